Source: an optimization exercise on an open RTL-to-GDS flow (aim: small area). Production flows keep margins and buffers that such runs may drop.
RTL that was checked went through simulation tests only; none was proved equivalent to the original.
The runs stand in the order in which they began. Some may have run side by side, so a run need not build on the results above it, and the first need not be the original design.
The series may have gaps, and a smaller design here may also do less where the tests do not look.
Function not checked in runs 3 to 8, 13 and 14: the RTL went through the layout flow alone. No driver is modelled on the clock port, so clocking that relies on it looks cheaper here than on a real chip.

$ cat design.v
package bcdPkg;
	typedef logic [3:0] bcdDigitT;  
	localparam int NumDigits = 4;  
	typedef bcdDigitT [NumDigits-1:0] bcdCountT;  
	function automatic bcdCountT bcdAdd(input bcdCountT a, input bcdCountT b);
		logic [4*NumDigits-1:0] aFlat;
		logic [4*NumDigits-1:0] bFlat;
		logic [4*NumDigits-1:0] result;
		logic carry;
		logic [4:0] digitSum;
		aFlat = a;
		bFlat = b;
		result = '0;
		carry = 1'b0;
		for (int i = 0; i < NumDigits; i++) begin
			digitSum = {1'b0, aFlat[4*i +: 4]} + {1'b0, bFlat[4*i +: 4]} + {4'b0, carry};
			carry = (digitSum > 5'd9);
			if (carry) begin
				digitSum = digitSum - 5'd10;  
			end
			result[4*i +: 4] = digitSum[3:0];
		end
		bcdAdd = result;
	endfunction
endpackage
package gamePkg;
	localparam int NumMoles = 8;  
	localparam int HeightMax = 20;  
	localparam int HeightWidth = 5;
	localparam int WaitCount = 4;  
	localparam int WaitWidth = $clog2(WaitCount + 1);
	typedef logic [HeightWidth-1:0] heightT;
	localparam int StepPeriod = 2;
	localparam int WaitPeriod = 4;
	localparam int TickWidth = $clog2((StepPeriod > WaitPeriod ? StepPeriod : WaitPeriod) + 1);
	localparam int LfsrWidth = 16;  
	localparam int SlotSpacing = 60;  
	localparam int SeqLength = NumMoles * SlotSpacing;
	localparam logic [1:0] WhackIdle = 2'b00;
	localparam logic [1:0] WhackPressed = 2'b01;
	localparam logic [1:0] WhackHit = 2'b11;
	localparam logic [1:0] MoleHiding = 2'b00;
	localparam logic [1:0] MoleRising = 2'b01;
	localparam logic [1:0] MoleWaiting = 2'b11;
	localparam logic [1:0] MoleLowering = 2'b10;
endpackage
`timescale 1ns/10ps
module tickGenerator (
	input logic Clock,
	input logic reset,
	output logic stepTick,
	output logic waitTick
);
	logic [1:0] strobes;  
	for (genvar t = 0; t < 2; t++) begin : gTick
		logic [gamePkg::TickWidth-1:0] count;
		logic [gamePkg::TickWidth-1:0] reload;
		assign reload = gamePkg::TickWidth'(((t == 0) ? gamePkg::StepPeriod :
			gamePkg::WaitPeriod) - 1);  
		always_ff @(posedge Clock or posedge reset) begin
			if (reset) begin
				count <= reload;
			end else if (count == '0) begin
				count <= reload;  
			end else begin
				count <= count - 1'b1;
			end
		end
		assign strobes[t] = (count == '0);
	end
	assign stepTick = strobes[0];
	assign waitTick = strobes[1];
endmodule
`timescale 1ns/10ps
module moleScheduler (
	input logic Clock,
	input logic reset,
	input logic loadSeed,
	input logic shift,
	output logic [gamePkg::NumMoles-1:0] riseRequest
);
	logic [gamePkg::LfsrWidth-1:0] seedCount;  
	logic [gamePkg::LfsrWidth-1:0] lfsr;
	logic feedback;
	logic [gamePkg::SeqLength-1:0] seqBits;  
	always_ff @(posedge Clock or posedge reset) begin
		if (reset) begin
			seedCount <= '0;
		end else begin
			seedCount <= seedCount + 1'b1;
		end
	end
	assign feedback = lfsr[0] ^ lfsr[2] ^ lfsr[3] ^ lfsr[5];
	always_ff @(posedge Clock or posedge reset) begin
		if (reset) begin
			lfsr <= '0;  
		end else if (loadSeed) begin
			lfsr <= seedCount;
		end else if (shift) begin
			lfsr <= {feedback, lfsr[gamePkg::LfsrWidth-1:1]};
		end
	end
	always_ff @(posedge Clock or posedge reset) begin
		if (reset) begin
			seqBits <= '0;
		end else if (shift) begin
			seqBits <= {seqBits[gamePkg::SeqLength-2:0], lfsr[0]};  
		end
	end
	for (genvar k = 0; k < gamePkg::NumMoles; k++) begin : gTap
		assign riseRequest[k] = seqBits[(k + 1) * gamePkg::SlotSpacing - 1];
	end
endmodule
`timescale 1ns/10ps
module whackDecoder (
	input logic Clock,
	input logic reset,
	input logic [gamePkg::NumMoles-1:0] switches,
	output logic [gamePkg::NumMoles-1:0] hit
);
	for (genvar m = 0; m < gamePkg::NumMoles; m++) begin : gSwitch
		logic [1:0] state;
		logic [1:0] nextState;
		always_comb begin
			nextState = state;
			case (state)
				gamePkg::WhackIdle: begin
					if (switches[m]) nextState = gamePkg::WhackPressed;
				end
				gamePkg::WhackPressed: begin
					if (!switches[m]) nextState = gamePkg::WhackHit;  
				end
				gamePkg::WhackHit: begin
					nextState = gamePkg::WhackIdle;  
				end
				default: begin
					nextState = gamePkg::WhackIdle;
				end
			endcase
		end
		always_ff @(posedge Clock or posedge reset) begin
			if (reset) begin
				state <= gamePkg::WhackIdle;
			end else begin
				state <= nextState;
			end
		end
		assign hit[m] = (state == gamePkg::WhackHit);
	end
endmodule
`timescale 1ns/10ps
module moleRiser (
	input logic Clock,
	input logic reset,
	input logic stepTick,
	input logic waitTick,
	input logic go,
	input logic hit,
	output gamePkg::heightT height,
	output logic hiding
);
	logic [1:0] state;
	logic [gamePkg::WaitWidth-1:0] waitCount;  
	always_ff @(posedge Clock or posedge reset) begin
		if (reset) begin
			state <= gamePkg::MoleHiding;
			height <= '0;
			waitCount <= '0;
		end else if (hit) begin
			state <= gamePkg::MoleHiding;
			height <= '0;
			waitCount <= '0;
		end else begin
			case (state)
				gamePkg::MoleHiding: begin
					if (go) begin
						state <= gamePkg::MoleRising;
					end
				end
				gamePkg::MoleRising: begin
					if (height == gamePkg::HeightMax) begin
						state <= gamePkg::MoleWaiting;  
					end else if (stepTick) begin
						height <= height + 1'b1;
					end
				end
				gamePkg::MoleWaiting: begin
					if (waitCount == gamePkg::WaitCount) begin
						state <= gamePkg::MoleLowering;
						waitCount <= '0;
					end else if (waitTick) begin
						waitCount <= waitCount + 1'b1;
					end
				end
				gamePkg::MoleLowering: begin
					if (height == '0) begin
						state <= gamePkg::MoleHiding;  
					end else if (stepTick) begin
						height <= height - 1'b1;
					end
				end
				default: begin
					state <= gamePkg::MoleHiding;
				end
			endcase
		end
	end
	assign hiding = (state == gamePkg::MoleHiding);
endmodule
`timescale 1ns/10ps
module scoreTally (
	input logic Clock,
	input logic reset,
	input logic [gamePkg::NumMoles-1:0] hit,
	input logic [gamePkg::NumMoles-1:0] hiding,
	input logic [gamePkg::NumMoles-1:0] riseRequest,
	output bcdPkg::bcdCountT totalScore,
	output bcdPkg::bcdCountT totalRise
);
	wire bcdPkg::bcdCountT [gamePkg::NumMoles-1:0] hitCounts;  
	wire bcdPkg::bcdCountT [gamePkg::NumMoles-1:0] riseCounts;  
	for (genvar m = 0; m < gamePkg::NumMoles; m++) begin : gMole
		bcdPkg::bcdCountT hitCount;
		bcdPkg::bcdCountT riseCount;
		always_ff @(posedge Clock or posedge reset) begin
			if (reset) begin
				hitCount <= '0;
			end else if (hit[m] && !hiding[m]) begin
				hitCount <= bcdPkg::bcdAdd(hitCount, bcdPkg::bcdCountT'(1));
			end
		end
		always_ff @(posedge Clock or posedge reset) begin
			if (reset) begin
				riseCount <= '0;
			end else if (riseRequest[m] && hiding[m]) begin
				riseCount <= bcdPkg::bcdAdd(riseCount, bcdPkg::bcdCountT'(1));  
			end
		end
		assign hitCounts[m] = hitCount;
		assign riseCounts[m] = riseCount;
	end
	always_comb begin
		totalScore = '0;
		totalRise = '0;
		for (int m = 0; m < gamePkg::NumMoles; m++) begin
			totalScore = bcdPkg::bcdAdd(totalScore, hitCounts[m]);
			totalRise = bcdPkg::bcdAdd(totalRise, riseCounts[m]);
		end
	end
endmodule
`timescale 1ns/10ps
module whackGame (
	input logic Clock,
	input logic reset,
	input logic [gamePkg::NumMoles-1:0] switches,
	input logic loadSeed,
	input logic shift,
	output gamePkg::heightT [gamePkg::NumMoles-1:0] moleHeights,
	output bcdPkg::bcdCountT totalScore,
	output bcdPkg::bcdCountT totalRise
);
	logic stepTick;
	logic waitTick;
	logic [gamePkg::NumMoles-1:0] riseRequest;
	logic [gamePkg::NumMoles-1:0] hit;
	logic [gamePkg::NumMoles-1:0] hiding;
	tickGenerator i_tickGenerator (
		.Clock(Clock),
		.reset(reset),
		.stepTick(stepTick),
		.waitTick(waitTick)
	);
	moleScheduler i_moleScheduler (
		.Clock(Clock),
		.reset(reset),
		.loadSeed(loadSeed),
		.shift(shift),
		.riseRequest(riseRequest)
	);
	whackDecoder i_whackDecoder (
		.Clock(Clock),
		.reset(reset),
		.switches(switches),
		.hit(hit)
	);
	for (genvar m = 0; m < gamePkg::NumMoles; m++) begin : gMole
		moleRiser i_moleRiser (
			.Clock(Clock),
			.reset(reset),
			.stepTick(stepTick),
			.waitTick(waitTick),
			.go(riseRequest[m]),
			.hit(hit[m]),
			.height(moleHeights[m]),
			.hiding(hiding[m])
		);
	end
	scoreTally i_scoreTally (
		.Clock(Clock),
		.reset(reset),
		.hit(hit),
		.hiding(hiding),
		.riseRequest(riseRequest),
		.totalScore(totalScore),
		.totalRise(totalRise)
	);
endmodule
$ cat run.sh
#!/bin/bash
# synth_recipe.tcl (not shown) runs the flow's synth.tcl, then flattens the netlist and writes it again
# the make line also repeats each setting of config.mk as NAME=value (left out here)
make -C /OpenROAD-flow-scripts/flow DESIGN_CONFIG=/design/flow/config.mk WORK_HOME=/design/flow/orfs CLKGATE_MAP_FILE= SYNTH_SCRIPT=/design/flow/synth_recipe.tcl finish
$ cat config.mk
export PLATFORM = sky130hd
export DESIGN_NAME = whackGame
export DESIGN_NICKNAME = whackGame
export VERILOG_FILES = /design/flow/design.v
export SDC_FILE = /design/flow/constraint.sdc
export NUM_CORES = 4
export LEC_CHECK = 0
export CAP_MARGIN = 20
export CORE_MARGIN = 2
export CORE_UTILIZATION = 40
export SLEW_MARGIN = 20
$ cat constraint.sdc
create_clock -name core_clock -period 30.0 [get_ports {Clock}]
set_input_delay 6.0000 -clock core_clock [delete_from_list [all_inputs] [get_ports {Clock}]]
set_output_delay 6.0000 -clock core_clock [all_outputs]
set_load 0.01 [all_outputs]
==> reports/metrics.cfg, run 1 <==
[status]
status = no timing/DRC/antenna violations

[place]
io_buffers = 83
post-place-cells = 7755
dp_hpwl_um = 79900
postPlaceCellArea_um2 = 61700
gp_congestion = 0.801

[setup_path]
critical-path-max-stage-delay_ns = 0.56
ff2ff_path_depth = 35
critPathSlowestCell = clkdlybuf4s50_1
rr_startpoint = i_scoreTally.gMole[6].hitCount[1]$_DFFE_PP0P_
worstSetupPathType = register to output port
cp-end-kind = output port
r2r_slack_ns = 22.09
cp_max_fo = 7
required_ns = 24.00
critPathLaunchType = register
cp.arrival_ns = 18.47
cpMostUsedCell = xor2_1
regToRegEndpoint = i_scoreTally.gMole[6].hitCount[14]$_DFFE_PP0P_

[sta]
finalSetupViolations = 0
min_period_ns = 24.47
slew_viol_final = 0
rsz0062_at_grt = no
tns_ns = 0
slew_headroom_pct = 32.4
final_hold_viol_count = 0
skew_ns = 0.0562
tightest_slew_ns = 1.01
fmax_mhz = 40.9
period_share_pct = 81.6

[floorplanning]
row_count = 141
core_um2 = 147000
start_util_pct = 40.1
die_x_um = 388
die_height_um = 388
num_io_pins = 84
die-area_um2 = 151000

[final_layout]
syn2layout_area_growth_pct = 10.4
final_cells = 7934
postLayoutCoreUtil_pct = 44.3
n_fill_cell = 13800
drive_gt1_share_pct = 14.1
nNetsFinal = 6613
fin_area_um2 = 65200

[synth]
yosys-top-cells-count = dfrtp_1 (867), ha_1 (571), mux2_2 (519)
netlist.area_leader.share_pct = 36.7
synth-edff-count = 0
synth_largest_area_cell = dfrtp_1
synthTopCellsByArea = dfrtp_1 (37%), ha_1 (12%), mux2_2 (9.9%)
synth_compound_area_share_pct = 14.9
syn-mean-instance-area_um2 = 9.99
synth_adder_area_share_pct = 15.7
synth-xor-area-share_pct = 5.68
synthCells = 5912
synth_ff_type = dfrtp_1
ys_seq_area_share_pct = 36.9
synth_cell_types = 84
yosysMostFrequentCell = dfrtp_1
synth_comb_area_leader = adder cells
ys_ff_latch = 870
synth_area_um2 = 59100
synthArstFlopShare_pct = 100
synth-simple-area-share_pct = 11.1
synth_warnings = 5
syn_nets = 6601
synth_mux_area_share_pct = 11.6

[routing]
drt_iter0_drc = 1908
dr.pass1.iters = 5
ant_nets = 0
vias = 41500
via_per_inst = 5.23
routed_wl_um = 112000
wire_per_inst_um = 14.1
drcViolationCount = 0

[global_route]
overflow = 0
grt_max_degree = 149
antenna_found_initial = 0
grt_pass1_vias = 40600
grt_util_all_layers_pct = 14.8
grt_pass1_wl_um = 193000

[hold_path]
holdPathEnd = i_whackDecoder.gSwitch[6].state[0]$_DFFE_PP0P_
hold_depth = 1
min_path_type = register to register
hold_start = i_whackDecoder.gSwitch[6].state[1]$_DFFE_PP0P_

[clock_network]
clkTransAtPathRegs_ns = 0.06
cts_buffers = 97
cts_buffer_depth = 3
postCtsHoldBufs = 0
cts_resized = 0
cts_tree = done
root_buffer = clkbuf_16
cts_sinks = 870
post_cts_buffers = 0
clkLatencyLatePin_ns = 0.73
htree_levels = 3

[run]
maxCapViolCount = 0

## logic make-up after synthesis
family | count (synthesis)
DFF | 870
adders and majority gates | 677
and+or+nand+nor | 1338
AOI/OAI and AO/OA | 1403
muxes | 617
buffers and inverters | 624
xor gates and xnor gates | 383
## area by class of cell
cell class              instances  area (µm²)  area share [%]
repair buffers                110        1080            1.65
clock buffers                 137        2790            4.28
multi-input cells            4418       34800            53.4
well taps                    1930        2410            3.70
flip-flops and latches        870       21800            33.4
clock inverters                41         706            1.08
inverters                     427        1610            2.46
diodes                          1        2.50         0.00384
## critical path, delay by kind of cell (launching register included)
kind                       cells  cell delay [ns]
xor gates and xnor gates      17             4.59
buffers and inverters         11             1.48
and+or+nand+nor               11             1.07
AOI/OAI and AO/OA             15             3.84
muxes                          1             0.24
DFF                            1             0.46
adders and majority gates     18             6.05
## registers in the layout, summed over array words and instances (netlist names), 16 cells and up
register                      count
i_moleScheduler.seqBits         480
i_scoreTally.gMole.hitCount     128
i_scoreTally.gMole.riseCount    128
gMole.i_moleRiser.height         40
gMole.i_moleRiser.waitCount      24
gMole.i_moleRiser.state          16
i_moleScheduler.lfsr             16
i_moleScheduler.seedCount        16
i_whackDecoder.gSwitch.state     16
## layer usage
metal  up-vias  wire length [µm]  part of all wire [%]  track usage, %
met2       428             52800                    47            25.0
li1      20900                 -                     -               -
met3       147              2980                   2.7            2.14
met4         0              2190                   2.0            3.75
met1     20100             53800                    48            19.8
met5         -                 0                     0               0
## how the worst max path moves through the flow
stage | startpoint | endpoint | slack [ns] | cells after the start
after global placement | i_scoreTally.gMole[0].hitCount[0]$_DFFE_PP0P_ | totalScore[14] | 6.97 | 67
after CTS | i_scoreTally.gMole[0].riseCount[0]$_DFFE_PP0P_ | totalRise[14] | 5.42 | 73
after floorplan | i_scoreTally.gMole[0].riseCount[0]$_DFFE_PP0P_ | totalRise[14] | 8.55 | 72
after detailed placement | i_scoreTally.gMole[0].riseCount[0]$_DFFE_PP0P_ | totalRise[14] | 6.24 | 73
final | i_scoreTally.gMole[0].riseCount[0]$_DFFE_PP0P_ | totalRise[14] | 5.53 | 73
after global routing | i_scoreTally.gMole[0].riseCount[0]$_DFFE_PP0P_ | totalRise[15] | 3.89 | 74
## through the flow
| step | hold slack (ns) | setup WS, ns |
|---|---|---|
| final | 0.442 | 5.53 |
| after global routing | 0.462 | 3.89 |
| after CTS | 0.441 | 5.42 |
| after detailed placement | 0.437 | 6.24 |
| after global placement | 0.421 | 6.97 |
| after floorplan | 0.417 | 8.55 |
## layout by cell type, fill, tap and decap left out, drive strengths merged, types with 38 or more instances in the layout
cell	count
nand3	139
fa	106
o31ai	40
o21ai	467
nor2	268
a31o	49
dfrtp	867
mux2	519
a31oi	76
a21o	104
nand2	442
a21boi	38
a21oi	370
nor3	50
xor2	122
xnor2	261
clkbuf	137
ha	571
and2	49
nand2b	125
clkdlybuf4s50	82
inv	429
nor2b	78
mux2i	98
Power of run 1 is not shown: the default activity estimate is doubtful for this run.
==> inputs of run 2 (changes only) <==
==> design.v (replaced) <==
package bcdPkg;
	typedef logic [3:0] bcdDigitT;  
	localparam int NumDigits = 4;  
	typedef bcdDigitT [NumDigits-1:0] bcdCountT;  
	function automatic bcdCountT bcdAdd(input bcdCountT a, input bcdCountT b);
		logic [4*NumDigits-1:0] aFlat;
		logic [4*NumDigits-1:0] bFlat;
		logic [4*NumDigits-1:0] result;
		logic carry;
		logic [4:0] digitSum;
		aFlat = a;
		bFlat = b;
		result = '0;
		carry = 1'b0;
		for (int i = 0; i < NumDigits; i++) begin
			digitSum = {1'b0, aFlat[4*i +: 4]} + {1'b0, bFlat[4*i +: 4]} + {4'b0, carry};
			carry = (digitSum > 5'd9);
			if (carry) begin
				digitSum = digitSum - 5'd10;  
			end
			result[4*i +: 4] = digitSum[3:0];
		end
		bcdAdd = result;
	endfunction
endpackage
package gamePkg;
	localparam int NumMoles = 8;  
	localparam int HeightMax = 20;  
	localparam int HeightWidth = 5;
	localparam int WaitCount = 4;  
	localparam int WaitWidth = $clog2(WaitCount + 1);
	typedef logic [HeightWidth-1:0] heightT;
	localparam int StepPeriod = 2;
	localparam int WaitPeriod = 4;
	localparam int TickWidth = $clog2((StepPeriod > WaitPeriod ? StepPeriod : WaitPeriod) + 1);
	localparam int LfsrWidth = 16;  
	localparam int SlotSpacing = 60;  
	localparam int SeqLength = NumMoles * SlotSpacing;
	localparam logic [1:0] WhackIdle = 2'b00;
	localparam logic [1:0] WhackPressed = 2'b01;
	localparam logic [1:0] WhackHit = 2'b11;
	localparam logic [1:0] MoleHiding = 2'b00;
	localparam logic [1:0] MoleRising = 2'b01;
	localparam logic [1:0] MoleWaiting = 2'b11;
	localparam logic [1:0] MoleLowering = 2'b10;
endpackage
`timescale 1ns/10ps
module tickGenerator (
	input logic [1:0] count,
	output logic stepTick,
	output logic waitTick
);
	assign stepTick = count[0];
	assign waitTick = count[0] & count[1];
endmodule
`timescale 1ns/10ps
module moleScheduler (
	input logic Clock,
	input logic reset,
	input logic loadSeed,
	input logic shift,
	output logic [gamePkg::LfsrWidth-1:0] seedCount,
	output logic [gamePkg::NumMoles-1:0] riseRequest
);
	localparam int FillWidth = $clog2(gamePkg::SeqLength + 1);
	logic [gamePkg::LfsrWidth-1:0] lfsr;
	logic feedback;
	logic [gamePkg::SeqLength-1:0] seqBits;  
	logic [FillWidth-1:0] fill;  
	always_ff @(posedge Clock or posedge reset) begin
		if (reset) begin
			seedCount <= '0;
		end else begin
			seedCount <= seedCount + 1'b1;
		end
	end
	assign feedback = lfsr[0] ^ lfsr[2] ^ lfsr[3] ^ lfsr[5];
	always_ff @(posedge Clock or posedge reset) begin
		if (reset) begin
			lfsr <= '0;
		end else if (loadSeed) begin
			lfsr <= seedCount;
		end else if (shift) begin
			lfsr <= {feedback, lfsr[gamePkg::LfsrWidth-1:1]};
		end
	end
	always_ff @(posedge Clock) begin
		if (shift) begin
			seqBits <= {seqBits[gamePkg::SeqLength-2:0], lfsr[0]};
		end
	end
	always_ff @(posedge Clock or posedge reset) begin
		if (reset) begin
			fill <= '0;
		end else if (shift && fill != FillWidth'(gamePkg::SeqLength)) begin
			fill <= fill + 1'b1;
		end
	end
	for (genvar k = 0; k < gamePkg::NumMoles; k++) begin : gTap
		assign riseRequest[k] = seqBits[(k + 1) * gamePkg::SlotSpacing - 1] &
			(fill >= FillWidth'((k + 1) * gamePkg::SlotSpacing));
	end
endmodule
`timescale 1ns/10ps
module whackDecoder (
	input logic Clock,
	input logic reset,
	input logic [gamePkg::NumMoles-1:0] switches,
	output logic [gamePkg::NumMoles-1:0] hit
);
	logic [gamePkg::NumMoles-1:0] pressed;
	always_ff @(posedge Clock or posedge reset) begin
		if (reset) begin
			pressed <= '0;
			hit <= '0;
		end else begin
			pressed <= switches & ~hit;
			hit <= pressed & ~switches;
		end
	end
endmodule
`timescale 1ns/10ps
module moleRiser (
	input logic Clock,
	input logic reset,
	input logic stepTick,
	input logic waitTick,
	input logic go,
	input logic hit,
	output gamePkg::heightT height,
	output logic hiding
);
	logic [1:0] state;
	gamePkg::heightT h;
	logic rising;
	logic waiting;
	logic lowering;
	logic atTop;  
	logic waitDone;  
	logic atBottom;  
	logic count;  
	logic down;  
	assign rising = (state == gamePkg::MoleRising);
	assign waiting = (state == gamePkg::MoleWaiting);
	assign lowering = (state == gamePkg::MoleLowering);
	assign hiding = (state == gamePkg::MoleHiding);
	assign atTop = h[4] & h[2];
	assign waitDone = ~h[2] & ~h[1] & ~h[0];
	assign atBottom = (h == '0);
	assign down = state[1];
	assign count = (rising & stepTick & ~atTop) | (lowering & stepTick & ~atBottom) |
		(waiting & waitTick & ~waitDone);
	always_ff @(posedge Clock or posedge reset) begin
		if (reset) begin
			state <= gamePkg::MoleHiding;
			h <= '0;
		end else if (hit) begin
			state <= gamePkg::MoleHiding;
			h <= '0;
		end else begin
			if (count) begin
				h <= down ? h - 1'b1 : h + 1'b1;
			end else if (waiting & waitDone) begin
				h[2] <= 1'b1;  
			end
			case (state)
				gamePkg::MoleHiding: if (go) state <= gamePkg::MoleRising;
				gamePkg::MoleRising: if (atTop) state <= gamePkg::MoleWaiting;
				gamePkg::MoleWaiting: if (waitDone) state <= gamePkg::MoleLowering;
				default: if (atBottom) state <= gamePkg::MoleHiding;
			endcase
		end
	end
	assign height = {h[4], h[3], h[2] | waiting, h[1] & ~waiting, h[0] & ~waiting};
endmodule
`timescale 1ns/10ps
module scoreTally (
	input logic Clock,
	input logic reset,
	input logic [gamePkg::NumMoles-1:0] hit,
	input logic [gamePkg::NumMoles-1:0] hiding,
	input logic [gamePkg::NumMoles-1:0] riseRequest,
	output bcdPkg::bcdCountT totalScore,
	output bcdPkg::bcdCountT totalRise
);
	bcdCounter i_score (
		.Clock(Clock),
		.reset(reset),
		.events(hit & ~hiding),
		.total(totalScore)
	);
	bcdCounter i_rise (
		.Clock(Clock),
		.reset(reset),
		.events(riseRequest & hiding),
		.total(totalRise)
	);
endmodule
module bcdCounter (
	input logic Clock,
	input logic reset,
	input logic [gamePkg::NumMoles-1:0] events,
	output logic [15:0] total
);
	logic [3:0] n;
	logic [4:0] ones;
	logic [3:0] onesNext;
	logic c0;
	logic [3:0] tensNext;
	logic [3:0] hundNext;
	logic [3:0] thouNext;
	always_comb begin
		n = '0;
		for (int i = 0; i < gamePkg::NumMoles; i++) begin
			n = n + 4'(events[i]);
		end
	end
	assign ones = {1'b0, total[3:0]} + {1'b0, n};
	assign c0 = (ones > 5'd9);
	assign onesNext = c0 ? 4'(ones - 5'd10) : ones[3:0];
	function automatic logic [3:0] incDigit(input logic [3:0] d);
		incDigit = (d == 4'd9) ? 4'd0 : d + 1'b1;
	endfunction
	assign tensNext = incDigit(total[7:4]);
	assign hundNext = incDigit(total[11:8]);
	assign thouNext = incDigit(total[15:12]);
	always_ff @(posedge Clock or posedge reset) begin
		if (reset) begin
			total <= '0;
		end else begin
			total[3:0] <= onesNext;
			if (c0) begin
				total[7:4] <= tensNext;
				if (total[7:4] == 4'd9) begin
					total[11:8] <= hundNext;
					if (total[11:8] == 4'd9) begin
						total[15:12] <= thouNext;
					end
				end
			end
		end
	end
endmodule
`timescale 1ns/10ps
module whackGame (
	input logic Clock,
	input logic reset,
	input logic [gamePkg::NumMoles-1:0] switches,
	input logic loadSeed,
	input logic shift,
	output gamePkg::heightT [gamePkg::NumMoles-1:0] moleHeights,
	output bcdPkg::bcdCountT totalScore,
	output bcdPkg::bcdCountT totalRise
);
	logic stepTick;
	logic waitTick;
	logic [gamePkg::LfsrWidth-1:0] seedCount;
	logic [gamePkg::NumMoles-1:0] riseRequest;
	logic [gamePkg::NumMoles-1:0] hit;
	logic [gamePkg::NumMoles-1:0] hiding;
	moleScheduler i_moleScheduler (
		.Clock(Clock),
		.reset(reset),
		.loadSeed(loadSeed),
		.shift(shift),
		.seedCount(seedCount),
		.riseRequest(riseRequest)
	);
	tickGenerator i_tickGenerator (
		.count(seedCount[1:0]),
		.stepTick(stepTick),
		.waitTick(waitTick)
	);
	whackDecoder i_whackDecoder (
		.Clock(Clock),
		.reset(reset),
		.switches(switches),
		.hit(hit)
	);
	for (genvar m = 0; m < gamePkg::NumMoles; m++) begin : gMole
		moleRiser i_moleRiser (
			.Clock(Clock),
			.reset(reset),
			.stepTick(stepTick),
			.waitTick(waitTick),
			.go(riseRequest[m]),
			.hit(hit[m]),
			.height(moleHeights[m]),
			.hiding(hiding[m])
		);
	end
	scoreTally i_scoreTally (
		.Clock(Clock),
		.reset(reset),
		.hit(hit),
		.hiding(hiding),
		.riseRequest(riseRequest),
		.totalScore(totalScore),
		.totalRise(totalRise)
	);
endmodule
==> reports/metrics.cfg, run 2 <==
[sta]
finalSetupViolations = 0  ; unchanged
period_share_pct = 29.6  ; was 81.6%
rsz0062_at_grt = no  ; unchanged
slew_viol_final = 0  ; unchanged
min_period_ns = 8.88  ; was 24.47 ns
slew_headroom_pct = 30.6  ; was 32.4%
tightest_slew_ns = 1.04  ; was 1.01 ns
skew_ns = 0.0508  ; was 0.0562 ns
fmax_mhz = 113  ; was 40.9 MHz
final_hold_viol_count = 0  ; unchanged
tns_ns = 0  ; unchanged

[synth]
ys_ff_latch = 625  ; was 870
netlist.area_leader.share_pct = 61.9  ; was 36.7%
synthTopCellsByArea = edfxtp_1 (62%), dfrtp_1 (16%), ha_1 (2.3%)  ; was dfrtp_1 (37%), ha_1 (12%), mux2_2 (9.9%)
yosysMostFrequentCell = edfxtp_1  ; was dfrtp_1
synthCells = 1403  ; was 5912
synth_largest_area_cell = edfxtp_1  ; was dfrtp_1
ys_seq_area_share_pct = 77.5  ; was 36.9%
synth_cell_types = 59  ; was 84
synth_warnings = 4  ; was 5
synth_area_um2 = 23300  ; was 59100 µm²
syn_nets = 1475  ; was 6601
syn-mean-instance-area_um2 = 16.6  ; was 9.99 µm²
yosys-top-cells-count = edfxtp_1 (480), dfrtp_1 (145), a21oi_1 (79)  ; was dfrtp_1 (867), ha_1 (571), mux2_2 (519)
synth_ff_type = edfxtp_1  ; was dfrtp_1
synthArstFlopShare_pct = 23.2  ; was 100%
synth-edff-count = 480  ; was 0

[final_layout]
fin_area_um2 = 26800  ; was 65200 µm²
n_fill_cell = 4876  ; was 13800
antenna_cells = 0  ; was 1
largest_reg_flops = 480  ; unchanged
top_register = i_moleScheduler.seqBits  ; unchanged
syn2layout_area_growth_pct = 15.2  ; was 10.4%
final_cells = 2312  ; was 7934
layout_common_cells = edfxtp_1 (480), dfrtp_1 (145), clkdlybuf4s50_1 (82)  ; was dfrtp_1 (867), ha_1 (571), mux2_2 (519)
top_regs = i_moleScheduler.seqBits (480), gMole.i_moleRiser.h (40)  ; was i_moleScheduler.seqBits (480), i_scoreTally.gMole.hitCount (128), i_scoreTally.gMole.riseCount (128)
final_common_cell = edfxtp_1  ; was dfrtp_1
drive_gt1_share_pct = 8.34  ; was 14.1%
nNetsFinal = 1568  ; was 6613

[clock_network]
cts_resized = 0  ; unchanged
cts_buffer_depth = 3  ; unchanged
cts_sinks = 625  ; was 870
cts_tree = done  ; unchanged
htree_levels = 2  ; was 3
clkLatencyLatePin_ns = 0.63  ; was 0.73 ns
cts_buffers = 61  ; was 97
postCtsHoldBufs = 0  ; unchanged
clkTransAtPathRegs_ns = 0.06  ; about the same
post_cts_buffers = 0  ; unchanged
root_buffer = clkbuf_16  ; unchanged

[global_route]
grt_max_degree = 135  ; was 149
overflow = 0  ; unchanged
antenna_found_initial = 2  ; was 0
grt_util_all_layers_pct = 12.9  ; was 14.8%
grt_pass1_wl_um = 61600  ; was 193000 µm
grt_pass1_vias = 11300  ; was 40600

[routing]
ant_nets = 0  ; unchanged
wire_per_inst_um = 16.4  ; was 14.1 µm
dr.pass1.iters = 5  ; unchanged
via_per_inst = 4.94  ; was 5.23
routed_wl_um = 38000  ; was 112000 µm
drcViolationCount = 0  ; unchanged
drt_iter0_drc = 844  ; was 1908
vias = 11400  ; was 41500

[place]
dp_hpwl_um = 22100  ; was 79900 µm
post-place-cells = 2197  ; was 7755
postPlaceCellArea_um2 = 24800  ; was 61700 µm²
io_buffers = 83  ; unchanged
gp_congestion = 0.800  ; was 0.801

[floorplanning]
die_x_um = 245  ; was 388 µm
row_count = 88  ; was 141
die_height_um = 245  ; was 388 µm
start_util_pct = 40.4  ; was 40.1%
num_io_pins = 84  ; unchanged
die-area_um2 = 60100  ; was 151000 µm²
core_um2 = 57600  ; was 147000 µm²

[setup_path]
cp-end-kind = register  ; was output port
required_ns = 30.30  ; was 24.00 ns
cpMostUsedCell = buf_4  ; was xor2_1
critical-path-max-stage-delay_ns = 0.93  ; was 0.56 ns
critPathBufInv = 5  ; was 11
cp_top_family = buffers and inverters  ; was adder cells
cp_max_fo = 134  ; was 7
critPathLaunchType = input pin  ; was register
crit_chain = buf_8 > buf_4 > buf_4 > buf_4 > buf_16
cp.arrival_ns = 9.18  ; was 18.47 ns
critPathSlowestCell = buf_4  ; was clkdlybuf4s50_1
worstSetupPathType = input pin to register  ; was register to output port

[hold_path]
min_path_type = register to register  ; unchanged

[status]
status = no timing/DRC/antenna violations  ; unchanged

[run]
maxCapViolCount = 0  ; unchanged

==> run 2: changes by cell type after synthesis, moves of 396 or more <==
| cell | previous run | this run |
|---|---|---|
| inv_1 | 424 | 26 |
| mux2_2 | 519 | 12 |
| edfxtp_1 | 0 | 480 |
| o21ai_0 | 449 | 53 |
| dfrtp_1 | 867 | 145 |
| ha_1 | 571 | 42 |
==> run 2: path summary, 6_finish.rpt <==
path / startpoint / slack, ns / to / cells after the start
setup / recovery: shift / 21.12 / i_moleScheduler.seqBits[461]$_DFFE_PP_ / 5
max in group asynchronous: reset / 22.77 / i_whackDecoder.pressed[6]$_DFF_PP0_ / 3
min in group asynchronous: reset / 5.89 / i_scoreTally.i_rise.total[10]$_DFFE_PP0P_ / 2
hold / removal: i_moleScheduler.seqBits[78]$_DFFE_PP_ / 0.37 / i_moleScheduler.seqBits[79]$_DFFE_PP_ / 0
setup reg to reg: i_moleScheduler.fill[4]$_DFFE_PP0P_ / 24.23 / i_scoreTally.i_rise.total[5]$_DFFE_PP0N_ / 18
hold reg to reg: i_moleScheduler.seqBits[78]$_DFFE_PP_ / 0.37 / i_moleScheduler.seqBits[79]$_DFFE_PP_ / 0
==> run 2: per-stage QoR <==
stage | hold slack, ns | utilization (%) | setup slack [ns]
after floorplan | 0.400 | - | 20.11
final | 0.368 | 46.6 | 21.12
after detailed placement | 0.405 | 43.1 | 20.12
after CTS | 0.361 | 46.5 | 20.85
after global routing | 0.370 | 46.6 | 20.76
after global placement | 0.403 | 43.1 | 20.26
==> run 2: kinds of logic after synthesis <==
logic type / Yosys count / share of synthesized area (%)
buffers and inverters: 88 / 1.72
AOI/OAI and AO/OA: 223 / 6.04
and+or+nand+nor: 306 / 6.85
xor gates and xnor gates: 67 / 2.52
adders and majority gates: 60 / 3.81
DFF: 625 / 77.5
muxes: 34 / 1.53
==> run 2: layout make-up <==
class | instances | area [µm²] | area share [%]
Sequential cell | 625 | 18000 | 67.3
Multi-Input combinational cell | 690 | 4830 | 18.0
Clock buffer | 72 | 1600 | 5.96
Tap cell | 765 | 957 | 3.57
Timing Repair Buffer | 92 | 936 | 3.49
Clock inverter | 42 | 350 | 1.31
Inverter | 26 | 103 | 0.383
==> run 2: layer usage <==
layer | share of wire [%] | wire length (µm) | track usage [%]
met1 | 50 | 19000 | 19.6
met2 | 43 | 16400 | 18.1
met3 | 4.2 | 1590 | 2.73
met4 | 2.5 | 946 | 4.66
met5 | 0.079 | 30 | 0
Power of run 2 is not shown: the default activity estimate is doubtful for this run.
==> inputs of run 3 (changes only) <==
--- a/design.v
+++ b/design.v
@@ -151,23 +151,28 @@
 	assign count = (rising & stepTick & ~atTop) | (lowering & stepTick & ~atBottom) |
 		(waiting & waitTick & ~waitDone);
+	logic [4:0] toggle;
+	logic [4:0] hNext;
+	logic [1:0] stateNext;
+	always_comb begin
+		toggle[0] = count;
+		for (int i = 1; i < 5; i++) begin
+			toggle[i] = toggle[i-1] & (h[i-1] ^ down);
+		end
+		hNext = h ^ toggle;
+		hNext[2] = hNext[2] | (waiting & waitDone);  
+		case (state)
+			gamePkg::MoleHiding: stateNext = go ? gamePkg::MoleRising : state;
+			gamePkg::MoleRising: stateNext = atTop ? gamePkg::MoleWaiting : state;
+			gamePkg::MoleWaiting: stateNext = waitDone ? gamePkg::MoleLowering : state;
+			default: stateNext = atBottom ? gamePkg::MoleHiding : state;
+		endcase
+	end
 	always_ff @(posedge Clock or posedge reset) begin
 		if (reset) begin
 			state <= gamePkg::MoleHiding;
 			h <= '0;
-		end else if (hit) begin
-			state <= gamePkg::MoleHiding;
-			h <= '0;
 		end else begin
-			if (count) begin
-				h <= down ? h - 1'b1 : h + 1'b1;
-			end else if (waiting & waitDone) begin
-				h[2] <= 1'b1;  
-			end
-			case (state)
-				gamePkg::MoleHiding: if (go) state <= gamePkg::MoleRising;
-				gamePkg::MoleRising: if (atTop) state <= gamePkg::MoleWaiting;
-				gamePkg::MoleWaiting: if (waitDone) state <= gamePkg::MoleLowering;
-				default: if (atBottom) state <= gamePkg::MoleHiding;
-			endcase
+			state <= hit ? gamePkg::MoleHiding : stateNext;
+			h <= hit ? '0 : hNext;
 		end
 	end
--- a/config.mk
+++ b/config.mk
@@ -9,3 +9,4 @@
 export CORE_MARGIN = 2
 export CORE_UTILIZATION = 40
+export CTS_BUF_LIST = sky130_fd_sc_hd__clkbuf_2
 export SLEW_MARGIN = 20
==> reports/metrics.cfg, run 3 <==
[floorplanning]
die_height_um = 245  ; about the same
die-area_um2 = 60100  ; about the same
core_um2 = 57600  ; unchanged
die_x_um = 245  ; about the same
num_io_pins = 84  ; unchanged
start_util_pct = 40.4  ; about the same
row_count = 88  ; unchanged

[sta]
period_share_pct = 29.1  ; was 29.6%
tightest_slew_ns = 0.988  ; was 1.04 ns
rsz0062_at_grt = no  ; unchanged
slew_viol_final = 0  ; unchanged
slew_headroom_pct = 34.2  ; was 30.6%
hold_ws_ns = 0.355  ; was 0.368 ns
tns_ns = 0  ; unchanged
skew_ns = 0.112  ; was 0.0508 ns
fmax_mhz = 115  ; was 113 MHz
finalSetupViolations = 0  ; unchanged
final_hold_viol_count = 0  ; unchanged
min_period_ns = 8.73  ; was 8.88 ns

[synth]
ys_ff_latch = 625  ; unchanged
ys_seq_area_share_pct = 77.6  ; was 77.5%
netlist.area_leader.share_pct = 62.0  ; was 61.9%
syn-mean-instance-area_um2 = 16.5  ; was 16.6 µm²
synth-edff-count = 480  ; unchanged
synth_largest_area_cell = edfxtp_1  ; unchanged
synth_area_um2 = 23200  ; was 23300 µm²
synthTopCellsByArea = edfxtp_1 (62%), dfrtp_1 (16%), xnor2_1 (1.7%)  ; was edfxtp_1 (62%), dfrtp_1 (16%), ha_1 (2.3%)
synth_cell_types = 67  ; was 59
synthCells = 1405  ; was 1403
synth_warnings = 4  ; unchanged
syn_nets = 1445  ; was 1475
yosys-top-cells-count = edfxtp_1 (480), dfrtp_1 (145), nor2_1 (73)  ; was edfxtp_1 (480), dfrtp_1 (145), a21oi_1 (79)
yosysMostFrequentCell = edfxtp_1  ; unchanged
synthArstFlopShare_pct = 23.2  ; unchanged
synth_ff_type = edfxtp_1  ; unchanged

[clock_network]
post_cts_buffers = 0  ; unchanged
cts_tree = done  ; unchanged
cts_buffers = 153  ; was 61
clkLatencyLatePin_ns = 1.25  ; was 0.63 ns
clkTransAtPathRegs_ns = 0.11  ; was 0.06 ns
postCtsHoldBufs = 0  ; unchanged
htree_levels = 4  ; was 2
cts_buffer_depth = 3  ; unchanged
cts_sinks = 625  ; unchanged
root_buffer = clkbuf_2  ; was clkbuf_16
cts_resized = 0  ; unchanged

[final_layout]
multi_input_area_um2 = 4670  ; was 4830 µm²
n_fill_cell = 5139  ; was 4876
top_regs = i_moleScheduler.seqBits (480), gMole.i_moleRiser.h (40)  ; unchanged
drive_gt1_share_pct = 16.5  ; was 8.34%
largest_reg_flops = 480  ; unchanged
top_register = i_moleScheduler.seqBits  ; unchanged
syn2layout_area_growth_pct = 12.2  ; was 15.2%
seqCellArea_um2 = 18000  ; unchanged
final_common_cell = edfxtp_1  ; unchanged
nNetsFinal = 1616  ; was 1568
layout_common_cells = edfxtp_1 (480), clkbuf_2 (225), dfrtp_1 (145)  ; was edfxtp_1 (480), dfrtp_1 (145), clkdlybuf4s50_1 (82)

[place]
io_buffers = 83  ; unchanged
dp_hpwl_um = 20900  ; was 22100 µm
gp_congestion = 0.777  ; was 0.800

[routing]
wire_per_inst_um = 15.3  ; was 16.4 µm
ant_nets = 0  ; unchanged
via_per_inst = 4.78  ; was 4.94
drcViolationCount = 0  ; unchanged
routed_wl_um = 37500  ; was 38000 µm
drt_iter0_drc = 851  ; was 844
dr.pass1.iters = 5  ; unchanged
vias = 11800  ; was 11400

[setup_path]
cp_max_fo = 13  ; was 134
critical-path-max-stage-delay_ns = 0.61  ; was 0.93 ns
critPathLaunchType = register  ; was input pin
regToRegEndpoint = i_scoreTally.i_rise.total[13]$_DFFE_PP0P_  ; was i_scoreTally.i_rise.total[5]$_DFFE_PP0N_
ff2ff_path_depth = 16  ; was 18
critPathSlowestCell = dfrtp_1  ; was buf_4
crit_chain = nand2_1 > and2_1 > clkdlybuf4s50_1  ; was buf_8 > buf_4 > buf_4 > buf_4 > buf_16
cp_top_family = flip-flops  ; was buffers and inverters
worstSetupPathType = register to output port  ; was input pin to register
critPathBufInv = 1  ; was 5
r2r_slack_ns = 24.17  ; was 24.23 ns
cp-end-kind = output port  ; was register
required_ns = 24.00  ; was 30.30 ns
rr_startpoint = i_moleScheduler.fill[5]$_DFFE_PP0P_  ; was i_moleScheduler.fill[4]$_DFFE_PP0P_
cp.arrival_ns = 2.73  ; was 9.18 ns

[hold_path]
hold_start = i_moleScheduler.seqBits[103]$_DFFE_PP_  ; was i_moleScheduler.seqBits[78]$_DFFE_PP_
hold_depth = 0  ; unchanged
min_path_type = register to register  ; unchanged
holdPathEnd = i_moleScheduler.seqBits[104]$_DFFE_PP_  ; was i_moleScheduler.seqBits[79]$_DFFE_PP_

[global_route]
grt_pass1_vias = 11700  ; was 11300
grt_pass1_wl_um = 60700  ; was 61600 µm
antenna_found_initial = 3  ; was 2
grt_max_degree = 190  ; was 135
overflow = 0  ; unchanged
grt_util_all_layers_pct = 12.8  ; was 12.9%

[run]
maxCapViolCount = 0  ; unchanged

[status]
status = no timing/DRC/antenna violations  ; unchanged

## run 3: changes by cell type in the layout (fill, tap and decap cells not counted), sizes merged, moves of 19 or more
cell / before / now
clkbuf: 72 / 225
a21oi: 79 / 52
ha: 42 / 18
nor2: 50 / 73
inv: 27 / 48
nor3: 33 / 12
mux2: 12 / 31
## run 3: worst reg2reg max path: stages, from the launching register on
cell	delay [ns]
dfrtp_1	0.53
a41o_1	0.26
nand2_1	0.08
or3_1	0.39
fa_1	0.48
fa_1	0.51
inv_1	0.05
fa_1	0.48
fa_1	0.49
fa_1	0.45
xnor2_1	0.33
ha_1	0.21
nand2_1	0.05
a32o_1	0.23
o31ai_4	0.65
nand3_1	0.17
mux2_1	0.35
## run 3: final cells by class
| type | instances | area share (%) |
|---|---|---|
| multi-input cells | 668 | 17.9 |
| repair buffers | 89 | 3.43 |
| clock inverters | 47 | 0.902 |
| clock buffers | 225 | 4.32 |
| flip-flops and latches | 625 | 69.2 |
| diodes | 2 | 0.0192 |
| inverters | 39 | 0.581 |
| well taps | 765 | 3.67 |
## run 3: through the flow
| step | cell area, µm² | instances | worst slack (ns) | util [%] |
|---|---|---|---|---|
| finish | 26100 | 2460 | 21.27 | 45.3 |
| global route | 26100 | 2460 | 21.03 | 45.3 |
| CTS | 26100 | 2458 | 21.05 | 45.3 |
| detailed placement | 24700 | 2186 | 21.05 | 42.9 |
| global placement | 24700 | 2186 | 21.17 | 42.9 |
| floorplan | 23200 | 1405 | 20.11 | - |
## run 3: layer usage
metal | share of wire [%] | vias up | track usage (%)
met5 | 0.032 | - | 0
met4 | 2.4 | 2 | 7.32
met3 | 5.1 | 71 | 3.97
met2 | 43 | 235 | 17.3
met1 | 49 | 5848 | 18.1
li1 | - | 5598 | -
## run 3: worst max path at each step
| stage | startpoint | end | slack (ns) | depth (start not counted) |
|---|---|---|---|---|
| 2_1_floorplan | reset | gMole[0].i_moleRiser.h[0]$_DFF_PP0_ | 20.11 | 1 |
| 3_3_place_gp | shift | i_moleScheduler.lfsr[1]$_DFFE_PP0P_ | 21.17 | 5 |
| 3_5_place_dp | shift | i_moleScheduler.lfsr[4]$_DFFE_PP0P_ | 21.05 | 5 |
| 4_1_cts | gMole[3].i_moleRiser.state[1]$_DFFE_PP0P_ | moleHeights[15] | 21.05 | 3 |
| 5_1_grt | gMole[5].i_moleRiser.state[1]$_DFFE_PP0P_ | moleHeights[25] | 21.03 | 3 |
| 6_report | gMole[3].i_moleRiser.state[1]$_DFFE_PP0P_ | moleHeights[16] | 21.27 | 3 |
## run 3: cell families after synthesis
group,share of synthesized area (%)
muxes,2.49
xor gates and xnor gates,2.37
DFF,77.6
and+or+nand+nor,7.84
AOI/OAI and AO/OA,5.54
adders and majority gates,1.83
buffers and inverters,2.30
Power of run 3 is not shown: the default activity estimate is doubtful for this run.
==> inputs of run 4 (changes only) <==
--- a/config.mk
+++ b/config.mk
@@ -9,4 +9,4 @@
 export CORE_MARGIN = 2
 export CORE_UTILIZATION = 40
-export CTS_BUF_LIST = sky130_fd_sc_hd__clkbuf_2
+export CTS_BUF_LIST = sky130_fd_sc_hd__clkbuf_4
 export SLEW_MARGIN = 20
==> reports/metrics.cfg, run 4 <==
[status]
status = no timing/DRC/antenna violations  ; unchanged

[global_route]
overflow = 0  ; unchanged
grt_max_degree = 190  ; unchanged
antenna_found_initial = 3  ; unchanged
grt_pass1_vias = 11800  ; was 11700
grt_util_all_layers_pct = 12.8  ; about the same
grt_pass1_wl_um = 60800  ; was 60700 µm

[clock_network]
cts_tree = done  ; unchanged
cts_buffers = 156  ; was 153
cts_sinks = 625  ; unchanged
clkTransAtPathRegs_ns = 0.06  ; was 0.11 ns
postCtsHoldBufs = 0  ; unchanged
clkLatencyLatePin_ns = 0.94  ; was 1.25 ns
htree_levels = 4  ; unchanged
post_cts_buffers = 0  ; unchanged
root_buffer = clkbuf_4  ; was clkbuf_2
cts_resized = 0  ; unchanged
cts_buffer_depth = 3  ; unchanged

[synth]
synth_comb_area_leader = simple AND/OR/NAND/NOR gates  ; unchanged
synth_adder_area_share_pct = 1.83  ; unchanged
synth_ff_type = edfxtp_1  ; unchanged
syn_nets = 1445  ; unchanged
synth-simple-area-share_pct = 7.84  ; unchanged
synth-xor-area-share_pct = 2.37  ; unchanged
synthArstFlopShare_pct = 23.2  ; unchanged
syn-mean-instance-area_um2 = 16.5  ; unchanged
synth_area_um2 = 23200  ; unchanged
synth_cell_types = 67  ; unchanged
yosysMostFrequentCell = edfxtp_1  ; unchanged
synthTopCellsByArea = edfxtp_1 (62%), dfrtp_1 (16%), xnor2_1 (1.7%)  ; unchanged
netlist.area_leader.share_pct = 62.0  ; unchanged
synthCells = 1405  ; unchanged
yosys-top-cells-count = edfxtp_1 (480), dfrtp_1 (145), nor2_1 (73)  ; unchanged
synth_largest_area_cell = edfxtp_1  ; unchanged
synth_warnings = 4  ; unchanged
synth_compound_area_share_pct = 5.54  ; unchanged
synth-edff-count = 480  ; unchanged
ys_ff_latch = 625  ; unchanged
synth_mux_area_share_pct = 2.49  ; unchanged
ys_seq_area_share_pct = 77.6  ; unchanged

[sta]
tightest_slew_ns = 0.997  ; was 0.988 ns
period_share_pct = 28.0  ; was 29.1%
fin_ws_ns = 21.59  ; was 21.27 ns
rsz0062_at_grt = no  ; unchanged
skew_ns = 0.0614  ; was 0.112 ns
tns_ns = 0  ; unchanged
slew_viol_final = 0  ; unchanged
slew_headroom_pct = 33.6  ; was 34.2%
min_period_ns = 8.41  ; was 8.73 ns
final_hold_viol_count = 0  ; unchanged
finalSetupViolations = 0  ; unchanged
fmax_mhz = 119  ; was 115 MHz

[place]
dp_slack_ns = 21.05  ; unchanged
gp_congestion = 0.777  ; unchanged
io_buffers = 83  ; unchanged
dp_hpwl_um = 20900  ; unchanged
post-place-cells = 2186  ; unchanged

[final_layout]
layout_common_cells = edfxtp_1 (480), clkbuf_4 (210), dfrtp_1 (145)  ; was edfxtp_1 (480), clkbuf_2 (225), dfrtp_1 (145)
top_regs = i_moleScheduler.seqBits (480), gMole.i_moleRiser.h (40)  ; unchanged
top_register = i_moleScheduler.seqBits  ; unchanged
nNetsFinal = 1619  ; was 1616
drive_gt1_share_pct = 15.8  ; was 16.5%
n_fill_cell = 5099  ; was 5139
largest_reg_flops = 480  ; unchanged
seqCellArea_um2 = 18000  ; unchanged
final_common_cell = edfxtp_1  ; unchanged
syn2layout_area_growth_pct = 14.5  ; was 12.2%
final_cells = 2452  ; was 2460
multi_input_area_um2 = 4670  ; unchanged
postLayoutCoreUtil_pct = 46.2  ; was 45.3%

[routing]
drcViolationCount = 0  ; unchanged
dr.pass1.iters = 5  ; unchanged
routed_wl_um = 37300  ; was 37500 µm
ant_nets = 0  ; unchanged
vias = 11800  ; about the same
drt_iter0_drc = 879  ; was 851
via_per_inst = 4.80  ; was 4.78
wire_per_inst_um = 15.2  ; was 15.3 µm

[floorplanning]
core_um2 = 57600  ; unchanged
die-area_um2 = 60100  ; unchanged
row_count = 88  ; unchanged
die_x_um = 245  ; unchanged
die_height_um = 245  ; unchanged
num_io_pins = 84  ; unchanged
start_util_pct = 40.4  ; unchanged

[setup_path]
worstSetupPathType = register to output port  ; unchanged
cp_max_fo = 12  ; was 13
cp-end-kind = output port  ; unchanged
required_ns = 24.00  ; about the same
cp.arrival_ns = 2.41  ; was 2.73 ns
critPathLaunchType = register  ; unchanged

[hold_path]
min_path_type = register to register  ; unchanged

[run]
maxCapViolCount = 0  ; unchanged

==> run 4: final timing paths <==
check                      slack [ns]  cells after the start                                   endpoint                                       from
max                             21.59                      3                            moleHeights[20]  gMole[4].i_moleRiser.state[1]$_DFFE_PP0P_
min                              0.38                      0     i_moleScheduler.seqBits[142]$_DFFE_PP_     i_moleScheduler.seqBits[141]$_DFFE_PP_
max reg2reg                     24.15                     16  i_scoreTally.i_rise.total[13]$_DFFE_PP0P_        i_moleScheduler.fill[4]$_DFFE_PP0P_
min reg2reg                      0.38                      0     i_moleScheduler.seqBits[142]$_DFFE_PP_     i_moleScheduler.seqBits[141]$_DFFE_PP_
max in group asynchronous       22.99                      3        i_whackDecoder.pressed[5]$_DFF_PP0_                                      reset
min in group asynchronous        5.55                      2  i_scoreTally.i_rise.total[11]$_DFFE_PP0P_                                      reset
==> run 4: routing by layer <==
layer  share of wire (%)  GRT usage [%]  vias to the layer above
li1                    -              -                     5607
met1                  49           18.0                     5848
met2                  44           17.4                      244
met3                 4.9           4.58                       75
met4                 2.5           6.44                        2
met5               0.032              0                        -
==> run 4: area by class of cell <==
cell class / instances / area share (%)
antenna: 3 / 0.0282
clock buffer: 210 / 5.92
clock inverter: 53 / 1.21
inverter: 39 / 0.569
multi-input combinational: 668 / 17.5
sequential: 625 / 67.8
tap: 765 / 3.60
timing repair buffer: 89 / 3.36
==> run 4: cells by family (layout without fill, tap and decap cells) <==
family                   count (synthesis)  count (layout)
AO/OA/AOI/OAI                          179             179
XOR/XNOR                                63              63
adder cells (fa/ha/maj)                 28              28
buffers and inverters                  112             391
flip-flops                             625             625
multiplexers                            54              54
other                                    0               3
AND/OR/NAND/NOR                        344             344
==> run 4: worst max-delay path: stages, from the launching register on <==
cell and delay (ns):
dfrtp_1 0.60, nand2_1 0.17, and2_1 0.23, clkdlybuf4s50_1 0.48
==> run 4: metrics by stage <==
step / hold slack, ns / cell area, µm²
detailed placement: 0.405 / 24700
floorplan: 0.400 / 23200
finish: 0.379 / 26600
global route: 0.380 / 26600
CTS: 0.370 / 26600
global placement: 0.402 / 24700
Power of run 4 is not shown: the default activity estimate is doubtful for this run.
==> inputs of run 5 (changes only) <==
--- a/design.v
+++ b/design.v
@@ -208,40 +208,29 @@
 	output logic [15:0] total
 );
-	logic [3:0] n;
-	logic [4:0] ones;
-	logic [3:0] onesNext;
-	logic c0;
-	logic [3:0] tensNext;
-	logic [3:0] hundNext;
-	logic [3:0] thouNext;
+	logic [4:0] ones;  
+	logic carry;  
+	logic [3:0] en;  
+	logic [15:0] toggle;
+	assign ones = 5'(total[3:0]) + 5'(events[0]) + 5'(events[1]) + 5'(events[2]) +
+		5'(events[3]) + 5'(events[4]) + 5'(events[5]) + 5'(events[6]) + 5'(events[7]);
+	assign carry = ones[4] | (ones[3] & (ones[2] | ones[1]));
+	assign en[1] = carry;
+	assign en[2] = en[1] & total[4] & total[7];
+	assign en[3] = en[2] & total[8] & total[11];
 	always_comb begin
-		n = '0;
-		for (int i = 0; i < gamePkg::NumMoles; i++) begin
-			n = n + 4'(events[i]);
+		toggle = '0;
+		for (int d = 1; d < 4; d++) begin
+			toggle[4*d] = en[d];
+			toggle[4*d+1] = en[d] & total[4*d] & ~total[4*d+3];
+			toggle[4*d+2] = en[d] & total[4*d] & total[4*d+1];
+			toggle[4*d+3] = en[d] & total[4*d] & (total[4*d+3] | (total[4*d+1] & total[4*d+2]));
 		end
 	end
-	assign ones = {1'b0, total[3:0]} + {1'b0, n};
-	assign c0 = (ones > 5'd9);
-	assign onesNext = c0 ? 4'(ones - 5'd10) : ones[3:0];
-	function automatic logic [3:0] incDigit(input logic [3:0] d);
-		incDigit = (d == 4'd9) ? 4'd0 : d + 1'b1;
-	endfunction
-	assign tensNext = incDigit(total[7:4]);
-	assign hundNext = incDigit(total[11:8]);
-	assign thouNext = incDigit(total[15:12]);
 	always_ff @(posedge Clock or posedge reset) begin
 		if (reset) begin
 			total <= '0;
 		end else begin
-			total[3:0] <= onesNext;
-			if (c0) begin
-				total[7:4] <= tensNext;
-				if (total[7:4] == 4'd9) begin
-					total[11:8] <= hundNext;
-					if (total[11:8] == 4'd9) begin
-						total[15:12] <= thouNext;
-					end
-				end
-			end
+			total[3:0] <= carry ? 4'(ones + 5'd6) : ones[3:0];
+			total[15:4] <= total[15:4] ^ toggle[15:4];
 		end
 	end
==> flow/run.sh (new file) <==
#!/bin/bash
# Standard synthesis and layout (standard.sh), with a leaner clock tree (small
# clock buffers, no dummy loads), minimum-size port buffers, and power
# recovery (downsizing of gates off the critical paths) after global routing.
set -euo pipefail
bash standard.sh finish \
	"BUFFER_PORTS_ARGS=-buffer_cell sky130_fd_sc_hd__buf_1" \
	"CTS_ARGS=-sink_clustering_enable -repair_clock_nets -dont_use_dummy_load -buf_list sky130_fd_sc_hd__clkbuf_4" \
	"RECOVER_POWER=100" \
	> flow.log 2>&1
==> standard.sh (new file) <==
#!/bin/bash
# synth_recipe.tcl (not shown) runs the flow's synth.tcl, then flattens the netlist and writes it again
# the make line also repeats each setting of config.mk as NAME=value (left out here)
make -C /OpenROAD-flow-scripts/flow DESIGN_CONFIG=/design/flow/config.mk WORK_HOME=/design/flow/orfs CLKGATE_MAP_FILE= SYNTH_SCRIPT=/design/flow/synth_recipe.tcl "${@:-finish}"
--- a/config.mk
+++ b/config.mk
@@ -9,4 +9,3 @@
 export CORE_MARGIN = 2
 export CORE_UTILIZATION = 40
-export CTS_BUF_LIST = sky130_fd_sc_hd__clkbuf_4
 export SLEW_MARGIN = 20
removed: run.sh
==> reports/metrics.cfg, run 5 <==
[sta]
period_share_pct = 48.9  ; was 28.0%
finalSetupViolations = 0  ; unchanged
slew_headroom_pct = -571  ; was 33.6%
rsz0062_at_grt = no  ; unchanged
skew_ns = 0.0820  ; was 0.0614 ns
tightest_slew_ns = 10.06  ; was 0.997 ns
hold_ws_ns = 0.358  ; was 0.379 ns
tns_ns = 0  ; unchanged
min_period_ns = 14.68  ; was 8.41 ns
fmax_mhz = 68.1  ; was 119 MHz
final_hold_viol_count = 0  ; unchanged
slew_viol_final = 653  ; was 0

[synth]
ys_ff_latch = 625  ; unchanged
syn-mean-instance-area_um2 = 17.2  ; was 16.5 µm²
synth_area_um2 = 22600  ; was 23200 µm²
synth-edff-count = 480  ; unchanged
synth_ff_type = edfxtp_1  ; unchanged
yosys-top-cells-count = edfxtp_1 (480), dfrtp_1 (145), nand2_1 (73)  ; was edfxtp_1 (480), dfrtp_1 (145), nor2_1 (73)
synth_warnings = 4  ; unchanged
synth_largest_area_cell = edfxtp_1  ; unchanged
ys_seq_area_share_pct = 79.7  ; was 77.6%
synthCells = 1315  ; was 1405
netlist.area_leader.share_pct = 63.7  ; was 62.0%
synth_cell_types = 60  ; was 67
syn_nets = 1362  ; was 1445
synthTopCellsByArea = edfxtp_1 (64%), dfrtp_1 (16%), xnor2_1 (1.7%)  ; was edfxtp_1 (62%), dfrtp_1 (16%), xnor2_1 (1.7%)
yosysMostFrequentCell = edfxtp_1  ; unchanged
synthArstFlopShare_pct = 23.2  ; unchanged

[routing]
dr.pass1.iters = 4  ; was 5
top_layer = met4  ; was met5
routed_wl_um = 35800  ; was 37300 µm
vias = 11100  ; was 11800
via_per_inst = 4.90  ; was 4.80
wire_per_inst_um = 15.9  ; was 15.2 µm
wirelength_met1_um = 18000  ; was 18200 µm
wl_met2_um = 15100  ; was 16400 µm
ant_nets = 0  ; unchanged
drcViolationCount = 0  ; unchanged
met3_length_um = 1740  ; was 1820 µm
drt_iter0_drc = 859  ; was 879

[clock_network]
cts_sinks = 625  ; unchanged
clkTransAtPathRegs_ns = 0.06  ; about the same
cts_buffers = 155  ; was 156
post_cts_buffers = 0  ; unchanged
cts_tree = done  ; unchanged
cts_buffer_depth = 3  ; unchanged
cts_resized = 0  ; unchanged
clkLatencyLatePin_ns = 0.90  ; was 0.94 ns
postCtsHoldBufs = 0  ; unchanged
root_buffer = clkbuf_4  ; unchanged
htree_levels = 4  ; unchanged

[floorplanning]
row_count = 87  ; was 88
die_x_um = 242  ; was 245 µm
core_um2 = 56200  ; was 57600 µm²
die_height_um = 242  ; was 245 µm
num_io_pins = 84  ; unchanged
die-area_um2 = 58500  ; was 60100 µm²
start_util_pct = 40.3  ; was 40.4%

[global_route]
grt_max_degree = 203  ; was 190
antenna_found_initial = 1  ; was 3
overflow = 0  ; unchanged
grt_pass1_vias = 11100  ; was 11800
grt_pass1_wl_um = 58500  ; was 60800 µm
grt_util_all_layers_pct = 12.6  ; was 12.8%

[final_layout]
largest_reg_flops = 480  ; unchanged
syn2layout_area_growth_pct = 8.64  ; was 14.5%
nNetsFinal = 1545  ; was 1619
layout_common_cells = edfxtp_1 (480), clkbuf_4 (155), dfrtp_1 (145)  ; was edfxtp_1 (480), clkbuf_4 (210), dfrtp_1 (145)
top_regs = i_moleScheduler.seqBits (480), gMole.i_moleRiser.h (40)  ; unchanged
n_fill_cell = 5097  ; was 5099
top_register = i_moleScheduler.seqBits  ; unchanged
drive_gt1_share_pct = 11.4  ; was 15.8%
final_common_cell = edfxtp_1  ; unchanged

[setup_path]
crit_chain = clkbuf_1 > clkbuf_1  ; was nand2_1 > and2_1 > clkdlybuf4s50_1
worstSetupPathType = input pin to register  ; was register to output port
critical-path-max-stage-delay_ns = 7.09  ; was 0.60 ns
cp_max_fo = 202  ; was 12
required_ns = 30.15  ; was 24.00 ns
critPathLaunchType = input pin  ; was register
critPathBufInv = 2  ; was 1
cpMostUsedCell = clkbuf_1
cp-end-kind = register  ; was output port
cp.arrival_ns = 14.82  ; was 2.41 ns
cp_top_family = buffers and inverters  ; was flip-flops
critPathSlowestCell = clkbuf_1  ; was dfrtp_1

[status]
failed_checks = capacitance limit, slew limit
status = failed layout checks  ; was no timing/DRC/antenna violations

[place]
dp_hpwl_um = 19600  ; was 20900 µm
gp_congestion = 0.766  ; was 0.777
io_buffers = 83  ; unchanged

[hold_path]
min_path_type = register to register  ; unchanged

[run]
maxCapViolCount = 7  ; was 0

-- run 5: cell count changes after synthesis, sizes merged, moves of 17 or more --
cell | before | now
nor2b | 53 | 25
o21ai | 45 | 62
or3 | 11 | 32
nand3 | 37 | 20
nor2 | 73 | 54
mux2 | 31 | 8
-- run 5: cells by family (layout without fill, tap and decap cells) --
family / after synthesis / count (layout) / synth area share [%]
other: 0 / 3 / 0
adders and majority gates: 35 / 35 / 2.27
xor gates and xnor gates: 60 / 60 / 2.32
muxes: 28 / 28 / 1.28
and+or+nand+nor: 290 / 290 / 6.84
DFF: 625 / 625 / 79.7
AOI/OAI and AO/OA: 190 / 190 / 5.71
buffers and inverters: 87 / 268 / 1.88
-- run 5: area by class of cell --
class                      count  area (µm²)  area share (%)
sequential                   625       18000            73.4
multi-input combinational    603        4010            16.3
clock buffer                 155        1160            4.73
tap                          756         946            3.85
timing repair buffer          89         335            1.36
inverter                      24        91.3           0.371
antenna                        3        7.51          0.0305
-- run 5: final timing paths --
path	startpoint	slack [ns]	to	cells after the start
worst max-delay path	shift	15.32	i_moleScheduler.seqBits[377]$_DFFE_PP_	2
worst min-delay path	i_moleScheduler.seqBits[474]$_DFFE_PP_	0.36	i_moleScheduler.seqBits[475]$_DFFE_PP_	0
worst max register to register	i_moleScheduler.fill[4]$_DFFE_PP0P_	23.06	i_scoreTally.i_rise.total[15]$_DFF_PP0_	22
worst min register to register	i_moleScheduler.seqBits[474]$_DFFE_PP_	0.36	i_moleScheduler.seqBits[475]$_DFFE_PP_	0
max in group asynchronous	reset	19.26	gMole[7].i_moleRiser.h[2]$_DFF_PP0_	3
min in group asynchronous	reset	6.09	i_whackDecoder.hit[3]$_DFF_PP0_	2
-- run 5: metal layers --
metal  vias up  track usage [%]
li1       5217                -
met3        75             4.04
met4         0             6.43
met5         -                0
met1      5535             18.7
met2       233             16.5
-- run 5: per-stage QoR --
step | setup WS, ns | area, µm² | utilization [%] | cells
2_1_floorplan | 20.11 | 22600 | - | 1315
3_3_place_gp | 21.16 | 23600 | 42.1 | 2097
3_5_place_dp | 21.09 | 23600 | 42.1 | 2097
4_1_cts | 21.89 | 24800 | 44.1 | 2252
5_1_grt | 14.35 | 24600 | 43.8 | 2253
6_report | 15.32 | 24600 | 43.8 | 2255
Power of run 5 is not shown: the default activity estimate is doubtful for this run.
==> inputs of run 6 (changes only) <==
==> flow/run.sh (replaced) <==
#!/bin/bash
# Standard synthesis and layout (standard.sh), with a leaner clock tree (small
# clock buffers, no dummy loads), minimum-size port buffers
set -euo pipefail
bash standard.sh finish \
	"BUFFER_PORTS_ARGS=-buffer_cell sky130_fd_sc_hd__buf_1" \
	"CTS_ARGS=-sink_clustering_enable -repair_clock_nets -dont_use_dummy_load -buf_list sky130_fd_sc_hd__clkbuf_8 -sink_clustering_size 20 -sink_clustering_max_diameter 60" \
	> flow.log 2>&1
==> reports/metrics.cfg, run 6 <==
[synth]
ys_ff_latch = 625  ; unchanged
synth_adder_area_share_pct = 2.27  ; unchanged
synth_ff_type = edfxtp_1  ; unchanged
synthTopCellsByArea = edfxtp_1 (64%), dfrtp_1 (16%), xnor2_1 (1.7%)  ; unchanged
synth_largest_area_cell = edfxtp_1  ; unchanged
ys_seq_area_share_pct = 79.7  ; unchanged
yosysMostFrequentCell = edfxtp_1  ; unchanged
synth_warnings = 4  ; unchanged
synth_comb_area_leader = simple AND/OR/NAND/NOR gates  ; unchanged
synth_area_um2 = 22600  ; unchanged
synth-xor-area-share_pct = 2.32  ; unchanged
yosys-top-cells-count = edfxtp_1 (480), dfrtp_1 (145), nand2_1 (73)  ; unchanged
synth-edff-count = 480  ; unchanged
synthCells = 1315  ; unchanged
synth-simple-area-share_pct = 6.84  ; unchanged
synthArstFlopShare_pct = 23.2  ; unchanged
synth_compound_area_share_pct = 5.71  ; unchanged
syn_nets = 1362  ; unchanged
synth_mux_area_share_pct = 1.28  ; unchanged
netlist.area_leader.share_pct = 63.7  ; unchanged
syn-mean-instance-area_um2 = 17.2  ; unchanged
synth_cell_types = 60  ; unchanged

[setup_path]
critPathLaunchType = input pin  ; unchanged
required_ns = 30.23  ; was 30.15 ns
cp-end-kind = register  ; unchanged
cp.arrival_ns = 8.19  ; was 14.82 ns
critical-path-max-stage-delay_ns = 0.86  ; was 7.09 ns
cp_top_family = buffers and inverters  ; unchanged
crit_chain = clkbuf_4 > buf_4 > buf_6  ; was clkbuf_1 > clkbuf_1
ff2ff_path_depth = 22  ; unchanged
cp_max_fo = 93  ; was 202
worstSetupPathType = input pin to register  ; unchanged
critPathBufInv = 3  ; was 2
critPathSlowestCell = buf_4  ; was clkbuf_1
crit_cells = 3  ; was 2

[floorplanning]
die_x_um = 242  ; unchanged
row_count = 87  ; unchanged
die-area_um2 = 58500  ; unchanged
die_height_um = 242  ; unchanged
core_um2 = 56200  ; unchanged
num_io_pins = 84  ; unchanged
start_util_pct = 40.3  ; unchanged

[global_route]
grt_max_degree = 203  ; unchanged
grt_pass1_vias = 10100  ; was 11100
antenna_found_initial = 0  ; was 1
overflow = 0  ; unchanged
grt_util_all_layers_pct = 11.7  ; was 12.6%
grt_pass1_wl_um = 55700  ; was 58500 µm

[status]
status = no timing/DRC/antenna violations  ; was failed layout checks

[final_layout]
syn2layout_area_growth_pct = 6.94  ; was 8.64%
layout_common_cells = edfxtp_1 (480), dfrtp_1 (145), buf_1 (81)  ; was edfxtp_1 (480), clkbuf_4 (155), dfrtp_1 (145)
final_common_cell = edfxtp_1  ; unchanged
top_register = i_moleScheduler.seqBits  ; unchanged
nNetsFinal = 1432  ; was 1545
top_regs = i_moleScheduler.seqBits (480), gMole.i_moleRiser.h (40)  ; unchanged
largest_reg_flops = 480  ; unchanged
antenna_cells = 0  ; was 3
drive_gt1_share_pct = 6.00  ; was 11.4%

[sta]
min_period_ns = 7.96  ; was 14.68 ns
tightest_slew_ns = 1.05  ; was 10.06 ns
period_share_pct = 26.5  ; was 48.9%
skew_ns = 0.0960  ; was 0.0820 ns
finalSetupViolations = 0  ; unchanged
fmax_mhz = 126  ; was 68.1 MHz
tns_ns = 0  ; unchanged
final_hold_viol_count = 0  ; unchanged
slew_viol_final = 0  ; was 653
slew_headroom_pct = 29.9  ; was -571%
rsz0062_at_grt = no  ; unchanged
fin_ws_ns = 22.04  ; was 15.32 ns

[run]
maxCapViolCount = 0  ; was 7

[routing]
drcViolationCount = 0  ; unchanged
dr.pass1.iters = 5  ; was 4
routed_wl_um = 34200  ; was 35800 µm
via_per_inst = 4.86  ; was 4.90
ant_nets = 0  ; unchanged
vias = 10400  ; was 11100
drt_iter0_drc = 738  ; was 859
wire_per_inst_um = 16.0  ; was 15.9 µm

[clock_network]
cts_tree = done  ; unchanged
cts_buffers = 42  ; was 155
cts_resized = 0  ; unchanged
post_cts_buffers = 0  ; unchanged
root_buffer = clkbuf_8  ; was clkbuf_4
postCtsHoldBufs = 0  ; unchanged
cts_sinks = 625  ; unchanged
clkTransAtPathRegs_ns = 0.09  ; was 0.06 ns
cts_buffer_depth = 3  ; unchanged
clkLatencyLatePin_ns = 0.63  ; was 0.90 ns
htree_levels = 2  ; was 4

[place]
dp_hpwl_um = 19600  ; unchanged
dp_slack_ns = 21.09  ; unchanged
io_buffers = 83  ; unchanged
gp_congestion = 0.766  ; unchanged

[hold_path]
min_path_type = register to register  ; unchanged
hold_depth = 0  ; unchanged

[run 6: logic make-up (layout without fill, tap and decap cells)]
| kind of cell | Yosys count | after routing |
|---|---|---|
| flops | 625 | 625 |
| simple gates | 290 | 290 |
| compound gates | 190 | 190 |
| buf+inv | 87 | 155 |
| xor+xnor | 60 | 60 |
| fa+ha+maj | 35 | 35 |
| mux | 28 | 28 |
[run 6: worst register-to-register path, stage by stage (launching register included)]
cell	delay (ns)
dfrtp_1	0.50
and4_1	0.26
o41ai_1	0.64
or3_1	0.24
fa_1	0.49
fa_1	0.54
inv_1	0.05
fa_1	0.52
fa_1	0.57
fa_1	0.45
xnor2_1	0.29
ha_1	0.24
nor2b_1	0.06
a2111o_1	0.39
o21ai_0	0.22
inv_1	0.10
ha_1	0.25
and2_1	0.15
ha_1	0.21
and2_1	0.15
ha_1	0.20
nand2b_1	0.11
xnor2_1	0.13
[run 6: metal layers]
layer	vias up	wire length, µm	track usage [%]
li1	4935	-	-
met1	5264	17600	18.5
met2	155	14500	16.4
met3	51	1230	2.07
met4	0	798	3.90
met5	-	0	0
[run 6: cell type report]
cell class | instances | area, µm²
repair buffers | 89 | 378
well taps | 756 | 946
clock buffers | 42 | 578
fillers | 5045 | 32000
inverters | 24 | 95.1
flip-flops and latches | 625 | 18000
multi-input cells | 603 | 4170
[run 6: stage by stage]
stage	hold slack [ns]	util (%)	std cells	cell area (µm²)
floorplan	0.400	-	1315	22600
global placement	0.403	42.1	2097	23600
detailed placement	0.405	42.1	2097	23600
CTS	0.331	43.1	2139	24200
global route	0.335	43.1	2139	24200
finish	0.346	43.1	2139	24200
[run 6: path summary, 6_finish.rpt]
check | from | endpoint | slack [ns]
hold / removal | i_moleScheduler.seqBits[230]$_DFFE_PP_ | i_moleScheduler.seqBits[231]$_DFFE_PP_ | 0.35
min in group asynchronous | reset | i_moleScheduler.lfsr[13]$_DFFE_PP0P_ | 5.52
hold reg to reg | i_moleScheduler.seqBits[230]$_DFFE_PP_ | i_moleScheduler.seqBits[231]$_DFFE_PP_ | 0.35
setup / recovery | shift | i_moleScheduler.seqBits[479]$_DFFE_PP_ | 22.04
setup reg to reg | i_moleScheduler.fill[4]$_DFFE_PP0P_ | i_scoreTally.i_rise.total[13]$_DFF_PP0_ | 23.10
max in group asynchronous | reset | i_whackDecoder.pressed[6]$_DFF_PP0_ | 23.06
Power of run 6 is not shown: the default activity estimate is doubtful for this run.
==> inputs of run 7 (changes only) <==
==> flow/run.sh (replaced) <==
#!/bin/bash
# Standard synthesis and layout (standard.sh), with: every gate set to the
# smallest size of its family after floorplanning (repair_design then upsizes
# what needs it), minimum-size port buffers, and a leaner clock tree (no dummy
# loads, small leaf buffers).
set -euo pipefail
here=$(pwd)
bash standard.sh finish \
	"POST_FLOORPLAN_TCL=$here/flow/downsize.tcl" \
	"BUFFER_PORTS_ARGS=-buffer_cell sky130_fd_sc_hd__buf_1" \
	"CTS_ARGS=-sink_clustering_enable -repair_clock_nets -dont_use_dummy_load -buf_list sky130_fd_sc_hd__clkbuf_8 -root_buf sky130_fd_sc_hd__clkbuf_16 -sink_clustering_buffer sky130_fd_sc_hd__clkbuf_8 -sink_clustering_size 16 -sink_clustering_max_diameter 50" \
	> flow.log 2>&1
==> flow/downsize.tcl (new file) <==
# Swap every standard cell to the smallest-area cell of the same family
# (same name up to the drive-strength suffix, so same function and pins).
# repair_design later upsizes whatever then violates slew or capacitance.
set db [ord::get_db]
set dont_use {}
if { [info exists ::env(DONT_USE_CELLS)] } { set dont_use $::env(DONT_USE_CELLS) }
set best [dict create]
foreach lib [$db getLibs] {
  foreach m [$lib getMasters] {
    set name [$m getName]
    if { ![regexp {^(sky130_fd_sc_hd__.+)_(\d+)$} $name -> base drive] } { continue }
    set skip 0
    foreach p $dont_use { if { [string match $p $name] } { set skip 1 } }
    if { $skip } { continue }
    set a [expr { [$m getWidth] * [$m getHeight] }]
    if { ![dict exists $best $base] || $a < [lindex [dict get $best $base] 1] } {
      dict set best $base [list $m $a]
    }
  }
}
set swapped 0
foreach inst [[ord::get_db_block] getInsts] {
  set m [$inst getMaster]
  if { [$inst isFixed] } { continue }
  if { ![regexp {^(sky130_fd_sc_hd__.+)_(\d+)$} [$m getName] -> base drive] } { continue }
  if { [regexp {^sky130_fd_sc_hd__(df|edf|sdf|dl|tap|fill|decap|conb)} [$m getName]] } { continue }
  if { ![dict exists $best $base] } { continue }
  set nm [lindex [dict get $best $base] 0]
  if { [$nm getName] ne [$m getName] } {
    $inst swapMaster $nm
    incr swapped
  }
}
puts "downsize: swapped $swapped instances"
--- a/config.mk
+++ b/config.mk
@@ -8,4 +8,4 @@
 export CAP_MARGIN = 20
 export CORE_MARGIN = 2
-export CORE_UTILIZATION = 40
+export CORE_UTILIZATION = 65
 export SLEW_MARGIN = 20
==> reports/metrics.cfg, run 7 <==
[status]
status = no timing/DRC/antenna violations  ; unchanged

[setup_path]
critPathLaunchType = input pin  ; unchanged
regToRegEndpoint = i_scoreTally.i_rise.total[13]$_DFF_PP0_  ; unchanged
critPathCapture = i_moleScheduler.seqBits[80]$_DFFE_PP_  ; was i_moleScheduler.seqBits[479]$_DFFE_PP_
rr_startpoint = i_moleScheduler.fill[5]$_DFFE_PP0P_  ; was i_moleScheduler.fill[4]$_DFFE_PP0P_
worstSetupPathType = input pin to register  ; unchanged
cp_max_fo = 81  ; was 93
cp-end-kind = register  ; unchanged
crit_start = shift  ; unchanged
r2r_slack_ns = 22.90  ; was 23.10 ns
critical-path-max-stage-delay_ns = 0.85  ; was 0.86 ns
cpMostUsedCell = buf_4
cp.arrival_ns = 8.28  ; was 8.19 ns
ff2ff_path_depth = 22  ; unchanged
required_ns = 30.15  ; was 30.23 ns
critPathSlowestCell = buf_4  ; unchanged
crit_chain = clkbuf_4 > buf_4 > buf_4  ; was clkbuf_4 > buf_4 > buf_6

[global_route]
overflow = 0  ; unchanged
grt_pass1_vias = 9846  ; was 10100
antenna_found_initial = 1  ; was 0
grt_max_degree = 204  ; was 203
grt_pass1_wl_um = 53600  ; was 55700 µm
grt_util_all_layers_pct = 19.1  ; was 11.7%

[synth]
synth_ff_type = edfxtp_1  ; unchanged
synth_warnings = 4  ; unchanged
synth_largest_area_cell = edfxtp_1  ; unchanged
synth-xor-area-share_pct = 2.32  ; unchanged
synthTopCellsByArea = edfxtp_1 (64%), dfrtp_1 (16%), xnor2_1 (1.7%)  ; unchanged
synth_comb_area_leader = simple AND/OR/NAND/NOR gates  ; unchanged
syn-mean-instance-area_um2 = 17.2  ; unchanged
yosysMostFrequentCell = edfxtp_1  ; unchanged
synth_mux_area_share_pct = 1.28  ; unchanged
synth_compound_area_share_pct = 5.71  ; unchanged
ys_ff_latch = 625  ; unchanged
synth_adder_area_share_pct = 2.27  ; unchanged
synth-simple-area-share_pct = 6.84  ; unchanged
synthArstFlopShare_pct = 23.2  ; unchanged
synth_area_um2 = 22600  ; unchanged
synth_cell_types = 60  ; unchanged
syn_nets = 1362  ; unchanged
yosys-top-cells-count = edfxtp_1 (480), dfrtp_1 (145), nand2_1 (73)  ; unchanged
synthCells = 1315  ; unchanged
netlist.area_leader.share_pct = 63.7  ; unchanged
synth-edff-count = 480  ; unchanged
ys_seq_area_share_pct = 79.7  ; unchanged

[clock_network]
clkLatencyLatePin_ns = 0.55  ; was 0.63 ns
cts_sinks = 625  ; unchanged
cts_buffer_depth = 3  ; unchanged
root_buffer = clkbuf_16  ; was clkbuf_8
post_cts_buffers = 0  ; unchanged
clkTransAtPathRegs_ns = 0.08  ; was 0.09 ns
cts_resized = 0  ; unchanged
htree_levels = 2  ; unchanged
cts_buffers = 52  ; was 42
cts_tree = done  ; unchanged
postCtsHoldBufs = 0  ; unchanged

[floorplanning]
die_height_um = 191  ; was 242 µm
die-area_um2 = 36300  ; was 58500 µm²
num_io_pins = 84  ; unchanged
row_count = 68  ; was 87
core_um2 = 34500  ; was 56200 µm²
die_x_um = 191  ; was 242 µm
start_util_pct = 65.7  ; was 40.3%

[hold_path]
hold_start = i_moleScheduler.seqBits[88]$_DFFE_PP_  ; was i_moleScheduler.seqBits[230]$_DFFE_PP_
min_path_type = register to register  ; unchanged

[routing]
drcViolationCount = 0  ; unchanged
drt_iter0_drc = 774  ; was 738
routed_wl_um = 33300  ; was 34200 µm
ant_nets = 0  ; unchanged
dr.pass1.iters = 5  ; unchanged
via_per_inst = 5.63  ; was 4.86
vias = 10400  ; about the same
wire_per_inst_um = 18.0  ; was 16.0 µm

[sta]
skew_ns = 0.0459  ; was 0.0960 ns
final_hold_viol_count = 0  ; unchanged
slew_viol_final = 0  ; unchanged
period_share_pct = 27.1  ; was 26.5%
rsz0062_at_grt = no  ; unchanged
tns_ns = 0  ; unchanged
slew_headroom_pct = 26.2  ; was 29.9%
finalSetupViolations = 0  ; unchanged
tightest_slew_ns = 1.11  ; was 1.05 ns
min_period_ns = 8.12  ; was 7.96 ns
fmax_mhz = 123  ; was 126 MHz

[final_layout]
top_register = i_moleScheduler.seqBits  ; unchanged
layout_common_cells = edfxtp_1 (480), dfrtp_1 (145), buf_1 (81)  ; unchanged
largest_reg_flops = 480  ; unchanged
final_common_cell = edfxtp_1  ; unchanged
drive_gt1_share_pct = 4.31  ; was 6.00%
top_regs = i_moleScheduler.seqBits (480), gMole.i_moleRiser.h (40)  ; unchanged
nNetsFinal = 1441  ; was 1432
syn2layout_area_growth_pct = 5.34  ; was 6.94%

[place]
dp_hpwl_um = 19000  ; was 19600 µm
gp_congestion = 0.788  ; was 0.766
io_buffers = 83  ; unchanged

[run]
maxCapViolCount = 0  ; unchanged

==> run 7: cell counts after synthesis <==
Identical to the previous run, type by type.
==> run 7: worst min-delay path by stage <==
stage | cells past startpoint | slack, ns | endpoint
floorplan | 0 | 0.40 | i_moleScheduler.seqBits[100]$_DFFE_PP_
global placement | 0 | 0.40 | i_moleScheduler.seqBits[153]$_DFFE_PP_
detailed placement | 0 | 0.40 | i_moleScheduler.seqBits[107]$_DFFE_PP_
CTS | 0 | 0.39 | i_moleScheduler.seqBits[89]$_DFFE_PP_
global route | 0 | 0.40 | i_moleScheduler.seqBits[24]$_DFFE_PP_
finish | 0 | 0.39 | i_moleScheduler.seqBits[89]$_DFFE_PP_
==> run 7: cell families (layout without fill, tap and decap cells) <==
kind of cell	count (synthesis)	in the layout
adder cells (fa/ha/maj)	35	35
flip-flops	625	625
AND/OR/NAND/NOR	290	290
XOR/XNOR	60	60
buffers and inverters	87	164
AO/OA/AOI/OAI	190	190
other	0	1
multiplexers	28	28
==> run 7: cell type report <==
type | instances | area, µm²
Clock buffer | 52 | 772
Tap cell | 455 | 569
Fill cell | 2268 | 10600
Antenna cell | 1 | 2.50
Timing Repair Buffer | 88 | 370
Inverter | 24 | 95.1
Sequential cell | 625 | 18000
Multi-Input combinational cell | 603 | 4000
==> run 7: worst max-delay path: cells and delay by family <==
family	cells	cell delay, ns
buffers and inverters	3	2.20
==> run 7: routing by layer <==
metal	routed length (µm)	GRT usage [%]	vias to the layer above
li1	-	-	4952
met1	17000	32.1	5209
met2	14000	25.3	203
met3	1670	4.25	49
met4	584	5.25	0
met5	0	0	-
==> run 7: per-stage QoR <==
step,instance area (µm²),cells,setup slack (ns),utilization (%),hold slack [ns]
floorplan,22600,1315,20.11,-,0.400
global placement,23100,1795,21.11,66.9,0.402
detailed placement,23100,1795,21.11,66.9,0.405
CTS,23800,1847,21.70,69.2,0.393
global route,23800,1847,21.68,69.2,0.399
finish,23800,1848,21.88,69.2,0.393
Power of run 7 is not shown: the default activity estimate is doubtful for this run.
==> inputs of run 8 (changes only) <==
--- a/flow/run.sh
+++ b/flow/run.sh
@@ -9,4 +9,4 @@
 	"POST_FLOORPLAN_TCL=$here/flow/downsize.tcl" \
 	"BUFFER_PORTS_ARGS=-buffer_cell sky130_fd_sc_hd__buf_1" \
-	"CTS_ARGS=-sink_clustering_enable -repair_clock_nets -dont_use_dummy_load -buf_list sky130_fd_sc_hd__clkbuf_8 -root_buf sky130_fd_sc_hd__clkbuf_16 -sink_clustering_buffer sky130_fd_sc_hd__clkbuf_8 -sink_clustering_size 16 -sink_clustering_max_diameter 50" \
+	"CTS_ARGS=-sink_clustering_enable -repair_clock_nets -dont_use_dummy_load -buf_list sky130_fd_sc_hd__clkbuf_8 -root_buf sky130_fd_sc_hd__clkbuf_16 -sink_clustering_buffer sky130_fd_sc_hd__clkbuf_16 -sink_clustering_size 36 -sink_clustering_max_diameter 80" \
 	> flow.log 2>&1
==> reports/metrics.cfg, run 8 <==
[final_layout]
syn2layout_area_growth_pct = 4.81  ; was 5.34%
top_regs = i_moleScheduler.seqBits (480), gMole.i_moleRiser.h (40)  ; unchanged
largest_reg_flops = 480  ; unchanged
n_fill_cell = 2277  ; was 2268
layout_common_cells = edfxtp_1 (480), dfrtp_1 (145), buf_1 (81)  ; unchanged
top_register = i_moleScheduler.seqBits  ; unchanged
drive_gt1_share_pct = 2.49  ; was 4.31%
final_common_cell = edfxtp_1  ; unchanged
nNetsFinal = 1415  ; was 1441

[sta]
tns_ns = 0  ; unchanged
skew_ns = 0.0688  ; was 0.0459 ns
slew_viol_final = 0  ; unchanged
tightest_slew_ns = 1.10  ; was 1.11 ns
period_share_pct = 26.9  ; was 27.1%
finalSetupViolations = 0  ; unchanged
min_period_ns = 8.08  ; was 8.12 ns
rsz0062_at_grt = no  ; unchanged
slew_headroom_pct = 26.5  ; was 26.2%
fmax_mhz = 124  ; was 123 MHz
final_hold_viol_count = 0  ; unchanged

[global_route]
grt_pass1_wl_um = 52300  ; was 53600 µm
grt_pass1_vias = 9646  ; was 9846
antenna_found_initial = 0  ; was 1
grt_max_degree = 204  ; unchanged
grt_util_all_layers_pct = 18.3  ; was 19.1%
overflow = 0  ; unchanged

[setup_path]
critical-path-max-stage-delay_ns = 0.84  ; was 0.85 ns
crit_chain = clkbuf_4 > buf_4 > buf_4  ; unchanged
critPathLaunchType = input pin  ; unchanged
cp_max_fo = 81  ; unchanged
ff2ff_path_depth = 22  ; unchanged
cp.arrival_ns = 8.28  ; about the same
required_ns = 30.20  ; was 30.15 ns
regToRegEndpoint = i_scoreTally.i_rise.total[13]$_DFF_PP0_  ; unchanged
critPathCapture = i_moleScheduler.seqBits[92]$_DFFE_PP_  ; was i_moleScheduler.seqBits[80]$_DFFE_PP_
r2r_slack_ns = 22.91  ; was 22.90 ns
critPathBufInv = 3  ; unchanged
cpMostUsedCell = buf_4  ; unchanged
worstSetupPathType = input pin to register  ; unchanged
critPathSlowestCell = buf_4  ; unchanged
crit_start = shift  ; unchanged
cp_top_family = buffers and inverters  ; unchanged
cp-end-kind = register  ; unchanged
rr_startpoint = i_moleScheduler.fill[5]$_DFFE_PP0P_  ; unchanged
crit_cells = 3  ; unchanged

[routing]
drt_iter0_drc = 766  ; was 774
drcViolationCount = 0  ; unchanged
routed_wl_um = 32400  ; was 33300 µm
via_per_inst = 5.67  ; was 5.63
wire_per_inst_um = 17.8  ; was 18.0 µm
ant_nets = 0  ; unchanged
dr.pass1.iters = 5  ; unchanged
vias = 10300  ; was 10400

[synth]
synthTopCellsByArea = edfxtp_1 (64%), dfrtp_1 (16%), xnor2_1 (1.7%)  ; unchanged
synth_adder_area_share_pct = 2.27  ; unchanged
synth-xor-area-share_pct = 2.32  ; unchanged
synth_comb_area_leader = simple AND/OR/NAND/NOR gates  ; unchanged
ys_seq_area_share_pct = 79.7  ; unchanged
synth-edff-count = 480  ; unchanged
synth_ff_type = edfxtp_1  ; unchanged
ys_ff_latch = 625  ; unchanged
netlist.area_leader.share_pct = 63.7  ; unchanged
yosysMostFrequentCell = edfxtp_1  ; unchanged
syn-mean-instance-area_um2 = 17.2  ; unchanged
synth_warnings = 4  ; unchanged
yosys-top-cells-count = edfxtp_1 (480), dfrtp_1 (145), nand2_1 (73)  ; unchanged
synth_mux_area_share_pct = 1.28  ; unchanged
synth_compound_area_share_pct = 5.71  ; unchanged
syn_nets = 1362  ; unchanged
synthCells = 1315  ; unchanged
synth-simple-area-share_pct = 6.84  ; unchanged
synth_largest_area_cell = edfxtp_1  ; unchanged
synthArstFlopShare_pct = 23.2  ; unchanged
synth_area_um2 = 22600  ; unchanged
synth_cell_types = 60  ; unchanged

[floorplanning]
die-area_um2 = 36300  ; unchanged
die_x_um = 191  ; unchanged
die_height_um = 191  ; unchanged
row_count = 68  ; unchanged
start_util_pct = 65.7  ; unchanged
num_io_pins = 84  ; unchanged
core_um2 = 34500  ; unchanged

[clock_network]
cts_buffers = 26  ; was 52
clkTransAtPathRegs_ns = 0.10  ; was 0.08 ns
cts_tree = done  ; unchanged
clkLatencyLatePin_ns = 0.58  ; was 0.55 ns
htree_levels = 1  ; was 2
root_buffer = clkbuf_16  ; unchanged
postCtsHoldBufs = 0  ; unchanged
cts_resized = 0  ; unchanged
post_cts_buffers = 0  ; unchanged
cts_buffer_depth = 3  ; unchanged
cts_sinks = 625  ; unchanged

[place]
io_buffers = 83  ; unchanged
gp_congestion = 0.788  ; unchanged
dp_hpwl_um = 19000  ; unchanged

[hold_path]
min_path_type = register to register  ; unchanged

[status]
status = no timing/DRC/antenna violations  ; unchanged

[run]
maxCapViolCount = 0  ; unchanged

run 8: cell types whose count changed in the layout (fill, tap and decap cells not counted), sizes merged:
cell	delta
clkbuf	-26
run 8: layout make-up:
cell class / instances / area, µm² / area share [%]
antenna: 1 / 2.50 / 0.0105
clock buffer: 26 / 651 / 2.74
inverter: 24 / 95.1 / 0.401
multi-input combinational: 603 / 4000 / 16.8
sequential: 625 / 18000 / 76.0
tap: 455 / 569 / 2.40
timing repair buffer: 88 / 370 / 1.56
run 8: routing by layer:
metal	global-route usage, %	routed length (µm)	vias up
met1	31.6	16900	5221
met3	2.50	1060	41
li1	-	-	4914
met2	25.2	13900	147
met5	0	0	-
met4	3.97	607	0
run 8: worst min path at each step:
stage | from | end | slack (ns) | depth (start not counted)
6_report | i_moleScheduler.seqBits[13]$_DFFE_PP_ | i_moleScheduler.seqBits[14]$_DFFE_PP_ | 0.39 | 0
5_1_grt | i_moleScheduler.seqBits[13]$_DFFE_PP_ | i_moleScheduler.seqBits[14]$_DFFE_PP_ | 0.39 | 0
4_1_cts | i_moleScheduler.seqBits[23]$_DFFE_PP_ | i_moleScheduler.seqBits[24]$_DFFE_PP_ | 0.39 | 0
3_5_place_dp | i_moleScheduler.seqBits[106]$_DFFE_PP_ | i_moleScheduler.seqBits[107]$_DFFE_PP_ | 0.40 | 0
3_3_place_gp | i_moleScheduler.seqBits[152]$_DFFE_PP_ | i_moleScheduler.seqBits[153]$_DFFE_PP_ | 0.40 | 0
2_1_floorplan | i_moleScheduler.seqBits[99]$_DFFE_PP_ | i_moleScheduler.seqBits[100]$_DFFE_PP_ | 0.40 | 0
run 8: stage by stage:
step	setup slack, ns	cells	hold slack [ns]	area [µm²]	utilization [%]
after floorplan	20.11	1315	0.400	22600	-
after global placement	21.11	1795	0.402	23100	66.9
after detailed placement	21.11	1795	0.405	23100	66.9
after CTS	21.72	1821	0.394	23700	68.8
after global routing	21.71	1821	0.390	23700	68.9
final	21.92	1822	0.394	23700	68.9
run 8: logic make-up (layout without fill, tap and decap cells):
family | after synthesis | count (layout)
buffers and inverters | 87 | 138
XOR/XNOR | 60 | 60
AO/OA/AOI/OAI | 190 | 190
flip-flops | 625 | 625
AND/OR/NAND/NOR | 290 | 290
multiplexers | 28 | 28
adder cells (fa/ha/maj) | 35 | 35
other | 0 | 1
Power of run 8 is not shown: the default activity estimate is doubtful for this run.
==> inputs of run 9 (changes only) <==
--- a/design.v
+++ b/design.v
@@ -66,4 +66,5 @@
 	logic [gamePkg::LfsrWidth-1:0] lfsr;
 	logic feedback;
+	logic seeded;  
 	logic [gamePkg::SeqLength-1:0] seqBits;  
 	logic [FillWidth-1:0] fill;  
@@ -78,6 +79,11 @@
 	always_ff @(posedge Clock or posedge reset) begin
 		if (reset) begin
-			lfsr <= '0;
+			seeded <= 1'b0;
 		end else if (loadSeed) begin
+			seeded <= 1'b1;
+		end
+	end
+	always_ff @(posedge Clock) begin
+		if (loadSeed) begin
 			lfsr <= seedCount;
 		end else if (shift) begin
@@ -87,5 +93,5 @@
 	always_ff @(posedge Clock) begin
 		if (shift) begin
-			seqBits <= {seqBits[gamePkg::SeqLength-2:0], lfsr[0]};
+			seqBits <= {seqBits[gamePkg::SeqLength-2:0], lfsr[0] & seeded};
 		end
 	end
--- a/flow/run.sh
+++ b/flow/run.sh
@@ -9,4 +9,4 @@
 	"POST_FLOORPLAN_TCL=$here/flow/downsize.tcl" \
 	"BUFFER_PORTS_ARGS=-buffer_cell sky130_fd_sc_hd__buf_1" \
-	"CTS_ARGS=-sink_clustering_enable -repair_clock_nets -dont_use_dummy_load -buf_list sky130_fd_sc_hd__clkbuf_8 -root_buf sky130_fd_sc_hd__clkbuf_16 -sink_clustering_buffer sky130_fd_sc_hd__clkbuf_16 -sink_clustering_size 36 -sink_clustering_max_diameter 80" \
+	"CTS_ARGS=-sink_clustering_enable -repair_clock_nets -dont_use_dummy_load -buf_list sky130_fd_sc_hd__clkbuf_8 -root_buf sky130_fd_sc_hd__clkbuf_16 -sink_clustering_buffer sky130_fd_sc_hd__clkbuf_16 -sink_clustering_size 30 -sink_clustering_max_diameter 70" \
 	> flow.log 2>&1
==> reports/metrics.cfg, run 9 <==
[synth]
synthTopCellsByArea = edfxtp_1 (66%), dfrtp_1 (14%), xnor2_1 (1.7%)  ; was edfxtp_1 (64%), dfrtp_1 (16%), xnor2_1 (1.7%)
yosysMostFrequentCell = edfxtp_1  ; unchanged
synth_cell_types = 56  ; was 60
synth_warnings = 4  ; unchanged
synth_area_um2 = 22600  ; about the same
ys_ff_latch = 626  ; was 625
netlist.area_leader.share_pct = 66.0  ; was 63.7%
synthCells = 1285  ; was 1315
ys_seq_area_share_pct = 80.4  ; was 79.7%
synthArstFlopShare_pct = 20.8  ; was 23.2%
synth-edff-count = 496  ; was 480
syn_nets = 1332  ; was 1362
syn-mean-instance-area_um2 = 17.6  ; was 17.2 µm²
yosys-top-cells-count = edfxtp_1 (496), dfrtp_1 (130), nand2_1 (58)  ; was edfxtp_1 (480), dfrtp_1 (145), nand2_1 (73)
synth_ff_type = edfxtp_1  ; unchanged
synth_largest_area_cell = edfxtp_1  ; unchanged

[clock_network]
cts_resized = 0  ; unchanged
cts_tree = done  ; unchanged
cts_buffer_depth = 3  ; unchanged
clkTransAtPathRegs_ns = 0.10  ; about the same
cts_sinks = 626  ; was 625
htree_levels = 2  ; was 1
cts_buffers = 35  ; was 26
postCtsHoldBufs = 0  ; unchanged
clkLatencyLatePin_ns = 0.54  ; was 0.58 ns
post_cts_buffers = 0  ; unchanged
root_buffer = clkbuf_16  ; unchanged

[setup_path]
worstSetupPathType = input pin to register  ; unchanged
r2r_slack_ns = 23.11  ; was 22.91 ns
critPathCapture = i_moleScheduler.seqBits[384]$_DFFE_PP_  ; was i_moleScheduler.seqBits[92]$_DFFE_PP_
critical-path-max-stage-delay_ns = 0.89  ; was 0.84 ns
required_ns = 30.16  ; was 30.20 ns
cp_max_fo = 88  ; was 81
critPathSlowestCell = buf_4  ; unchanged
cp.arrival_ns = 8.38  ; was 8.28 ns
regToRegEndpoint = i_scoreTally.i_rise.total[15]$_DFF_PP0_  ; was i_scoreTally.i_rise.total[13]$_DFF_PP0_
crit_start = shift  ; unchanged
critPathLaunchType = input pin  ; unchanged
cpMostUsedCell = buf_4  ; unchanged
ff2ff_path_depth = 23  ; was 22
crit_chain = clkbuf_4 > buf_4 > buf_4  ; unchanged
rr_startpoint = i_moleScheduler.fill[5]$_DFFE_PP0P_  ; unchanged
cp-end-kind = register  ; unchanged

[final_layout]
nNetsFinal = 1401  ; was 1415
multi_input_area_um2 = 3890  ; was 4000 µm²
n_fill_cell = 2272  ; was 2277
final_common_cell = edfxtp_1  ; unchanged
postLayoutCoreUtil_pct = 69.8  ; was 68.9%
top_register = i_moleScheduler.seqBits  ; unchanged
final_cells = 1807  ; was 1822
largest_reg_flops = 480  ; unchanged
top_regs = i_moleScheduler.seqBits (480), gMole.i_moleRiser.h (40)  ; unchanged
drive_gt1_share_pct = 3.33  ; was 2.49%
antenna_cells = 0  ; was 1
layout_common_cells = edfxtp_1 (496), dfrtp_1 (130), buf_1 (82)  ; was edfxtp_1 (480), dfrtp_1 (145), buf_1 (81)
syn2layout_area_growth_pct = 6.32  ; was 4.81%
seqCellArea_um2 = 18100  ; was 18000 µm²

[routing]
via_per_inst = 5.64  ; was 5.67
wire_per_inst_um = 18.0  ; was 17.8 µm
routed_wl_um = 32400  ; about the same
dr.pass1.iters = 5  ; unchanged
vias = 10200  ; was 10300
drcViolationCount = 0  ; unchanged
ant_nets = 0  ; unchanged
drt_iter0_drc = 822  ; was 766

[sta]
tightest_slew_ns = 1.02  ; was 1.10 ns
min_period_ns = 8.22  ; was 8.08 ns
fin_ws_ns = 21.78  ; was 21.92 ns
slew_viol_final = 0  ; unchanged
skew_ns = 0.0539  ; was 0.0688 ns
final_hold_viol_count = 0  ; unchanged
finalSetupViolations = 0  ; unchanged
period_share_pct = 27.4  ; was 26.9%
fmax_mhz = 122  ; was 124 MHz
tns_ns = 0  ; unchanged
rsz0062_at_grt = no  ; unchanged
slew_headroom_pct = 32.0  ; was 26.5%

[floorplanning]
die_x_um = 190  ; was 191 µm
num_io_pins = 84  ; unchanged
die_height_um = 190  ; was 191 µm
die-area_um2 = 36200  ; was 36300 µm²
start_util_pct = 65.6  ; was 65.7%
core_um2 = 34400  ; was 34500 µm²
row_count = 68  ; unchanged

[place]
io_buffers = 83  ; unchanged
gp_congestion = 0.820  ; was 0.788
post-place-cells = 1771  ; was 1795
dp_hpwl_um = 18800  ; was 19000 µm
dp_slack_ns = 21.14  ; was 21.11 ns

[global_route]
grt_pass1_wl_um = 52000  ; was 52300 µm
antenna_found_initial = 0  ; unchanged
overflow = 0  ; unchanged
grt_util_all_layers_pct = 18.4  ; was 18.3%
grt_max_degree = 199  ; was 204
grt_pass1_vias = 9731  ; was 9646

[hold_path]
min_path_type = register to register  ; unchanged

[run]
maxCapViolCount = 0  ; unchanged

[status]
status = no timing/DRC/antenna violations  ; unchanged

==> run 9: cell types whose count changed after synthesis, moves of 7 or more <==
cell / change
nand2_1: -15
o21ai_1: +7
o21ai_0: -17
edfxtp_1: +16
or3_1: +7
mux2i_1: -16
dfrtp_1: -15
mux2_2: +15
==> run 9: metal layers <==
layer / up-vias / routed length (µm) / global-route usage (%)
met5: - / 0 / 0
met4: 0 / 607 / 4.59
met3: 49 / 1450 / 3.31
met2: 188 / 14000 / 25.7
met1: 5106 / 16400 / 30.3
li1: 4852 / - / -
==> run 9: stage by stage <==
stage                     hold WS, ns  area [µm²]
after floorplan                 0.400       22600
after global placement          0.400       23100
after detailed placement        0.405       23100
after CTS                       0.376       24000
after global routing            0.377       24000
final                           0.373       24000
==> run 9: worst min path at each step <==
stage | start | endpoint | slack [ns] | cells after the start
3_3_place_gp | i_moleScheduler.seqBits[313]$_DFFE_PP_ | i_moleScheduler.seqBits[314]$_DFFE_PP_ | 0.40 | 0
4_1_cts | i_moleScheduler.seqBits[78]$_DFFE_PP_ | i_moleScheduler.seqBits[79]$_DFFE_PP_ | 0.38 | 0
5_1_grt | i_moleScheduler.seqBits[78]$_DFFE_PP_ | i_moleScheduler.seqBits[79]$_DFFE_PP_ | 0.38 | 0
2_1_floorplan | i_moleScheduler.seqBits[99]$_DFFE_PP_ | i_moleScheduler.seqBits[100]$_DFFE_PP_ | 0.40 | 0
3_5_place_dp | i_moleScheduler.seqBits[101]$_DFFE_PP_ | i_moleScheduler.seqBits[102]$_DFFE_PP_ | 0.40 | 0
6_report | i_moleScheduler.seqBits[78]$_DFFE_PP_ | i_moleScheduler.seqBits[79]$_DFFE_PP_ | 0.37 | 0
==> run 9: final cells by class <==
| cell class | count | share of cell area (%) |
|---|---|---|
| Tap cell | 455 | 2.37 |
| Sequential cell | 626 | 75.7 |
| Timing Repair Buffer | 91 | 1.70 |
| Clock buffer | 35 | 3.65 |
| Multi-Input combinational cell | 577 | 16.2 |
| Inverter | 23 | 0.381 |
==> run 9: cells by family after synthesis <==
| family | Yosys count | synth area share, % |
|---|---|---|
| adder cells (fa/ha/maj) | 35 | 2.27 |
| XOR/XNOR | 60 | 2.33 |
| buffers and inverters | 82 | 1.76 |
| AO/OA/AOI/OAI | 177 | 5.35 |
| flip-flops | 626 | 80.4 |
| multiplexers | 27 | 1.33 |
| AND/OR/NAND/NOR | 278 | 6.51 |
==> run 9: critical path: cells and delay by family <==
family	cells	cell delay, ns
buffers and inverters	3	2.27
Power of run 9 is not shown: the default activity estimate is doubtful for this run.
==> inputs of run 10 (changes only) <==
--- a/flow/run.sh
+++ b/flow/run.sh
@@ -9,4 +9,4 @@
 	"POST_FLOORPLAN_TCL=$here/flow/downsize.tcl" \
 	"BUFFER_PORTS_ARGS=-buffer_cell sky130_fd_sc_hd__buf_1" \
-	"CTS_ARGS=-sink_clustering_enable -repair_clock_nets -dont_use_dummy_load -buf_list sky130_fd_sc_hd__clkbuf_8 -root_buf sky130_fd_sc_hd__clkbuf_16 -sink_clustering_buffer sky130_fd_sc_hd__clkbuf_16 -sink_clustering_size 30 -sink_clustering_max_diameter 70" \
+	"CTS_ARGS=-sink_clustering_enable -repair_clock_nets -dont_use_dummy_load -buf_list sky130_fd_sc_hd__clkbuf_8 -root_buf sky130_fd_sc_hd__clkbuf_16 -sink_clustering_buffer sky130_fd_sc_hd__clkbuf_16 -sink_clustering_size 36 -sink_clustering_max_diameter 55" \
 	> flow.log 2>&1
==> reports/metrics.cfg, run 10 <==
[global_route]
grtUsageMet3_pct = 3.46  ; was 3.31%
grt_util_all_layers_pct = 18.3  ; was 18.4%
grt_max_degree = 199  ; unchanged
overflow = 0  ; unchanged
grt-busiest-layer = met1  ; unchanged
grt_pass1_wl_um = 51800  ; was 52000 µm
use_met1_pct = 30.3  ; about the same
use_met2_pct = 25.2  ; was 25.7%
antenna_found_initial = 0  ; unchanged
grt_pass1_vias = 9768  ; was 9731

[floorplanning]
die_x_um = 190  ; unchanged
die_height_um = 190  ; unchanged
row_count = 68  ; unchanged
core_um2 = 34400  ; unchanged
die-area_um2 = 36200  ; unchanged
num_io_pins = 84  ; unchanged
start_util_pct = 65.6  ; unchanged

[final_layout]
postLayoutCoreUtil_pct = 70.1  ; was 69.8%
top_regs = i_moleScheduler.seqBits (480), gMole.i_moleRiser.h (40)  ; unchanged
drive_gt1_share_pct = 3.61  ; was 3.33%
antenna_cells = 0  ; unchanged
top_register = i_moleScheduler.seqBits  ; unchanged
largest_reg_flops = 480  ; unchanged
layout_common_cells = edfxtp_1 (496), dfrtp_1 (130), buf_1 (82)  ; unchanged
syn2layout_area_growth_pct = 6.76  ; was 6.32%
n_fill_cell = 2257  ; was 2272
nNetsFinal = 1405  ; was 1401
final_common_cell = edfxtp_1  ; unchanged

[setup_path]
critPathLaunchType = input pin  ; unchanged
ff2ff_path_depth = 23  ; unchanged
regToRegEndpoint = i_scoreTally.i_rise.total[15]$_DFF_PP0_  ; unchanged
cp_max_fo = 88  ; unchanged
cp-end-kind = register  ; unchanged
critPathCapture = i_moleScheduler.seqBits[400]$_DFFE_PP_  ; was i_moleScheduler.seqBits[384]$_DFFE_PP_
worstSetupPathType = input pin to register  ; unchanged
required_ns = 30.15  ; was 30.16 ns
rr_startpoint = i_moleScheduler.fill[4]$_DFFE_PP0P_  ; was i_moleScheduler.fill[5]$_DFFE_PP0P_
r2r_slack_ns = 23.11  ; about the same
crit_start = shift  ; unchanged
cp.arrival_ns = 8.38  ; about the same

[routing]
routed_wl_um = 32300  ; was 32400 µm
wire_per_inst_um = 17.8  ; was 18.0 µm
dr.pass1.iters = 5  ; unchanged
via_per_inst = 5.62  ; was 5.64
drt_iter0_drc = 905  ; was 822
drcViolationCount = 0  ; unchanged
vias = 10200  ; about the same
ant_nets = 0  ; unchanged

[clock_network]
clkLatencyLatePin_ns = 0.55  ; was 0.54 ns
cts_tree = done  ; unchanged
clkTransAtPathRegs_ns = 0.09  ; was 0.10 ns
cts_resized = 0  ; unchanged
postCtsHoldBufs = 0  ; unchanged
post_cts_buffers = 0  ; unchanged
cts_buffers = 40  ; was 35
root_buffer = clkbuf_16  ; unchanged
htree_levels = 2  ; unchanged
cts_buffer_depth = 3  ; unchanged
cts_sinks = 626  ; unchanged

[sta]
finalSetupViolations = 0  ; unchanged
fmax_mhz = 122  ; about the same
min_period_ns = 8.23  ; was 8.22 ns
skew_ns = 0.0554  ; was 0.0539 ns
final_hold_viol_count = 0  ; unchanged
hold_ws_ns = 0.386  ; was 0.373 ns
tightest_slew_ns = 1.02  ; about the same
fin_ws_ns = 21.77  ; was 21.78 ns
slew_headroom_pct = 32.1  ; was 32.0%
tns_ns = 0  ; unchanged
period_share_pct = 27.4  ; about the same
slew_viol_final = 0  ; unchanged
rsz0062_at_grt = no  ; unchanged

[synth]
yosys-top-cells-count = edfxtp_1 (496), dfrtp_1 (130), nand2_1 (58)  ; unchanged
synthArstFlopShare_pct = 20.8  ; unchanged
synth_area_um2 = 22600  ; unchanged
synth_ff_type = edfxtp_1  ; unchanged
synth_largest_area_cell = edfxtp_1  ; unchanged
synth_warnings = 4  ; unchanged
yosysMostFrequentCell = edfxtp_1  ; unchanged
synth_cell_types = 56  ; unchanged
synth-edff-count = 496  ; unchanged
synthTopCellsByArea = edfxtp_1 (66%), dfrtp_1 (14%), xnor2_1 (1.7%)  ; unchanged
ys_ff_latch = 626  ; unchanged
syn_nets = 1332  ; unchanged
ys_seq_area_share_pct = 80.4  ; unchanged
netlist.area_leader.share_pct = 66.0  ; unchanged
syn-mean-instance-area_um2 = 17.6  ; unchanged
synthCells = 1285  ; unchanged

[place]
dp_slack_ns = 21.14  ; unchanged
gp_congestion = 0.820  ; unchanged
io_buffers = 83  ; unchanged
dp_hpwl_um = 18800  ; unchanged

[run]
maxCapViolCount = 0  ; unchanged

[hold_path]
min_path_type = register to register  ; unchanged

[status]
status = no timing/DRC/antenna violations  ; unchanged

## run 10: layer usage
layer / wire [µm] / share of wire [%]
met5: 0 / 0
met4: 707 / 2.2
met3: 1500 / 4.7
met2: 13700 / 42
met1: 16400 / 51
## run 10: area by class of cell
class	instances	area, µm²	share of cell area, %
clock buffer	40	1000	4.16
inverter	23	91.3	0.379
multi-input combinational	577	3890	16.2
sequential	626	18100	75.4
tap	455	569	2.36
timing repair buffer	90	380	1.58
## run 10: logic make-up after synthesis
kind of cell	Yosys count	synth area share, %
adders and majority gates	35	2.27
buffers and inverters	82	1.76
AOI/OAI and AO/OA	177	5.35
muxes	27	1.33
xor gates and xnor gates	60	2.33
DFF	626	80.4
and+or+nand+nor	278	6.51
## run 10: worst max-delay path, stage by stage
cell      delay, ns
clkbuf_4       0.52
buf_4          0.90
buf_4          0.85
## run 10: worst min path at each step
| stage | start | to | slack, ns | cells past startpoint |
|---|---|---|---|---|
| global placement | i_moleScheduler.seqBits[313]$_DFFE_PP_ | i_moleScheduler.seqBits[314]$_DFFE_PP_ | 0.40 | 0 |
| CTS | i_moleScheduler.seqBits[132]$_DFFE_PP_ | i_moleScheduler.seqBits[133]$_DFFE_PP_ | 0.38 | 0 |
| global route | i_moleScheduler.seqBits[360]$_DFFE_PP_ | i_moleScheduler.seqBits[361]$_DFFE_PP_ | 0.38 | 0 |
| finish | i_moleScheduler.seqBits[360]$_DFFE_PP_ | i_moleScheduler.seqBits[361]$_DFFE_PP_ | 0.39 | 0 |
| floorplan | i_moleScheduler.seqBits[99]$_DFFE_PP_ | i_moleScheduler.seqBits[100]$_DFFE_PP_ | 0.40 | 0 |
| detailed placement | i_moleScheduler.seqBits[101]$_DFFE_PP_ | i_moleScheduler.seqBits[102]$_DFFE_PP_ | 0.40 | 0 |
## run 10: through the flow
step | instance area [µm²] | cells
floorplan | 22600 | 1285
global placement | 23100 | 1771
detailed placement | 23100 | 1771
CTS | 24100 | 1811
global route | 24100 | 1811
finish | 24100 | 1811
Power of run 10 is not shown: the default activity estimate is doubtful for this run.
==> inputs of run 11 (changes only) <==
--- a/flow/run.sh
+++ b/flow/run.sh
@@ -9,4 +9,4 @@
 	"POST_FLOORPLAN_TCL=$here/flow/downsize.tcl" \
 	"BUFFER_PORTS_ARGS=-buffer_cell sky130_fd_sc_hd__buf_1" \
-	"CTS_ARGS=-sink_clustering_enable -repair_clock_nets -dont_use_dummy_load -buf_list sky130_fd_sc_hd__clkbuf_8 -root_buf sky130_fd_sc_hd__clkbuf_16 -sink_clustering_buffer sky130_fd_sc_hd__clkbuf_16 -sink_clustering_size 36 -sink_clustering_max_diameter 55" \
+	"CTS_ARGS=-sink_clustering_enable -repair_clock_nets -dont_use_dummy_load -buf_list sky130_fd_sc_hd__clkbuf_8 -root_buf sky130_fd_sc_hd__clkbuf_16 -sink_clustering_buffer sky130_fd_sc_hd__clkbuf_16 -sink_clustering_size 30 -sink_clustering_max_diameter 100" \
 	> flow.log 2>&1
==> reports/metrics.cfg, run 11 <==
[synth]
synth_cell_types = 56  ; unchanged
ys_seq_area_share_pct = 80.4  ; unchanged
netlist.area_leader.share_pct = 66.0  ; unchanged
synthTopCellsByArea = edfxtp_1 (66%), dfrtp_1 (14%), xnor2_1 (1.7%)  ; unchanged
yosysMostFrequentCell = edfxtp_1  ; unchanged
synth_ff_type = edfxtp_1  ; unchanged
synth_warnings = 4  ; unchanged
synth-edff-count = 496  ; unchanged
synth_largest_area_cell = edfxtp_1  ; unchanged
syn-mean-instance-area_um2 = 17.6  ; unchanged
synth_area_um2 = 22600  ; unchanged
yosys-top-cells-count = edfxtp_1 (496), dfrtp_1 (130), nand2_1 (58)  ; unchanged
syn_nets = 1332  ; unchanged
ys_ff_latch = 626  ; unchanged
synthCells = 1285  ; unchanged
synthArstFlopShare_pct = 20.8  ; unchanged

[final_layout]
syn2layout_area_growth_pct = 4.98  ; was 6.76%
n_fill_cell = 2302  ; was 2257
largest_reg_flops = 480  ; unchanged
drive_gt1_share_pct = 2.46  ; was 3.61%
antenna_cells = 0  ; unchanged
nNetsFinal = 1389  ; was 1405
top_regs = i_moleScheduler.seqBits (480), gMole.i_moleRiser.h (40)  ; unchanged
top_register = i_moleScheduler.seqBits  ; unchanged
final_common_cell = edfxtp_1  ; unchanged
layout_common_cells = edfxtp_1 (496), dfrtp_1 (130), buf_1 (82)  ; unchanged

[setup_path]
cp-end-kind = register  ; unchanged
cp.arrival_ns = 8.39  ; was 8.38 ns
cp_max_fo = 88  ; unchanged
critPathLaunchType = input pin  ; unchanged
critPathCapture = i_moleScheduler.seqBits[38]$_DFFE_PP_  ; was i_moleScheduler.seqBits[400]$_DFFE_PP_
worstSetupPathType = input pin to register  ; unchanged
ff2ff_path_depth = 23  ; unchanged
rr_startpoint = i_moleScheduler.fill[5]$_DFFE_PP0P_  ; was i_moleScheduler.fill[4]$_DFFE_PP0P_
r2r_slack_ns = 23.13  ; was 23.11 ns
required_ns = 30.20  ; was 30.15 ns
crit_start = shift  ; unchanged
regToRegEndpoint = i_scoreTally.i_rise.total[15]$_DFF_PP0_  ; unchanged

[global_route]
antenna_found_initial = 0  ; unchanged
grt_util_all_layers_pct = 18.0  ; was 18.3%
grt_max_degree = 199  ; unchanged
grt_pass1_vias = 9613  ; was 9768
overflow = 0  ; unchanged
grt_pass1_wl_um = 51300  ; was 51800 µm

[routing]
vias = 10100  ; was 10200
drt_iter0_drc = 891  ; was 905
wire_per_inst_um = 17.9  ; was 17.8 µm
dr.pass1.iters = 5  ; unchanged
via_per_inst = 5.61  ; was 5.62
routed_wl_um = 32200  ; was 32300 µm
ant_nets = 0  ; unchanged
drcViolationCount = 0  ; unchanged

[floorplanning]
start_util_pct = 65.6  ; unchanged
die-area_um2 = 36200  ; unchanged
core_um2 = 34400  ; unchanged
die_height_um = 190  ; unchanged
num_io_pins = 84  ; unchanged
row_count = 68  ; unchanged
die_x_um = 190  ; unchanged

[clock_network]
htree_levels = 1  ; was 2
cts_tree = done  ; unchanged
post_cts_buffers = 0  ; unchanged
clkTransAtPathRegs_ns = 0.10  ; was 0.09 ns
cts_buffers = 24  ; was 40
cts_sinks = 626  ; unchanged
cts_buffer_depth = 3  ; unchanged
cts_resized = 0  ; unchanged
postCtsHoldBufs = 0  ; unchanged
root_buffer = clkbuf_16  ; unchanged
clkLatencyLatePin_ns = 0.57  ; was 0.55 ns

[place]
io_buffers = 83  ; unchanged
dp_hpwl_um = 18800  ; unchanged
gp_congestion = 0.820  ; unchanged

[sta]
slew_headroom_pct = 32.2  ; was 32.1%
min_period_ns = 8.19  ; was 8.23 ns
rsz0062_at_grt = no  ; unchanged
skew_ns = 0.0569  ; was 0.0554 ns
final_hold_viol_count = 0  ; unchanged
slew_viol_final = 0  ; unchanged
fmax_mhz = 122  ; about the same
tightest_slew_ns = 1.02  ; about the same
finalSetupViolations = 0  ; unchanged
tns_ns = 0  ; unchanged
period_share_pct = 27.3  ; was 27.4%

[status]
status = no timing/DRC/antenna violations  ; unchanged

[hold_path]
min_path_type = register to register  ; unchanged
hold_start = i_moleScheduler.seqBits[298]$_DFFE_PP_  ; was i_moleScheduler.seqBits[360]$_DFFE_PP_

[run]
maxCapViolCount = 0  ; unchanged

==> run 11: cell counts after synthesis <==
No cell type changed its count.
==> run 11: kinds of logic after synthesis <==
group	share of synthesized area [%]
compound gates	5.35
xor+xnor	2.33
fa+ha+maj	2.27
buf+inv	1.76
flops	80.4
mux	1.33
simple gates	6.51
==> run 11: worst min path at each step <==
stage / end / slack, ns / cells after the start
6_report: i_moleScheduler.seqBits[299]$_DFFE_PP_ / 0.39 / 0
3_5_place_dp: i_moleScheduler.seqBits[102]$_DFFE_PP_ / 0.40 / 0
4_1_cts: i_moleScheduler.seqBits[138]$_DFFE_PP_ / 0.38 / 0
5_1_grt: i_moleScheduler.seqBits[138]$_DFFE_PP_ / 0.39 / 0
3_3_place_gp: i_moleScheduler.seqBits[314]$_DFFE_PP_ / 0.40 / 0
2_1_floorplan: i_moleScheduler.seqBits[100]$_DFFE_PP_ / 0.40 / 0
==> run 11: per-layer routing <==
metal / routed length [µm] / vias to the layer above / global-route usage, % / share of wire (%)
li1: - / 4820 / - / -
met1: 16500 / 5074 / 30.3 / 51
met4: 465 / 0 / 3.49 / 1.4
met3: 1370 / 34 / 2.89 / 4.3
met2: 13800 / 149 / 25.4 / 43
met5: 0 / - / 0 / 0
==> run 11: final cells by class <==
| class | instances | area (µm²) | share of cell area (%) |
|---|---|---|---|
| Timing Repair Buffer | 90 | 380 | 1.61 |
| Sequential cell | 626 | 18100 | 76.6 |
| Tap cell | 455 | 569 | 2.40 |
| Multi-Input combinational cell | 577 | 3890 | 16.4 |
| Inverter | 23 | 91.3 | 0.386 |
| Clock buffer | 24 | 601 | 2.54 |
==> run 11: metrics by stage <==
stage	cell area, µm²	setup WS, ns	utilization (%)	hold slack (ns)	instances
global route	23700	21.61	68.9	0.387	1795
global placement	23100	21.21	67.1	0.400	1771
floorplan	22600	20.53	-	0.400	1285
finish	23700	21.81	68.9	0.393	1795
CTS	23700	21.81	68.9	0.381	1795
detailed placement	23100	21.14	67.1	0.405	1771
==> run 11: worst max-delay path, stage by stage <==
cell      delay, ns
clkbuf_4       0.52
buf_4          0.90
buf_4          0.86
Power of run 11 is not shown: the default activity estimate is doubtful for this run.
==> inputs of run 12 (changes only) <==
--- a/flow/run.sh
+++ b/flow/run.sh
@@ -9,4 +9,4 @@
 	"POST_FLOORPLAN_TCL=$here/flow/downsize.tcl" \
 	"BUFFER_PORTS_ARGS=-buffer_cell sky130_fd_sc_hd__buf_1" \
-	"CTS_ARGS=-sink_clustering_enable -repair_clock_nets -dont_use_dummy_load -buf_list sky130_fd_sc_hd__clkbuf_8 -root_buf sky130_fd_sc_hd__clkbuf_16 -sink_clustering_buffer sky130_fd_sc_hd__clkbuf_16 -sink_clustering_size 30 -sink_clustering_max_diameter 100" \
+	"CTS_ARGS=-sink_clustering_enable -repair_clock_nets -dont_use_dummy_load -buf_list sky130_fd_sc_hd__clkbuf_8 -root_buf sky130_fd_sc_hd__clkbuf_16 -sink_clustering_buffer sky130_fd_sc_hd__clkbuf_16 -sink_clustering_size 32 -sink_clustering_max_diameter 140" \
 	> flow.log 2>&1
==> reports/metrics.cfg, run 12 <==
[final_layout]
layout_common_cells = edfxtp_1 (496), dfrtp_1 (130), buf_1 (82)  ; unchanged
nNetsFinal = 1388  ; was 1389
top_regs = i_moleScheduler.seqBits (480), gMole.i_moleRiser.h (40)  ; unchanged
final_common_cell = edfxtp_1  ; unchanged
postLayoutCoreUtil_pct = 68.8  ; was 68.9%
top_register = i_moleScheduler.seqBits  ; unchanged
largest_reg_flops = 480  ; unchanged
final_cells = 1794  ; was 1795
drive_gt1_share_pct = 2.39  ; was 2.46%
antenna_cells = 0  ; unchanged
syn2layout_area_growth_pct = 4.87  ; was 4.98%

[synth]
syn-mean-instance-area_um2 = 17.6  ; unchanged
netlist.area_leader.share_pct = 66.0  ; unchanged
yosysMostFrequentCell = edfxtp_1  ; unchanged
synth_cell_types = 56  ; unchanged
syn_nets = 1332  ; unchanged
synthArstFlopShare_pct = 20.8  ; unchanged
synth_ff_type = edfxtp_1  ; unchanged
synthTopCellsByArea = edfxtp_1 (66%), dfrtp_1 (14%), xnor2_1 (1.7%)  ; unchanged
synthCells = 1285  ; unchanged
synth_area_um2 = 22600  ; unchanged
synth_warnings = 4  ; unchanged
ys_seq_area_share_pct = 80.4  ; unchanged
ys_ff_latch = 626  ; unchanged
synth-edff-count = 496  ; unchanged
synth_largest_area_cell = edfxtp_1  ; unchanged
yosys-top-cells-count = edfxtp_1 (496), dfrtp_1 (130), nand2_1 (58)  ; unchanged

[sta]
fmax_mhz = 122  ; about the same
min_period_ns = 8.17  ; was 8.19 ns
slew_viol_final = 0  ; unchanged
rsz0062_at_grt = no  ; unchanged
slew_headroom_pct = 31.4  ; was 32.2%
finalSetupViolations = 0  ; unchanged
final_hold_viol_count = 0  ; unchanged
tightest_slew_ns = 1.03  ; was 1.02 ns
period_share_pct = 27.2  ; was 27.3%
skew_ns = 0.0551  ; was 0.0569 ns
hold_ws_ns = 0.385  ; was 0.393 ns
tns_ns = 0  ; unchanged

[global_route]
overflow = 0  ; unchanged
grt_pass1_wl_um = 51500  ; was 51300 µm
grt_max_degree = 199  ; unchanged
grt_pass1_vias = 9593  ; was 9613
grt_util_all_layers_pct = 18.0  ; about the same
antenna_found_initial = 0  ; unchanged

[run]
maxCapViolCount = 0  ; unchanged

[clock_network]
cts_buffer_depth = 3  ; unchanged
clkLatencyLatePin_ns = 0.57  ; about the same
cts_resized = 0  ; unchanged
htree_levels = 1  ; unchanged
cts_sinks = 626  ; unchanged
cts_tree = done  ; unchanged
postCtsHoldBufs = 0  ; unchanged
root_buffer = clkbuf_16  ; unchanged
clkTransAtPathRegs_ns = 0.11  ; was 0.10 ns
post_cts_buffers = 0  ; unchanged
cts_buffers = 23  ; was 24

[place]
post-place-cells = 1771  ; unchanged
gp_congestion = 0.820  ; unchanged
io_buffers = 83  ; unchanged
dp_hpwl_um = 18800  ; unchanged

[floorplanning]
die-area_um2 = 36200  ; unchanged
core_um2 = 34400  ; unchanged
start_util_pct = 65.6  ; unchanged
row_count = 68  ; unchanged
num_io_pins = 84  ; unchanged
die_height_um = 190  ; unchanged
die_x_um = 190  ; unchanged

[setup_path]
cpMostUsedCell = buf_4  ; unchanged
worstSetupPathType = input pin to register  ; unchanged
critPathBufInv = 3  ; unchanged
critPathSlowestCell = buf_4  ; unchanged
cp_max_fo = 88  ; unchanged
required_ns = 30.20  ; about the same
critPathLaunchType = input pin  ; unchanged
cp-end-kind = register  ; unchanged
cp_top_family = buffers and inverters  ; unchanged
crit_chain = clkbuf_4 > buf_4 > buf_4  ; unchanged
cp.arrival_ns = 8.37  ; was 8.39 ns
critical-path-max-stage-delay_ns = 0.89  ; was 0.90 ns

[status]
status = no timing/DRC/antenna violations  ; unchanged

[routing]
wire_per_inst_um = 17.9  ; about the same
drcViolationCount = 0  ; unchanged
dr.pass1.iters = 5  ; unchanged
ant_nets = 0  ; unchanged
vias = 10100  ; unchanged
drt_iter0_drc = 921  ; was 891
via_per_inst = 5.62  ; was 5.61
routed_wl_um = 32100  ; was 32200 µm

[hold_path]
min_path_type = register to register  ; unchanged

[run 12: cell counts after synthesis]
Identical to the previous run, type by type.
[run 12: through the flow]
step | instance area [µm²] | setup slack [ns]
after floorplan | 22600 | 20.53
after global placement | 23100 | 21.21
after detailed placement | 23100 | 21.14
after CTS | 23700 | 21.81
after global routing | 23700 | 21.59
final | 23700 | 21.83
[run 12: cell families after synthesis]
logic type                 after synthesis  share of synthesized area (%)
DFF                                    626                           80.4
and+or+nand+nor                        278                           6.51
AOI/OAI and AO/OA                      177                           5.35
buffers and inverters                   82                           1.76
xor gates and xnor gates                60                           2.33
adders and majority gates               35                           2.27
muxes                                   27                           1.33
[run 12: final timing paths]
kind                                                        from                                 endpoint  slack (ns)  cells past startpoint
min reg2reg                i_moleScheduler.seqBits[34]$_DFFE_PP_    i_moleScheduler.seqBits[35]$_DFFE_PP_        0.38                      0
max in group asynchronous                                  reset      gMole[4].i_moleRiser.h[2]$_DFF_PP0_       23.11                      3
max reg2reg                  i_moleScheduler.fill[5]$_DFFE_PP0P_  i_scoreTally.i_rise.total[15]$_DFF_PP0_       23.14                     23
min in group asynchronous                                  reset  i_scoreTally.i_rise.total[12]$_DFF_PP0_        5.47                      2
min                        i_moleScheduler.seqBits[34]$_DFFE_PP_    i_moleScheduler.seqBits[35]$_DFFE_PP_        0.38                      0
max                                                        shift   i_moleScheduler.seqBits[400]$_DFFE_PP_       21.83                      3
[run 12: layout make-up]
| class | instances | area, µm² |
|---|---|---|
| flip-flops and latches | 626 | 18100 |
| fillers | 2300 | 10700 |
| multi-input cells | 577 | 3890 |
| clock buffers | 23 | 576 |
| well taps | 455 | 569 |
| repair buffers | 90 | 380 |
| inverters | 23 | 91.3 |
[run 12: worst reg2reg max path, cell delays in order (launching register included)]
cell	delay, ns
dfrtp_1	0.49
nand2_1	0.18
nor2_1	0.10
o41ai_1	0.75
or3_1	0.26
fa_1	0.44
fa_1	0.51
inv_1	0.05
fa_1	0.51
fa_1	0.52
fa_1	0.44
xnor2_1	0.29
ha_1	0.25
nor2b_1	0.07
a2111o_1	0.39
o21ai_0	0.24
inv_1	0.14
ha_1	0.25
and2_0	0.15
ha_1	0.21
and2_0	0.15
ha_1	0.20
nand2b_1	0.10
o21ai_0	0.10
[run 12: metal layers]
| layer | part of all wire [%] | routed length (µm) | vias to the layer above | track usage, % |
|---|---|---|---|---|
| met5 | 0 | 0 | - | 0 |
| met4 | 1.4 | 463 | 0 | 3.46 |
| met1 | 51 | 16300 | 5052 | 30.2 |
| li1 | - | - | 4830 | - |
| met2 | 43 | 13900 | 162 | 25.6 |
| met3 | 4.3 | 1400 | 33 | 2.96 |
Power of run 12 is not shown: the default activity estimate is doubtful for this run.
==> inputs of run 13 (changes only) <==
--- a/design.v
+++ b/design.v
@@ -218,6 +218,21 @@
 	logic [3:0] en;  
 	logic [15:0] toggle;
-	assign ones = 5'(total[3:0]) + 5'(events[0]) + 5'(events[1]) + 5'(events[2]) +
-		5'(events[3]) + 5'(events[4]) + 5'(events[5]) + 5'(events[6]) + 5'(events[7]);
+	logic [1:0] f0;
+	logic [1:0] f1;
+	logic [1:0] f2;
+	logic [1:0] f3;
+	logic [1:0] f4;
+	logic [1:0] f5;
+	logic [1:0] f6;
+	logic [1:0] h7;
+	assign f0 = 2'(events[0]) + 2'(events[1]) + 2'(events[2]);
+	assign f1 = 2'(events[3]) + 2'(events[4]) + 2'(events[5]);
+	assign f2 = 2'(events[6]) + 2'(events[7]) + 2'(total[0]);
+	assign f3 = 2'(f0[0]) + 2'(f1[0]) + 2'(f2[0]);
+	assign f4 = 2'(f0[1]) + 2'(f1[1]) + 2'(f2[1]);
+	assign f5 = 2'(f3[1]) + 2'(total[1]) + 2'(f4[0]);
+	assign f6 = 2'(f4[1]) + 2'(f5[1]) + 2'(total[2]);
+	assign h7 = 2'(f6[1]) + 2'(total[3]);
+	assign ones = {h7[1], h7[0], f6[0], f5[0], f3[0]};
 	assign carry = ones[4] | (ones[3] & (ones[2] | ones[1]));
 	assign en[1] = carry;
--- a/flow/run.sh
+++ b/flow/run.sh
@@ -9,4 +9,4 @@
 	"POST_FLOORPLAN_TCL=$here/flow/downsize.tcl" \
 	"BUFFER_PORTS_ARGS=-buffer_cell sky130_fd_sc_hd__buf_1" \
-	"CTS_ARGS=-sink_clustering_enable -repair_clock_nets -dont_use_dummy_load -buf_list sky130_fd_sc_hd__clkbuf_8 -root_buf sky130_fd_sc_hd__clkbuf_16 -sink_clustering_buffer sky130_fd_sc_hd__clkbuf_16 -sink_clustering_size 32 -sink_clustering_max_diameter 140" \
+	"CTS_ARGS=-sink_clustering_enable -repair_clock_nets -dont_use_dummy_load -buf_list sky130_fd_sc_hd__clkbuf_16 -root_buf sky130_fd_sc_hd__clkbuf_16 -sink_clustering_buffer sky130_fd_sc_hd__clkbuf_16 -sink_clustering_size 34 -sink_clustering_max_diameter 140" \
 	> flow.log 2>&1
==> reports/metrics.cfg, run 13 <==
[status]
status = no timing/DRC/antenna violations  ; unchanged

[setup_path]
cp.arrival_ns = 8.11  ; was 8.37 ns
critPathLaunchType = input pin  ; unchanged
worstSetupPathType = input pin to register  ; unchanged
cp_max_fo = 117  ; was 88
cp-end-kind = register  ; unchanged
required_ns = 30.16  ; was 30.20 ns

[global_route]
antenna_found_initial = 1  ; was 0
grt_max_degree = 223  ; was 199
grt_pass1_vias = 9585  ; was 9593
grt_util_all_layers_pct = 18.1  ; was 18.0%
grt_pass1_wl_um = 51400  ; was 51500 µm
overflow = 0  ; unchanged
grt-busiest-layer = met1  ; unchanged
grtUsageMet3_pct = 3.52  ; was 2.96%
use_met2_pct = 26.2  ; was 25.6%
use_met1_pct = 29.6  ; was 30.2%

[floorplanning]
row_count = 68  ; unchanged
num_io_pins = 84  ; unchanged
start_util_pct = 65.6  ; about the same
die_x_um = 190  ; about the same
die-area_um2 = 36100  ; was 36200 µm²
die_height_um = 190  ; about the same
core_um2 = 34300  ; was 34400 µm²

[final_layout]
n_fill_cell = 2248  ; was 2300
syn2layout_area_growth_pct = 4.93  ; was 4.87%
top_regs = i_moleScheduler.seqBits (480), gMole.i_moleRiser.h (40)  ; unchanged
nNetsFinal = 1383  ; was 1388
top_register = i_moleScheduler.seqBits  ; unchanged
largest_reg_flops = 480  ; unchanged
fin_area_um2 = 23600  ; was 23700 µm²
drive_gt1_share_pct = 2.31  ; was 2.39%
seqCellArea_um2 = 18100  ; unchanged
layout_common_cells = edfxtp_1 (496), dfrtp_1 (130), buf_1 (82)  ; unchanged
final_common_cell = edfxtp_1  ; unchanged
antenna_cells = 0  ; unchanged
multi_input_area_um2 = 3810  ; was 3890 µm²

[clock_network]
cts_buffer_depth = 3  ; unchanged
cts_buffers = 22  ; was 23
cts_resized = 0  ; unchanged
cts_sinks = 626  ; unchanged
root_buffer = clkbuf_16  ; unchanged
post_cts_buffers = 0  ; unchanged
clkTransAtPathRegs_ns = 0.11  ; about the same
cts_tree = done  ; unchanged
clkLatencyLatePin_ns = 0.57  ; about the same
htree_levels = 1  ; unchanged
postCtsHoldBufs = 0  ; unchanged

[routing]
routed_wl_um = 32000  ; was 32100 µm
wire_per_inst_um = 17.8  ; was 17.9 µm
drt_iter0_drc = 764  ; was 921
dr.pass1.iters = 5  ; unchanged
vias = 10100  ; about the same
drcViolationCount = 0  ; unchanged
via_per_inst = 5.61  ; was 5.62
ant_nets = 0  ; unchanged

[synth]
ys_seq_area_share_pct = 80.6  ; was 80.4%
syn_nets = 1335  ; was 1332
synth-simple-area-share_pct = 6.56  ; was 6.51%
netlist.area_leader.share_pct = 66.2  ; was 66.0%
synthTopCellsByArea = edfxtp_1 (66%), dfrtp_1 (14%), xnor2_1 (1.7%)  ; unchanged
syn-mean-instance-area_um2 = 17.4  ; was 17.6 µm²
synth-edff-count = 496  ; unchanged
ys_ff_latch = 626  ; unchanged
synth_ff_type = edfxtp_1  ; unchanged
synth_compound_area_share_pct = 5.12  ; was 5.35%
synth-xor-area-share_pct = 2.30  ; was 2.33%
synth_mux_area_share_pct = 1.18  ; was 1.33%
synth_cell_types = 65  ; was 56
synth_area_um2 = 22500  ; was 22600 µm²
yosys-top-cells-count = edfxtp_1 (496), dfrtp_1 (130), nand2_1 (68)  ; was edfxtp_1 (496), dfrtp_1 (130), nand2_1 (58)
synthArstFlopShare_pct = 20.8  ; unchanged
synth_adder_area_share_pct = 2.11  ; was 2.27%
synthCells = 1294  ; was 1285
synth_comb_area_leader = simple AND/OR/NAND/NOR gates  ; unchanged
yosysMostFrequentCell = edfxtp_1  ; unchanged
synth_largest_area_cell = edfxtp_1  ; unchanged
synth_warnings = 4  ; unchanged

[place]
gp_congestion = 0.748  ; was 0.820
dp_hpwl_um = 18700  ; was 18800 µm
postPlaceCellArea_um2 = 23000  ; was 23100 µm²
io_buffers = 83  ; unchanged

[sta]
slew_headroom_pct = 29.1  ; was 31.4%
slew_viol_final = 0  ; unchanged
finalSetupViolations = 0  ; unchanged
tns_ns = 0  ; unchanged
skew_ns = 0.0435  ; was 0.0551 ns
min_period_ns = 7.94  ; was 8.17 ns
rsz0062_at_grt = no  ; unchanged
final_hold_viol_count = 0  ; unchanged
fmax_mhz = 126  ; was 122 MHz
tightest_slew_ns = 1.06  ; was 1.03 ns
period_share_pct = 26.5  ; was 27.2%

[hold_path]
min_path_type = register to register  ; unchanged

[run]
maxCapViolCount = 0  ; unchanged

-- run 13: cell type report --
type / instances / share of cell area, %
inverter: 37 / 0.609
timing repair buffer: 90 / 1.70
sequential: 626 / 76.8
tap: 455 / 2.41
multi-input combinational: 565 / 16.1
clock buffer: 22 / 2.33
-- run 13: per-layer routing --
layer  up-vias  routed length, µm
li1       4786                  -
met1      5059              15900
met2       183              13900
met3        33               1750
met4         0                441
met5         -                  0
-- run 13: stage by stage --
stage / utilization (%) / hold slack (ns) / worst slack, ns / cells
floorplan: - / 0.400 / 20.53 / 1294
global placement: 67.2 / 0.401 / 21.54 / 1772
detailed placement: 67.2 / 0.405 / 21.47 / 1772
CTS: 68.8 / 0.370 / 22.11 / 1794
global route: 68.9 / 0.364 / 21.86 / 1795
finish: 68.9 / 0.375 / 22.06 / 1795
-- run 13: logic make-up (layout without fill, tap and decap cells) --
| kind of cell | count (synthesis) | after routing |
|---|---|---|
| xor+xnor | 59 | 59 |
| simple gates | 280 | 280 |
| mux | 24 | 24 |
| flops | 626 | 626 |
| compound gates | 173 | 173 |
| buf+inv | 103 | 149 |
| fa+ha+maj | 29 | 29 |
-- run 13: worst paths after layout --
kind / depth (start not counted) / slack (ns) / end / start
setup / recovery: 4 / 22.06 / i_moleScheduler.seqBits[174]$_DFFE_PP_ / shift
hold / removal: 0 / 0.38 / i_moleScheduler.seqBits[223]$_DFFE_PP_ / i_moleScheduler.seqBits[222]$_DFFE_PP_
setup reg to reg: 21 / 24.89 / i_scoreTally.i_rise.total[15]$_DFF_PP0_ / i_moleScheduler.fill[4]$_DFFE_PP0P_
hold reg to reg: 0 / 0.38 / i_moleScheduler.seqBits[223]$_DFFE_PP_ / i_moleScheduler.seqBits[222]$_DFFE_PP_
max in group asynchronous: 3 / 23.18 / gMole[6].i_moleRiser.h[2]$_DFF_PP0_ / reset
min in group asynchronous: 2 / 5.52 / i_scoreTally.i_score.total[15]$_DFF_PP0_ / reset
-- run 13: critical path: stages --
cell	delay [ns]
clkbuf_4	0.17
buf_12	0.35
buf_16	0.47
buf_4	0.87
Power of run 13 is not shown: the default activity estimate is doubtful for this run.
==> inputs of run 14 (changes only) <==
--- a/flow/run.sh
+++ b/flow/run.sh
@@ -9,4 +9,4 @@
 	"POST_FLOORPLAN_TCL=$here/flow/downsize.tcl" \
 	"BUFFER_PORTS_ARGS=-buffer_cell sky130_fd_sc_hd__buf_1" \
-	"CTS_ARGS=-sink_clustering_enable -repair_clock_nets -dont_use_dummy_load -buf_list sky130_fd_sc_hd__clkbuf_16 -root_buf sky130_fd_sc_hd__clkbuf_16 -sink_clustering_buffer sky130_fd_sc_hd__clkbuf_16 -sink_clustering_size 34 -sink_clustering_max_diameter 140" \
+	"CTS_ARGS=-sink_clustering_enable -repair_clock_nets -dont_use_dummy_load -buf_list sky130_fd_sc_hd__clkbuf_8 -root_buf sky130_fd_sc_hd__clkbuf_16 -sink_clustering_buffer sky130_fd_sc_hd__clkbuf_16 -sink_clustering_size 28 -sink_clustering_max_diameter 200" \
 	> flow.log 2>&1
==> reports/metrics.cfg, run 14 <==
[status]
status = no timing/DRC/antenna violations  ; unchanged

[sta]
tightest_slew_ns = 1.06  ; about the same
final_hold_viol_count = 0  ; unchanged
skew_ns = 0.0478  ; was 0.0435 ns
finalSetupViolations = 0  ; unchanged
tns_ns = 0  ; unchanged
slew_headroom_pct = 29.5  ; was 29.1%
fmax_mhz = 126  ; about the same
hold_ws_ns = 0.373  ; was 0.375 ns
period_share_pct = 26.4  ; was 26.5%
rsz0062_at_grt = no  ; unchanged
slew_viol_final = 0  ; unchanged
min_period_ns = 7.91  ; was 7.94 ns

[synth]
synth-edff-count = 496  ; unchanged
netlist.area_leader.share_pct = 66.2  ; unchanged
synth_area_um2 = 22500  ; unchanged
synth_largest_area_cell = edfxtp_1  ; unchanged
syn_nets = 1335  ; unchanged
synthCells = 1294  ; unchanged
yosysMostFrequentCell = edfxtp_1  ; unchanged
synthTopCellsByArea = edfxtp_1 (66%), dfrtp_1 (14%), xnor2_1 (1.7%)  ; unchanged
synth_warnings = 4  ; unchanged
ys_seq_area_share_pct = 80.6  ; unchanged
ys_ff_latch = 626  ; unchanged
synthArstFlopShare_pct = 20.8  ; unchanged
yosys-top-cells-count = edfxtp_1 (496), dfrtp_1 (130), nand2_1 (68)  ; unchanged
synth_cell_types = 65  ; unchanged
synth_ff_type = edfxtp_1  ; unchanged
syn-mean-instance-area_um2 = 17.4  ; unchanged

[clock_network]
cts_buffer_depth = 3  ; unchanged
htree_levels = 1  ; unchanged
cts_buffers = 26  ; was 22
cts_tree = done  ; unchanged
clkTransAtPathRegs_ns = 0.09  ; was 0.11 ns
cts_resized = 0  ; unchanged
cts_sinks = 626  ; unchanged
clkLatencyLatePin_ns = 0.59  ; was 0.57 ns
post_cts_buffers = 0  ; unchanged
root_buffer = clkbuf_16  ; unchanged
postCtsHoldBufs = 0  ; unchanged

[routing]
dr.pass1.iters = 5  ; unchanged
wire_per_inst_um = 18.0  ; was 17.8 µm
routed_wl_um = 32300  ; was 32000 µm
vias = 10000  ; was 10100
via_per_inst = 5.58  ; was 5.61
drcViolationCount = 0  ; unchanged
drt_iter0_drc = 744  ; was 764
ant_nets = 0  ; unchanged

[place]
dp_hpwl_um = 18700  ; unchanged
gp_congestion = 0.748  ; unchanged
postPlaceCellArea_um2 = 23000  ; unchanged
io_buffers = 83  ; unchanged
post-place-cells = 1772  ; unchanged

[setup_path]
critPathLaunchType = input pin  ; unchanged
worstSetupPathType = input pin to register  ; unchanged
ff2ff_path_depth = 22  ; was 21
cp.arrival_ns = 8.04  ; was 8.11 ns
cp_max_fo = 124  ; was 117
required_ns = 30.12  ; was 30.16 ns
cp-end-kind = register  ; unchanged

[final_layout]
nNetsFinal = 1387  ; was 1383
largest_reg_flops = 480  ; unchanged
final_cells = 1799  ; was 1795
top_register = i_moleScheduler.seqBits  ; unchanged
fin_area_um2 = 23700  ; was 23600 µm²
syn2layout_area_growth_pct = 5.37  ; was 4.93%
drive_gt1_share_pct = 2.60  ; was 2.31%
antenna_cells = 0  ; unchanged
final_common_cell = edfxtp_1  ; unchanged
top_regs = i_moleScheduler.seqBits (480), gMole.i_moleRiser.h (40)  ; unchanged
layout_common_cells = edfxtp_1 (496), dfrtp_1 (130), buf_1 (82)  ; unchanged

[floorplanning]
die-area_um2 = 36100  ; unchanged
row_count = 68  ; unchanged
core_um2 = 34300  ; unchanged
die_x_um = 190  ; unchanged
num_io_pins = 84  ; unchanged
die_height_um = 190  ; unchanged
start_util_pct = 65.6  ; unchanged

[hold_path]
min_path_type = register to register  ; unchanged
hold_depth = 0  ; unchanged

[global_route]
grt_pass1_vias = 9604  ; was 9585
grt_pass1_wl_um = 52000  ; was 51400 µm
grt_util_all_layers_pct = 18.3  ; was 18.1%
overflow = 0  ; unchanged
grt_max_degree = 223  ; unchanged
antenna_found_initial = 1  ; unchanged

[run]
maxCapViolCount = 0  ; unchanged

==> run 14: area by class of cell <==
cell class | count | area (µm²)
inverters | 37 | 144
well taps | 455 | 569
fillers | 2241 | 10600
multi-input cells | 565 | 3810
flip-flops and latches | 626 | 18100
repair buffers | 90 | 400
clock buffers | 26 | 651
==> run 14: kinds of logic after synthesis <==
| logic type | share of synthesized area (%) |
|---|---|
| and+or+nand+nor | 6.56 |
| DFF | 80.6 |
| xor gates and xnor gates | 2.30 |
| muxes | 1.18 |
| AOI/OAI and AO/OA | 5.12 |
| adders and majority gates | 2.11 |
| buffers and inverters | 2.11 |
==> run 14: stage by stage <==
stage | util, % | worst slack [ns]
2_1_floorplan | - | 20.53
3_3_place_gp | 67.2 | 21.54
3_5_place_dp | 67.2 | 21.47
4_1_cts | 69.1 | 22.12
5_1_grt | 69.2 | 21.85
6_report | 69.2 | 22.09
==> run 14: final timing paths <==
kind                                                        startpoint                                        to  slack, ns
max in group asynchronous                                        reset       gMole[4].i_moleRiser.h[1]$_DFF_PP0_      23.18
worst max-delay path                                             shift     i_moleScheduler.seqBits[23]$_DFFE_PP_      22.09
worst min register to register  i_moleScheduler.seqBits[273]$_DFFE_PP_    i_moleScheduler.seqBits[274]$_DFFE_PP_       0.37
min in group asynchronous                                        reset  i_scoreTally.i_score.total[12]$_DFF_PP0_       5.55
worst max register to register     i_moleScheduler.fill[6]$_DFFE_PP0P_   i_scoreTally.i_rise.total[15]$_DFF_PP0_      24.82
worst min-delay path            i_moleScheduler.seqBits[273]$_DFFE_PP_    i_moleScheduler.seqBits[274]$_DFFE_PP_       0.37
==> run 14: critical path, stage by stage <==
cell and delay (ns):
clkbuf_4 0.17, buf_12 0.41, buf_16 0.45, buf_4 0.86
==> run 14: layer usage <==
layer	up-vias	track usage [%]	part of all wire [%]
li1	4800	-	-
met1	5052	30.0	50
met2	142	26.2	43
met3	40	3.19	4.3
met4	0	4.20	2.2
met5	-	0	0
Power of run 14 is not shown: the default activity estimate is doubtful for this run.
==> inputs of run 15 (changes only) <==
--- a/design.v
+++ b/design.v
@@ -226,12 +226,12 @@
 	logic [1:0] f6;
 	logic [1:0] h7;
-	assign f0 = 2'(events[0]) + 2'(events[1]) + 2'(events[2]);
-	assign f1 = 2'(events[3]) + 2'(events[4]) + 2'(events[5]);
-	assign f2 = 2'(events[6]) + 2'(events[7]) + 2'(total[0]);
-	assign f3 = 2'(f0[0]) + 2'(f1[0]) + 2'(f2[0]);
-	assign f4 = 2'(f0[1]) + 2'(f1[1]) + 2'(f2[1]);
-	assign f5 = 2'(f3[1]) + 2'(total[1]) + 2'(f4[0]);
-	assign f6 = 2'(f4[1]) + 2'(f5[1]) + 2'(total[2]);
-	assign h7 = 2'(f6[1]) + 2'(total[3]);
+	assign f0 = {(events[0] & events[1]) | (events[0] & events[2]) | (events[1] & events[2]), events[0] ^ events[1] ^ events[2]};
+	assign f1 = {(events[3] & events[4]) | (events[3] & events[5]) | (events[4] & events[5]), events[3] ^ events[4] ^ events[5]};
+	assign f2 = {(events[6] & events[7]) | (events[6] & total[0]) | (events[7] & total[0]), events[6] ^ events[7] ^ total[0]};
+	assign f3 = {(f0[0] & f1[0]) | (f0[0] & f2[0]) | (f1[0] & f2[0]), f0[0] ^ f1[0] ^ f2[0]};
+	assign f4 = {(f0[1] & f1[1]) | (f0[1] & f2[1]) | (f1[1] & f2[1]), f0[1] ^ f1[1] ^ f2[1]};
+	assign f5 = {(f3[1] & total[1]) | (f3[1] & f4[0]) | (total[1] & f4[0]), f3[1] ^ total[1] ^ f4[0]};
+	assign f6 = {(f4[1] & f5[1]) | (f4[1] & total[2]) | (f5[1] & total[2]), f4[1] ^ f5[1] ^ total[2]};
+	assign h7 = {f6[1] & total[3], f6[1] ^ total[3]};
 	assign ones = {h7[1], h7[0], f6[0], f5[0], f3[0]};
 	assign carry = ones[4] | (ones[3] & (ones[2] | ones[1]));
==> reports/metrics.cfg, run 15 <==
[synth]
synthTopCellsByArea = edfxtp_1 (66%), dfrtp_1 (15%), xnor2_1 (1.5%)  ; was edfxtp_1 (66%), dfrtp_1 (14%), xnor2_1 (1.7%)
netlist.area_leader.share_pct = 66.4  ; was 66.2%
synth_cell_types = 61  ; was 65
yosysMostFrequentCell = edfxtp_1  ; unchanged
synth_warnings = 4  ; unchanged
syn_nets = 1312  ; was 1335
ys_ff_latch = 626  ; unchanged
synth_largest_area_cell = edfxtp_1  ; unchanged
synthCells = 1271  ; was 1294
synth-edff-count = 496  ; unchanged
syn-mean-instance-area_um2 = 17.7  ; was 17.4 µm²
synth_area_um2 = 22400  ; was 22500 µm²
synthArstFlopShare_pct = 20.8  ; unchanged
yosys-top-cells-count = edfxtp_1 (496), dfrtp_1 (130), nand2_1 (58)  ; was edfxtp_1 (496), dfrtp_1 (130), nand2_1 (68)
synth_ff_type = edfxtp_1  ; unchanged
ys_seq_area_share_pct = 80.9  ; was 80.6%

[setup_path]
critPathSlowestCell = buf_4  ; unchanged
cp_max_fo = 88  ; was 124
worstSetupPathType = input pin to register  ; unchanged
crit_start = shift  ; unchanged
critPathBufInv = 3  ; was 4
cp_top_family = buffers and inverters  ; unchanged
cp.arrival_ns = 8.34  ; was 8.04 ns
critPathLaunchType = input pin  ; unchanged
cp-end-kind = register  ; unchanged
required_ns = 30.18  ; was 30.12 ns
rr_startpoint = i_moleScheduler.fill[4]$_DFFE_PP0P_  ; was i_moleScheduler.fill[6]$_DFFE_PP0P_
cpMostUsedCell = buf_4
critical-path-max-stage-delay_ns = 0.94  ; was 0.86 ns
crit_chain = clkbuf_4 > buf_4 > buf_4  ; was clkbuf_4 > buf_12 > buf_16 > buf_4

[routing]
wire_per_inst_um = 17.7  ; was 18.0 µm
drcViolationCount = 0  ; unchanged
ant_nets = 0  ; unchanged
vias = 9962  ; was 10000
routed_wl_um = 31500  ; was 32300 µm
dr.pass1.iters = 5  ; unchanged
drt_iter0_drc = 718  ; was 744
via_per_inst = 5.59  ; was 5.58

[global_route]
antenna_found_initial = 0  ; was 1
grt_pass1_wl_um = 51000  ; was 52000 µm
grt_pass1_vias = 9346  ; was 9604
grt_max_degree = 183  ; was 223
grt_util_all_layers_pct = 18.0  ; was 18.3%
overflow = 0  ; unchanged

[final_layout]
layout_common_cells = edfxtp_1 (496), dfrtp_1 (130), buf_1 (82)  ; unchanged
antenna_cells = 0  ; unchanged
nNetsFinal = 1369  ; was 1387
syn2layout_area_growth_pct = 5.25  ; was 5.37%
drive_gt1_share_pct = 2.56  ; was 2.60%
top_register = i_moleScheduler.seqBits  ; unchanged
largest_reg_flops = 480  ; unchanged
final_common_cell = edfxtp_1  ; unchanged
top_regs = i_moleScheduler.seqBits (480), gMole.i_moleRiser.h (40)  ; unchanged

[clock_network]
cts_tree = done  ; unchanged
clkLatencyLatePin_ns = 0.55  ; was 0.59 ns
cts_buffer_depth = 3  ; unchanged
cts_sinks = 626  ; unchanged
htree_levels = 1  ; unchanged
cts_buffers = 26  ; unchanged
postCtsHoldBufs = 0  ; unchanged
cts_resized = 0  ; unchanged
root_buffer = clkbuf_16  ; unchanged
post_cts_buffers = 0  ; unchanged
clkTransAtPathRegs_ns = 0.09  ; about the same

[sta]
slew_headroom_pct = 30.0  ; was 29.5%
rsz0062_at_grt = no  ; unchanged
fmax_mhz = 122  ; was 126 MHz
skew_ns = 0.0397  ; was 0.0478 ns
tightest_slew_ns = 1.05  ; was 1.06 ns
tns_ns = 0  ; unchanged
slew_viol_final = 0  ; unchanged
min_period_ns = 8.16  ; was 7.91 ns
period_share_pct = 27.2  ; was 26.4%
finalSetupViolations = 0  ; unchanged
final_hold_viol_count = 0  ; unchanged

[floorplanning]
start_util_pct = 65.4  ; was 65.6%
die_height_um = 190  ; about the same
die_x_um = 190  ; about the same
die-area_um2 = 36000  ; was 36100 µm²
num_io_pins = 84  ; unchanged
row_count = 68  ; unchanged
core_um2 = 34300  ; unchanged

[hold_path]
min_path_type = register to register  ; unchanged
hold_start = i_moleScheduler.seqBits[25]$_DFFE_PP_  ; was i_moleScheduler.seqBits[273]$_DFFE_PP_

[place]
io_buffers = 83  ; unchanged
gp_congestion = 0.766  ; was 0.748
dp_hpwl_um = 18300  ; was 18700 µm

[run]
maxCapViolCount = 0  ; unchanged

[status]
status = no timing/DRC/antenna violations  ; unchanged

run 15: cell types whose count changed in the layout (fill, tap and decap cells not counted), sizes merged, moves of 4 or more:
cell / change
nor2: +11
nand2: -10
inv: -6
nand3: -6
nor2b: -6
xnor2: -5
a21bo: +4
o22ai: +4
run 15: per-layer routing:
metal / vias up / share of wire [%] / global-route usage (%)
li1: 4759 / - / -
met1: 5002 / 51 / 30.7
met2: 166 / 43 / 24.7
met3: 35 / 4.3 / 2.99
met4: 0 / 1.8 / 3.70
met5: - / 0 / 0
run 15: worst paths after layout:
kind | slack (ns) | cells after the start | end
min in group asynchronous | 5.52 | 2 | i_scoreTally.i_rise.total[8]$_DFF_PP0_
worst max-delay path | 21.84 | 3 | i_moleScheduler.seqBits[272]$_DFFE_PP_
worst min-delay path | 0.38 | 0 | i_moleScheduler.seqBits[26]$_DFFE_PP_
worst max register to register | 24.38 | 21 | i_scoreTally.i_rise.total[15]$_DFF_PP0_
max in group asynchronous | 23.19 | 3 | gMole[7].i_moleRiser.h[1]$_DFF_PP0_
worst min register to register | 0.38 | 0 | i_moleScheduler.seqBits[26]$_DFFE_PP_
run 15: metrics by stage:
stage	setup slack [ns]	cells	hold slack, ns	cell area [µm²]	util, %
6_report	21.84	1781	0.376	23600	68.9
5_1_grt	21.63	1781	0.379	23600	68.9
4_1_cts	21.84	1781	0.373	23600	68.9
3_5_place_dp	21.19	1755	0.405	23000	67.0
3_3_place_gp	21.26	1755	0.401	23000	67.0
2_1_floorplan	20.53	1271	0.400	22400	-
run 15: final cells by class:
type	instances	area, µm²
inverter	31	121
timing repair buffer	89	377
fill	2249	10700
tap	455	569
clock buffer	26	651
sequential	626	18100
multi-input combinational	554	3750
run 15: kinds of logic after synthesis:
| family | after synthesis | synth area share [%] |
|---|---|---|
| fa+ha+maj | 29 | 2.12 |
| simple gates | 271 | 6.29 |
| xor+xnor | 56 | 2.19 |
| flops | 626 | 80.9 |
| compound gates | 171 | 5.24 |
| buf+inv | 91 | 1.92 |
| mux | 27 | 1.35 |
Power of run 15 is not shown: the default activity estimate is doubtful for this run.
==> inputs of run 16 (changes only) <==
--- a/flow/run.sh
+++ b/flow/run.sh
@@ -9,4 +9,4 @@
 	"POST_FLOORPLAN_TCL=$here/flow/downsize.tcl" \
 	"BUFFER_PORTS_ARGS=-buffer_cell sky130_fd_sc_hd__buf_1" \
-	"CTS_ARGS=-sink_clustering_enable -repair_clock_nets -dont_use_dummy_load -buf_list sky130_fd_sc_hd__clkbuf_8 -root_buf sky130_fd_sc_hd__clkbuf_16 -sink_clustering_buffer sky130_fd_sc_hd__clkbuf_16 -sink_clustering_size 28 -sink_clustering_max_diameter 200" \
+	"CTS_ARGS=-sink_clustering_enable -repair_clock_nets -dont_use_dummy_load -buf_list sky130_fd_sc_hd__clkbuf_8 -root_buf sky130_fd_sc_hd__clkbuf_16 -sink_clustering_buffer sky130_fd_sc_hd__clkbuf_16 -sink_clustering_size 32 -sink_clustering_max_diameter 140" \
 	> flow.log 2>&1
==> reports/metrics.cfg, run 16 <==
[floorplanning]
start_util_pct = 65.4  ; unchanged
die_height_um = 190  ; unchanged
die-area_um2 = 36000  ; unchanged
row_count = 68  ; unchanged
die_x_um = 190  ; unchanged
num_io_pins = 84  ; unchanged
core_um2 = 34300  ; unchanged

[global_route]
grt_pass1_wl_um = 50700  ; was 51000 µm
overflow = 0  ; unchanged
grt_max_degree = 183  ; unchanged
grt_pass1_vias = 9335  ; was 9346
antenna_found_initial = 0  ; unchanged
grt_util_all_layers_pct = 17.9  ; was 18.0%

[clock_network]
cts_buffer_depth = 3  ; unchanged
cts_tree = done  ; unchanged
cts_sinks = 626  ; unchanged
cts_buffers = 23  ; was 26
postCtsHoldBufs = 0  ; unchanged
root_buffer = clkbuf_16  ; unchanged
clkLatencyLatePin_ns = 0.58  ; was 0.55 ns
clkTransAtPathRegs_ns = 0.11  ; was 0.09 ns
cts_resized = 0  ; unchanged
htree_levels = 1  ; unchanged
post_cts_buffers = 0  ; unchanged

[routing]
wl_met2_um = 13500  ; about the same
routed_wl_um = 31600  ; was 31500 µm
wirelength_met1_um = 16100  ; about the same
dr.pass1.iters = 4  ; was 5
drt_iter0_drc = 747  ; was 718
vias = 9913  ; was 9962
via_per_inst = 5.58  ; was 5.59
drcViolationCount = 0  ; unchanged
wire_per_inst_um = 17.8  ; was 17.7 µm
top_layer = met4  ; unchanged
ant_nets = 0  ; unchanged
met3_length_um = 1450  ; was 1350 µm

[synth]
synthArstFlopShare_pct = 20.8  ; unchanged
syn-mean-instance-area_um2 = 17.7  ; unchanged
synthTopCellsByArea = edfxtp_1 (66%), dfrtp_1 (15%), xnor2_1 (1.5%)  ; unchanged
yosysMostFrequentCell = edfxtp_1  ; unchanged
netlist.area_leader.share_pct = 66.4  ; unchanged
syn_nets = 1312  ; unchanged
synth_area_um2 = 22400  ; unchanged
ys_ff_latch = 626  ; unchanged
yosys-top-cells-count = edfxtp_1 (496), dfrtp_1 (130), nand2_1 (58)  ; unchanged
ys_seq_area_share_pct = 80.9  ; unchanged
synthCells = 1271  ; unchanged
synth-edff-count = 496  ; unchanged
synth_ff_type = edfxtp_1  ; unchanged
synth_warnings = 4  ; unchanged
synth_largest_area_cell = edfxtp_1  ; unchanged
synth_cell_types = 61  ; unchanged

[setup_path]
cp_max_fo = 88  ; unchanged
crit_chain = clkbuf_4 > buf_4 > buf_4  ; unchanged
critPathLaunchType = input pin  ; unchanged
rr_startpoint = i_moleScheduler.fill[4]$_DFFE_PP0P_  ; unchanged
critPathSlowestCell = buf_4  ; unchanged
cpMostUsedCell = buf_4  ; unchanged
regToRegEndpoint = i_scoreTally.i_rise.total[15]$_DFF_PP0_  ; unchanged
r2r_slack_ns = 24.39  ; was 24.38 ns
critical-path-max-stage-delay_ns = 0.94  ; about the same
cp_top_family = buffers and inverters  ; unchanged
cp.arrival_ns = 8.34  ; about the same
cp-end-kind = register  ; unchanged
required_ns = 30.17  ; was 30.18 ns
worstSetupPathType = input pin to register  ; unchanged
ff2ff_path_depth = 21  ; unchanged
critPathBufInv = 3  ; unchanged

[sta]
fin_ws_ns = 21.83  ; was 21.84 ns
min_period_ns = 8.17  ; was 8.16 ns
finalSetupViolations = 0  ; unchanged
tightest_slew_ns = 1.04  ; was 1.05 ns
fmax_mhz = 122  ; about the same
period_share_pct = 27.2  ; about the same
final_hold_viol_count = 0  ; unchanged
slew_headroom_pct = 30.9  ; was 30.0%
rsz0062_at_grt = no  ; unchanged
skew_ns = 0.0404  ; was 0.0397 ns
slew_viol_final = 0  ; unchanged
tns_ns = 0  ; unchanged

[hold_path]
min_path_type = register to register  ; unchanged
hold_depth = 0  ; unchanged
holdPathEnd = i_moleScheduler.seqBits[42]$_DFFE_PP_  ; was i_moleScheduler.seqBits[26]$_DFFE_PP_
hold_start = i_moleScheduler.seqBits[41]$_DFFE_PP_  ; was i_moleScheduler.seqBits[25]$_DFFE_PP_

[final_layout]
postLayoutCoreUtil_pct = 68.6  ; was 68.9%
largest_reg_flops = 480  ; unchanged
nNetsFinal = 1366  ; was 1369
drive_gt1_share_pct = 2.34  ; was 2.56%
antenna_cells = 0  ; unchanged
fin_area_um2 = 23500  ; was 23600 µm²
syn2layout_area_growth_pct = 4.91  ; was 5.25%
final_common_cell = edfxtp_1  ; unchanged
top_register = i_moleScheduler.seqBits  ; unchanged
top_regs = i_moleScheduler.seqBits (480), gMole.i_moleRiser.h (40)  ; unchanged
layout_common_cells = edfxtp_1 (496), dfrtp_1 (130), buf_1 (82)  ; unchanged

[place]
postPlaceCellArea_um2 = 23000  ; unchanged
gp_congestion = 0.766  ; unchanged
io_buffers = 83  ; unchanged
dp_hpwl_um = 18300  ; unchanged
dp_slack_ns = 21.19  ; unchanged

[run]
maxCapViolCount = 0  ; unchanged

[status]
status = no timing/DRC/antenna violations  ; unchanged

## run 16: cell counts after synthesis
Identical to the previous run, type by type.
## run 16: per-layer routing
layer,vias up,global-route usage (%)
met3,33,3.38
met2,144,24.8
met1,4991,30.1
li1,4745,-
met4,0,3.79
met5,-,0
## run 16: area by class of cell
class	instances	area, µm²
timing repair buffer	89	377
multi-input combinational	554	3750
inverter	31	121
fill	2262	10800
clock buffer	23	576
tap	455	569
sequential	626	18100
## run 16: worst max path at each step
stage	start	endpoint	slack, ns	depth (start not counted)
4_1_cts	shift	i_moleScheduler.seqBits[76]$_DFFE_PP_	21.84	3
2_1_floorplan	reset	gMole[0].i_moleRiser.h[0]$_DFF_PP0_	20.53	1
3_3_place_gp	shift	i_moleScheduler.seqBits[267]$_DFFE_PP_	21.26	3
5_1_grt	shift	i_moleScheduler.seqBits[69]$_DFFE_PP_	21.63	3
6_report	shift	i_moleScheduler.seqBits[64]$_DFFE_PP_	21.83	3
3_5_place_dp	shift	i_moleScheduler.seqBits[267]$_DFFE_PP_	21.19	3
## run 16: cell families (layout without fill, tap and decap cells)
family          Yosys count  in the layout  synth area share (%)
xor+xnor                 56             56                  2.19
buf+inv                  91            143                  1.92
flops                   626            626                  80.9
compound gates          171            171                  5.24
simple gates            271            271                  6.29
fa+ha+maj                29             29                  2.12
mux                      27             27                  1.35
## run 16: stage by stage
stage	hold slack, ns	instances
final	0.390	1778
after global routing	0.393	1778
after CTS	0.391	1778
after detailed placement	0.405	1755
after global placement	0.401	1755
after floorplan	0.400	1271
Power of run 16 is not shown: the default activity estimate is doubtful for this run.
==> inputs of run 17 (changes only) <==
--- a/config.mk
+++ b/config.mk
@@ -8,4 +8,4 @@
 export CAP_MARGIN = 20
 export CORE_MARGIN = 2
-export CORE_UTILIZATION = 65
+export CORE_UTILIZATION = 80
 export SLEW_MARGIN = 20
==> reports/metrics.cfg, run 17 <==
[global_route]
grt_max_degree = 206  ; was 183
grt_pass1_vias = 10500  ; was 9335
grt_pass1_wl_um = 61100  ; was 50700 µm
antenna_found_initial = 0  ; unchanged
grt_util_all_layers_pct = 28.1  ; was 17.9%
overflow = 0  ; unchanged

[run]
maxCapViolCount = 0  ; unchanged

[sta]
period_share_pct = 26.5  ; was 27.2%
tns_ns = 0  ; unchanged
skew_ns = 0.0318  ; was 0.0404 ns
finalSetupViolations = 0  ; unchanged
slew_headroom_pct = 31.0  ; was 30.9%
tightest_slew_ns = 1.04  ; about the same
hold_ws_ns = 0.400  ; was 0.390 ns
rsz0062_at_grt = no  ; unchanged
slew_viol_final = 0  ; unchanged
final_hold_viol_count = 0  ; unchanged
min_period_ns = 7.94  ; was 8.17 ns
fmax_mhz = 126  ; was 122 MHz

[hold_path]
min_path_type = register to register  ; unchanged
hold_depth = 0  ; unchanged

[setup_path]
r2r_slack_ns = 24.37  ; was 24.39 ns
critPathCapture = i_moleScheduler.seqBits[250]$_DFFE_PP_  ; was i_moleScheduler.seqBits[64]$_DFFE_PP_
critPathLaunchType = input pin  ; unchanged
cp.arrival_ns = 8.13  ; was 8.34 ns
rr_startpoint = i_moleScheduler.fill[3]$_DFFE_PP0P_  ; was i_moleScheduler.fill[4]$_DFFE_PP0P_
crit_start = shift  ; unchanged
required_ns = 30.19  ; was 30.17 ns
ff2ff_path_depth = 21  ; unchanged
cp-end-kind = register  ; unchanged
cp_max_fo = 205  ; was 88
regToRegEndpoint = i_scoreTally.i_rise.total[15]$_DFF_PP0_  ; unchanged
worstSetupPathType = input pin to register  ; unchanged

[clock_network]
clkLatencyLatePin_ns = 0.55  ; was 0.58 ns
postCtsHoldBufs = 0  ; unchanged
clkTransAtPathRegs_ns = 0.10  ; was 0.11 ns
htree_levels = 1  ; unchanged
post_cts_buffers = 0  ; unchanged
cts_buffers = 23  ; unchanged
cts_tree = done  ; unchanged
cts_sinks = 626  ; unchanged
cts_resized = 0  ; unchanged
cts_buffer_depth = 3  ; unchanged
root_buffer = clkbuf_16  ; unchanged

[floorplanning]
core_um2 = 27700  ; was 34300 µm²
die_height_um = 171  ; was 190 µm
start_util_pct = 81.0  ; was 65.4%
num_io_pins = 84  ; unchanged
die_x_um = 171  ; was 190 µm
die-area_um2 = 29400  ; was 36000 µm²
row_count = 61  ; was 68

[routing]
top_layer = met4  ; unchanged
wire_per_inst_um = 23.6  ; was 17.8 µm
ant_nets = 0  ; unchanged
wirelength_met1_um = 15700  ; was 16100 µm
routed_wl_um = 40100  ; was 31600 µm
drcViolationCount = 0  ; unchanged
drt_iter0_drc = 1504  ; was 747
via_per_inst = 6.47  ; was 5.58
vias = 11000  ; was 9913
dr.pass1.iters = 6  ; was 4
met3_length_um = 3070  ; was 1450 µm
wl_met2_um = 19800  ; was 13500 µm

[final_layout]
drive_gt1_share_pct = 2.34  ; unchanged
largest_reg_flops = 480  ; unchanged
syn2layout_area_growth_pct = 4.49  ; was 4.91%
n_fill_cell = 1191  ; was 2262
top_regs = i_moleScheduler.seqBits (480), gMole.i_moleRiser.h (40)  ; unchanged
nNetsFinal = 1366  ; unchanged
antenna_cells = 0  ; unchanged
layout_common_cells = edfxtp_1 (496), dfrtp_1 (130), buf_1 (82)  ; unchanged
final_cells = 1701  ; was 1778
final_common_cell = edfxtp_1  ; unchanged
top_register = i_moleScheduler.seqBits  ; unchanged

[synth]
yosys-top-cells-count = edfxtp_1 (496), dfrtp_1 (130), nand2_1 (58)  ; unchanged
yosysMostFrequentCell = edfxtp_1  ; unchanged
syn_nets = 1312  ; unchanged
synthArstFlopShare_pct = 20.8  ; unchanged
synth-edff-count = 496  ; unchanged
synth_cell_types = 61  ; unchanged
synth_ff_type = edfxtp_1  ; unchanged
ys_seq_area_share_pct = 80.9  ; unchanged
synth_largest_area_cell = edfxtp_1  ; unchanged
ys_ff_latch = 626  ; unchanged
synthTopCellsByArea = edfxtp_1 (66%), dfrtp_1 (15%), xnor2_1 (1.5%)  ; unchanged
netlist.area_leader.share_pct = 66.4  ; unchanged
syn-mean-instance-area_um2 = 17.7  ; unchanged
synth_warnings = 4  ; unchanged
synthCells = 1271  ; unchanged
synth_area_um2 = 22400  ; unchanged

[place]
post-place-cells = 1677  ; was 1755
dp_hpwl_um = 22500  ; was 18300 µm
gp_congestion = 0.791  ; was 0.766
io_buffers = 83  ; unchanged

[status]
status = no timing/DRC/antenna violations  ; unchanged

-- run 17: changes by cell type in the layout (fill, tap and decap cells not counted) --
| cell | previous run | this run |
|---|---|---|
| buf_4 | 4 | 3 |
| buf_6 | 1 | 2 |
| inv_4 | 0 | 1 |
| inv_6 | 1 | 0 |
-- run 17: layer usage --
layer	global-route usage, %	vias to the layer above
met3	4.21	130
met1	40.1	5525
met2	46.0	599
met5	0	-
met4	9.21	0
li1	-	4751
-- run 17: worst min path at each step --
stage                                           startpoint                                     end  slack [ns]
floorplan            i_moleScheduler.seqBits[99]$_DFFE_PP_  i_moleScheduler.seqBits[100]$_DFFE_PP_        0.40
finish               i_moleScheduler.seqBits[16]$_DFFE_PP_   i_moleScheduler.seqBits[17]$_DFFE_PP_        0.40
detailed placement  i_moleScheduler.seqBits[218]$_DFFE_PP_  i_moleScheduler.seqBits[219]$_DFFE_PP_        0.40
global route         i_moleScheduler.seqBits[25]$_DFFE_PP_   i_moleScheduler.seqBits[26]$_DFFE_PP_        0.40
CTS                  i_moleScheduler.seqBits[16]$_DFFE_PP_   i_moleScheduler.seqBits[17]$_DFFE_PP_        0.41
global placement     i_moleScheduler.seqBits[36]$_DFFE_PP_   i_moleScheduler.seqBits[37]$_DFFE_PP_        0.40
-- run 17: cell families after synthesis --
kind of cell	Yosys count	share of synthesized area, %
adder cells (fa/ha/maj)	29	2.12
buffers and inverters	91	1.92
AND/OR/NAND/NOR	271	6.29
multiplexers	27	1.35
flip-flops	626	80.9
AO/OA/AOI/OAI	171	5.24
XOR/XNOR	56	2.19
-- run 17: final cells by class --
type	count	area [µm²]	area share, %
Sequential cell	626	18100	77.4
Multi-Input combinational cell	554	3750	16.0
Clock buffer	23	576	2.46
Tap cell	378	473	2.02
Timing Repair Buffer	89	380	1.62
Inverter	31	119	0.507
-- run 17: through the flow --
stage / cell area [µm²] / setup slack [ns] / utilization (%)
global route: 23400 / 21.88 / 84.6
global placement: 22900 / 21.35 / 82.5
floorplan: 22400 / 20.53 / -
finish: 23400 / 22.06 / 84.6
detailed placement: 22900 / 21.22 / 82.5
CTS: 23400 / 21.87 / 84.6
-- run 17: worst max-delay path: stages --
cell      delay [ns]
clkbuf_4        0.37
buf_12          0.75
buf_4           0.83
Power of run 17 is not shown: the default activity estimate is doubtful for this run.
==> inputs of run 18 (changes only) <==
==> run.sh (new file) <==
#!/bin/bash
# synth_recipe.tcl (not shown) runs the flow's synth.tcl, then flattens the netlist and writes it again
# the make line also repeats each setting of config.mk as NAME=value (left out here)
make -C /OpenROAD-flow-scripts/flow DESIGN_CONFIG=/design/flow/config.mk WORK_HOME=/design/flow/orfs CLKGATE_MAP_FILE= SYNTH_SCRIPT=/design/flow/synth_recipe.tcl finish
--- a/config.mk
+++ b/config.mk
@@ -8,4 +8,5 @@
 export CAP_MARGIN = 20
 export CORE_MARGIN = 2
-export CORE_UTILIZATION = 80
+export CORE_UTILIZATION = 65
+export CTS_BUF_LIST = sky130_fd_sc_hd__clkbuf_8
 export SLEW_MARGIN = 20
removed: flow/run.sh
removed: flow/downsize.tcl
removed: standard.sh
==> reports/metrics.cfg, run 18 <==
[sta]
tns_ns = 0  ; unchanged
min_period_ns = 8.12  ; was 7.94 ns
final_hold_viol_count = 0  ; unchanged
tightest_slew_ns = 0.949  ; was 1.04 ns
fmax_mhz = 123  ; was 126 MHz
slew_viol_final = 0  ; unchanged
skew_ns = 0.0229  ; was 0.0318 ns
rsz0062_at_grt = no  ; unchanged
slew_headroom_pct = 36.7  ; was 31.0%
finalSetupViolations = 0  ; unchanged
period_share_pct = 27.1  ; was 26.5%

[clock_network]
cts_buffer_depth = 3  ; unchanged
root_buffer = clkbuf_8  ; was clkbuf_16
cts_buffers = 96  ; was 23
cts_sinks = 626  ; unchanged
htree_levels = 3  ; was 1
postCtsHoldBufs = 0  ; unchanged
post_cts_buffers = 0  ; unchanged
clkTransAtPathRegs_ns = 0.06  ; was 0.10 ns
cts_tree = done  ; unchanged
cts_resized = 0  ; unchanged
clkLatencyLatePin_ns = 0.63  ; was 0.55 ns

[place]
dp_hpwl_um = 18900  ; was 22500 µm
gp_congestion = 0.827  ; was 0.791
io_buffers = 83  ; unchanged

[synth]
synth_cell_types = 61  ; unchanged
netlist.area_leader.share_pct = 66.4  ; unchanged
yosysMostFrequentCell = edfxtp_1  ; unchanged
synth_ff_type = edfxtp_1  ; unchanged
synth_area_um2 = 22400  ; unchanged
syn-mean-instance-area_um2 = 17.7  ; unchanged
synthArstFlopShare_pct = 20.8  ; unchanged
synth_largest_area_cell = edfxtp_1  ; unchanged
synthTopCellsByArea = edfxtp_1 (66%), dfrtp_1 (15%), xnor2_1 (1.5%)  ; unchanged
syn_nets = 1312  ; unchanged
synth-edff-count = 496  ; unchanged
synth_warnings = 4  ; unchanged
synthCells = 1271  ; unchanged
yosys-top-cells-count = edfxtp_1 (496), dfrtp_1 (130), nand2_1 (58)  ; unchanged
ys_ff_latch = 626  ; unchanged
ys_seq_area_share_pct = 80.9  ; unchanged

[global_route]
overflow = 0  ; unchanged
antenna_found_initial = 0  ; unchanged
grt_pass1_vias = 10300  ; was 10500
grt_pass1_wl_um = 54800  ; was 61100 µm
grt_util_all_layers_pct = 19.7  ; was 28.1%
grt_max_degree = 190  ; was 206

[floorplanning]
die_x_um = 190  ; was 171 µm
start_util_pct = 65.4  ; was 81.0%
die-area_um2 = 36000  ; was 29400 µm²
die_height_um = 190  ; was 171 µm
core_um2 = 34300  ; was 27700 µm²
num_io_pins = 84  ; unchanged
row_count = 68  ; was 61

[status]
status = no timing/DRC/antenna violations  ; unchanged

[routing]
ant_nets = 0  ; unchanged
vias = 10600  ; was 11000
routed_wl_um = 34200  ; was 40100 µm
dr.pass1.iters = 5  ; was 6
drt_iter0_drc = 859  ; was 1504
via_per_inst = 5.49  ; was 6.47
wire_per_inst_um = 17.8  ; was 23.6 µm
drcViolationCount = 0  ; unchanged

[setup_path]
critPathBufInv = 1  ; was 3
cp.arrival_ns = 2.12  ; was 8.13 ns
crit_chain = nand2_1 > and2_1 > clkdlybuf4s50_1  ; was clkbuf_4 > buf_12 > buf_4
cp-end-kind = output port  ; was register
critPathSlowestCell = dfrtp_1  ; was buf_4
cp_top_family = flip-flops  ; was buffers and inverters
required_ns = 24.00  ; was 30.19 ns
worstSetupPathType = register to output port  ; was input pin to register
critical-path-max-stage-delay_ns = 0.62  ; was 0.83 ns
cp_max_fo = 14  ; was 205
critPathLaunchType = register  ; was input pin

[final_layout]
syn2layout_area_growth_pct = 13.2  ; was 4.49%
antenna_cells = 0  ; unchanged
layout_common_cells = edfxtp_1 (496), dfrtp_1 (130), clkbuf_8 (104)  ; was edfxtp_1 (496), dfrtp_1 (130), buf_1 (82)
nNetsFinal = 1438  ; was 1366
drive_gt1_share_pct = 11.4  ; was 2.34%
n_fill_cell = 2024  ; was 1191
seqCellArea_um2 = 18100  ; unchanged
final_common_cell = edfxtp_1  ; unchanged
multi_input_area_um2 = 3850  ; was 3750 µm²
top_regs = i_moleScheduler.seqBits (480), gMole.i_moleRiser.h (40)  ; unchanged
top_register = i_moleScheduler.seqBits  ; unchanged
largest_reg_flops = 480  ; unchanged

[hold_path]
min_path_type = register to register  ; unchanged

[run]
maxCapViolCount = 0  ; unchanged

==> run 18: path summary, 6_finish.rpt <==
path | slack, ns | from | cells after the start | end
max | 21.88 | gMole[2].i_moleRiser.state[1]$_DFFE_PP0P_ | 3 | moleHeights[11]
min | 0.40 | i_moleScheduler.seqBits[173]$_DFFE_PP_ | 0 | i_moleScheduler.seqBits[174]$_DFFE_PP_
max reg2reg | 24.48 | i_moleScheduler.fill[4]$_DFFE_PP0P_ | 21 | i_scoreTally.i_rise.total[15]$_DFF_PP0_
min reg2reg | 0.40 | i_moleScheduler.seqBits[173]$_DFFE_PP_ | 0 | i_moleScheduler.seqBits[174]$_DFFE_PP_
max in group asynchronous | 23.19 | reset | 4 | gMole[6].i_moleRiser.h[4]$_DFF_PP0_
min in group asynchronous | 5.78 | reset | 2 | i_moleScheduler.seedCount[10]$_DFF_PP0_
==> run 18: cell families after synthesis <==
group | synth area share [%]
AO/OA/AOI/OAI | 5.24
XOR/XNOR | 2.19
adder cells (fa/ha/maj) | 2.12
buffers and inverters | 1.92
flip-flops | 80.9
multiplexers | 1.35
AND/OR/NAND/NOR | 6.29
==> run 18: metrics by stage <==
stage | hold WS, ns | area, µm² | setup WS (ns) | instances | utilization (%)
detailed placement | 0.405 | 23600 | 21.93 | 1753 | 68.7
floorplan | 0.400 | 22400 | 20.53 | 1271 | -
global placement | 0.401 | 23600 | 21.98 | 1753 | 68.7
finish | 0.398 | 25400 | 21.88 | 1923 | 74.0
global route | 0.407 | 25400 | 21.76 | 1923 | 74.0
CTS | 0.403 | 25300 | 21.84 | 1922 | 73.9
==> run 18: final cells by class <==
| cell class | count | share of cell area, % |
|---|---|---|
| clock inverters | 65 | 1.37 |
| flip-flops and latches | 626 | 71.5 |
| clock buffers | 104 | 5.64 |
| well taps | 455 | 2.24 |
| repair buffers | 88 | 3.60 |
| inverters | 31 | 0.478 |
| multi-input cells | 554 | 15.2 |
==> run 18: layer usage <==
| layer | vias to the layer above | wire, µm | track usage [%] |
|---|---|---|---|
| li1 | 4958 | - | - |
| met2 | 219 | 14600 | 26.4 |
| met1 | 5331 | 17200 | 31.6 |
| met5 | - | 0 | 0 |
| met4 | 0 | 664 | 6.77 |
| met3 | 54 | 1800 | 5.63 |
==> run 18: worst reg2reg max path: stages (launching register included) <==
cell and delay, ns:
dfrtp_1 0.47, and4_1 0.26, o41ai_1 0.59, nor3_1 0.20, fa_1 0.49, fa_1 0.57, inv_1 0.08, fa_1 0.37
inv_1 0.08, fa_1 0.41, inv_1 0.11, ha_1 0.15, inv_1 0.05, a21oi_1 0.32, inv_1 0.09, ha_1 0.25
and2_1 0.18, ha_1 0.21, and2_1 0.15, ha_1 0.20, nand2b_1 0.11, o21ai_0 0.09
Power of run 18 is not shown: the default activity estimate is doubtful for this run.
==> inputs of run 19 (changes only) <==
--- a/config.mk
+++ b/config.mk
@@ -9,4 +9,6 @@
 export CORE_MARGIN = 2
 export CORE_UTILIZATION = 65
-export CTS_BUF_LIST = sky130_fd_sc_hd__clkbuf_8
+export CTS_BUF_LIST = sky130_fd_sc_hd__clkbuf_16
+export CTS_CLUSTER_DIAMETER = 140
+export CTS_CLUSTER_SIZE = 30
 export SLEW_MARGIN = 20
==> reports/metrics.cfg, run 19 <==
[status]
status = no timing/DRC/antenna violations  ; unchanged

[global_route]
grt_max_degree = 190  ; unchanged
grt_pass1_vias = 9603  ; was 10300
antenna_found_initial = 0  ; unchanged
grt_pass1_wl_um = 52600  ; was 54800 µm
overflow = 0  ; unchanged
grt_util_all_layers_pct = 18.7  ; was 19.7%

[sta]
slew_viol_final = 0  ; unchanged
finalSetupViolations = 0  ; unchanged
tns_ns = 0  ; unchanged
period_share_pct = 26.9  ; was 27.1%
skew_ns = 0.0132  ; was 0.0229 ns
min_period_ns = 8.07  ; was 8.12 ns
final_hold_viol_count = 0  ; unchanged
hold_ws_ns = 0.417  ; was 0.398 ns
rsz0062_at_grt = no  ; unchanged
tightest_slew_ns = 0.942  ; was 0.949 ns
fin_ws_ns = 21.93  ; was 21.88 ns
slew_headroom_pct = 37.2  ; was 36.7%
fmax_mhz = 124  ; was 123 MHz

[run]
maxCapViolCount = 0  ; unchanged

[synth]
synthTopCellsByArea = edfxtp_1 (66%), dfrtp_1 (15%), xnor2_1 (1.5%)  ; unchanged
synth_area_um2 = 22400  ; unchanged
ys_ff_latch = 626  ; unchanged
syn_nets = 1312  ; unchanged
ys_seq_area_share_pct = 80.9  ; unchanged
synth_largest_area_cell = edfxtp_1  ; unchanged
synth-edff-count = 496  ; unchanged
netlist.area_leader.share_pct = 66.4  ; unchanged
syn-mean-instance-area_um2 = 17.7  ; unchanged
synthArstFlopShare_pct = 20.8  ; unchanged
synth_warnings = 4  ; unchanged
yosysMostFrequentCell = edfxtp_1  ; unchanged
synth_ff_type = edfxtp_1  ; unchanged
synthCells = 1271  ; unchanged
synth_cell_types = 61  ; unchanged
yosys-top-cells-count = edfxtp_1 (496), dfrtp_1 (130), nand2_1 (58)  ; unchanged

[clock_network]
cts_tree = done  ; unchanged
htree_levels = 1  ; was 3
cts_resized = 0  ; unchanged
clkTransAtPathRegs_ns = 0.11  ; was 0.06 ns
postCtsHoldBufs = 0  ; unchanged
cts_sinks = 626  ; unchanged
clkLatencyLatePin_ns = 0.58  ; was 0.63 ns
root_buffer = clkbuf_16  ; was clkbuf_8
cts_buffers = 24  ; was 96
post_cts_buffers = 0  ; unchanged
cts_buffer_depth = 3  ; unchanged

[final_layout]
drive_gt1_share_pct = 5.66  ; was 11.4%
syn2layout_area_growth_pct = 8.43  ; was 13.2%
postLayoutCoreUtil_pct = 70.9  ; was 74.0%
antenna_cells = 0  ; unchanged
top_regs = i_moleScheduler.seqBits (480), gMole.i_moleRiser.h (40)  ; unchanged
largest_reg_flops = 480  ; unchanged
nNetsFinal = 1366  ; was 1438
layout_common_cells = edfxtp_1 (496), dfrtp_1 (130), clkdlybuf4s50_1 (82)  ; was edfxtp_1 (496), dfrtp_1 (130), clkbuf_8 (104)
final_common_cell = edfxtp_1  ; unchanged
top_register = i_moleScheduler.seqBits  ; unchanged

[routing]
met3_length_um = 1450  ; was 1800 µm
via_per_inst = 5.60  ; was 5.49
top_layer = met4  ; unchanged
routed_wl_um = 33000  ; was 34200 µm
wire_per_inst_um = 18.4  ; was 17.8 µm
wirelength_met1_um = 16600  ; was 17200 µm
drt_iter0_drc = 861  ; was 859
vias = 10100  ; was 10600
wl_met2_um = 14500  ; was 14600 µm
ant_nets = 0  ; unchanged
drcViolationCount = 0  ; unchanged
dr.pass1.iters = 5  ; unchanged

[floorplanning]
start_util_pct = 65.4  ; unchanged
row_count = 68  ; unchanged
die_height_um = 190  ; unchanged
core_um2 = 34300  ; unchanged
die-area_um2 = 36000  ; unchanged
num_io_pins = 84  ; unchanged
die_x_um = 190  ; unchanged

[setup_path]
cp.arrival_ns = 2.07  ; was 2.12 ns
required_ns = 24.00  ; about the same
r2r_slack_ns = 24.45  ; was 24.48 ns
rr_startpoint = i_moleScheduler.fill[4]$_DFFE_PP0P_  ; unchanged
regToRegEndpoint = i_scoreTally.i_rise.total[15]$_DFF_PP0_  ; unchanged
worstSetupPathType = register to output port  ; unchanged
cp-end-kind = output port  ; unchanged
critPathLaunchType = register  ; unchanged
ff2ff_path_depth = 21  ; unchanged
cp_max_fo = 14  ; unchanged

[place]
io_buffers = 83  ; unchanged
dp_slack_ns = 21.93  ; unchanged
dp_hpwl_um = 18900  ; unchanged
gp_congestion = 0.827  ; unchanged

[hold_path]
holdPathEnd = i_moleScheduler.seqBits[222]$_DFFE_PP_  ; was i_moleScheduler.seqBits[174]$_DFFE_PP_
hold_depth = 0  ; unchanged
min_path_type = register to register  ; unchanged
hold_start = i_moleScheduler.seqBits[221]$_DFFE_PP_  ; was i_moleScheduler.seqBits[173]$_DFFE_PP_

-- run 19: cell counts after synthesis --
Identical to the previous run, type by type.
-- run 19: metal layers --
metal,global-route usage [%],vias to the layer above
li1,-,4755
met1,30.8,5107
met2,26.9,163
met3,3.15,38
met4,3.82,0
met5,0,-
-- run 19: kinds of logic after synthesis --
group                    count (synthesis)  share of synthesized area [%]
AO/OA/AOI/OAI                          171                           5.24
AND/OR/NAND/NOR                        271                           6.29
buffers and inverters                   91                           1.92
multiplexers                            27                           1.35
flip-flops                             626                           80.9
adder cells (fa/ha/maj)                 29                           2.12
XOR/XNOR                                56                           2.19
-- run 19: stage by stage --
step / instance area (µm²) / cells
after CTS: 24300 / 1796
after global placement: 23600 / 1753
after detailed placement: 23600 / 1753
after global routing: 24300 / 1797
after floorplan: 22400 / 1271
final: 24300 / 1797
-- run 19: area by class of cell --
| cell class | instances | area, µm² |
|---|---|---|
| clock inverter | 18 | 93.8 |
| timing repair buffer | 88 | 913 |
| fill | 2153 | 9960 |
| clock buffer | 25 | 626 |
| multi-input combinational | 554 | 3850 |
| tap | 455 | 569 |
| sequential | 626 | 18100 |
| inverter | 31 | 121 |
-- run 19: worst max-delay path by stage --
| stage | start | endpoint | slack [ns] | cells past startpoint |
|---|---|---|---|---|
| floorplan | reset | gMole[0].i_moleRiser.h[0]$_DFF_PP0_ | 20.53 | 1 |
| global placement | shift | i_moleScheduler.seqBits[151]$_DFFE_PP_ | 21.98 | 2 |
| detailed placement | shift | i_moleScheduler.seqBits[151]$_DFFE_PP_ | 21.93 | 2 |
| CTS | gMole[2].i_moleRiser.state[1]$_DFFE_PP0P_ | moleHeights[10] | 21.88 | 3 |
| global route | gMole[3].i_moleRiser.state[1]$_DFFE_PP0P_ | moleHeights[15] | 21.80 | 3 |
| finish | gMole[2].i_moleRiser.state[1]$_DFFE_PP0P_ | moleHeights[10] | 21.93 | 3 |
-- run 19: critical path, stage by stage, from the launching register on --
cell,delay (ns)
dfrtp_1,0.63
nand2_1,0.18
and2_1,0.20
clkdlybuf4s50_1,0.48
Power of run 19 is not shown: the default activity estimate is doubtful for this run.
==> inputs of run 20 (changes only) <==
==> flow/run.sh (new file) <==
#!/bin/bash
# Standard synthesis and layout (standard.sh), with: every gate set to the
# smallest size of its family after floorplanning (repair_design then upsizes
# what needs it), minimum-size port buffers, and a leaner clock tree (no dummy
# loads, small leaf buffers).
set -euo pipefail
here=$(pwd)
bash standard.sh finish \
	"POST_FLOORPLAN_TCL=$here/flow/downsize.tcl" \
	"BUFFER_PORTS_ARGS=-buffer_cell sky130_fd_sc_hd__buf_1" \
	"CTS_ARGS=-sink_clustering_enable -repair_clock_nets -dont_use_dummy_load -buf_list sky130_fd_sc_hd__clkbuf_8 -root_buf sky130_fd_sc_hd__clkbuf_16 -sink_clustering_buffer sky130_fd_sc_hd__clkbuf_16 -sink_clustering_size 31 -sink_clustering_max_diameter 170" \
	> flow.log 2>&1
==> flow/downsize.tcl (new file) <==
# Swap every standard cell to the smallest-area cell of the same family
# (same name up to the drive-strength suffix, so same function and pins).
# repair_design later upsizes whatever then violates slew or capacitance.
set db [ord::get_db]
set dont_use {}
if { [info exists ::env(DONT_USE_CELLS)] } { set dont_use $::env(DONT_USE_CELLS) }
set best [dict create]
foreach lib [$db getLibs] {
  foreach m [$lib getMasters] {
    set name [$m getName]
    if { ![regexp {^(sky130_fd_sc_hd__.+)_(\d+)$} $name -> base drive] } { continue }
    set skip 0
    foreach p $dont_use { if { [string match $p $name] } { set skip 1 } }
    if { $skip } { continue }
    set a [expr { [$m getWidth] * [$m getHeight] }]
    if { ![dict exists $best $base] || $a < [lindex [dict get $best $base] 1] } {
      dict set best $base [list $m $a]
    }
  }
}
set swapped 0
foreach inst [[ord::get_db_block] getInsts] {
  set m [$inst getMaster]
  if { [$inst isFixed] } { continue }
  if { ![regexp {^(sky130_fd_sc_hd__.+)_(\d+)$} [$m getName] -> base drive] } { continue }
  if { [regexp {^sky130_fd_sc_hd__(df|edf|sdf|dl|tap|fill|decap|conb)} [$m getName]] } { continue }
  if { ![dict exists $best $base] } { continue }
  set nm [lindex [dict get $best $base] 0]
  if { [$nm getName] ne [$m getName] } {
    $inst swapMaster $nm
    incr swapped
  }
}
puts "downsize: swapped $swapped instances"
==> standard.sh (new file) <==
#!/bin/bash
# synth_recipe.tcl (not shown) runs the flow's synth.tcl, then flattens the netlist and writes it again
# the make line also repeats each setting of config.mk as NAME=value (left out here)
make -C /OpenROAD-flow-scripts/flow DESIGN_CONFIG=/design/flow/config.mk WORK_HOME=/design/flow/orfs CLKGATE_MAP_FILE= SYNTH_SCRIPT=/design/flow/synth_recipe.tcl "${@:-finish}"
--- a/config.mk
+++ b/config.mk
@@ -9,6 +9,3 @@
 export CORE_MARGIN = 2
 export CORE_UTILIZATION = 65
-export CTS_BUF_LIST = sky130_fd_sc_hd__clkbuf_16
-export CTS_CLUSTER_DIAMETER = 140
-export CTS_CLUSTER_SIZE = 30
 export SLEW_MARGIN = 20
removed: run.sh
==> reports/metrics.cfg, run 20 <==
[clock_network]
clkTransAtPathRegs_ns = 0.11  ; about the same
cts_buffer_depth = 3  ; unchanged
cts_buffers = 24  ; unchanged
htree_levels = 1  ; unchanged
cts_sinks = 626  ; unchanged
cts_resized = 0  ; unchanged
clkLatencyLatePin_ns = 0.54  ; was 0.58 ns
cts_tree = done  ; unchanged
post_cts_buffers = 0  ; unchanged
root_buffer = clkbuf_16  ; unchanged
postCtsHoldBufs = 0  ; unchanged

[setup_path]
worstSetupPathType = input pin to register  ; was register to output port
critPathLaunchType = input pin  ; was register
cp-end-kind = register  ; was output port
cp_top_family = buffers and inverters  ; was flip-flops
critPathSlowestCell = buf_4  ; was dfrtp_1
critPathBufInv = 3  ; was 1
cp_max_fo = 88  ; was 14
required_ns = 30.18  ; was 24.00 ns
critical-path-max-stage-delay_ns = 0.95  ; was 0.63 ns
cpMostUsedCell = buf_4
crit_chain = clkbuf_4 > buf_4 > buf_4  ; was nand2_1 > and2_1 > clkdlybuf4s50_1
cp.arrival_ns = 8.33  ; was 2.07 ns

[sta]
fmax_mhz = 123  ; was 124 MHz
tns_ns = 0  ; unchanged
rsz0062_at_grt = no  ; unchanged
min_period_ns = 8.15  ; was 8.07 ns
skew_ns = 0.0576  ; was 0.0132 ns
slew_viol_final = 0  ; unchanged
final_hold_viol_count = 0  ; unchanged
hold_ws_ns = 0.352  ; was 0.417 ns
finalSetupViolations = 0  ; unchanged
slew_headroom_pct = 31.3  ; was 37.2%
period_share_pct = 27.2  ; was 26.9%
tightest_slew_ns = 1.03  ; was 0.942 ns

[routing]
dr.pass1.iters = 4  ; was 5
ant_nets = 0  ; unchanged
wire_per_inst_um = 17.8  ; was 18.4 µm
drt_iter0_drc = 820  ; was 861
vias = 9980  ; was 10100
via_per_inst = 5.61  ; was 5.60
drcViolationCount = 0  ; unchanged
routed_wl_um = 31600  ; was 33000 µm

[place]
dp_hpwl_um = 18300  ; was 18900 µm
io_buffers = 83  ; unchanged
post-place-cells = 1755  ; was 1753
gp_congestion = 0.766  ; was 0.827

[synth]
syn_nets = 1312  ; unchanged
ys_seq_area_share_pct = 80.9  ; unchanged
synth_area_um2 = 22400  ; unchanged
synth_largest_area_cell = edfxtp_1  ; unchanged
synth_cell_types = 61  ; unchanged
synthTopCellsByArea = edfxtp_1 (66%), dfrtp_1 (15%), xnor2_1 (1.5%)  ; unchanged
yosysMostFrequentCell = edfxtp_1  ; unchanged
synth_warnings = 4  ; unchanged
yosys-top-cells-count = edfxtp_1 (496), dfrtp_1 (130), nand2_1 (58)  ; unchanged
synthArstFlopShare_pct = 20.8  ; unchanged
synth-edff-count = 496  ; unchanged
ys_ff_latch = 626  ; unchanged
synth_ff_type = edfxtp_1  ; unchanged
netlist.area_leader.share_pct = 66.4  ; unchanged
syn-mean-instance-area_um2 = 17.7  ; unchanged
synthCells = 1271  ; unchanged

[final_layout]
largest_reg_flops = 480  ; unchanged
multi_input_area_um2 = 3750  ; was 3850 µm²
seqCellArea_um2 = 18100  ; unchanged
drive_gt1_share_pct = 2.42  ; was 5.66%
layout_common_cells = edfxtp_1 (496), dfrtp_1 (130), buf_1 (82)  ; was edfxtp_1 (496), dfrtp_1 (130), clkdlybuf4s50_1 (82)
final_common_cell = edfxtp_1  ; unchanged
final_cells = 1779  ; was 1797
syn2layout_area_growth_pct = 5.02  ; was 8.43%
top_regs = i_moleScheduler.seqBits (480), gMole.i_moleRiser.h (40)  ; unchanged
top_register = i_moleScheduler.seqBits  ; unchanged
nNetsFinal = 1367  ; was 1366
n_fill_cell = 2266  ; was 2153
antenna_cells = 0  ; unchanged

[global_route]
grt_util_all_layers_pct = 17.9  ; was 18.7%
overflow = 0  ; unchanged
grt_pass1_vias = 9338  ; was 9603
grt_pass1_wl_um = 50900  ; was 52600 µm
antenna_found_initial = 0  ; unchanged
grt_max_degree = 183  ; was 190

[run]
maxCapViolCount = 0  ; unchanged

[floorplanning]
row_count = 68  ; unchanged
start_util_pct = 65.4  ; unchanged
core_um2 = 34300  ; unchanged
die_x_um = 190  ; unchanged
die_height_um = 190  ; unchanged
num_io_pins = 84  ; unchanged
die-area_um2 = 36000  ; unchanged

[hold_path]
min_path_type = register to register  ; unchanged

[status]
status = no timing/DRC/antenna violations  ; unchanged

## run 20: path summary, 6_finish.rpt
path | slack [ns] | cells after the start | end | start
worst min-delay path | 0.35 | 0 | i_moleScheduler.seqBits[16]$_DFFE_PP_ | i_moleScheduler.seqBits[15]$_DFFE_PP_
min in group asynchronous | 5.51 | 2 | i_scoreTally.i_rise.total[6]$_DFF_PP0_ | reset
worst max-delay path | 21.85 | 3 | i_moleScheduler.seqBits[169]$_DFFE_PP_ | shift
worst max register to register | 24.38 | 21 | i_scoreTally.i_rise.total[15]$_DFF_PP0_ | i_moleScheduler.fill[4]$_DFFE_PP0P_
max in group asynchronous | 23.20 | 3 | gMole[7].i_moleRiser.h[4]$_DFF_PP0_ | reset
worst min register to register | 0.35 | 0 | i_moleScheduler.seqBits[16]$_DFFE_PP_ | i_moleScheduler.seqBits[15]$_DFFE_PP_
## run 20: kinds of logic after synthesis
kind of cell             after synthesis  share of synthesized area, %
adder cells (fa/ha/maj)               29                          2.12
buffers and inverters                 91                          1.92
XOR/XNOR                              56                          2.19
multiplexers                          27                          1.35
AO/OA/AOI/OAI                        171                          5.24
flip-flops                           626                          80.9
AND/OR/NAND/NOR                      271                          6.29
## run 20: per-stage QoR
| step | utilization [%] | setup slack (ns) | cell area, µm² |
|---|---|---|---|
| after global placement | 67.0 | 21.26 | 23000 |
| after CTS | 68.7 | 21.84 | 23600 |
| after global routing | 68.7 | 21.63 | 23600 |
| final | 68.7 | 21.85 | 23600 |
| after detailed placement | 67.0 | 21.19 | 23000 |
| after floorplan | - | 20.53 | 22400 |
## run 20: layout make-up
type	count	area share [%]
multi-input cells	554	15.9
well taps	455	2.42
flip-flops and latches	626	77.0
repair buffers	89	1.60
inverters	31	0.515
clock buffers	24	2.55
## run 20: metal layers
metal / up-vias / global-route usage [%] / part of all wire, %
met1: 5073 / 30.9 / 52
met5: - / 0 / 0
met4: 0 / 4.08 / 2.2
met3: 35 / 2.82 / 3.8
li1: 4740 / - / -
met2: 132 / 24.3 / 42
## run 20: worst register-to-register path, delay by kind of cell, from the launching register on
| family | cells | cell delay, ns |
|---|---|---|
| adders and majority gates | 8 | 2.66 |
| AOI/OAI and AO/OA | 3 | 0.99 |
| and+or+nand+nor | 5 | 0.89 |
| DFF | 1 | 0.50 |
| buffers and inverters | 5 | 0.45 |
Power of run 20 is not shown: the default activity estimate is doubtful for this run.
==> inputs of run 21 (changes only) <==
--- a/flow/run.sh
+++ b/flow/run.sh
@@ -9,4 +9,4 @@
 	"POST_FLOORPLAN_TCL=$here/flow/downsize.tcl" \
 	"BUFFER_PORTS_ARGS=-buffer_cell sky130_fd_sc_hd__buf_1" \
-	"CTS_ARGS=-sink_clustering_enable -repair_clock_nets -dont_use_dummy_load -buf_list sky130_fd_sc_hd__clkbuf_8 -root_buf sky130_fd_sc_hd__clkbuf_16 -sink_clustering_buffer sky130_fd_sc_hd__clkbuf_16 -sink_clustering_size 31 -sink_clustering_max_diameter 170" \
+	"CTS_ARGS=-sink_clustering_enable -repair_clock_nets -dont_use_dummy_load -buf_list sky130_fd_sc_hd__clkbuf_16 -root_buf sky130_fd_sc_hd__clkbuf_16 -sink_clustering_buffer sky130_fd_sc_hd__clkbuf_16 -sink_clustering_size 33 -sink_clustering_max_diameter 140" \
 	> flow.log 2>&1
==> reports/metrics.cfg, run 21 <==
[synth]
synth_largest_area_cell = edfxtp_1  ; unchanged
synth-edff-count = 496  ; unchanged
synth_ff_type = edfxtp_1  ; unchanged
synth_comb_area_leader = simple AND/OR/NAND/NOR gates  ; unchanged
ys_seq_area_share_pct = 80.9  ; unchanged
synth-simple-area-share_pct = 6.29  ; unchanged
synth_area_um2 = 22400  ; unchanged
synthArstFlopShare_pct = 20.8  ; unchanged
netlist.area_leader.share_pct = 66.4  ; unchanged
yosys-top-cells-count = edfxtp_1 (496), dfrtp_1 (130), nand2_1 (58)  ; unchanged
synth_warnings = 4  ; unchanged
yosysMostFrequentCell = edfxtp_1  ; unchanged
synth-xor-area-share_pct = 2.19  ; unchanged
syn-mean-instance-area_um2 = 17.7  ; unchanged
ys_ff_latch = 626  ; unchanged
synth_cell_types = 61  ; unchanged
synthCells = 1271  ; unchanged
synth_mux_area_share_pct = 1.35  ; unchanged
synthTopCellsByArea = edfxtp_1 (66%), dfrtp_1 (15%), xnor2_1 (1.5%)  ; unchanged
syn_nets = 1312  ; unchanged
synth_compound_area_share_pct = 5.24  ; unchanged
synth_adder_area_share_pct = 2.12  ; unchanged

[floorplanning]
die-area_um2 = 36000  ; unchanged
num_io_pins = 84  ; unchanged
core_um2 = 34300  ; unchanged
die_height_um = 190  ; unchanged
row_count = 68  ; unchanged
die_x_um = 190  ; unchanged
start_util_pct = 65.4  ; unchanged

[sta]
skew_ns = 0.0233  ; was 0.0576 ns
slew_viol_final = 0  ; unchanged
slew_headroom_pct = 30.7  ; was 31.3%
min_period_ns = 8.18  ; was 8.15 ns
tns_ns = 0  ; unchanged
period_share_pct = 27.3  ; was 27.2%
tightest_slew_ns = 1.04  ; was 1.03 ns
fmax_mhz = 122  ; was 123 MHz
rsz0062_at_grt = no  ; unchanged
final_hold_viol_count = 0  ; unchanged
finalSetupViolations = 0  ; unchanged

[clock_network]
postCtsHoldBufs = 0  ; unchanged
htree_levels = 1  ; unchanged
root_buffer = clkbuf_16  ; unchanged
clkLatencyLatePin_ns = 0.55  ; was 0.54 ns
clkTransAtPathRegs_ns = 0.12  ; was 0.11 ns
cts_buffer_depth = 3  ; unchanged
cts_resized = 0  ; unchanged
cts_tree = done  ; unchanged
post_cts_buffers = 0  ; unchanged
cts_sinks = 626  ; unchanged
cts_buffers = 22  ; was 24

[setup_path]
cp-end-kind = register  ; unchanged
critPathLaunchType = input pin  ; unchanged
required_ns = 30.17  ; was 30.18 ns
cp.arrival_ns = 8.35  ; was 8.33 ns
cp_max_fo = 88  ; unchanged
worstSetupPathType = input pin to register  ; unchanged

[final_layout]
drive_gt1_share_pct = 2.27  ; was 2.42%
final_common_cell = edfxtp_1  ; unchanged
largest_reg_flops = 480  ; unchanged
nNetsFinal = 1365  ; was 1367
postLayoutCoreUtil_pct = 68.6  ; was 68.7%
top_register = i_moleScheduler.seqBits  ; unchanged
layout_common_cells = edfxtp_1 (496), dfrtp_1 (130), buf_1 (82)  ; unchanged
antenna_cells = 0  ; unchanged
top_regs = i_moleScheduler.seqBits (480), gMole.i_moleRiser.h (40)  ; unchanged
syn2layout_area_growth_pct = 4.80  ; was 5.02%

[place]
io_buffers = 83  ; unchanged
gp_congestion = 0.766  ; unchanged
dp_hpwl_um = 18300  ; unchanged

[run]
maxCapViolCount = 0  ; unchanged

[global_route]
grt_util_all_layers_pct = 17.8  ; was 17.9%
grt_pass1_vias = 9300  ; was 9338
antenna_found_initial = 0  ; unchanged
overflow = 0  ; unchanged
grt_pass1_wl_um = 50600  ; was 50900 µm
grt_max_degree = 183  ; unchanged

[routing]
dr.pass1.iters = 5  ; was 4
ant_nets = 0  ; unchanged
via_per_inst = 5.59  ; was 5.61
drcViolationCount = 0  ; unchanged
vias = 9929  ; was 9980
routed_wl_um = 31200  ; was 31600 µm
wire_per_inst_um = 17.5  ; was 17.8 µm
drt_iter0_drc = 711  ; was 820

[hold_path]
min_path_type = register to register  ; unchanged

[status]
status = no timing/DRC/antenna violations  ; unchanged

-- run 21: changes by cell type in the layout (fill, tap and decap cells not counted), sizes merged --
cell    change
clkbuf      -2
-- run 21: final cells by class --
type,count,area [µm²]
fillers,2266,10800
well taps,455,569
repair buffers,89,377
multi-input cells,554,3750
clock buffers,22,551
inverters,31,121
flip-flops and latches,626,18100
-- run 21: per-stage QoR --
step | instance area, µm² | instances | setup WS, ns | hold WS (ns)
floorplan | 22400 | 1271 | 20.53 | 0.400
global placement | 23000 | 1755 | 21.26 | 0.401
detailed placement | 23000 | 1755 | 21.19 | 0.405
CTS | 23500 | 1777 | 21.83 | 0.422
global route | 23500 | 1777 | 21.62 | 0.428
finish | 23500 | 1777 | 21.82 | 0.418
-- run 21: worst paths after layout --
path	start	to	slack, ns	depth (start not counted)
worst max register to register	i_moleScheduler.fill[4]$_DFFE_PP0P_	i_scoreTally.i_rise.total[15]$_DFF_PP0_	24.41	21
worst max-delay path	shift	i_moleScheduler.seqBits[272]$_DFFE_PP_	21.82	3
min in group asynchronous	reset	i_scoreTally.i_rise.total[15]$_DFF_PP0_	5.52	2
worst min register to register	i_moleScheduler.seqBits[236]$_DFFE_PP_	i_moleScheduler.seqBits[237]$_DFFE_PP_	0.42	0
max in group asynchronous	reset	gMole[6].i_moleRiser.h[1]$_DFF_PP0_	23.16	3
worst min-delay path	i_moleScheduler.seqBits[236]$_DFFE_PP_	i_moleScheduler.seqBits[237]$_DFFE_PP_	0.42	0
-- run 21: cell families (layout without fill, tap and decap cells) --
group	after synthesis	count (layout)
flops	626	626
buf+inv	91	142
mux	27	27
fa+ha+maj	29	29
compound gates	171	171
xor+xnor	56	56
simple gates	271	271
-- run 21: layer usage --
| layer | vias to the layer above | GRT usage (%) | share of wire (%) |
|---|---|---|---|
| li1 | 4741 | - | - |
| met1 | 5017 | 30.4 | 51 |
| met2 | 144 | 24.5 | 43 |
| met3 | 27 | 3.04 | 4.1 |
| met4 | 0 | 3.40 | 1.7 |
| met5 | - | 0 | 0 |
-- run 21: worst max-delay path, cell delays in order --
cell and delay [ns]:
clkbuf_4 0.43, buf_4 0.85, buf_4 0.94
Power of run 21 is not shown: the default activity estimate is doubtful for this run.

[afterwards: timing with drivers on the ports]
No port has a modelled driver above. Below, the same layouts with a new extraction and two added sets of constraints.
Step 1 sets driving cells, clkbuf_16 on the clock port and buf_2 on the other inputs (assumed; they add their load-dependent delay and slew).
Step 2 adds t to the input delays and takes it off the output delays; t is the mean of the earliest and latest rising clock arrival at the registers after step 1. Input paths then give back, and output paths get back, about the clock's delay inside the block.
Slacks: ideal / step 1 / step 2; pairs: ideal / step 1.
run	t (ns)	slack for setup (ns)	worst hold slack (ns)	latest minus earliest clock arrival (ns)	cell pins on the clock port's net
run 1	0.770	5.526 / 5.453 / 6.223	0.442 / 0.442 / 0.442	0.057 / 0.057	1
run 2	0.657	21.116 / 21.122 / 20.465	0.368 / 0.368 / 0.368	0.055 / 0.055	1
run 3	1.259	21.275 / 21.223 / 21.058	0.355 / 0.355 / 0.355	0.136 / 0.136	1
run 4	0.969	21.589 / 21.536 / 21.085	0.379 / 0.379 / 0.379	0.082 / 0.083	1
run 5	0.915	15.322 / 15.328 / 14.412	0.358 / 0.358 / 0.358	0.091 / 0.091	1
run 6	0.638	22.040 / 22.062 / 21.424	0.346 / 0.346 / 0.346	0.099 / 0.100	1
run 7	0.585	21.875 / 21.890 / 21.305	0.393 / 0.393 / 0.393	0.046 / 0.046	1
run 8	0.600	21.918 / 21.931 / 21.331	0.394 / 0.394 / 0.394	0.070 / 0.070	1
run 9	0.570	21.780 / 21.795 / 21.226	0.373 / 0.373 / 0.373	0.054 / 0.055	1
run 10	0.580	21.772 / 21.789 / 21.209	0.386 / 0.386 / 0.386	0.062 / 0.062	1
run 11	0.601	21.810 / 21.827 / 21.226	0.393 / 0.393 / 0.393	0.059 / 0.059	1
run 12	0.597	21.834 / 21.847 / 21.251	0.385 / 0.385 / 0.385	0.059 / 0.059	1
run 13	0.603	22.056 / 22.085 / 21.482	0.375 / 0.375 / 0.375	0.049 / 0.049	1
run 14	0.597	22.088 / 22.114 / 21.517	0.373 / 0.373 / 0.373	0.085 / 0.085	1
run 15	0.587	21.835 / 21.859 / 21.273	0.376 / 0.376 / 0.376	0.055 / 0.055	1
run 16	0.608	21.832 / 21.859 / 21.251	0.390 / 0.390 / 0.390	0.050 / 0.050	1
run 17	0.596	22.061 / 22.089 / 21.493	0.400 / 0.400 / 0.400	0.044 / 0.044	1
run 18	0.672	21.882 / 21.831 / 22.126	0.398 / 0.398 / 0.398	0.032 / 0.032	1
run 19	0.625	21.927 / 21.873 / 22.115	0.417 / 0.417 / 0.417	0.015 / 0.015	1
run 20	0.585	21.852 / 21.879 / 21.294	0.352 / 0.352 / 0.352	0.084 / 0.084	1
run 21	0.598	21.816 / 21.845 / 21.247	0.418 / 0.418 / 0.418	0.030 / 0.030	1
The setup slack of run 5, which loses most, moves by +0.006 ns with the drivers and by -0.910 ns with both steps.
